This is an optimization exercise on Yosys and OpenROAD, whose aim is small area, not a production implementation.
RTL that was checked went through simulation tests only; none was proved equivalent to the original.
Order is by start time. A run may have started before the one above it ended, and the first run may already hold edits.
Not every run is shown, and edits may drop behaviour that the tests do not exercise.
No functional check of the RTL was part of runs 3 to 5.
Power figures rest on the tool's default switching activity, not on a simulated workload.

**flow/design.v**
```verilog
package calc_pkg;
  typedef logic [3:0] key_code_t;
  typedef enum logic [1:0] {
    op_add,
    op_sub,
    op_mul,
    op_div
  } op_t;
  typedef struct packed {
    logic      valid;
    key_code_t code;
  } key_event_t;
  typedef enum logic [2:0] {
    st_idle,
    st_a_one,
    st_a_two,
    st_op_set,
    st_b_one,
    st_b_two,
    st_result
  } calc_state_t;
  typedef enum logic [2:0] {
    act_none,
    act_clear,
    act_load_a,
    act_append_a,
    act_set_op,
    act_load_b,
    act_append_b,
    act_commit
  } calc_action_t;
  typedef logic [8-1:0] operand_t;
  typedef logic [16-1:0]  result_t;
endpackage
package display_pkg;
  typedef logic [3:0] bcd_digit_t;
  typedef struct packed {
    bcd_digit_t thousands;
    bcd_digit_t hundreds;
    bcd_digit_t tens;
    bcd_digit_t ones;
  } display_word_t;
endpackage
`timescale 1ns/1ps
module key_debounce #(
  parameter int stable_cycles = 100000
) (
  input  logic clk,
  input  logic rst_n,
  input  logic button,
  output logic press
);
  localparam int timer_w = $clog2(stable_cycles);
  localparam logic [timer_w-1:0] timer_last = timer_w'(stable_cycles - 1);
  logic [timer_w-1:0] timer;
  logic               level;
  logic               level_q;
  always_ff @(posedge clk or negedge rst_n) begin
    if (!rst_n) begin
      timer <= '0;
      level <= 1'b0;
    end else if (button != level) begin
      if (timer == timer_last) begin
        level <= button;
        timer <= '0;
      end else begin
        timer <= timer + 1'b1;
      end
    end else begin
      timer <= '0;
    end
  end
  always_ff @(posedge clk or negedge rst_n) begin
    if (!rst_n) begin
      level_q <= 1'b0;
      press   <= 1'b0;
    end else begin
      level_q <= level;
      press   <= level & ~level_q;
    end
  end
endmodule
`timescale 1ns/1ps
module calc_fsm (
  input  logic         clk,
  input  logic         rst_n,
  input  calc_pkg::key_event_t   key,
  input  logic         equals,
  input  logic         save,
  output calc_pkg::calc_action_t action,
  output calc_pkg::op_t          op,
  output calc_pkg::key_code_t    digit,
  output logic         store_write
);
  calc_pkg::calc_state_t  state;
  calc_pkg::calc_state_t  state_next;
  calc_pkg::calc_action_t action_next;
  logic         is_digit;
  logic         is_oper;
  calc_pkg::key_code_t    op_offset;
  assign is_digit  = key.valid && (key.code <= 4'd9);
  assign is_oper   = key.valid && (key.code >= 4'ha) && (key.code <= 4'hd);
  assign op_offset = key.code - 4'ha;
  always_comb begin
    state_next  = state;
    action_next = calc_pkg::act_none;
    if (equals) begin
      case (state)
        calc_pkg::st_a_one: state_next = calc_pkg::st_result;
        calc_pkg::st_a_two, calc_pkg::st_b_one, calc_pkg::st_b_two: begin
          state_next  = calc_pkg::st_result;
          action_next = calc_pkg::act_commit;
        end
        calc_pkg::st_op_set: begin
          state_next  = calc_pkg::st_idle;
          action_next = calc_pkg::act_clear;
        end
        default: ;
      endcase
    end else if (is_oper) begin
      if (state == calc_pkg::st_a_one || state == calc_pkg::st_a_two || state == calc_pkg::st_result) begin
        state_next  = calc_pkg::st_op_set;
        action_next = calc_pkg::act_set_op;
      end
    end else if (is_digit) begin
      case (state)
        calc_pkg::st_idle, calc_pkg::st_result: begin
          state_next  = calc_pkg::st_a_one;
          action_next = calc_pkg::act_load_a;
        end
        calc_pkg::st_a_one: begin
          state_next  = calc_pkg::st_a_two;
          action_next = calc_pkg::act_append_a;
        end
        calc_pkg::st_op_set: begin
          state_next  = calc_pkg::st_b_one;
          action_next = calc_pkg::act_load_b;
        end
        calc_pkg::st_b_one: begin
          state_next  = calc_pkg::st_b_two;
          action_next = calc_pkg::act_append_b;
        end
        default: ;
      endcase
    end
  end
  always_ff @(posedge clk or negedge rst_n) begin
    if (!rst_n) begin
      state       <= calc_pkg::st_idle;
      action      <= calc_pkg::act_none;
      store_write <= 1'b0;
    end else begin
      state       <= state_next;
      action      <= action_next;
      store_write <= save && (state == calc_pkg::st_result);
    end
  end
  always_ff @(posedge clk) begin
    if (is_digit) begin
      digit <= key.code;
    end
    if (is_oper) begin
      op <= calc_pkg::op_t'(op_offset[1:0]);
    end
  end
endmodule
`timescale 1ns/1ps
module calc_datapath (
  input  logic         clk,
  input  logic         rst_n,
  input  calc_pkg::calc_action_t action,
  input  calc_pkg::op_t          op,
  input  calc_pkg::key_code_t    digit,
  output calc_pkg::result_t      result,
  output calc_pkg::result_t      last_result
);
  calc_pkg::operand_t a;
  calc_pkg::operand_t b;
  calc_pkg::op_t      op_q;
  always_comb begin
    case (op_q)
      calc_pkg::op_add: result = calc_pkg::result_t'(a) + calc_pkg::result_t'(b);
      calc_pkg::op_sub: result = calc_pkg::result_t'(a) - calc_pkg::result_t'(b);
      calc_pkg::op_mul: result = calc_pkg::result_t'(a) * calc_pkg::result_t'(b);
      default: result = (b == '0) ? '0 : calc_pkg::result_t'(a / b);
    endcase
  end
  always_ff @(posedge clk or negedge rst_n) begin
    if (!rst_n) begin
      a           <= '0;
      b           <= '0;
      op_q        <= calc_pkg::op_add;
      last_result <= '0;
    end else begin
      case (action)
        calc_pkg::act_clear: begin
          a    <= '0;
          b    <= '0;
          op_q <= calc_pkg::op_add;
        end
        calc_pkg::act_load_a: begin
          a    <= calc_pkg::operand_t'(digit);
          b    <= '0;
          op_q <= calc_pkg::op_add;
        end
        calc_pkg::act_append_a: a <= calc_pkg::operand_t'(a * 10 + digit);
        calc_pkg::act_set_op:   op_q <= op;
        calc_pkg::act_load_b:   b <= calc_pkg::operand_t'(digit);
        calc_pkg::act_append_b: b <= calc_pkg::operand_t'(b * 10 + digit);
        calc_pkg::act_commit: begin
          last_result <= result;
          a <= calc_pkg::operand_t'(result % 100);
        end
        default: ;
      endcase
    end
  end
endmodule
`timescale 1ns/1ps
module display_formatter (
  input  logic          clk,
  input  logic          rst_n,
  input  calc_pkg::calc_action_t  action,
  input  calc_pkg::op_t           op,
  input  calc_pkg::key_code_t     digit,
  input  calc_pkg::result_t       result,
  input  calc_pkg::result_t       stored,
  output display_pkg::display_word_t out1,
  output display_pkg::display_word_t out2
);
  calc_pkg::key_code_t op_code;
  calc_pkg::key_code_t shift_nibble;
  function automatic display_pkg::display_word_t to_bcd(input calc_pkg::result_t value);
    display_pkg::display_word_t word;
    word.thousands = display_pkg::bcd_digit_t'((value / 1000) % 10);
    word.hundreds  = display_pkg::bcd_digit_t'((value / 100) % 10);
    word.tens      = display_pkg::bcd_digit_t'((value / 10) % 10);
    word.ones      = display_pkg::bcd_digit_t'(value % 10);
    to_bcd = word;
  endfunction
  assign op_code      = 4'ha + {2'b00, op};
  assign shift_nibble = (action == calc_pkg::act_set_op) ? op_code : digit;
  always_ff @(posedge clk or negedge rst_n) begin
    if (!rst_n) begin
      out1 <= '0;
    end else begin
      case (action)
        calc_pkg::act_clear:  out1 <= '0;
        calc_pkg::act_load_a: out1 <= display_pkg::display_word_t'({12'h000, digit});
        calc_pkg::act_append_a, calc_pkg::act_set_op, calc_pkg::act_load_b, calc_pkg::act_append_b: begin
          out1 <= {out1.hundreds, out1.tens, out1.ones, shift_nibble};
        end
        calc_pkg::act_commit: out1 <= to_bcd(result);
        default: ;
      endcase
    end
  end
  assign out2 = to_bcd(stored);
endmodule
`timescale 1ns/1ps
module result_store (
  input  logic    clk,
  input  logic    rst_n,
  input  logic    write,
  input  calc_pkg::result_t data,
  input  logic    page_up,
  input  logic    page_down,
  output calc_pkg::result_t read
);
  localparam int depth = 4;
  localparam int ptr_w = $clog2(depth);
  localparam logic [ptr_w-1:0] ptr_last = ptr_w'(depth - 1);
  calc_pkg::result_t          mem [depth];
  logic [depth-1:0] filled;
  logic [ptr_w-1:0] wr_ptr;
  logic [ptr_w-1:0] page;
  always_ff @(posedge clk) begin
    if (write) begin
      mem[wr_ptr] <= data;
    end
  end
  always_ff @(posedge clk or negedge rst_n) begin
    if (!rst_n) begin
      wr_ptr <= '0;
      filled <= '0;
    end else if (write) begin
      filled[wr_ptr] <= 1'b1;
      wr_ptr         <= (wr_ptr == ptr_last) ? '0 : wr_ptr + 1'b1;
    end
  end
  always_ff @(posedge clk or negedge rst_n) begin
    if (!rst_n) begin
      page <= '0;
    end else if (page_up && !page_down) begin
      page <= (page == '0) ? ptr_last : page - 1'b1;
    end else if (page_down && !page_up) begin
      page <= (page == ptr_last) ? '0 : page + 1'b1;
    end
  end
  assign read = filled[page] ? mem[page] : '0;
endmodule
`timescale 1ns/1ps
module calc_top #(
  parameter int debounce_cycles = 100000
) (
  input  logic          clk,
  input  logic          rst_n,
  input  calc_pkg::key_event_t    key,
  input  logic          equals,
  input  logic          save,
  input  logic          page_up,
  input  logic          page_down,
  output display_pkg::display_word_t out1,
  output display_pkg::display_word_t out2
);
  logic         save_press;
  logic         page_up_press;
  logic         page_down_press;
  calc_pkg::calc_action_t action;
  calc_pkg::op_t          op;
  calc_pkg::key_code_t    digit;
  logic         store_write;
  calc_pkg::result_t      result;
  calc_pkg::result_t      last_result;
  calc_pkg::result_t      stored;
  key_debounce #(.stable_cycles(debounce_cycles)) save_db0 (
    .clk    (clk),
    .rst_n  (rst_n),
    .button (save),
    .press  (save_press)
  );
  key_debounce #(.stable_cycles(debounce_cycles)) page_up_db0 (
    .clk    (clk),
    .rst_n  (rst_n),
    .button (page_up),
    .press  (page_up_press)
  );
  key_debounce #(.stable_cycles(debounce_cycles)) page_down_db0 (
    .clk    (clk),
    .rst_n  (rst_n),
    .button (page_down),
    .press  (page_down_press)
  );
  calc_fsm fsm0 (
    .clk         (clk),
    .rst_n       (rst_n),
    .key         (key),
    .equals      (equals),
    .save        (save_press),
    .action      (action),
    .op          (op),
    .digit       (digit),
    .store_write (store_write)
  );
  calc_datapath datapath0 (
    .clk         (clk),
    .rst_n       (rst_n),
    .action      (action),
    .op          (op),
    .digit       (digit),
    .result      (result),
    .last_result (last_result)
  );
  display_formatter formatter0 (
    .clk    (clk),
    .rst_n  (rst_n),
    .action (action),
    .op     (op),
    .digit  (digit),
    .result (result),
    .stored (stored),
    .out1   (out1),
    .out2   (out2)
  );
  result_store store0 (
    .clk       (clk),
    .rst_n     (rst_n),
    .write     (store_write),
    .data      (last_result),
    .page_up   (page_up_press),
    .page_down (page_down_press),
    .read      (stored)
  );
endmodule
`timescale 1ns/1ps
module calc_chip (
  input  logic        clk,
  input  logic        rst_n,
  input  logic        key_valid,
  input  logic [3:0]  key_code,
  input  logic        equals,
  input  logic        save,
  input  logic        page_up,
  input  logic        page_down,
  output logic [15:0] out1,
  output logic [15:0] out2
);
  calc_top top0 (
    .clk       (clk),
    .rst_n     (rst_n),
    .key       ({key_valid, key_code}),
    .equals    (equals),
    .save      (save),
    .page_up   (page_up),
    .page_down (page_down),
    .out1      (out1),
    .out2      (out2)
  );
endmodule
```
**flow/run.sh**
```bash
#!/bin/bash
# synth_recipe.tcl (not shown) runs the flow's synth.tcl, then flattens the netlist and writes it again
# the make line also repeats each setting of config.mk as NAME=value (left out here)
make -C /OpenROAD-flow-scripts/flow DESIGN_CONFIG=/design/flow/config.mk WORK_HOME=/design/flow/orfs CLKGATE_MAP_FILE= SYNTH_SCRIPT=/design/flow/synth_recipe.tcl finish
```
**flow/config.mk**
```make
export PLATFORM = sky130hd
export DESIGN_NAME = calc_chip
export DESIGN_NICKNAME = calc_chip
export VERILOG_FILES = /design/flow/design.v
export SDC_FILE = /design/flow/constraint.sdc
export NUM_CORES = 4
export LEC_CHECK = 0
export CAP_MARGIN = 20
export CORE_MARGIN = 2
export CORE_UTILIZATION = 40
export SLEW_MARGIN = 20
```
**flow/constraint.sdc**
```tcl
create_clock -name core_clock -period 45.0 [get_ports {clk}]
set_input_delay 9.0000 -clock core_clock [delete_from_list [all_inputs] [get_ports {clk}]]
set_output_delay 9.0000 -clock core_clock [all_outputs]
set_load 0.01 [all_outputs]
```
==> results of run 1 <==
[flip-flops by register name (all words and copies together), names as in the netlist, 3 cells and up]
register,cells
top0.page_up_db0.timer,17
top0.fsm0.digit,4
top0.save_db0.timer,17
top0.datapath0.a,8
top0.formatter0.out1,16
top0.fsm0.action,3
top0.datapath0.b,8
top0.store0.filled,4
top0.fsm0.state,3
top0.page_down_db0.timer,17
top0.store0.mem,64
top0.datapath0.last_result,16
[per-layer routing]
layer	routed length (um)	global-route usage, %
met3	8400	3.01
met4	3390	7.61
met2	52900	38.3
met1	56600	35.5
met5	28	0
[cells by family after synthesis]
group | after synthesis
xor+xnor | 281
simple gates | 1998
flops | 195
other cells | 1
mux | 120
fa+ha+maj | 292
compound gates | 1780
buf+inv | 438
[Yosys cell counts (45+ instances only)]
| master | n | area share (%) |
|---|---|---|
| o22ai_1 | 50 | 0.84 |
| or3_1 | 59 | 0.99 |
| a211oi_1 | 81 | 1.6 |
| nor4_1 | 49 | 0.82 |
| o21ai_0 | 329 | 4.4 |
| clkbuf_1 | 196 | 2.0 |
| o211ai_1 | 91 | 1.8 |
| nor2_1 | 514 | 5.2 |
| and3_1 | 61 | 1.0 |
| nand4_1 | 60 | 1.0 |
| xnor2_1 | 202 | 4.8 |
| inv_1 | 167 | 1.7 |
| a21o_1 | 61 | 1.2 |
| nand2b_1 | 56 | 0.94 |
| dfrtp_1 | 125 | 8.4 |
| mux2i_1 | 59 | 1.6 |
| ha_1 | 216 | 7.3 |
| xor2_1 | 79 | 1.9 |
| a21oi_1 | 322 | 4.3 |
| or2_2 | 45 | 0.76 |
| nand2_1 | 505 | 5.1 |
| o31ai_1 | 70 | 1.4 |
| edfxtp_1 | 70 | 5.7 |
| nand3_1 | 192 | 2.6 |
| a31oi_1 | 81 | 1.4 |
| and2_1 | 87 | 1.5 |
| o21a_1 | 103 | 2.1 |
| nor3_1 | 201 | 2.7 |
[cell type report]
class / instances / area share, %
Clock inverter: 15 / 0.465
Inverter: 175 / 1.67
Clock buffer: 17 / 1.08
Tap cell: 1243 / 3.96
Multi-Input combinational cell: 4479 / 77.1
Sequential cell: 195 / 13.3
Timing Repair Buffer: 112 / 2.41
[stage by stage]
stage	hold slack, ns	area [sq um]	setup WS [ns]	utilization (%)
after CTS	0.396	39300	7.26	42.8
final	0.397	39300	6.81	42.8
after floorplan	0.378	37200	12.67	-
after global placement	0.380	38700	8.56	42.1
after global routing	0.420	39300	3.56	42.8
after detailed placement	0.382	38700	7.41	42.1
[final timing paths]
path | from | endpoint | slack (ns) | depth (start not counted)
max | top0.datapath0.b[0]$_DFFE_PN0P_ | top0.formatter0.out1[2]$_DFFE_PN0P_ | 6.81 | 149
min | top0.page_down_db0.level_q$_DFF_PN0_ | top0.page_down_db0.press$_DFF_PN0_ | 0.40 | 1
max reg2reg | top0.datapath0.b[0]$_DFFE_PN0P_ | top0.formatter0.out1[2]$_DFFE_PN0P_ | 6.81 | 149
min reg2reg | top0.page_down_db0.level_q$_DFF_PN0_ | top0.page_down_db0.press$_DFF_PN0_ | 0.40 | 1
max in group asynchronous | rst_n | top0.fsm0.state[1]$_DFFE_PN0P_ | 35.19 | 2
min in group asynchronous | rst_n | top0.formatter0.out1[3]$_DFFE_PN0P_ | 8.54 | 1
[critical path: cells and delay by family, from the launching register on]
kind	cells	cell delay (ns)
AO/OA/AOI/OAI	83	20.62
AND/OR/NAND/NOR	43	9.87
multiplexers	2	0.66
adder cells (fa/ha/maj)	15	4.85
buffers and inverters	5	0.94
flip-flops	1	0.75
XOR/XNOR	1	0.25
==> run notes, run 1 <==
CTS max path bufs 2; Post-CTS Setup Repair Bufs 0; final hold vios 0; # rows between 100 and 150; CP most frequent cell o21a_1; RSZ-0062 raised after global routing no; total clock sinks 195; Slew Limit Fails 0; number of routed nets with antenna violations 0; clk latency of the worst-skew pair roughly 0.49 ns; simple-gate portion of the synthesized area 26.5%; htree depth 4; Slowest-stage cell, CP a21oi_1; Initial Util 40.4%; Worst setup EP type flop; complex-gate fraction of the synthesized area 33.8%; drt initial violations 3799; dominant synthesized flop cell dfrtp_1; Layout Cells excl Fill 6236; vias per cell 6.42; Antenna Cells 0; post-synthesis async set-or-reset flop share 64.1%; layout overhead on the synthesized area 5.71%; cts bufs inserted 17; max cap viols 0; total gr overflow 0; Fillers between 9000 and 10000; CP arrival 38.55 ns; vias in the first global route 36300; Total GRT Usage 24.7%; largest family of logic cells by synthesized area compound AO/OA/AOI/OAI gates; first-pass GRT wire length 195 mm; post-route DRC violation count 0; mux contribution to synthesized area 4.00%; dpl hpwl 91.9 mm; area occupied by registers 5230 sq um; dpl cells around 6200; post-synth cell types 140; Clock Tree Root clkbuf_16; Core Region roughly 92000 sq um; Avg Inst Size Synth 7.28 sq um; die height 309 um; max incr delay on CP 0.84 ns; IO buf count 42; area share of fa/ha/maj cells after synthesis 10.4%; die area between 90000 and 100000 sq um; DR WL/cell 19.4 um; Clk pin slew, worst setup/hold paths 0.09 ns; critical path launch point type flop; Initial DRT Pass Iterations 7; Finish-stage setup viols 0; register area share after synthesis 14.1%; Tcrit/Tclk final 84.9%; synth warn 5; Post-Route Setup TNS 0 ns; worst-case clock skew 0.0204 ns; # IOs 43; worst-path fanout max 17; CTS tree built; Routed WL ~120 mm; WP data required 45.36 ns; min Tclk post-route 38.19 ns; initial antenna violation count 3; synthesized flop and latch total 195; Multi-input gate area 30300 sq um; f_max 0.0262 GHz; Post-synth EDFFs 70; Slew headroom between 20% and 30%; CTS Hold Bufs 0; post-synthesis cell area 37200 sq um; Min-Delay Path Class flop to flop; Worst-Margin Slew 1.11 ns; status timing/DRC/antenna clean; commonest cells after routing, fill and taps aside nor2_1, nand2_1, o21ai_0; post-synthesis xor/xnor area fraction 6.62%; WS Path Type flop to flop; routability congestion estimate 0.946; cell count after synthesis ~5100; layout net count approximately 5200; most common cell after layout, fill and taps aside nor2_1; DIE WIDTH roughly 310 um; share of cells above drive strength 1 6.87%; largest net degree at the start of global routing 67; Resized cells post-CTS 0; detailed-route via count 40000
Power of run 1 is left out: the tool's default activity adds up to more than one toggle a clock period on the data nets, which glitch-free logic cannot reach.
==> inputs of run 2 (changes only) <==
==> flow/design.v (replaced) <==
package calc_pkg;
  typedef logic [3:0] key_code_t;
  typedef enum logic [1:0] {
    op_add,
    op_sub,
    op_mul,
    op_div
  } op_t;
  typedef struct packed {
    logic      valid;
    key_code_t code;
  } key_event_t;
  typedef enum logic [2:0] {
    st_idle,
    st_a_one,
    st_a_two,
    st_op_set,
    st_b_one,
    st_b_two,
    st_result
  } calc_state_t;
  typedef enum logic [2:0] {
    act_none,
    act_clear,
    act_load_a,
    act_append_a,
    act_set_op,
    act_load_b,
    act_append_b,
    act_commit
  } calc_action_t;
  typedef logic [8-1:0] operand_t;
  typedef logic [16-1:0]  result_t;
endpackage
package display_pkg;
  typedef logic [3:0] bcd_digit_t;
  typedef struct packed {
    bcd_digit_t thousands;
    bcd_digit_t hundreds;
    bcd_digit_t tens;
    bcd_digit_t ones;
  } display_word_t;
endpackage
`timescale 1ns/1ps
module key_debounce (
  input  logic clk,
  input  logic rst_n,
  input  logic started,
  input  logic button,
  output logic press
);
  localparam logic [16:0] lfsr_last = 17'h0546b;
  logic [16:0] timer;
  logic        level;
  logic        level_q;
  logic        diff;
  logic        last;
  logic        run;
  assign diff = button ^ level;
  assign last = started && (timer == lfsr_last);
  assign run  = diff && !last;
  always_ff @(posedge clk) begin
    if (run && started) timer <= {timer[15:0], ~(timer[16] ^ timer[13])};
    else if (run)       timer <= 17'd1;
    else                timer <= 17'd0;
  end
  always_ff @(posedge clk or negedge rst_n) begin
    if (!rst_n) begin
      level   <= 1'b0;
      level_q <= 1'b0;
      press   <= 1'b0;
    end else begin
      if (diff && last) level <= button;
      level_q <= level;
      press   <= level & ~level_q;
    end
  end
endmodule
`timescale 1ns/1ps
module calc_fsm (
  input  logic       clk,
  input  logic       rst_n,
  input  logic       key_valid,
  input  logic [3:0] key_code,
  input  logic       equals,
  input  logic       save,
  output logic [2:0] act,
  output logic [3:0] code_q,
  output logic       store_write
);
  localparam logic [2:0] st_idle = 3'd0, st_a_one = 3'd1, st_a_two = 3'd2,
                         st_op_set = 3'd3, st_b_one = 3'd4, st_b_two = 3'd5,
                         st_result = 3'd6;
  localparam logic [2:0] act_none = 3'd0, act_clear = 3'd1, act_load = 3'd2,
                         act_shift = 3'd3, act_commit_a2 = 3'd4,
                         act_commit_b1 = 3'd5, act_commit_b2 = 3'd6;
  logic [2:0] state;
  logic [2:0] state_next;
  logic [2:0] act_next;
  logic       is_digit;
  logic       is_oper;
  assign is_digit = key_valid && (key_code <= 4'd9);
  assign is_oper  = key_valid && (key_code >= 4'ha) && (key_code <= 4'hd);
  always_comb begin
    state_next = state;
    act_next   = act_none;
    if (equals) begin
      case (state)
        st_a_one: state_next = st_result;
        st_a_two: begin state_next = st_result; act_next = act_commit_a2; end
        st_b_one: begin state_next = st_result; act_next = act_commit_b1; end
        st_b_two: begin state_next = st_result; act_next = act_commit_b2; end
        st_op_set: begin state_next = st_idle; act_next = act_clear; end
        default: ;
      endcase
    end else if (is_oper) begin
      if (state == st_a_one || state == st_a_two || state == st_result) begin
        state_next = st_op_set;
        act_next   = act_shift;
      end
    end else if (is_digit) begin
      case (state)
        st_idle, st_result: begin state_next = st_a_one; act_next = act_load; end
        st_a_one: begin state_next = st_a_two; act_next = act_shift; end
        st_op_set: begin state_next = st_b_one; act_next = act_shift; end
        st_b_one: begin state_next = st_b_two; act_next = act_shift; end
        default: ;
      endcase
    end
  end
  always_ff @(posedge clk or negedge rst_n) begin
    if (!rst_n) begin
      state       <= st_idle;
      act         <= act_none;
      store_write <= 1'b0;
    end else begin
      state       <= state_next;
      act         <= act_next;
      store_write <= save && (state == st_result);
    end
  end
  always_ff @(posedge clk) code_q <= key_code;
endmodule
`timescale 1ns/1ps
module calc_datapath (
  input  logic [1:0]  op,
  input  logic [6:0]  a,
  input  logic [6:0]  b,
  output logic [13:0] result
);
  logic [7:0]  diff;
  logic [7:0]  sum;
  logic [13:0] prod;
  logic [6:0]  quot;
  logic [7:0]  rem [8];
  logic [8:0]  trial [7];
  assign sum  = {1'b0, a} + {1'b0, b};
  assign diff = {1'b0, a} - {1'b0, b};
  assign prod = a * b;
  always_comb begin
    rem[7] = 8'd0;
    for (int i = 6; i >= 0; i--) begin
      trial[i] = {rem[i+1], a[i]} - {2'b00, b};
      quot[i]  = !trial[i][8];
      rem[i]   = quot[i] ? trial[i][7:0] : {rem[i+1][6:0], a[i]};
    end
  end
  always_comb begin
    case (op)
      2'd0: result = {6'd0, sum};
      2'd1: result = diff[7] ? {6'b010101, diff[7:5] + 3'd5, diff[4:0]} : {6'd0, diff};
      2'd2: result = prod;
      default: result = (b == 7'd0) ? 14'd0 : {7'd0, quot};
    endcase
  end
endmodule
`timescale 1ns/1ps
module display_formatter (
  input  logic [13:0] value,
  output logic [15:0] bcd
);
  always_comb begin
    logic [29:0] s;
    s = {16'd0, value};
    for (int i = 0; i < 14; i++) begin
      if (s[17:14] >= 4'd5) s[17:14] = s[17:14] + 4'd3;
      if (s[21:18] >= 4'd5) s[21:18] = s[21:18] + 4'd3;
      if (s[25:22] >= 4'd5) s[25:22] = s[25:22] + 4'd3;
      if (s[29:26] >= 4'd5) s[29:26] = s[29:26] + 4'd3;
      s = s << 1;
    end
    bcd = s[29:14];
  end
endmodule
`timescale 1ns/1ps
module result_store (
  input  logic        clk,
  input  logic        rst_n,
  input  logic        write,
  input  logic [15:0] data,
  input  logic        page_up,
  input  logic        page_down,
  output logic [15:0] read
);
  logic [15:0] mem [4];
  logic [1:0]  wr_ptr;
  logic        wrapped;
  logic [1:0]  page;
  always_ff @(posedge clk) begin
    if (write) mem[wr_ptr] <= data;
  end
  always_ff @(posedge clk or negedge rst_n) begin
    if (!rst_n) begin
      wr_ptr  <= 2'd0;
      wrapped <= 1'b0;
    end else if (write) begin
      wr_ptr <= wr_ptr + 2'd1;
      if (wr_ptr == 2'd3) wrapped <= 1'b1;
    end
  end
  always_ff @(posedge clk or negedge rst_n) begin
    if (!rst_n) begin
      page <= 2'd0;
    end else if (page_up && !page_down) begin
      page <= page - 2'd1;
    end else if (page_down && !page_up) begin
      page <= page + 2'd1;
    end
  end
  assign read = (wrapped || page < wr_ptr) ? mem[page] : 16'd0;
endmodule
`timescale 1ns/1ps
module calc_top (
  input  logic        clk,
  input  logic        rst_n,
  input  logic        key_valid,
  input  logic [3:0]  key_code,
  input  logic        equals,
  input  logic        save,
  input  logic        page_up,
  input  logic        page_down,
  output logic [15:0] out1,
  output logic [15:0] out2
);
  localparam logic [2:0] act_none = 3'd0, act_clear = 3'd1, act_load = 3'd2,
                         act_shift = 3'd3, act_commit_a2 = 3'd4,
                         act_commit_b1 = 3'd5, act_commit_b2 = 3'd6;
  logic        started;
  logic        save_press;
  logic        page_up_press;
  logic        page_down_press;
  logic [2:0]  act;
  logic [3:0]  code_q;
  logic        store_write;
  logic [3:0]  a_tens;
  logic [15:0] last_result;
  logic [15:0] stored;
  logic [3:0]  at, ao, bt, bo, opc;
  logic [1:0]  op;
  logic [6:0]  a, b;
  logic [13:0] result;
  logic [15:0] result_bcd;
  always_ff @(posedge clk or negedge rst_n) begin
    if (!rst_n) started <= 1'b0;
    else        started <= 1'b1;
  end
  key_debounce save_db0 (.clk(clk), .rst_n(rst_n), .started(started), .button(save), .press(save_press));
  key_debounce page_up_db0 (.clk(clk), .rst_n(rst_n), .started(started), .button(page_up), .press(page_up_press));
  key_debounce page_down_db0 (.clk(clk), .rst_n(rst_n), .started(started), .button(page_down), .press(page_down_press));
  calc_fsm fsm0 (
    .clk(clk), .rst_n(rst_n), .key_valid(key_valid), .key_code(key_code),
    .equals(equals), .save(save_press), .act(act), .code_q(code_q),
    .store_write(store_write)
  );
  always_comb begin
    at = 4'd0; ao = 4'd0; bt = out1[7:4]; bo = out1[3:0]; opc = 4'ha;
    if (act == act_commit_b1) begin
      at = out1[15:12]; ao = out1[11:8]; bt = 4'd0; opc = out1[7:4];
    end else if (act == act_commit_b2) begin
      at = a_tens; ao = out1[15:12]; opc = out1[11:8];
    end
  end
  assign op = {~opc[1], opc[0]};
  assign a  = at * 7'd10 + ao;
  assign b  = bt * 7'd10 + bo;
  calc_datapath datapath0 (.op(op), .a(a), .b(b), .result(result));
  display_formatter formatter0 (.value(result), .bcd(result_bcd));
  always_ff @(posedge clk or negedge rst_n) begin
    if (!rst_n) begin
      out1        <= 16'd0;
      last_result <= 16'd0;
    end else begin
      case (act)
        act_clear: out1 <= 16'd0;
        act_load:  out1 <= {12'd0, code_q};
        act_shift: out1 <= {out1[11:0], code_q};
        act_commit_a2, act_commit_b1, act_commit_b2: begin
          out1        <= result_bcd;
          last_result <= result_bcd;
        end
        default: ;
      endcase
    end
  end
  always_ff @(posedge clk) begin
    if (act == act_shift) a_tens <= out1[15:12];
  end
  result_store store0 (
    .clk(clk), .rst_n(rst_n), .write(store_write), .data(last_result),
    .page_up(page_up_press), .page_down(page_down_press), .read(stored)
  );
  assign out2 = stored;
endmodule
`timescale 1ns/1ps
module calc_chip (
  input  logic        clk,
  input  logic        rst_n,
  input  logic        key_valid,
  input  logic [3:0]  key_code,
  input  logic        equals,
  input  logic        save,
  input  logic        page_up,
  input  logic        page_down,
  output logic [15:0] out1,
  output logic [15:0] out2
);
  calc_top top0 (
    .clk       (clk),
    .rst_n     (rst_n),
    .key_valid (key_valid),
    .key_code  (key_code),
    .equals    (equals),
    .save      (save),
    .page_up   (page_up),
    .page_down (page_down),
    .out1      (out1),
    .out2      (out2)
  );
endmodule
--- a/flow/config.mk
+++ b/flow/config.mk
@@ -5,6 +5,7 @@
 export SDC_FILE = /design/flow/constraint.sdc
 export NUM_CORES = 4
 export LEC_CHECK = 0
+export ABC_AREA = 1
 export CAP_MARGIN = 20
 export CORE_MARGIN = 2
 export CORE_UTILIZATION = 40
==> run 2 against run 1 <==
- highest routed layer unchanged
- setup slack gained 23 ns
- still clean on timing, DRC and antenna
- fmax grew 150%
- largest cell class unchanged
- clock skew shrank 0.013 ns
- final cell count shrank 61%
- sequential share of layout area grew 15 points
- critical path depth shrank 66
==> run notes, run 2 <==
status timing/DRC/antenna clean; Tcrit/Tclk final 34.2%; Slew Limit Fails 0; max FFs per register 64; Total GRT Usage 18.0%; Largest Register top0.store0.mem; synth cell count leaders nand2_1, inv_1, nor2_1, ha_1, nand3_1; drt initial violations roughly 650; worst r2r path cells 83; most frequent cell after synthesis nand2_1; share of cells above drive strength 1 8.12%; Fillers 3456; htree depth 4; detailed-route via count 11900; max cap viols 0; first-pass GRT wire length 55.4 mm; cell count of the worst hold path 1; cts bufs inserted 17; met1 WL 15.6 mm; Resized cells post-CTS 0; DIE WIDTH 194 um; # IOs 43; worst-path fanout max 15; worst setup path end top0.out1[13]$_DFFE_PN0P_; die area 37500 sq um; Post-synth EDFFs 68; Slew headroom between 40% and 50%; IO buf count 42; layout overhead on the synthesized area 11.1%; synth warn 8; Worst R2R Start top0.fsm0.act[1]$_DFF_PN0_; number of routed nets with antenna violations 0; min Tclk post-route roughly 15 ns; Initial Util 40.5%; Avg Inst Size Synth approximately 7.6 sq um; Worst-Margin Slew 0.894 ns; WL met3 1.34 mm; Core Region about 35000 sq um; mux contribution to synthesized area 0%; Initial DRT Pass Iterations 5; largest net degree at the start of global routing 55; Reg2Reg Setup Slack 29.62 ns; RSZ-0062 raised after global routing no; clk latency of the worst-skew pair roughly 0.43 ns; Slowest-stage cell, CP xor2_1; post-synthesis async set-or-reset flop share 30.5%; area share of fa/ha/maj cells after synthesis 17.9%; vias in the first global route 11400; met2 WL 15.6 mm; DR WL/cell 13.7 um; WP data required between 40 and 50 ns; Worst Setup SP top0.fsm0.act[1]$_DFF_PN0_; initial antenna violation count 1; post-route DRC violation count 0; CTS max path bufs 2; post-synthesis xor/xnor area fraction 4.01%; Routed WL 33.1 mm; CTS tree built; die height slightly below 200 um; largest cells by area after synthesis edfxtp_1, ha_1, nand2_1, dfrtp_1, inv_1; critical path launch point type flop; worst-case clock skew around 0.0073 ns; simple-gate portion of the synthesized area 27.1%; vias per cell roughly 5.0; layout net count roughly 2100; post-synth cell types 69; # rows 69; synthesized flop and latch total 177; dominant cell type by area after synthesis edfxtp_1; dpl hpwl 25.7 mm; routability congestion estimate 0.931; register area share after synthesis 31.3%; CTS Hold Bufs 0; post-synthesis cell area roughly 14000 sq um; f_max 0.0650 GHz; Finish-stage setup viols 0; complex-gate fraction of the synthesized area about a tenth; total clock sinks ~180; max layer used met5; commonest cells after routing, fill and taps aside nand2_1, inv_1, nor2_1; total gr overflow 0; WS Path Type flop to flop; CP arrival 15.66 ns; Antenna Cells 0; cell count after synthesis between 1500 and 2000; RR Endpoint top0.out1[13]$_DFFE_PN0P_; Clk pin slew, worst setup/hold paths 0.07 ns; Worst setup EP type flop; final hold vios 0; largest family of logic cells by synthesized area simple AND/OR/NAND/NOR gates; max incr delay on CP ~0.61 ns; most common cell after layout, fill and taps aside nand2_1; Synth top area share between 10% and 20%; Clock Tree Root clkbuf_16; Min-Delay Path Class flop to flop; Post-Route Setup TNS 0 ns; Post-CTS Setup Repair Bufs 0; dominant synthesized flop cell edfxtp_1
[run 2: changes by cell type in the layout (fill, tap and decap cells not counted), moves of 102 or more]
cell     previous run  this run
nor2_1            510       200
a21oi_1           319        56
o21ai_0           329        71
nor3_1            199         5
xnor2_1           202        30
inv_1             167       315
nand2_1           505       401
o21a_1            103         1
[run 2: final cells by class]
cell class	count	area, sq um	area share [%]
Timing Repair Buffer	51	483	3.02
Sequential cell	177	4490	28.1
Tap cell	461	577	3.61
Clock inverter	12	141	0.885
Multi-Input combinational cell	1347	8500	53.2
Clock buffer	20	500	3.13
Inverter	339	1280	8.00
[run 2: worst min-delay path by stage]
stage | endpoint | slack [ns] | startpoint
after floorplan | top0.page_down_db0.press$_DFF_PN0_ | 0.38 | top0.page_down_db0.level_q$_DFF_PN0_
after global placement | top0.save_db0.press$_DFF_PN0_ | 0.38 | top0.save_db0.level_q$_DFF_PN0_
after detailed placement | top0.save_db0.press$_DFF_PN0_ | 0.39 | top0.save_db0.level_q$_DFF_PN0_
after CTS | top0.save_db0.press$_DFF_PN0_ | 0.40 | top0.save_db0.level_q$_DFF_PN0_
after global routing | top0.page_down_db0.press$_DFF_PN0_ | 0.41 | top0.page_down_db0.level_q$_DFF_PN0_
final | top0.save_db0.press$_DFF_PN0_ | 0.39 | top0.save_db0.level_q$_DFF_PN0_
[run 2: stage by stage]
step	std cells	hold WS, ns	area [sq um]	worst slack [ns]	util [%]
final	2407	0.391	16000	29.62	45.0
after global routing	2407	0.414	16000	28.12	45.0
after CTS	2407	0.397	16000	29.58	45.0
after detailed placement	2375	0.389	15300	29.64	43.2
after global placement	2375	0.383	15300	30.11	43.2
after floorplan	1886	0.377	14400	31.72	-
[run 2: critical path: cells and delay by family (launching register included)]
family / cells / cell delay [ns]
flops: 1 / 0.44
xor+xnor: 6 / 1.98
compound gates: 11 / 2.35
fa+ha+maj: 22 / 5.85
simple gates: 25 / 3.04
buf+inv: 19 / 1.52
[run 2: cell families after synthesis]
kind of cell / Yosys count
xor+xnor: 61
flops: 177
other cells: 2
buf+inv: 362
fa+ha+maj: 185
simple gates: 862
compound gates: 236
[run 2: metal layers]
layer  up-vias  global-route usage [%]
met5         -                       0
met4         2                    4.78
met3        42                    2.55
met2       212                    30.1
met1      5502                    24.3
li1       6188                       -
Power of run 2 is left out for the same reason.
==> inputs of run 3 (changes only) <==
--- a/flow/design.v
+++ b/flow/design.v
@@ -148,29 +148,59 @@
   input  logic [6:0]  b,
   output logic [13:0] result
 );
-  logic [7:0]  diff;
+  function automatic logic [15:0] radd(input logic [15:0] x, input logic [15:0] y, input logic cin);
+    logic c;
+    c = cin;
+    for (int i = 0; i < 16; i++) begin
+      radd[i] = x[i] ^ y[i] ^ c;
+      c = (x[i] & y[i]) | (c & (x[i] ^ y[i]));
+    end
+  endfunction
+  logic        sub;
   logic [7:0]  sum;
   logic [13:0] prod;
   logic [6:0]  quot;
-  logic [7:0]  rem [8];
-  logic [8:0]  trial [7];
-  assign sum  = {1'b0, a} + {1'b0, b};
-  assign diff = {1'b0, a} - {1'b0, b};
-  assign prod = a * b;
+  logic        neg;
+  assign sub = (op == 2'd1);
+  always_comb begin
+    logic [15:0] s;
+    s   = radd({9'd0, a}, {9'd0, b ^ {7{sub}}}, sub);
+    sum = {s[7] ^ sub, s[6:0]};
+  end
+  assign neg = sub & sum[7];
+  logic [2:0] hi5;
+  assign hi5 = {~(sum[7] ^ (sum[6] & sum[5])), sum[6] ^ sum[5], ~sum[5]};
+  always_comb begin
+    logic [15:0] acc;
+    acc = {9'd0, a & {7{b[0]}}};
+    for (int i = 1; i < 7; i++) begin
+      logic [15:0] s;
+      s = radd({9'd0, acc[i +: 7]}, {9'd0, a & {7{b[i]}}}, 1'b0);
+      acc[i +: 8] = s[7:0];
+    end
+    prod = acc[13:0];
+  end
   always_comb begin
-    rem[7] = 8'd0;
+    logic [6:0] rem;
+    rem = 7'd0;
     for (int i = 6; i >= 0; i--) begin
-      trial[i] = {rem[i+1], a[i]} - {2'b00, b};
-      quot[i]  = !trial[i][8];
-      rem[i]   = quot[i] ? trial[i][7:0] : {rem[i+1][6:0], a[i]};
+      logic [6:0]  p;
+      logic [15:0] t;
+      logic        fits;
+      p = {rem[5:0], a[i]} & 7'((8'd1 << (7 - i)) - 8'd1);
+      t = radd({9'd0, p}, {9'd0, ~b}, 1'b1);
+      fits = t[7];
+      for (int j = 7 - i; j < 7; j++) fits = fits & ~b[j];
+      quot[i] = fits;
+      rem = fits ? (t[6:0] & 7'((8'd1 << (7 - i)) - 8'd1)) : p;
     end
   end
   always_comb begin
     case (op)
       2'd0: result = {6'd0, sum};
-      2'd1: result = diff[7] ? {6'b010101, diff[7:5] + 3'd5, diff[4:0]} : {6'd0, diff};
+      2'd1: result = neg ? {6'b010101, hi5, sum[4:0]} : {7'd0, sum[6:0]};
       2'd2: result = prod;
-      default: result = (b == 7'd0) ? 14'd0 : {7'd0, quot};
+      default: result = {7'd0, quot & {7{|b}}};
     endcase
   end
 endmodule
@@ -179,17 +209,23 @@
   input  logic [13:0] value,
   output logic [15:0] bcd
 );
+  function automatic logic [3:0] add3(input logic [3:0] x);
+    add3[3] = x[3] | (x[2] & x[0]) | (x[2] & x[1]);
+    add3[2] = (x[3] & x[0]) | (x[2] & ~x[1] & ~x[0]);
+    add3[1] = (x[3] & ~x[0]) | (~x[2] & x[1]) | (x[1] & x[0]);
+    add3[0] = (x[3] & ~x[0]) | (~x[3] & ~x[2] & x[0]) | (x[2] & x[1] & ~x[0]);
+  endfunction
   always_comb begin
-    logic [29:0] s;
-    s = {16'd0, value};
+    logic [29:0] w;
+    w = {16'd0, value};
     for (int i = 0; i < 14; i++) begin
-      if (s[17:14] >= 4'd5) s[17:14] = s[17:14] + 4'd3;
-      if (s[21:18] >= 4'd5) s[21:18] = s[21:18] + 4'd3;
-      if (s[25:22] >= 4'd5) s[25:22] = s[25:22] + 4'd3;
-      if (s[29:26] >= 4'd5) s[29:26] = s[29:26] + 4'd3;
-      s = s << 1;
+      if (i >= 3)  w[17:14] = add3(w[17:14]);
+      if (i >= 6)  w[21:18] = add3(w[21:18]);
+      if (i >= 9)  w[25:22] = add3(w[25:22]);
+      if (i >= 12) w[29:26] = add3(w[29:26]);
+      w = w << 1;
     end
-    bcd = s[29:14];
+    bcd = w[29:14];
   end
 endmodule
 `timescale 1ns/1ps
@@ -245,6 +281,20 @@
   localparam logic [2:0] act_none = 3'd0, act_clear = 3'd1, act_load = 3'd2,
                          act_shift = 3'd3, act_commit_a2 = 3'd4,
                          act_commit_b1 = 3'd5, act_commit_b2 = 3'd6;
+  function automatic logic [15:0] radd(input logic [15:0] x, input logic [15:0] y, input logic cin);
+    logic c;
+    c = cin;
+    for (int i = 0; i < 16; i++) begin
+      radd[i] = x[i] ^ y[i] ^ c;
+      c = (x[i] & y[i]) | (c & (x[i] ^ y[i]));
+    end
+  endfunction
+  function automatic logic [6:0] dec2(input logic [3:0] t, input logic [3:0] o);
+    logic [15:0] s;
+    s = radd({11'd0, t, 1'b0}, {12'd0, o}, 1'b0);
+    s = radd({9'd0, t, 3'b0}, s, 1'b0);
+    dec2 = s[6:0];
+  endfunction
   logic        started;
   logic        save_press;
   logic        page_up_press;
@@ -281,8 +331,8 @@
     end
   end
   assign op = {~opc[1], opc[0]};
-  assign a  = at * 7'd10 + ao;
-  assign b  = bt * 7'd10 + bo;
+  assign a  = dec2(at, ao);
+  assign b  = dec2(bt, bo);
   calc_datapath datapath0 (.op(op), .a(a), .b(b), .result(result));
   display_formatter formatter0 (.value(result), .bcd(result_bcd));
   always_ff @(posedge clk or negedge rst_n) begin
==> flow/flow/run.sh (new file) <==
#!/bin/bash
# Own layout flow: the standard ORFS flow, with a synthesis script that
# differs from the standard one only in technology mapping (full adders only
# from extract_fa, and an area-oriented ABC script). Registers, flattening and
# renaming are as in the standard synthesis.
set -euo pipefail
HERE=$(pwd)
OWN=$HERE/flow
mkdir -p $HERE/own

# the standard synthesis script of this ORFS, with the two mapping changes
sed -e 's|^  extract_fa {\*}\[dont_use_extract_fa_args\]$|  extract_fa -fa|' \
    -e 's|^  log_cmd abc {\*}\$abc_args$|  log_cmd abc -script $::env(OWN_ABC_SCRIPT) {*}[lrange $abc_args 2 end]|' \
    $FLOW_HOME/scripts/synth.tcl > $HERE/own/synth_mod.tcl
grep -q '^  extract_fa -fa$' $HERE/own/synth_mod.tcl
grep -q 'OWN_ABC_SCRIPT' $HERE/own/synth_mod.tcl
sed -e "s|source \$::env(SCRIPTS_DIR)/synth.tcl|source $HERE/own/synth_mod.tcl|" synth_recipe.tcl > $HERE/own/synth_own.tcl
grep -q synth_mod.tcl $HERE/own/synth_own.tcl
export OWN_ABC_SCRIPT=$OWN/abc_own.script

# The standard flow's make command line, with our synthesis script
CMD=$(grep '^make ' standard.sh)
CMD=${CMD//SYNTH_SCRIPT=$HERE\/synth_recipe.tcl/SYNTH_SCRIPT=$HERE/own/synth_own.tcl}
CMD=${CMD//\"\$\{@:-finish\}\"/}
echo "$CMD $(cat $OWN/make_args.txt 2>/dev/null) finish" > $HERE/own_make_cmd.log
eval "$CMD $(cat $OWN/make_args.txt 2>/dev/null) finish" > $HERE/own_make.log 2>&1

B=$HERE/orfs/results/$FLOW_PLATFORM/calc_chip/base
: # left out here: write the final layout as DEF
==> flow/flow/abc_own.script (new file) <==
strash
&get -n
&st
&dch
&nf -R 1000
&put
topo
==> flow/flow/make_args.txt (new file) <==
BUFFER_PORTS_ARGS="-buffer_cell sky130_fd_sc_hd__buf_1"
==> flow/standard.sh (new file) <==
#!/bin/bash
# synth_recipe.tcl (not shown) runs the flow's synth.tcl, then flattens the netlist and writes it again
# the make line also repeats each setting of config.mk as NAME=value (left out here)
make -C /OpenROAD-flow-scripts/flow DESIGN_CONFIG=/design/flow/config.mk WORK_HOME=/design/flow/orfs CLKGATE_MAP_FILE= SYNTH_SCRIPT=/design/flow/synth_recipe.tcl "${@:-finish}"
--- a/flow/config.mk
+++ b/flow/config.mk
@@ -5,7 +5,6 @@
 export SDC_FILE = /design/flow/constraint.sdc
 export NUM_CORES = 4
 export LEC_CHECK = 0
-export ABC_AREA = 1
 export CAP_MARGIN = 20
 export CORE_MARGIN = 2
 export CORE_UTILIZATION = 40
removed: flow/run.sh
==> run 3 against run 2 <==
- via count shrank 40%
- sequential cell count is the same
- final area fell by 29%
- final cell count down 44%
- highest routed layer is now met4
- still clean
- sequential share of layout area grew 12 points
- largest cell class unchanged
==> run notes, run 3 <==
Reg2Reg Setup Slack between 30 and 40 ns; layout overhead on the synthesized area 12.3%; Fillers roughly 2400; worst-case clock skew 0.00635 ns; hold path endpoint top0.save_db0.press$_DFF_PN0_; DIE WIDTH 163 um; commonest cells after routing, fill and taps aside nand2_1, nor2_1, edfxtp_1; Post-synth EDFFs roughly 70; cell count after synthesis 947; Clk pin slew, worst setup/hold paths 0.07 ns; total clock sinks ~180; dpl hpwl approximately 16 mm; CP arrival 15.29 ns; max incr delay on CP 0.59 ns; WP data required about 45 ns; post-synth cell types 54; status timing/DRC/antenna clean; Slew Limit Fails 0; layout net count 1091; synth warn 6; Slew headroom 35.0%; vias in the first global route 6933; synth cell count leaders nand2_1, nor2_1, edfxtp_1, fa_1, and3_1; number of routed nets with antenna violations 0; placed instance area 10700 sq um; detailed-route via count 7146; dominant cell type by area after synthesis edfxtp_1; Hold Crit Start top0.save_db0.level_q$_DFF_PN0_; Antenna Cells 0; complex-gate fraction of the synthesized area between 10% and 20%; Worst-Margin Slew slightly below 1 ns; die height 163 um; CTS Hold Bufs 0; Largest Register top0.store0.mem; Finish-stage setup viols 0; Total GRT Usage 16.7%; post-layout util 45.3%; Initial DRT Pass Iterations 5; largest family of logic cells by synthesized area simple AND/OR/NAND/NOR gates; Core Region 25000 sq um; initial antenna violation count 0; register area share after synthesis between 40% and 50%; # rows 58; Top delay family on crit path adder cells; Clock Tree Root clkbuf_16; total gr overflow 0; post-synthesis xor/xnor area fraction 3.31%; drt initial violations about 420; Avg Inst Size Synth roughly 11 sq um; post-route DRC violation count 0; Min-Delay Path Class flop to flop; cts bufs inserted 17; die area 26400 sq um; Post-Route Setup TNS 0 ns; IO buf count 42; DR WL/cell 15.7 um; most common cell after layout, fill and taps aside nand2_1; post-route design area 11300 sq um; critical path launch point type flop; Post-CTS Setup Repair Bufs 0; # IOs 43; CTS max path bufs 2; mux contribution to synthesized area between 5 and 6%; vias per cell ~5.3; RSZ-0062 raised after global routing no; min Tclk post-route 14.94 ns; dominant synthesized flop cell edfxtp_1; first-pass GRT wire length 35.2 mm; max FFs per register 64; post-synthesis async set-or-reset flop share 30.5%; synthesized flop and latch total between 150 and 200; share of cells above drive strength 1 between 5 and 6%; htree depth 4; Resized cells post-CTS 0; simple-gate portion of the synthesized area around a fifth; WS Path Type flop to flop; area share of fa/ha/maj cells after synthesis 13.3%; Routed WL 21.3 mm; final hold vios 0; most frequent cell after synthesis nand2_1; CTS tree built; worst r2r path cells 48; f_max 0.0669 GHz; worst-path fanout max 10; clk latency of the worst-skew pair 0.41 ns; Worst Hold Slack 0.397 ns; Worst R2R Start top0.fsm0.act[2]$_DFF_PN0_; WP buf/inv 3; post-synthesis cell area slightly above 10000 sq um; cell count of the worst hold path 1; routability congestion estimate 0.848; RR Endpoint top0.out1[9]$_DFFE_PN0P_; largest cells by area after synthesis edfxtp_1, dfrtp_1, fa_1, dfxtp_1, nand2_1; Initial Util between 40% and 50%; CP most frequent cell fa_1; max cap viols 0; Synth top area share 20.3%; Slowest-stage cell, CP fa_1; Tcrit/Tclk final 33.2%; largest net degree at the start of global routing 55; Worst setup EP type flop
run 3: through the flow:
step | cells | worst slack (ns)
2_1_floorplan | 947 | 31.31
3_5_place_dp | 1327 | 30.05
3_3_place_gp | 1327 | 30.33
6_report | 1359 | 30.06
5_1_grt | 1359 | 28.97
4_1_cts | 1359 | 30.06
run 3: cells by family after synthesis:
group,Yosys count
other,1
AND/OR/NAND/NOR,418
flip-flops,177
AO/OA/AOI/OAI,160
buffers and inverters,47
multiplexers,36
XOR/XNOR,38
adder cells (fa/ha/maj),70
run 3: cell type report:
cell class,count,area (sq um),share of cell area (%)
Timing Repair Buffer,50,219,1.94
Clock buffer,20,478,4.23
Sequential cell,177,4490,39.7
Clock inverter,12,116,1.03
Multi-Input combinational cell,723,5410,47.8
Tap cell,330,413,3.65
Inverter,47,176,1.56
run 3: metal layers:
layer  track usage, %  wire [um]  up-vias
li1                 -          -     3524
met3             2.65        694        6
met2             27.5      10200      100
met5                0          0        -
met4             3.10         78        0
met1             23.7      10400     3516
run 3: how the worst max path moves through the flow:
stage                                          start                        end  slack, ns  cells past startpoint
final                     top0.fsm0.act[2]$_DFF_PN0_   top0.out1[9]$_DFFE_PN0P_      30.06                     48
after detailed placement  top0.fsm0.act[2]$_DFF_PN0_   top0.out1[9]$_DFFE_PN0P_      30.05                     48
after global routing      top0.fsm0.act[2]$_DFF_PN0_  top0.out1[10]$_DFFE_PN0P_      28.97                     49
after global placement    top0.fsm0.act[2]$_DFF_PN0_   top0.out1[9]$_DFFE_PN0P_      30.33                     47
after floorplan           top0.fsm0.act[2]$_DFF_PN0_   top0.out1[9]$_DFFE_PN0P_      31.31                     47
after CTS                 top0.fsm0.act[2]$_DFF_PN0_   top0.out1[9]$_DFFE_PN0P_      30.06                     48
Power of run 3 is not shown: the default activity estimate is doubtful for this run.
==> inputs of run 4 (changes only) <==
--- a/flow/config.mk
+++ b/flow/config.mk
@@ -8,4 +8,6 @@
 export CAP_MARGIN = 20
 export CORE_MARGIN = 2
 export CORE_UTILIZATION = 40
+export CTS_BUF_LIST = sky130_fd_sc_hd__clkbuf_8
+export CTS_CLUSTER_SIZE = 20
 export SLEW_MARGIN = 20
==> run 4 against run 3 <==
- critical path type unchanged
- critical path depth unchanged
- die area unchanged
- critical endpoint unchanged
- hold slack improved by 0.00096 ns
==> run notes, run 4 <==
status timing/DRC/antenna clean; post-synthesis async set-or-reset flop share a little under a third; Slew Limit Fails 0; Tcrit/Tclk final 33.2%; number of routed nets with antenna violations 0; post-synthesis cell area 10100 sq um; die height 163 um; drt initial violations 471; total gr overflow 0; WS Path Type flop to flop; max layer used met4; Post-CTS Setup Repair Bufs 0; synth cell count leaders nand2_1, nor2_1, edfxtp_1, fa_1, and3_1; # IOs 43; routability congestion estimate about 0.85; IO buf count 42; CTS tree built; largest cells by area after synthesis edfxtp_1, dfrtp_1, fa_1, dfxtp_1, nand2_1; die area 26400 sq um; synthesized flop and latch total ~180; post-synth cell types 54; total clock sinks 177; initial antenna violation count 0; CP most frequent cell fa_1; DR WL/cell 15.6 um; synth warn 6; dominant synthesized flop cell edfxtp_1; max cap viols 0; Antenna Cells 0; critical path launch point type flop; post-route DRC violation count 0; Largest Register top0.store0.mem; cts bufs inserted 17; Total GRT Usage 16.6%; area share of fa/ha/maj cells after synthesis a little over an eighth; CTS max path bufs 2; post-synthesis xor/xnor area fraction under 10%; vias per cell 5.27; simple-gate portion of the synthesized area around 20%; met1 WL 10.3 mm; most frequent cell after synthesis nand2_1; DIE WIDTH 163 um; post-route design area between 10000 and 15000 sq um; f_max 0.0670 GHz; Routed WL 21.1 mm; # rows 58; worst-path fanout max 10; WL met3 676 um; worst-case clock skew 0.0140 ns; dpl hpwl 15.7 mm; Worst setup EP type flop; most common cell after layout, fill and taps aside nand2_1; CTS Hold Bufs 0; Post-synth EDFFs 68; Initial DRT Pass Iterations 5; vias in the first global route a little under 7000; Worst-Margin Slew around 0.99 ns; min Tclk post-route 14.94 ns; layout overhead on the synthesized area 10.5%; share of cells above drive strength 1 5.83%; placed instance area 10700 sq um; commonest cells after routing, fill and taps aside nand2_1, nor2_1, edfxtp_1; mux contribution to synthesized area 5.71%; Clock Tree Root clkbuf_8; Min-Delay Path Class flop to flop; met2 WL 9.98 mm; Slowest-stage cell, CP fa_1; final hold vios 0; register area share after synthesis 44.7%; CP arrival 15.32 ns; clk latency of the worst-skew pair 0.43 ns; Slew headroom 34.1%; layout net count 1091; dominant cell type by area after synthesis edfxtp_1; Post-Route Setup TNS 0 ns; Worst Hold Slack 0.398 ns; complex-gate fraction of the synthesized area roughly 11%; detailed-route via count 7167; cell count after synthesis 947; WP data required 45.38 ns; Fillers between 2000 and 2500; htree depth 4; largest family of logic cells by synthesized area simple AND/OR/NAND/NOR gates; first-pass GRT wire length 35.0 mm; Clk pin slew, worst setup/hold paths 0.09 ns; Initial Util 40.3%; Resized cells post-CTS 0; Finish-stage setup viols 0; Synth top area share slightly above 20%; max FFs per register 64; Core Region 25000 sq um; Avg Inst Size Synth 10.6 sq um; largest net degree at the start of global routing 55; RSZ-0062 raised after global routing no; max incr delay on CP about 0.59 ns
==> run 4: cell counts after synthesis <==
Identical to the previous run, type by type.
==> run 4: per-stage QoR <==
step / utilization (%) / setup slack [ns] / instances
finish: 44.5 / 30.06 / 1359
global route: 44.5 / 28.97 / 1359
CTS: 44.5 / 30.06 / 1359
detailed placement: 42.9 / 30.05 / 1327
global placement: 42.9 / 30.33 / 1327
floorplan: - / 31.31 / 947
==> run 4: layer usage <==
metal | GRT usage, % | vias up
met5 | 0 | -
met4 | 3.18 | 0
met3 | 2.83 | 12
met2 | 26.9 | 107
met1 | 23.7 | 3523
li1 | - | 3525
==> run 4: path summary, 6_finish.rpt <==
kind,startpoint,end,slack (ns),cells after the start
setup / recovery,top0.fsm0.act[2]$_DFF_PN0_,top0.out1[9]$_DFFE_PN0P_,30.06,48
hold / removal,top0.save_db0.level_q$_DFF_PN0_,top0.save_db0.press$_DFF_PN0_,0.40,1
setup reg to reg,top0.fsm0.act[2]$_DFF_PN0_,top0.out1[9]$_DFFE_PN0P_,30.06,48
hold reg to reg,top0.save_db0.level_q$_DFF_PN0_,top0.save_db0.press$_DFF_PN0_,0.40,1
max in group asynchronous,rst_n,top0.store0.wr_ptr[1]$_DFFE_PN0P_,35.83,2
min in group asynchronous,rst_n,top0.last_result[12]$_DFFE_PN0N_,8.70,2
==> run 4: logic make-up (layout without fill, tap and decap cells) <==
logic type	after synthesis	count (layout)
AND/OR/NAND/NOR	418	418
flip-flops	177	177
AO/OA/AOI/OAI	160	160
adder cells (fa/ha/maj)	70	70
buffers and inverters	47	129
XOR/XNOR	38	38
multiplexers	36	36
other	1	1
==> run 4: final cells by class <==
cell class | count | area (sq um) | share of cell area [%]
Multi-Input combinational cell | 723 | 5410 | 48.6
Tap cell | 330 | 413 | 3.71
Clock inverter | 13 | 146 | 1.32
Inverter | 47 | 176 | 1.59
Timing Repair Buffer | 50 | 219 | 1.97
Sequential cell | 177 | 4490 | 40.4
Clock buffer | 19 | 262 | 2.35
==> run 4: worst max-delay path, delay by kind of cell (launching register included) <==
kind                       cells  cell delay, ns
DFF                            1            0.46
buffers and inverters          3            0.27
AOI/OAI and AO/OA             12            3.33
and+or+nand+nor               15            2.84
adders and majority gates     17            7.77
xor gates and xnor gates       1            0.19
Power of run 4 is not shown: the default activity estimate is doubtful for this run.
==> inputs of run 5 (changes only) <==
==> flow/flow/make_args.txt (replaced) <==
BUFFER_PORTS_ARGS="-buffer_cell sky130_fd_sc_hd__buf_1" CTS_ARGS="-sink_clustering_enable -repair_clock_nets -buf_list sky130_fd_sc_hd__clkbuf_8 -sink_clustering_size 20 -dont_use_dummy_load"
--- a/flow/config.mk
+++ b/flow/config.mk
@@ -8,6 +8,4 @@
 export CAP_MARGIN = 20
 export CORE_MARGIN = 2
 export CORE_UTILIZATION = 40
-export CTS_BUF_LIST = sky130_fd_sc_hd__clkbuf_8
-export CTS_CLUSTER_SIZE = 20
 export SLEW_MARGIN = 20
==> run 5 against run 4 <==
- still clean
- area after synthesis unchanged
- critical path type unchanged
- first-iteration DRC count up 5.1%
- non-clock buffer count unchanged
==> run notes, run 5 <==
status timing/DRC/antenna clean; Reg2Reg Setup Slack 30.10 ns; layout overhead on the synthesized area 8.76%; CP most frequent cell fa_1; dpl hpwl 15.7 mm; WS Path Type flop to flop; number of routed nets with antenna violations 0; post-synth cell types 54; f_max 0.0671 GHz; vias in the first global route 6902; max FFs per register 64; Clk pin slew, worst setup/hold paths around 0.09 ns; htree depth 4; Tcrit/Tclk final 33.1%; drt initial violations 495; clk latency of the worst-skew pair 0.42 ns; IO buf count 42; DIE WIDTH 163 um; Slowest-stage cell, CP fa_1; Slew headroom approximately a third; Avg Inst Size Synth roughly 11 sq um; DR WL/cell 15.7 um; commonest cells after routing, fill and taps aside nand2_1, nor2_1, edfxtp_1; largest net degree at the start of global routing 55; worst-case clock skew 0.0242 ns; synth cell count leaders nand2_1, nor2_1, edfxtp_1, fa_1, and3_1; Worst setup EP type flop; max layer used met4; Routed WL 21.1 mm; min Tclk post-route approximately 15 ns; cell count after synthesis 947; total gr overflow 0; # rows 58; most common cell after layout, fill and taps aside nand2_1; met1 WL between 10 and 15 mm; routability congestion estimate between 0.8 and 0.9; dominant synthesized flop cell edfxtp_1; post-route DRC violation count 0; initial antenna violation count 0; # IOs 43; Min-Delay Path Class flop to flop; Post-CTS Setup Repair Bufs 0; Core Region 25000 sq um; synthesized flop and latch total 177; CTS tree built; WL met3 615 um; first-pass GRT wire length 34.8 mm; CP arrival 15.26 ns; RSZ-0062 raised after global routing no; post-synthesis async set-or-reset flop share a little under a third; synth warn 6; Initial DRT Pass Iterations 5; Synth top area share 20.3%; Post-synth EDFFs 68; most frequent cell after synthesis nand2_1; Worst-Margin Slew 1.00 ns; register area share after synthesis 44.7%; largest cells by area after synthesis edfxtp_1, dfrtp_1, fa_1, dfxtp_1, nand2_1; die area 26400 sq um; CTS max path bufs 2; Resized cells post-CTS 0; final hold vios 0; max cap viols 0; die height about 160 um; met2 WL about 10 mm; Initial Util between 40% and 50%; worst-path fanout max 10; post-synthesis cell area 10100 sq um; critical path launch point type flop; Finish-stage setup viols 0; Antenna Cells 0; Clock Tree Root clkbuf_8; detailed-route via count 7120; Post-Route Setup TNS 0 ns; vias per cell ~5.3; Slew Limit Fails 0; WP data required 45.36 ns; Total GRT Usage 16.5%; dominant cell type by area after synthesis edfxtp_1; total clock sinks 177; layout net count 1091; cts bufs inserted 17; share of cells above drive strength 1 4.44%; Largest Register top0.store0.mem; max incr delay on CP about 0.60 ns; CTS Hold Bufs 0
[run 5: changes by cell type in the layout (fill, tap and decap cells not counted)]
cell and change:
bufinv_16 -2, clkbuf_8 -2, clkinv_2 -1, clkinv_4 -2
clkinvlp_4 -1, inv_4 -2, inv_6 -5
[run 5: kinds of logic (layout without fill, tap and decap cells)]
group	count (synthesis)	after routing	share of synthesized area (%)
AO/OA/AOI/OAI	160	160	10.9
XOR/XNOR	38	38	3.31
adder cells (fa/ha/maj)	70	70	13.3
buffers and inverters	47	114	1.75
flip-flops	177	177	44.7
multiplexers	36	36	5.71
other	1	1	0.0373
AND/OR/NAND/NOR	418	418	20.3
[run 5: final timing paths]
| check | startpoint | to | cells past startpoint |
|---|---|---|---|
| min in group asynchronous | rst_n | top0.last_result[12]$_DFFE_PN0N_ | 2 |
| max | top0.fsm0.act[2]$_DFF_PN0_ | top0.out1[9]$_DFFE_PN0P_ | 48 |
| min reg2reg | top0.page_down_db0.level_q$_DFF_PN0_ | top0.page_down_db0.press$_DFF_PN0_ | 1 |
| max reg2reg | top0.fsm0.act[2]$_DFF_PN0_ | top0.out1[9]$_DFFE_PN0P_ | 48 |
| min | top0.page_down_db0.level_q$_DFF_PN0_ | top0.page_down_db0.press$_DFF_PN0_ | 1 |
| max in group asynchronous | rst_n | top0.store0.wr_ptr[0]$_DFFE_PN0P_ | 2 |
[run 5: layout make-up]
class | instances | area (sq um)
clock buffers | 17 | 234
fillers | 2403 | 14000
inverters | 47 | 176
multi-input cells | 723 | 5410
flip-flops and latches | 177 | 4490
well taps | 330 | 413
repair buffers | 50 | 219
[run 5: critical path, delay by kind of cell, from the launching register on]
kind / cells / cell delay (ns)
buf+inv: 3 / 0.27
xor+xnor: 1 / 0.19
flops: 1 / 0.45
simple gates: 15 / 2.85
compound gates: 12 / 3.31
fa+ha+maj: 17 / 7.78
[run 5: stage by stage]
stage / setup slack, ns / util [%] / area (sq um) / cells / hold WS, ns
2_1_floorplan: 31.31 / - / 10100 / 947 / 0.378
3_3_place_gp: 30.33 / 42.9 / 10700 / 1327 / 0.383
3_5_place_dp: 30.05 / 42.9 / 10700 / 1327 / 0.385
4_1_cts: 30.07 / 43.8 / 10900 / 1344 / 0.418
5_1_grt: 28.97 / 43.9 / 10900 / 1344 / 0.433
6_report: 30.10 / 43.9 / 10900 / 1344 / 0.410
[run 5: layer usage]
| layer | track usage (%) | vias up |
|---|---|---|
| met3 | 2.57 | 9 |
| met2 | 27.1 | 86 |
| li1 | - | 3501 |
| met5 | 0 | - |
| met4 | 3.26 | 0 |
| met1 | 23.5 | 3524 |
Power of run 5 is not shown: the default activity estimate is doubtful for this run.
==> inputs of run 6 (changes only) <==
--- a/flow/design.v
+++ b/flow/design.v
@@ -184,15 +184,22 @@
     logic [6:0] rem;
     rem = 7'd0;
     for (int i = 6; i >= 0; i--) begin
-      logic [6:0]  p;
-      logic [15:0] t;
-      logic        fits;
-      p = {rem[5:0], a[i]} & 7'((8'd1 << (7 - i)) - 8'd1);
-      t = radd({9'd0, p}, {9'd0, ~b}, 1'b1);
-      fits = t[7];
+      logic [6:0] p, d;
+      logic       bw, fits;
+      p  = {rem[5:0], a[i]};
+      bw = 1'b0;
+      for (int j = 0; j < 7; j++) begin
+        if (j < 7 - i) begin
+          d[j] = p[j] ^ b[j] ^ bw;
+          bw   = (~p[j] & b[j]) | (bw & ~(p[j] ^ b[j]));
+        end else begin
+          d[j] = 1'b0;
+        end
+      end
+      fits = ~bw;
       for (int j = 7 - i; j < 7; j++) fits = fits & ~b[j];
       quot[i] = fits;
-      rem = fits ? (t[6:0] & 7'((8'd1 << (7 - i)) - 8'd1)) : p;
+      for (int j = 0; j < 7; j++) rem[j] = (j < 7 - i) ? (fits ? d[j] : p[j]) : 1'b0;
     end
   end
   always_comb begin
==> run 6 against run 5 <==
- die area fell by 0.69%
- final area fell by 0.53%
- area after synthesis fell by 0.71%
- synthesized cell count fell by 2.9%
- fmax fell by 0.41%
- still clean
- critical path depth did not move
- sequential cell count did not move
- largest cell class unchanged
- final cell count fell by 2.3%
==> run notes, run 6 <==
hold path endpoint top0.save_db0.press$_DFF_PN0_; Post-CTS Setup Repair Bufs 0; post-synthesis cell area 9990 sq um; Antenna Cells 0; CTS tree built; worst-path fanout max 10; Hold Crit Start top0.save_db0.level_q$_DFF_PN0_; WP data required around 45 ns; post-route DRC violation count 0; drt initial violations 459; RSZ-0062 raised after global routing no; Worst setup EP type flop; Reg2Reg Setup Slack 30.04 ns; max cap viols 0; maximum VDD drop 0.0831 mV; commonest cells after routing, fill and taps aside nor2_1, nand2_1, edfxtp_1; cell count after synthesis 920; Worst R2R Start top0.fsm0.act[2]$_DFF_PN0_; initial antenna violation count 1; post-layout util 44.6%; max FFs per register 64; synth cell count leaders nor2_1, nand2_1, edfxtp_1, fa_1; Slew Limit Fails 0; f_max roughly 0.067 GHz; Avg Inst Size Synth around 11 sq um; WP buf/inv 4; worst r2r path cells 48; vias per cell between 5 and 6; Top delay family on crit path adder cells; synth warn 6; Min-Delay Path Class flop to flop; Synth top area share 20.4%; final hold vios 0; critical path launch point type flop; worst-case clock skew 0.0297 ns; Tcrit/Tclk final 33.2%; total clock sinks 177; dominant synthesized flop cell edfxtp_1; Clk pin slew, worst setup/hold paths 0.09 ns; die height 162 um; Slew headroom 38.4%; cell count of the worst hold path 1; cts bufs inserted 17; Finish-stage setup viols 0; Fillers approximately 2300; CP arrival about 15 ns; Clock Tree Root clkbuf_8; Initial DRT Pass Iterations 5; Resized cells post-CTS 0; synthesized flop and latch total 177; Post-Route Setup TNS 0 ns; Worst-Margin Slew 0.923 ns; routability congestion estimate between 0.8 and 0.9; max incr delay on CP 0.61 ns; largest cells by area after synthesis edfxtp_1, dfrtp_1, fa_1, dfxtp_1, nor2_1; layout overhead on the synthesized area 8.96%; WS Path Type flop to flop; Routed WL 20.9 mm; CTS max path bufs 2; most frequent cell after synthesis nor2_1; IO buf count 42; layout net count 1066; min Tclk post-route 14.96 ns; DR WL/cell 15.9 um; total gr overflow 0; first-pass GRT wire length 35.3 mm; # IOs 43; Post-synth EDFFs 68; dpl hpwl 15.4 mm; post-synthesis async set-or-reset flop share 30.5%; Initial Util 41.0%; htree depth 4; most common cell after layout, fill and taps aside nor2_1; Core Region 24400 sq um; vias in the first global route 6924; number of routed nets with antenna violations 0; die area approximately 26000 sq um; share of cells above drive strength 1 4.65%; DIE WIDTH roughly 160 um; register area share after synthesis 45.0%; P per Cell Area ~60 nW/um^2; CTS Hold Bufs 0; WP depth 48; Pleak 4.39 nW; detailed-route via count 7042; status timing/DRC/antenna clean; largest net degree at the start of global routing between 50 and 60; CP most frequent cell fa_1; # rows 57; dominant cell type by area after synthesis edfxtp_1; pre-CTS setup slack roughly 30 ns; Largest Register top0.store0.mem; Final WS setup ~30 ns; Total GRT Usage roughly 17%; area occupied by registers 4490 sq um; Slowest-stage cell, CP fa_1; Multi-input gate area 5370 sq um; post-synth cell types slightly above 50; clk latency of the worst-skew pair 0.44 ns; RR Endpoint top0.out1[7]$_DFFE_PN0P_
[run 6: cell count changes after synthesis, moves of 4 or more]
cell	before	now
and3_1	59	55
or3_1	3	9
clkinv_1	47	41
nand3_1	27	16
nor3_1	19	14
mux2i_1	9	2
xnor2_1	28	33
nand2_1	120	100
mux2_1	11	16
nand3b_1	1	5
o22ai_1	13	19
[run 6: area by class of cell]
| class | instances | share of cell area (%) |
|---|---|---|
| Clock buffer | 17 | 2.15 |
| Tap cell | 324 | 3.72 |
| Inverter | 41 | 1.41 |
| Sequential cell | 177 | 41.3 |
| Timing Repair Buffer | 52 | 2.15 |
| Multi-Input combinational cell | 702 | 49.3 |
[run 6: layer usage]
| metal | vias up | GRT usage [%] | wire, um | share of wire (%) |
|---|---|---|---|---|
| met2 | 133 | 26.7 | 9690 | 46 |
| met3 | 12 | 3.80 | 914 | 4.4 |
| met1 | 3438 | 23.9 | 10200 | 49 |
| li1 | 3457 | - | - | - |
| met4 | 2 | 3.58 | 116 | 0.55 |
| met5 | - | 0 | 13 | 0.062 |
[run 6: cells by family (layout without fill, tap and decap cells)]
| kind of cell | Yosys count | after routing | synth area share [%] |
|---|---|---|---|
| simple gates | 387 | 387 | 19.2 |
| compound gates | 170 | 170 | 11.7 |
| flops | 177 | 177 | 45.0 |
| other cells | 1 | 1 | 0.0375 |
| fa+ha+maj | 69 | 69 | 13.3 |
| mux | 34 | 34 | 5.61 |
| xor+xnor | 41 | 41 | 3.59 |
| buf+inv | 41 | 110 | 1.54 |
[run 6: worst max path at each step]
stage,start,endpoint,slack (ns)
final,top0.fsm0.act[2]$_DFF_PN0_,top0.out1[7]$_DFFE_PN0P_,30.04
after global routing,top0.fsm0.act[2]$_DFF_PN0_,top0.out1[7]$_DFFE_PN0P_,28.93
after CTS,top0.fsm0.act[2]$_DFF_PN0_,top0.out1[7]$_DFFE_PN0P_,30.03
after detailed placement,top0.fsm0.act[2]$_DFF_PN0_,top0.out1[7]$_DFFE_PN0P_,30.05
after global placement,top0.fsm0.act[2]$_DFF_PN0_,top0.out1[7]$_DFFE_PN0P_,30.28
after floorplan,top0.fsm0.act[2]$_DFF_PN0_,top0.out1[14]$_DFFE_PN0P_,31.27
[run 6: power by group]
group / leakage (nW) / switching, mW / internal (mW)
Sequential: 1.80 / 0.0157 / 0.183
Combinational: 2.46 / 0.220 / 0.150
Clock: 0.122 / 0.0463 / 0.0334
[run 6: stage by stage]
| step | instances | instance area (sq um) | hold WS [ns] | power, mW |
|---|---|---|---|---|
| 2_1_floorplan | 920 | 9990 | 0.378 | 0.485 |
| 3_3_place_gp | 1296 | 10600 | 0.381 | 0.561 |
| 3_5_place_dp | 1296 | 10600 | 0.384 | 0.569 |
| 4_1_cts | 1313 | 10900 | 0.393 | 0.651 |
| 5_1_grt | 1313 | 10900 | 0.414 | 0.711 |
| 6_report | 1313 | 10900 | 0.393 | 0.649 |
==> inputs of run 7 (changes only) <==
--- a/flow/design.v
+++ b/flow/design.v
@@ -50,20 +50,24 @@
   output logic press
 );
   localparam logic [16:0] lfsr_last = 17'h0546b;
+  localparam logic [16:0] inv       = 17'b0_1010_1010_1010_1010;
+  logic [16:0] timer_q;
   logic [16:0] timer;
+  logic [16:0] timer_next;
   logic        level;
   logic        level_q;
   logic        diff;
   logic        last;
   logic        run;
-  assign diff = button ^ level;
-  assign last = started && (timer == lfsr_last);
-  assign run  = diff && !last;
-  always_ff @(posedge clk) begin
-    if (run && started) timer <= {timer[15:0], ~(timer[16] ^ timer[13])};
-    else if (run)       timer <= 17'd1;
-    else                timer <= 17'd0;
+  assign timer = timer_q ^ inv;
+  assign diff  = button ^ level;
+  assign last  = started && (timer == lfsr_last);
+  assign run   = diff && !last;
+  always_comb begin
+    timer_next[0] = run && (!started || !(timer[16] ^ timer[13]));
+    for (int i = 1; i < 17; i++) timer_next[i] = run && started && timer[i-1];
   end
+  always_ff @(posedge clk) timer_q <= timer_next ^ inv;
   always_ff @(posedge clk or negedge rst_n) begin
     if (!rst_n) begin
       level   <= 1'b0;
@@ -270,7 +274,12 @@
       page <= page + 2'd1;
     end
   end
-  assign read = (wrapped || page < wr_ptr) ? mem[page] : 16'd0;
+  logic [3:0] show;
+  always_comb begin
+    for (int k = 0; k < 4; k++) show[k] = (page == 2'(k)) && (wrapped || 2'(k) < wr_ptr);
+  end
+  assign read = ({16{show[0]}} & mem[0]) | ({16{show[1]}} & mem[1]) |
+                ({16{show[2]}} & mem[2]) | ({16{show[3]}} & mem[3]);
 endmodule
 `timescale 1ns/1ps
 module calc_top (
==> flow/flow/make_args.txt (replaced) <==
BUFFER_PORTS_ARGS="-buffer_cell sky130_fd_sc_hd__buf_1" CTS_ARGS="-sink_clustering_enable -repair_clock_nets -buf_list sky130_fd_sc_hd__clkbuf_8 -sink_clustering_size 30 -sink_clustering_max_diameter 100 -sink_clustering_levels 1 -dont_use_dummy_load"
==> run 7 against run 6 <==
- still clean
- combinational power grew 22%
- utilization shrank 0.53 points
- fmax grew 0.40%
- wire length grew 0.99%
- critical path depth grew 1
- register-to-register slack gained 0.06 ns
- non-clock buffer count is the same
- sequential share of layout area grew 0.86 points
- hold slack lost 0.022 ns
- clock power is essentially flat
- global-route usage grew 0.38 points
- count of clock-buffer cells in the layout is the same
- critical path type unchanged
- largest power group unchanged
==> run notes, run 7 <==
largest net degree at the start of global routing 55; RR Endpoint top0.out1[9]$_DFFE_PN0P_; Initial Util between 40% and 50%; post-synthesis async set-or-reset flop share 30.5%; WP depth 49; Clk pin slew, worst setup/hold paths roughly 0.070 ns; register area share after synthesis 46.0%; worst setup path end top0.out1[9]$_DFFE_PN0P_; die area 25700 sq um; largest cells by area after synthesis edfxtp_1, dfrtp_1, fa_1, dfxtp_1, nand2_1; maximum VDD drop approximately 0.10 mV; Antenna Cells 0; WP buf/inv 3; first-pass GRT wire length 35.5 mm; Slew headroom 38.3%; Worst setup EP type flop; Finish-stage setup viols 0; Initial DRT Pass Iterations 7; # IOs between 40 and 50; Reg2Reg Setup Slack between 30 and 40 ns; Min-Delay Path Class flop to flop; Worst Setup SP top0.fsm0.act[2]$_DFF_PN0_; post-synthesis cell area 9770 sq um; CTS Hold Bufs 0; layout net count 1105; vias per cell 5.29; CTS tree built; Comb pwr share 61.1%; Post-CTS Setup Repair Bufs 0; Post-synth EDFFs 68; cell count after synthesis 959; worst r2r path cells between 40 and 50; Top delay family on crit path adder cells; CP arrival 15.27 ns; DIE WIDTH ~160 um; Worst-Margin Slew 0.923 ns; die height approximately 160 um; synthesized flop and latch total 177; post-route DRC violation count 0; f_max 0.0671 GHz; met2 WL 9.93 mm; WL met3 918 um; Core Region 24200 sq um; Clock Tree Root clkbuf_8; sequential share of power 28.1%; commonest cells after routing, fill and taps aside nand2_1, nor2_1, edfxtp_1; # rows 57; htree depth 4; clk latency of the worst-skew pair 0.45 ns; dpl hpwl 15.7 mm; IO buf count 42; dominant cell type by area after synthesis edfxtp_1; Final WS setup 30.10 ns; Largest Register top0.store0.mem; drt initial violations roughly 600; P per Cell Area just under 70 nW/um^2; WS Path Type flop to flop; most common cell after layout, fill and taps aside nand2_1; vias in the first global route 6985; pre-CTS setup slack 30.10 ns; share of cells above drive strength 1 3.11%; number of routed nets with antenna violations 0; detailed-route via count a little over 7000; total clock sinks between 150 and 200; max layer used met4; Slowest-stage cell, CP fa_1; synth cell count leaders nand2_1, nor2_1, edfxtp_1, fa_1, dfxtp_1; WP data required 45.37 ns; dominant synthesized flop cell edfxtp_1; max FFs per register 64; initial antenna violation count 0; Int Power 0.400 mW; cts bufs inserted 17; Total GRT Usage roughly 17%; status timing/DRC/antenna clean; met1 WL 10.2 mm; Routed WL 21.1 mm; synth warn 6; max cap viols 0; max incr delay on CP 0.62 ns; Pleak ~4.2 nW; Slew Limit Fails 0; total gr overflow 0; Resized cells post-CTS 0; final hold vios 0; clock power share 10.8%; Sw Ratio roughly 46%; Synth top area share 20.9%; Post-Route Setup TNS 0 ns; layout overhead on the synthesized area 9.18%; DR WL/cell roughly 16 um; CP most frequent cell fa_1; Worst R2R Start top0.fsm0.act[2]$_DFF_PN0_; critical path launch point type flop; min Tclk post-route 14.90 ns; Sw Pwr 0.338 mW; worst-path fanout max 10; Avg Inst Size Synth 10.2 sq um; Hold Crit Start top0.page_down_db0.timer_q[4]$_DFF_P_; Tcrit/Tclk final about a third; RSZ-0062 raised after global routing no; worst-case clock skew 0.0364 ns; most frequent cell after synthesis nand2_1; CTS max path bufs 2; routability congestion estimate around 0.85; post-synth cell types 53
-- run 7: cell types whose count changed in the layout (fill, tap and decap cells not counted), moves of 5 or more --
cell      before  now
nor2b_1       36   21
and3_1        55   10
a222oi_1       0   16
and2_0        12   18
o22ai_1       19   14
a22o_1        12    7
nand2_1      100  176
xor2_1         8   15
mux4_2        16    0
nor2_1       101  132
-- run 7: metrics by stage --
stage | std cells | power (mW) | cell area [sq um] | hold WS (ns) | util, %
after floorplan | 959 | 0.553 | 9770 | 0.353 | -
after global placement | 1335 | 0.651 | 10400 | 0.359 | 43.1
after detailed placement | 1335 | 0.660 | 10400 | 0.361 | 43.2
after CTS | 1352 | 0.742 | 10700 | 0.375 | 44.1
after global routing | 1352 | 0.813 | 10700 | 0.392 | 44.1
final | 1352 | 0.738 | 10700 | 0.371 | 44.1
-- run 7: logic make-up (layout without fill, tap and decap cells) --
family	Yosys count	in the layout	share of synthesized area, %
buffers and inverters	37	106	1.42
other	1	1	0.0384
flip-flops	177	177	46.0
AND/OR/NAND/NOR	432	432	19.8
AO/OA/AOI/OAI	181	181	13.1
multiplexers	18	18	2.05
XOR/XNOR	45	45	4.03
adder cells (fa/ha/maj)	68	68	13.5
-- run 7: power by group through the flow --
stage	combinational (mW)	clock (mW)	sequential, mW
3_3_place_gp	0.441	0	0.210
3_5_place_dp	0.449	0	0.211
2_1_floorplan	0.348	0	0.206
4_1_cts	0.452	0.0826	0.207
5_1_grt	0.514	0.0890	0.210
6_report	0.451	0.0799	0.207
-- run 7: worst reg2reg max path: cells and delay by family, from the launching register on --
kind | cells | cell delay, ns
flip-flops | 1 | 0.46
AO/OA/AOI/OAI | 13 | 3.30
buffers and inverters | 3 | 0.21
adder cells (fa/ha/maj) | 17 | 7.71
XOR/XNOR | 1 | 0.12
AND/OR/NAND/NOR | 15 | 3.08
-- run 7: cell type report --
type / instances / area, sq um
Clock buffer: 17 / 234
Multi-Input combinational cell: 745 / 5160
Timing Repair Buffer: 52 / 234
Sequential cell: 177 / 4490
Tap cell: 324 / 405
Inverter: 37 / 139
Fill cell: 2297 / 13500
-- run 7: worst min-delay path by stage --
stage / end / slack, ns / cells past startpoint
after floorplan: top0.save_db0.timer_q[9]$_DFF_P_ / 0.35 / 1
after global placement: top0.save_db0.timer_q[9]$_DFF_P_ / 0.36 / 1
after detailed placement: top0.save_db0.timer_q[1]$_DFF_P_ / 0.36 / 1
after CTS: top0.page_down_db0.timer_q[5]$_DFF_P_ / 0.37 / 1
after global routing: top0.page_down_db0.timer_q[5]$_DFF_P_ / 0.39 / 1
final: top0.page_down_db0.timer_q[5]$_DFF_P_ / 0.37 / 1
-- run 7: per-layer routing --
layer	track usage (%)	vias up
met3	3.19	14
met1	24.2	3495
met2	28.0	126
li1	-	3522
met4	3.64	0
met5	0	-
==> inputs of run 8 (changes only) <==
==> flow/flow/make_args.txt (replaced) <==
BUFFER_PORTS_ARGS="-buffer_cell sky130_fd_sc_hd__buf_1" CTS_ARGS="-sink_clustering_enable -repair_clock_nets -buf_list sky130_fd_sc_hd__clkbuf_8 -sink_clustering_size 20 -dont_use_dummy_load"
==> run 8 against run 7 <==
- still clean
- sequential power barely moved
- critical path type unchanged
- wire length is the same
- final area did not move
- global-route usage is the same
- via count unchanged
- first-iteration DRC count unchanged
- critical endpoint unchanged
==> run notes, run 8 <==
largest cells by area after synthesis edfxtp_1, dfrtp_1, fa_1, dfxtp_1, nand2_1; post-synthesis async set-or-reset flop share 30.5%; Pleak 4.20 nW; worst-path fanout max 10; Post-Route Setup TNS 0 ns; CP arrival roughly 15 ns; post-synth cell types 53; initial antenna violation count 0; clk latency of the worst-skew pair 0.45 ns; P per Cell Area roughly 69 nW/um^2; Top delay family on crit path adder cells; share of cells above drive strength 1 approximately 3.1%; max cap viols 0; die area ~26000 sq um; CP most frequent cell fa_1; area occupied by registers ~4500 sq um; min Tclk post-route 14.90 ns; critical path launch point type flop; Slew headroom a little under two fifths; Post-synth EDFFs 68; vias in the first global route 6985; Worst-Margin Slew around 0.92 ns; Worst setup EP type flop; vias per cell 5.29; layout net count 1105; post-synthesis cell area 9770 sq um; routability congestion estimate 0.846; CTS max path bufs 2; final hold vios 0; sequential share of power 28.1%; Multi-input gate area 5160 sq um; dominant synthesized flop cell edfxtp_1; Clock Tree Root clkbuf_8; cell count after synthesis 959; Synth top area share 20.9%; most frequent cell after synthesis nand2_1; Sw Pwr 0.338 mW; dpl hpwl 15.7 mm; register area share after synthesis 46.0%; post-route DRC violation count 0; total clock sinks 177; first-pass GRT wire length around 35 mm; Comb pwr share 61.1%; DR WL/cell 15.6 um; Fillers ~2300; # rows 57; most common cell after layout, fill and taps aside nand2_1; Finish-stage setup viols 0; Tcrit/Tclk final approximately a third; status timing/DRC/antenna clean; Slowest-stage cell, CP fa_1; largest net degree at the start of global routing 55; total power between 0.7 and 0.8 mW; Avg Inst Size Synth 10.2 sq um; detailed-route via count roughly 7000; Initial Util 40.4%; Clk pin slew, worst setup/hold paths about 0.07 ns; Min-Delay Path Class flop to flop; WP data required 45.37 ns; CTS Hold Bufs 0; placed instance area 10400 sq um; synth cell count leaders nand2_1, nor2_1, edfxtp_1, fa_1, dfxtp_1; htree depth 4; synth warn 6; # IOs 43; layout overhead on the synthesized area 9.18%; Int Power 0.400 mW; Total GRT Usage roughly 17%; f_max approximately 0.067 GHz; DIE WIDTH 160 um; max incr delay on CP 0.62 ns; Routed WL approximately 21 mm; WS Path Type flop to flop; Slew Limit Fails 0; synthesized flop and latch total 177; post-route design area 10700 sq um; Post-CTS Setup Repair Bufs 0; drt initial violations ~600; die height between 150 and 200 um; dominant cell type by area after synthesis edfxtp_1; Sw Ratio 45.8%; max FFs per register between 60 and 70; commonest cells after routing, fill and taps aside nand2_1, nor2_1, edfxtp_1; WP buf/inv 3; Largest Register top0.store0.mem; IO buf count 42; Resized cells post-CTS 0; clock power share 10.8%; RSZ-0062 raised after global routing no; number of routed nets with antenna violations 0; worst-case clock skew 0.0364 ns; maximum VDD drop 0.105 mV; total gr overflow 0; Antenna Cells 0; cts bufs inserted 17; Initial DRT Pass Iterations 7; CTS tree built; Core Region 24200 sq um
==> run 8: power by group through the flow <==
| stage | combinational, mW | clock (mW) | sequential (mW) |
|---|---|---|---|
| after floorplan | 0.348 | 0 | 0.206 |
| after global routing | 0.514 | 0.0890 | 0.210 |
| final | 0.451 | 0.0799 | 0.207 |
| after detailed placement | 0.449 | 0 | 0.211 |
| after CTS | 0.452 | 0.0826 | 0.207 |
| after global placement | 0.441 | 0 | 0.210 |
==> run 8: metrics by stage <==
stage	util [%]	setup WS (ns)	hold WS, ns	cells
CTS	44.1	30.06	0.375	1352
global route	44.1	28.88	0.392	1352
finish	44.1	30.10	0.371	1352
floorplan	-	31.47	0.353	959
global placement	43.1	30.39	0.359	1335
detailed placement	43.2	30.10	0.361	1335
==> run 8: final cells by class <==
type	instances	share of cell area (%)
repair buffers	52	2.19
well taps	324	3.80
inverters	37	1.30
multi-input cells	745	48.4
flip-flops and latches	177	42.1
clock buffers	17	2.19
==> run 8: final timing paths <==
check,start,end,slack [ns],cells past startpoint
max,top0.fsm0.act[2]$_DFF_PN0_,top0.out1[9]$_DFFE_PN0P_,30.10,49
min,top0.page_down_db0.timer_q[4]$_DFF_P_,top0.page_down_db0.timer_q[5]$_DFF_P_,0.37,1
max reg2reg,top0.fsm0.act[2]$_DFF_PN0_,top0.out1[9]$_DFFE_PN0P_,30.10,49
min reg2reg,top0.page_down_db0.timer_q[4]$_DFF_P_,top0.page_down_db0.timer_q[5]$_DFF_P_,0.37,1
max in group asynchronous,rst_n,top0.save_db0.level$_DFFE_PN0P_,35.81,2
min in group asynchronous,rst_n,top0.last_result[2]$_DFFE_PN0N_,8.69,2
==> run 8: per-layer routing <==
| layer | track usage [%] | wire length, um |
|---|---|---|
| met1 | 24.2 | 10200 |
| met2 | 28.0 | 9930 |
| met3 | 3.19 | 918 |
| met4 | 3.64 | 121 |
| met5 | 0 | 0 |
==> run 8: cell families (layout without fill, tap and decap cells) <==
family,count (synthesis),count (layout),synth area share (%)
DFF,177,177,46.0
AOI/OAI and AO/OA,181,181,13.1
xor gates and xnor gates,45,45,4.03
adders and majority gates,68,68,13.5
and+or+nand+nor,432,432,19.8
buffers and inverters,37,106,1.42
muxes,18,18,2.05
other,1,1,0.0384
==> inputs of run 9 (changes only) <==
--- a/flow/config.mk
+++ b/flow/config.mk
@@ -7,5 +7,5 @@
 export LEC_CHECK = 0
 export CAP_MARGIN = 20
 export CORE_MARGIN = 2
-export CORE_UTILIZATION = 40
+export CORE_UTILIZATION = 65
 export SLEW_MARGIN = 20
==> run 9 against run 8 <==
- still clean on timing, DRC and antenna
- global-route usage is 11 points higher
- final cell count down 11%
- clock power decreased by 1%
- die area is 38% lower
- first-iteration DRC count is 8.5% higher
- via count rose by 5.4%
- combinational power increased by 2%
- area after synthesis unchanged
- fmax is essentially flat
- utilization rose by 28 points
- critical endpoint unchanged
- largest cell class unchanged
==> run notes, run 9 <==
Avg Inst Size Synth 10.2 sq um; # IOs 43; total gr overflow 0; Resized cells post-CTS 0; status timing/DRC/antenna clean; CTS Hold Bufs 0; post-synthesis cell area between 9000 and 10000 sq um; Worst Hold Slack ~0.37 ns; die area between 15000 and 20000 sq um; cts bufs inserted 17; synth cell count leaders nand2_1, nor2_1, edfxtp_1, fa_1, dfxtp_1; Total GRT Usage between 20% and 30%; # rows 44; Worst-Margin Slew 1.04 ns; max incr delay on CP 0.58 ns; vias per cell 6.23; Antenna Cells 0; cell count after synthesis between 900 and 1000; Slew headroom 30.0%; post-synth cell types 53; CTS max path bufs 2; Layout Cells excl Fill 1210; Post-CTS Setup Repair Bufs 0; Slew Limit Fails 0; post-synthesis async set-or-reset flop share 30.5%; RSZ-0062 raised after global routing no; DR WL/cell 17.9 um; Fillers 1066; htree depth 4; Top delay family on crit path adder cells; detailed-route via count ~7500; P per Cell Area 71.2 nW/um^2; clk latency of the worst-skew pair 0.45 ns; Post-Route Setup TNS 0 ns; Routed WL 21.7 mm; first-pass GRT wire length about 36 mm; number of routed nets with antenna violations 0; min Tclk post-route 14.90 ns; Finish-stage setup viols 0; worst-case clock skew 0.0393 ns; share of cells above drive strength 1 under 10%; total power around 0.75 mW; dominant synthesized flop cell edfxtp_1; worst-path fanout max 10; die height 127 um; Core Region 14600 sq um; Tcrit/Tclk final 33.1%; Initial DRT Pass Iterations 5; Post-synth EDFFs 68; total clock sinks 177; WP buf/inv 3; dominant cell type by area after synthesis edfxtp_1; largest net degree at the start of global routing 55; post-route DRC violation count 0; max cap viols 0; critical path launch point type flop; CTS tree built; IO buf count 42; layout overhead on the synthesized area 7.20%; Initial Util 67.0%; Clock Tree Root clkbuf_8; vias in the first global route 7422; Pleak between 4 and 5 nW; maximum VDD drop around 0.065 mV; Clk pin slew, worst setup/hold paths about 0.090 ns; initial antenna violation count 0; synthesized flop and latch total 177; f_max approximately 0.067 GHz; final hold vios 0; synth warn 6; Min-Delay Path Class flop to flop; WS Path Type flop to flop; max FFs per register 64; Worst setup EP type flop; largest cells by area after synthesis edfxtp_1, dfrtp_1, fa_1, dfxtp_1, nand2_1; CP most frequent cell fa_1; Synth top area share approximately a fifth; routability congestion estimate 0.897; commonest cells after routing, fill and taps aside nand2_1, nor2_1, edfxtp_1; Slowest-stage cell, CP fa_1; register area share after synthesis 46.0%; DIE WIDTH 127 um; layout net count 1103; most common cell after layout, fill and taps aside nand2_1; Largest Register top0.store0.mem; dpl hpwl 16.4 mm; dpl cells 1193; drt initial violations 650; most frequent cell after synthesis nand2_1; WP data required around 45 ns; CP arrival 15.25 ns
-- run 9: cell counts after synthesis --
Identical to the previous run, type by type.
-- run 9: logic make-up after synthesis --
group	synth area share [%]
buf+inv	1.42
other cells	0.0384
fa+ha+maj	13.5
flops	46.0
compound gates	13.1
mux	2.05
simple gates	19.8
xor+xnor	4.03
-- run 9: power breakdown --
| part | total (mW) | internal [mW] | switching [mW] | leakage [nW] |
|---|---|---|---|---|
| logic | 0.460 | 0.181 | 0.279 | 2.26 |
| registers | 0.207 | 0.188 | 0.0188 | 1.80 |
| clock network | 0.0790 | 0.0334 | 0.0456 | 0.122 |
-- run 9: area by class of cell --
type                    count  area [sq um]  share of cell area [%]
inverters                  37           139                    1.33
multi-input cells         745          5160                    49.2
flip-flops and latches    177          4490                    42.9
repair buffers             50           219                    2.09
clock buffers              17           234                    2.23
well taps                 184           230                    2.20
-- run 9: per-stage QoR --
stage | instance area [sq um] | worst slack, ns | util [%]
2_1_floorplan | 9770 | 31.47 | -
3_3_place_gp | 10200 | 30.60 | 70.2
3_5_place_dp | 10200 | 30.15 | 70.2
4_1_cts | 10500 | 30.15 | 71.8
5_1_grt | 10500 | 28.94 | 71.8
6_report | 10500 | 30.10 | 71.8
-- run 9: worst register-to-register path: cells and delay by family, from the launching register on --
family,cells,cell delay [ns]
fa+ha+maj,17,7.62
buf+inv,3,0.20
flops,1,0.45
compound gates,13,3.26
simple gates,14,2.96
xor+xnor,2,0.30
-- run 9: layer usage --
metal,wire length (um),global-route usage [%]
met5,0,0
met4,520,10.4
met3,1190,4.60
met2,10700,47.2
met1,9240,37.6
-- run 9: path summary, 6_finish.rpt --
check,from,end,slack [ns],cells after the start
max reg2reg,top0.fsm0.act[2]$_DFF_PN0_,top0.out1[9]$_DFFE_PN0P_,30.10,49
max in group asynchronous,rst_n,top0.out1[10]$_DFFE_PN0P_,35.84,2
min reg2reg,top0.save_db0.timer_q[14]$_DFF_P_,top0.save_db0.timer_q[15]$_DFF_P_,0.37,1
min,top0.save_db0.timer_q[14]$_DFF_P_,top0.save_db0.timer_q[15]$_DFF_P_,0.37,1
min in group asynchronous,rst_n,top0.page_up_db0.level$_DFFE_PN0P_,8.68,2
max,top0.fsm0.act[2]$_DFF_PN0_,top0.out1[9]$_DFFE_PN0P_,30.10,49
==> inputs of run 10 (changes only) <==
--- a/flow/design.v
+++ b/flow/design.v
@@ -89,12 +89,12 @@
   input  logic       equals,
   input  logic       save,
   output logic [2:0] act,
-  output logic [3:0] code_q,
+  output logic       in_b_two,
   output logic       store_write
 );
-  localparam logic [2:0] st_idle = 3'd0, st_a_one = 3'd1, st_a_two = 3'd2,
-                         st_op_set = 3'd3, st_b_one = 3'd4, st_b_two = 3'd5,
-                         st_result = 3'd6;
+  localparam logic [2:0] st_idle = 3'd0, st_a_one = 3'd1, st_a_two = 3'd7,
+                         st_op_set = 3'd2, st_b_one = 3'd3, st_b_two = 3'd6,
+                         st_result = 3'd5;
   localparam logic [2:0] act_none = 3'd0, act_clear = 3'd1, act_load = 3'd2,
                          act_shift = 3'd3, act_commit_a2 = 3'd4,
                          act_commit_b1 = 3'd5, act_commit_b2 = 3'd6;
@@ -143,7 +143,7 @@
       store_write <= save && (state == st_result);
     end
   end
-  always_ff @(posedge clk) code_q <= key_code;
+  assign in_b_two = (state == st_b_two);
 endmodule
 `timescale 1ns/1ps
 module calc_datapath (
@@ -316,9 +316,9 @@
   logic        page_up_press;
   logic        page_down_press;
   logic [2:0]  act;
-  logic [3:0]  code_q;
+  logic        in_b_two;
   logic        store_write;
-  logic [3:0]  a_tens;
+  logic [3:0]  keep;
   logic [15:0] last_result;
   logic [15:0] stored;
   logic [3:0]  at, ao, bt, bo, opc;
@@ -335,7 +335,7 @@
   key_debounce page_down_db0 (.clk(clk), .rst_n(rst_n), .started(started), .button(page_down), .press(page_down_press));
   calc_fsm fsm0 (
     .clk(clk), .rst_n(rst_n), .key_valid(key_valid), .key_code(key_code),
-    .equals(equals), .save(save_press), .act(act), .code_q(code_q),
+    .equals(equals), .save(save_press), .act(act), .in_b_two(in_b_two),
     .store_write(store_write)
   );
   always_comb begin
@@ -343,7 +343,7 @@
     if (act == act_commit_b1) begin
       at = out1[15:12]; ao = out1[11:8]; bt = 4'd0; opc = out1[7:4];
     end else if (act == act_commit_b2) begin
-      at = a_tens; ao = out1[15:12]; opc = out1[11:8];
+      at = keep; ao = out1[15:12]; opc = out1[11:8];
     end
   end
   assign op = {~opc[1], opc[0]};
@@ -353,23 +353,24 @@
   display_formatter formatter0 (.value(result), .bcd(result_bcd));
   always_ff @(posedge clk or negedge rst_n) begin
     if (!rst_n) begin
-      out1        <= 16'd0;
-      last_result <= 16'd0;
+      out1 <= 16'd0;
     end else begin
       case (act)
         act_clear: out1 <= 16'd0;
-        act_load:  out1 <= {12'd0, code_q};
-        act_shift: out1 <= {out1[11:0], code_q};
-        act_commit_a2, act_commit_b1, act_commit_b2: begin
-          out1        <= result_bcd;
-          last_result <= result_bcd;
-        end
+        act_load:  out1 <= {12'd0, keep};
+        act_shift: out1 <= {out1[11:0], keep};
+        act_commit_a2, act_commit_b1, act_commit_b2: out1 <= result_bcd;
         default: ;
       endcase
     end
   end
   always_ff @(posedge clk) begin
-    if (act == act_shift) a_tens <= out1[15:12];
+    if (!started) last_result <= 16'd0;
+    else if (act == act_commit_a2 || act == act_commit_b1 || act == act_commit_b2) last_result <= result_bcd;
+  end
+  always_ff @(posedge clk) begin
+    if (!in_b_two) keep <= key_code;
+    else if (act == act_shift) keep <= out1[15:12];
   end
   result_store store0 (
     .clk(clk), .rst_n(rst_n), .write(store_write), .data(last_result),
--- a/flow/config.mk
+++ b/flow/config.mk
@@ -7,5 +7,5 @@
 export LEC_CHECK = 0
 export CAP_MARGIN = 20
 export CORE_MARGIN = 2
-export CORE_UTILIZATION = 65
+export CORE_UTILIZATION = 40
 export SLEW_MARGIN = 20
==> run 10 against run 9 <==
- global-route usage is 11 points lower
- fmax is 5.1% lower
- setup slack worse by 0.80 ns
- critical endpoint is now top0.out1[14]$_DFFE_PN0P_
- sequential power decreased by 7%
- final cell count grew 13%
- register-to-register slack worse by 0.80 ns
- critical path type unchanged
- hold slack got worse by 0.028 ns
- via count is 3.5% lower
==> run notes, run 10 <==
initial antenna violation count 0; synth cell count leaders nand2_1, nor2_1, edfxtp_1, dfxtp_1, fa_1; Routed WL about 22 mm; commonest cells after routing, fill and taps aside nand2_1, nor2_1, edfxtp_1; Initial Util 41.1%; largest net degree at the start of global routing 39; max FFs per register 64; register area share after synthesis 44.7%; CTS Hold Bufs 0; max cap viols 0; cell count after synthesis 975; worst-case clock skew 0.0379 ns; Clock Tree Root clkbuf_8; Initial DRT Pass Iterations 6; Post-Route Setup TNS 0 ns; Total GRT Usage 17.3%; Tcrit/Tclk final 34.9%; IO buf count 42; Antenna Cells 0; synth warn 6; most common cell after layout, fill and taps aside nand2_1; Worst Hold Slack around 0.34 ns; layout overhead on the synthesized area 9.04%; die area 25500 sq um; # rows 56; Largest Register top0.store0.mem; DIE WIDTH 160 um; critical path launch point type flop; Layout Cells excl Fill between 1000 and 1500; post-route DRC violation count 0; dominant cell type by area after synthesis edfxtp_1; htree depth 4; CTS max path bufs 2; detailed-route via count a little over 7000; WP data required ~45 ns; cts bufs inserted 17; clk latency of the worst-skew pair 0.44 ns; Core Region 23600 sq um; post-synthesis async set-or-reset flop share 22.0%; post-synth cell types 51; Reg2Reg Setup Slack 29.31 ns; largest cells by area after synthesis edfxtp_1, dfxtp_1, fa_1, dfrtp_1, nand2_1; post-layout util around 45%; Clk pin slew, worst setup/hold paths 0.10 ns; vias per cell 5.34; Slowest-stage cell, CP clkinv_1; post-synthesis cell area 9700 sq um; dominant synthesized flop cell edfxtp_1; final hold vios 0; max incr delay on CP 0.64 ns; first-pass GRT wire length 35.6 mm; # IOs 43; CP most frequent cell fa_1; die height about 160 um; share of cells above drive strength 1 under 10%; RSZ-0062 raised after global routing no; Post-synth EDFFs 68; routability congestion estimate 0.837; Min-Delay Path Class flop to flop; worst-path fanout max 10; drt initial violations 484; CTS tree built; Post-CTS Setup Repair Bufs 0; CP arrival 16.02 ns; Slew Limit Fails 0; most frequent cell after synthesis nand2_1; number of routed nets with antenna violations 0; maximum VDD drop 0.135 mV; Synth top area share 21.1%; vias in the first global route 6897; Resized cells post-CTS 0; Avg Inst Size Synth 9.95 sq um; total gr overflow 0; Finish-stage setup viols 0; status timing/DRC/antenna clean; dpl cells 1345; Slew headroom 38.3%; min Tclk post-route 15.69 ns; WS Path Type flop to flop; dpl hpwl about 16 mm; Fillers 2288; synthesized flop and latch total 173; layout net count approximately 1100; P per Cell Area about 70 nW/um^2; Worst setup EP type flop; Pleak 3.86 nW; Worst-Margin Slew 0.924 ns; f_max ~0.064 GHz; DR WL/cell about 16 um; total clock sinks approximately 170
[run 10: cell types whose count changed in the layout (fill, tap and decap cells not counted), sizes merged, moves of 5 or more]
| cell | change |
|---|---|
| dfrtp | -16 |
| a21o | -12 |
| dfxtp | +12 |
| a22oi | +10 |
| nand2b | +6 |
| nor3 | +6 |
| a21boi | +5 |
| nor2b | +5 |
[run 10: metrics by stage]
step	power (mW)	instance area (sq um)	worst slack, ns
finish	0.746	10600	29.31
floorplan	0.560	9700	30.92
global placement	0.657	10300	29.50
detailed placement	0.668	10300	29.33
global route	0.822	10600	28.13
CTS	0.748	10600	29.35
[run 10: worst max-delay path: cells and delay by family, from the launching register on]
kind | cells | cell delay [ns]
fa+ha+maj | 16 | 7.04
buf+inv | 3 | 0.85
compound gates | 9 | 2.20
xor+xnor | 1 | 0.18
flops | 1 | 0.44
simple gates | 18 | 4.90
[run 10: kinds of logic after synthesis]
logic type / after synthesis / synth area share [%]
AOI/OAI and AO/OA: 184 / 13.1
xor gates and xnor gates: 42 / 3.79
adders and majority gates: 66 / 13.4
buffers and inverters: 37 / 1.43
DFF: 173 / 44.7
muxes: 20 / 2.28
other: 1 / 0.0387
and+or+nand+nor: 452 / 21.2
[run 10: path summary, 6_finish.rpt]
check	to	depth (start not counted)	from
max	top0.out1[14]$_DFFE_PN0P_	47	top0.fsm0.act[1]$_DFF_PN0_
min	top0.page_down_db0.timer_q[15]$_DFF_P_	1	top0.page_down_db0.timer_q[14]$_DFF_P_
max reg2reg	top0.out1[14]$_DFFE_PN0P_	47	top0.fsm0.act[1]$_DFF_PN0_
min reg2reg	top0.page_down_db0.timer_q[15]$_DFF_P_	1	top0.page_down_db0.timer_q[14]$_DFF_P_
max in group asynchronous	top0.fsm0.act[1]$_DFF_PN0_	1	rst_n
min in group asynchronous	top0.page_down_db0.level_q$_DFF_PN0_	1	rst_n
[run 10: layer usage]
metal / share of wire [%] / GRT usage, % / vias to the layer above
met2: 47 / 28.3 / 137
met4: 0.44 / 2.64 / 0
met5: 0 / 0 / -
met1: 49 / 24.7 / 3544
met3: 3.8 / 2.88 / 6
li1: - / - / 3590
[run 10: power breakdown]
group	leakage (nW)	internal [mW]	switching (mW)
Clock	0.122	0.0334	0.0446
Sequential	1.63	0.178	0.0155
Combinational	2.12	0.191	0.284
[run 10: area by class of cell]
type	count	area, sq um	area share (%)
well taps	319	399	3.77
flip-flops and latches	173	4330	41.0
clock buffers	17	234	2.21
inverters	37	139	1.31
multi-input cells	765	5240	49.5
repair buffers	52	231	2.19
==> inputs of run 11 (changes only) <==
--- a/flow/config.mk
+++ b/flow/config.mk
@@ -5,7 +5,7 @@
 export SDC_FILE = /design/flow/constraint.sdc
 export NUM_CORES = 4
 export LEC_CHECK = 0
-export CAP_MARGIN = 20
+export CAP_MARGIN = 0
 export CORE_MARGIN = 2
 export CORE_UTILIZATION = 40
-export SLEW_MARGIN = 20
+export SLEW_MARGIN = 0
==> run 11 against run 10 <==
- synthesized cell count is the same
- clock power hardly changed
- sequential power about the same
- wire length is essentially flat
- critical endpoint unchanged
- area after synthesis unchanged
- fmax hardly changed
==> run notes, run 11 <==
status timing/DRC/antenna clean; post-synth cell types a little over 50; Finish-stage setup viols 0; min Tclk post-route about 16 ns; Post-Route Setup TNS 0 ns; max incr delay on CP approximately 0.64 ns; Resized cells post-CTS 0; Antenna Cells 0; htree depth 4; largest net degree at the start of global routing 39; dominant cell type by area after synthesis edfxtp_1; layout net count around 1100; detailed-route via count 7263; dpl hpwl 16.1 mm; CP most frequent cell fa_1; Worst setup EP type flop; Slowest-stage cell, CP clkinv_1; Largest Register top0.store0.mem; Synth top area share 21.1%; post-synthesis async set-or-reset flop share 22.0%; clk latency of the worst-skew pair 0.44 ns; Top delay family on crit path adder cells; most frequent cell after synthesis nand2_1; vias in the first global route 6897; worst-path fanout max 10; IO buf count 42; post-route design area 10600 sq um; synth warn 6; # IOs 43; cell count after synthesis 975; Pleak 3.86 nW; total gr overflow 0; cts bufs inserted 17; worst-case clock skew ~0.038 ns; most common cell after layout, fill and taps aside nand2_1; register area share after synthesis 44.7%; Min-Delay Path Class flop to flop; routability congestion estimate between 0.8 and 0.9; vias per cell 5.33; die height approximately 160 um; WS Path Type flop to flop; Clk pin slew, worst setup/hold paths ~0.1 ns; first-pass GRT wire length 35.6 mm; Worst Hold Slack 0.345 ns; DR WL/cell approximately 16 um; dominant synthesized flop cell edfxtp_1; total clock sinks 173; max cap viols 0; post-synthesis cell area 9700 sq um; Tcrit/Tclk final 34.8%; final hold vios 0; CTS tree built; critical path launch point type flop; Fillers between 2000 and 2500; synth cell count leaders nand2_1, nor2_1, edfxtp_1, dfxtp_1, fa_1; Slew Limit Fails 0; CP arrival between 15 and 20 ns; max FFs per register 64; Initial DRT Pass Iterations 8; Core Region 23600 sq um; RSZ-0062 raised after global routing no; Post-synth EDFFs 68; Worst-Margin Slew 1.10 ns; WP buf/inv 3; synthesized flop and latch total 173; Initial Util 41.1%; f_max 0.0638 GHz; # rows 56; drt initial violations 465; DIE WIDTH around 160 um; Clock Tree Root clkbuf_8; WP data required ~45 ns; post-route DRC violation count 0; Total GRT Usage 17.3%; Routed WL ~22 mm; commonest cells after routing, fill and taps aside nand2_1, nor2_1, edfxtp_1; Avg Inst Size Synth 9.95 sq um; CTS max path bufs 2; largest cells by area after synthesis edfxtp_1, dfxtp_1, fa_1, dfrtp_1, nand2_1; number of routed nets with antenna violations 0; P per Cell Area 70.5 nW/um^2; layout overhead on the synthesized area 8.99%; share of cells above drive strength 1 2.88%; die area 25500 sq um; maximum VDD drop 0.135 mV; initial antenna violation count 0; Post-CTS Setup Repair Bufs 0; CTS Hold Bufs 0; Slew headroom around a quarter; placed instance area 10300 sq um
==> run 11: area by class of cell <==
cell class / count / area (sq um) / share of cell area [%]
multi-input combinational: 765 / 5240 / 49.6
tap: 319 / 399 / 3.78
inverter: 37 / 139 / 1.31
timing repair buffer: 51 / 226 / 2.14
sequential: 173 / 4330 / 41.0
clock buffer: 17 / 234 / 2.21
==> run 11: routing by layer <==
layer | track usage [%] | up-vias | part of all wire, %
met5 | 0 | - | 0
met4 | 2.64 | 0 | 0.41
met3 | 2.88 | 6 | 4.1
met2 | 28.3 | 124 | 47
met1 | 24.7 | 3548 | 49
li1 | - | 3585 | -
==> run 11: worst paths after layout <==
path	from	end	slack (ns)	cells past startpoint
min in group asynchronous	rst_n	top0.page_down_db0.level_q$_DFF_PN0_	8.73	1
worst min register to register	top0.page_down_db0.timer_q[14]$_DFF_P_	top0.page_down_db0.timer_q[15]$_DFF_P_	0.34	1
max in group asynchronous	rst_n	top0.fsm0.act[1]$_DFF_PN0_	35.59	1
worst max register to register	top0.fsm0.act[1]$_DFF_PN0_	top0.out1[14]$_DFFE_PN0P_	29.32	47
worst max-delay path	top0.fsm0.act[1]$_DFF_PN0_	top0.out1[14]$_DFFE_PN0P_	29.32	47
worst min-delay path	top0.page_down_db0.timer_q[14]$_DFF_P_	top0.page_down_db0.timer_q[15]$_DFF_P_	0.34	1
==> run 11: power breakdown <==
group	switching, mW	internal, mW	leakage (nW)	total, mW
registers	0.0155	0.178	1.63	0.193
logic	0.284	0.191	2.11	0.474
clock network	0.0446	0.0334	0.122	0.0780
==> run 11: cell families (layout without fill, tap and decap cells) <==
kind of cell	count (synthesis)	in the layout	synth area share (%)
AND/OR/NAND/NOR	452	452	21.2
AO/OA/AOI/OAI	184	184	13.1
flip-flops	173	173	44.7
adder cells (fa/ha/maj)	66	66	13.4
XOR/XNOR	42	42	3.79
buffers and inverters	37	105	1.43
multiplexers	20	20	2.28
other	1	1	0.0387
==> run 11: stage by stage <==
step / total power, mW / cells / setup slack (ns) / utilization (%)
floorplan: 0.560 / 975 / 30.92 / -
global placement: 0.657 / 1345 / 29.50 / 43.8
detailed placement: 0.668 / 1345 / 29.33 / 43.8
CTS: 0.748 / 1362 / 29.35 / 44.8
global route: 0.822 / 1362 / 28.13 / 44.8
finish: 0.746 / 1362 / 29.32 / 44.8
==> inputs of run 12 (changes only) <==
--- a/flow/config.mk
+++ b/flow/config.mk
@@ -5,7 +5,9 @@
 export SDC_FILE = /design/flow/constraint.sdc
 export NUM_CORES = 4
 export LEC_CHECK = 0
-export CAP_MARGIN = 0
+export CAP_MARGIN = 20
 export CORE_MARGIN = 2
 export CORE_UTILIZATION = 40
-export SLEW_MARGIN = 0
+export GPL_ROUTABILITY_DRIVEN = 0
+export GPL_TIMING_DRIVEN = 0
+export SLEW_MARGIN = 20
==> run 12 against run 11 <==
- still clean
- count of clock-buffer cells in the layout did not move
- die area did not move
- critical path depth rose by 2
- largest cell class unchanged
==> run notes, run 12 <==
final hold vios 0; Tcrit/Tclk final 35.5%; Avg Inst Size Synth 9.95 sq um; Resized cells post-CTS 0; Routed WL 21.4 mm; Post-synth EDFFs 68; share of cells above drive strength 1 slightly above 3%; min Tclk post-route between 15 and 20 ns; Finish-stage setup viols 0; Post-CTS Setup Repair Bufs 0; initial antenna violation count 0; post-layout util around 45%; dpl cells 1342; RSZ-0062 raised after global routing no; Total GRT Usage between 10% and 20%; vias in the first global route 6963; CTS tree built; Pleak 3.86 nW; CTS Hold Bufs 0; synth warn 6; # IOs 43; die area 25500 sq um; Worst-Margin Slew 0.918 ns; Sw Pwr 0.340 mW; f_max about 0.063 GHz; dominant synthesized flop cell edfxtp_1; Layout Cells excl Fill 1359; CTS max path bufs 2; Comb pwr share 62.9%; cts bufs inserted 17; simple-gate portion of the synthesized area a little over a fifth; Slew headroom 38.8%; first-pass GRT wire length about 36 mm; mux contribution to synthesized area 2.28%; post-synthesis async set-or-reset flop share between 20 and 25%; commonest cells after routing, fill and taps aside nand2_1, nor2_1, edfxtp_1; clock power share 10.6%; Sw Ratio 45.9%; Int Power 0.400 mW; dpl hpwl between 15 and 20 mm; WS Path Type flop to flop; complex-gate fraction of the synthesized area a little over an eighth; max cap viols 0; Antenna Cells 0; critical path launch point type flop; Clk pin slew, worst setup/hold paths 0.09 ns; Min-Delay Path Class flop to flop; worst-path fanout max 10; detailed-route via count 7275; largest net degree at the start of global routing 30; die height 160 um; CP most frequent cell fa_1; layout net count 1117; vias per cell between 5 and 6; P per Cell Area 69.9 nW/um^2; synthesized flop and latch total ~170; most frequent cell after synthesis nand2_1; Initial Util 41.1%; maximum VDD drop 0.100 mV; post-route DRC violation count 0; IO buf count between 40 and 50; CP arrival ~16 ns; Slowest-stage cell, CP clkinv_1; area occupied by registers 4330 sq um; status timing/DRC/antenna clean; post-synthesis xor/xnor area fraction 3.79%; max FFs per register 64; worst r2r path cells 49; largest cells by area after synthesis edfxtp_1, dfxtp_1, fa_1, dfrtp_1, nand2_1; post-synth cell types 51; largest family of logic cells by synthesized area simple AND/OR/NAND/NOR gates; register area share after synthesis 44.7%; max incr delay on CP between 0.6 and 0.7 ns; layout overhead on the synthesized area 9.24%; WP data required 45.40 ns; htree depth 4; DR WL/cell 15.7 um; Largest Register top0.store0.mem; clk latency of the worst-skew pair between 0.4 and 0.5 ns; number of routed nets with antenna violations 0; sequential share of power 26.5%; DIE WIDTH approximately 160 um; synth cell count leaders nand2_1, nor2_1, edfxtp_1, dfxtp_1, fa_1; cell count of the worst hold path 1; Fillers 2276; worst-case clock skew 0.0332 ns; Post-Route Setup TNS 0 ns; drt initial violations 525; Worst setup EP type flop; cell count after synthesis 975; total clock sinks ~170; dominant cell type by area after synthesis edfxtp_1; Slew Limit Fails 0; # rows 56; Initial DRT Pass Iterations 7; Clock Tree Root clkbuf_8; Multi-input gate area 5260 sq um; post-synthesis cell area 9700 sq um; Core Region approximately 24000 sq um; total gr overflow 0; area share of fa/ha/maj cells after synthesis 13.4%; Synth top area share approximately a fifth; most common cell after layout, fill and taps aside nand2_1
==> run 12: cell counts after synthesis <==
No cell type changed its count.
==> run 12: layout make-up <==
cell class                 count  share of cell area (%)
sequential                   173                    40.9
clock buffer                  17                    2.21
multi-input combinational    765                    49.7
timing repair buffer          48                    2.15
tap                          319                    3.77
inverter                      37                    1.31
==> run 12: final timing paths <==
path | start | endpoint | slack, ns
setup reg to reg | top0.fsm0.act[1]$_DFF_PN0_ | top0.last_result[9]$_SDFFE_PN0P_ | 29.04
hold / removal | top0.page_down_db0.timer_q[2]$_DFF_P_ | top0.page_down_db0.timer_q[3]$_DFF_P_ | 0.37
max in group asynchronous | rst_n | top0.save_db0.press$_DFF_PN0_ | 36.11
min in group asynchronous | rst_n | top0.page_up_db0.level_q$_DFF_PN0_ | 8.41
setup / recovery | top0.fsm0.act[1]$_DFF_PN0_ | top0.last_result[9]$_SDFFE_PN0P_ | 29.04
hold reg to reg | top0.page_down_db0.timer_q[2]$_DFF_P_ | top0.page_down_db0.timer_q[3]$_DFF_P_ | 0.37
==> run 12: cells by family after synthesis <==
logic type | Yosys count
AOI/OAI and AO/OA | 184
and+or+nand+nor | 452
DFF | 173
muxes | 20
other | 1
buffers and inverters | 37
adders and majority gates | 66
xor gates and xnor gates | 42
==> run 12: critical path: cells and delay by family, from the launching register on <==
kind / cells / cell delay, ns
XOR/XNOR: 1 / 0.18
buffers and inverters: 3 / 0.87
flip-flops: 1 / 0.45
adder cells (fa/ha/maj): 16 / 7.08
AND/OR/NAND/NOR: 20 / 5.34
AO/OA/AOI/OAI: 9 / 2.03
==> run 12: routing by layer <==
metal / vias to the layer above / track usage [%] / share of wire (%)
met3: 17 / 2.42 / 3.4
met5: - / 0 / 0
met2: 124 / 28.8 / 47
met4: 0 / 3.64 / 0.94
li1: 3588 / - / -
met1: 3546 / 24.9 / 48
==> run 12: stage by stage <==
| step | cell area [sq um] | hold WS (ns) | setup WS [ns] | power [mW] |
|---|---|---|---|---|
| 6_report | 10600 | 0.370 | 29.04 | 0.740 |
| 5_1_grt | 10600 | 0.385 | 27.82 | 0.817 |
| 4_1_cts | 10600 | 0.371 | 28.94 | 0.745 |
| 3_5_place_dp | 10400 | 0.361 | 28.93 | 0.664 |
| 3_3_place_gp | 10300 | 0.359 | 29.26 | 0.652 |
| 2_1_floorplan | 9700 | 0.353 | 30.92 | 0.560 |
==> run 12: power by group through the flow <==
| stage | Combinational [mW] | Sequential, mW | Clock [mW] |
|---|---|---|---|
| floorplan | 0.366 | 0.194 | 0 |
| global placement | 0.453 | 0.198 | 0 |
| detailed placement | 0.465 | 0.199 | 0 |
| CTS | 0.468 | 0.196 | 0.0812 |
| global route | 0.531 | 0.198 | 0.0875 |
| finish | 0.465 | 0.196 | 0.0788 |
==> inputs of run 13 (changes only) <==
==> flow/flow/abc_own.script (replaced) <==
strash
&get -n
&st
&dch -x
&nf -R 2000 -C 32
&put
topo
--- a/flow/config.mk
+++ b/flow/config.mk
@@ -8,6 +8,4 @@
 export CAP_MARGIN = 20
 export CORE_MARGIN = 2
 export CORE_UTILIZATION = 40
-export GPL_ROUTABILITY_DRIVEN = 0
-export GPL_TIMING_DRIVEN = 0
 export SLEW_MARGIN = 20
==> run 13 against run 12 <==
- still clean on timing, DRC and antenna
- final cell count up 0.22%
- die area down 0.73%
- via count up 0.49%
- total power up 1.0%
- count of clock-buffer cells in the layout unchanged
- register-to-register slack better by 0.77 ns
- sequential share of layout area up 0.33 points
- clock skew up 0.0042 ns
- area after synthesis down 0.75%
- synthesized cell count unchanged
- utilization down 0.23 points
- clock power up 2%
- highest routed layer unchanged
==> run notes, run 13 <==
Finish-stage setup viols 0; simple-gate portion of the synthesized area 21.1%; synth warn 6; placed instance area approximately 10000 sq um; f_max 0.0658 GHz; RR Endpoint top0.out1[9]$_DFFE_PN0P_; post-synthesis cell area a little under 10000 sq um; Pleak 3.94 nW; commonest cells after routing, fill and taps aside nand2_1, nor2_1, edfxtp_1; layout overhead on the synthesized area 9.18%; critical path launch point type flop; Tcrit/Tclk final between 30% and 40%; post-synth cell types 49; share of cells above drive strength 1 2.97%; Clk pin slew, worst setup/hold paths around 0.080 ns; Avg Inst Size Synth approximately 9.9 sq um; vias in the first global route 7060; WP data required 45.30 ns; Resized cells post-CTS 0; dpl hpwl 16.2 mm; min Tclk post-route around 15 ns; Initial Util 40.9%; CTS max path bufs 2; Slew headroom 37.4%; Slew Limit Fails 0; DR WL/cell 15.8 um; htree depth 4; Worst Setup SP top0.fsm0.act[1]$_DFF_PN0_; Clock Tree Root clkbuf_8; pre-CTS setup slack a little under 30 ns; # IOs 43; total power around 0.75 mW; Reg2Reg Setup Slack 29.81 ns; max cap viols 0; # rows between 50 and 60; final hold vios 0; register area share after synthesis 45.0%; Routed WL 21.5 mm; Worst R2R Start top0.fsm0.act[1]$_DFF_PN0_; P per Cell Area approximately 70 nW/um^2; clk latency of the worst-skew pair between 0.4 and 0.5 ns; total gr overflow 0; post-route design area roughly 11000 sq um; dominant synthesized flop cell edfxtp_1; cell count of the worst hold path 1; Largest Register top0.store0.mem; Worst setup EP type flop; CP arrival roughly 15 ns; vias per cell 5.37; drt initial violations around 560; mux contribution to synthesized area 2.18%; largest net degree at the start of global routing 39; Final WS setup 29.81 ns; CTS tree built; WP buf/inv 3; synth cell count leaders nand2_1, nor2_1, edfxtp_1, dfxtp_1, fa_1; WP depth 48; total clock sinks about 170; area share of fa/ha/maj cells after synthesis 13.9%; Core Region roughly 24000 sq um; CTS Hold Bufs 0; Post-synth EDFFs 68; Initial DRT Pass Iterations 5; cts bufs inserted 17; routability congestion estimate 0.912; die height approximately 160 um; first-pass GRT wire length 36.1 mm; WS Path Type flop to flop; most frequent cell after synthesis nand2_1; Post-CTS Setup Repair Bufs 0; layout net count around 1100; Worst-Margin Slew 0.931 ns; Synth top area share 21.2%; largest family of logic cells by synthesized area simple AND/OR/NAND/NOR gates; Min-Delay Path Class flop to flop; status timing/DRC/antenna clean; IO buf count 42; DIE WIDTH 159 um; worst-path fanout max 9; Slowest-stage cell, CP clkinv_1; Total GRT Usage 17.6%; synthesized flop and latch total 173; die area 25300 sq um; complex-gate fraction of the synthesized area about 12%; detailed-route via count between 7000 and 8000; worst-case clock skew 0.0374 ns; Post-Route Setup TNS 0 ns; dominant cell type by area after synthesis edfxtp_1; Antenna Cells 0; Hold Crit Start top0.save_db0.timer_q[0]$_DFF_P_; post-synthesis xor/xnor area fraction 3.91%; worst r2r path cells 48; Top delay family on crit path adder cells; hold path endpoint top0.save_db0.timer_q[1]$_DFF_P_; initial antenna violation count 0; post-synthesis async set-or-reset flop share 22.0%; number of routed nets with antenna violations 0; most common cell after layout, fill and taps aside nand2_1; RSZ-0062 raised after global routing no; max FFs per register 64; post-route DRC violation count 0; CP most frequent cell fa_1; maximum VDD drop between 0.08 and 0.09 mV; largest cells by area after synthesis edfxtp_1, dfxtp_1, fa_1, dfrtp_1, nand2_1; max incr delay on CP roughly 0.56 ns; cell count after synthesis 975
## run 13: cell count changes in the layout (fill, tap and decap cells not counted), moves of 6 or more
cell	before	now
nand2_1	178	187
nor2b_1	26	14
a21oi_1	37	50
nor2_1	128	141
a21boi_0	11	5
buf_4	2	9
a22oi_1	19	12
## run 13: where the power goes
group / total [mW] / leakage [nW] / switching, mW / internal (mW)
Sequential: 0.196 / 1.65 / 0.0164 / 0.180
Clock: 0.0801 / 0.122 / 0.0467 / 0.0334
Combinational: 0.472 / 2.16 / 0.278 / 0.193
Total: 0.748 / 3.94 / 0.341 / 0.406
## run 13: routing by layer
| metal | up-vias | track usage (%) | share of wire, % |
|---|---|---|---|
| met4 | 0 | 5.62 | 2.1 |
| met5 | - | 0 | 0 |
| met3 | 30 | 3.31 | 4.3 |
| met1 | 3549 | 24.1 | 47 |
| met2 | 174 | 28.4 | 46 |
| li1 | 3558 | - | - |
## run 13: stage by stage
step                hold WS [ns]  cells  utilization, %
floorplan                  0.353    975               -
global placement           0.357   1343            43.6
detailed placement         0.363   1343            43.6
CTS                        0.365   1360            44.6
global route               0.386   1362            44.6
finish                     0.362   1362            44.6
## run 13: cell families after synthesis
group,after synthesis
AOI/OAI and AO/OA,177
and+or+nand+nor,456
DFF,173
other,1
muxes,19
buffers and inverters,36
xor gates and xnor gates,43
adders and majority gates,70
## run 13: cell type report
type,instances,area (sq um)
fillers,2285,13000
multi-input cells,766,5180
flip-flops and latches,173,4330
well taps,319,399
clock buffers,17,234
repair buffers,51,226
inverters,36,135
## run 13: worst reg2reg max path: cells and delay by family, from the launching register on
kind	cells	cell delay (ns)
adders and majority gates	16	7.00
and+or+nand+nor	18	4.16
AOI/OAI and AO/OA	9	2.38
buffers and inverters	3	0.81
DFF	1	0.42
xor gates and xnor gates	2	0.30
## run 13: how the worst max path moves through the flow
stage	slack (ns)	end
floorplan	31.02	top0.out1[9]$_DFFE_PN0P_
global placement	30.08	top0.out1[9]$_DFFE_PN0P_
finish	29.81	top0.out1[9]$_DFFE_PN0P_
global route	28.69	top0.last_result[5]$_SDFFE_PN0P_
CTS	29.74	top0.out1[9]$_DFFE_PN0P_
detailed placement	29.77	top0.out1[9]$_DFFE_PN0P_
==> inputs of run 14 (changes only) <==
--- a/flow/design.v
+++ b/flow/design.v
@@ -220,23 +220,37 @@
   input  logic [13:0] value,
   output logic [15:0] bcd
 );
+  function automatic logic [15:0] radd(input logic [15:0] x, input logic [15:0] y, input logic cin);
+    logic c;
+    c = cin;
+    for (int i = 0; i < 16; i++) begin
+      radd[i] = x[i] ^ y[i] ^ c;
+      c = (x[i] & y[i]) | (c & (x[i] ^ y[i]));
+    end
+  endfunction
   function automatic logic [3:0] add3(input logic [3:0] x);
     add3[3] = x[3] | (x[2] & x[0]) | (x[2] & x[1]);
     add3[2] = (x[3] & x[0]) | (x[2] & ~x[1] & ~x[0]);
     add3[1] = (x[3] & ~x[0]) | (~x[2] & x[1]) | (x[1] & x[0]);
     add3[0] = (x[3] & ~x[0]) | (~x[3] & ~x[2] & x[0]) | (x[2] & x[1] & ~x[0]);
   endfunction
+  logic [3:0]  h;
+  logic [15:0] h3;
+  logic [15:0] m;
+  assign h  = value[13:10];
+  assign h3 = radd({12'd0, h}, {11'd0, h, 1'b0}, 1'b0);
+  assign m  = radd({6'd0, value[9:0]}, {h3[12:0], 3'd0}, 1'b0);
   always_comb begin
-    logic [29:0] w;
-    w = {16'd0, value};
-    for (int i = 0; i < 14; i++) begin
-      if (i >= 3)  w[17:14] = add3(w[17:14]);
-      if (i >= 6)  w[21:18] = add3(w[21:18]);
-      if (i >= 9)  w[25:22] = add3(w[25:22]);
-      if (i >= 12) w[29:26] = add3(w[29:26]);
+    logic [26:0] w;
+    w = {16'd0, m[10:0]};
+    for (int i = 0; i < 11; i++) begin
+      if (i >= 3) w[14:11] = add3(w[14:11]);
+      if (i >= 6) w[18:15] = add3(w[18:15]);
+      if (i >= 9) w[22:19] = add3(w[22:19]);
       w = w << 1;
     end
-    bcd = w[29:14];
+    bcd[11:0]  = w[22:11];
+    bcd[15:12] = h + {3'd0, w[23]};
   end
 endmodule
 `timescale 1ns/1ps
==> run 14 against run 13 <==
- largest cell class unchanged
- fmax decreased by 6.9%
- still clean on timing, DRC and antenna
- critical path depth unchanged
- first-iteration DRC count decreased by 9.2%
==> run notes, run 14 <==
Slew Limit Fails 0; Sw Pwr between 0.3 and 0.4 mW; Int Power 0.373 mW; Slew headroom 33.4%; routability congestion estimate 0.899; critical path launch point type flop; Worst Hold Slack roughly 0.36 ns; Comb pwr share 59.7%; post-route design area about 10000 sq um; synth warn 6; largest cells by area after synthesis edfxtp_1, fa_1, dfxtp_1, dfrtp_1, nand2_1; number of routed nets with antenna violations 0; Avg Inst Size Synth 10.4 sq um; share of cells above drive strength 1 3.01%; detailed-route via count 6733; Largest Register top0.store0.mem; WP data required between 40 and 50 ns; Routed WL 20.7 mm; post-synthesis cell area 9300 sq um; Post-Route Setup TNS 0 ns; Worst setup EP type flop; P per Cell Area about 67 nW/um^2; Worst-Margin Slew 0.994 ns; post-route DRC violation count 0; vias per cell ~5.4; Pleak approximately 3.8 nW; max cap viols 0; die height 156 um; CTS max path bufs 2; clock power share 11.6%; DR WL/cell 16.6 um; layout net count 1048; vias in the first global route 6444; Finish-stage setup viols 0; worst-case clock skew 0.0403 ns; Total GRT Usage between 10% and 20%; Min-Delay Path Class flop to flop; WP buf/inv 4; Antenna Cells 0; final hold vios 0; placed instance area 9900 sq um; # IOs 43; Resized cells post-CTS 0; sequential share of power 28.7%; Slowest-stage cell, CP fa_1; drt initial violations slightly above 500; dominant cell type by area after synthesis edfxtp_1; DIE WIDTH 156 um; most frequent cell after synthesis nand2_1; total gr overflow 0; maximum VDD drop 0.0807 mV; # rows 55; largest net degree at the start of global routing 39; cell count after synthesis roughly 900; Core Region 22700 sq um; commonest cells after routing, fill and taps aside nand2_1, nor2_1, fa_1; htree depth 4; Top delay family on crit path adder cells; Clk pin slew, worst setup/hold paths 0.08 ns; clk latency of the worst-skew pair 0.44 ns; Fillers ~2200; Synth top area share 22.0%; total power 0.674 mW; CTS Hold Bufs 0; total clock sinks roughly 170; Sw Ratio ~45%; WS Path Type flop to flop; layout overhead on the synthesized area 8.93%; min Tclk post-route between 15 and 20 ns; CP arrival ~17 ns; Initial DRT Pass Iterations 7; RSZ-0062 raised after global routing no; dpl hpwl ~15 mm; initial antenna violation count 0; post-synth cell types 48; Multi-input gate area 4810 sq um; max FFs per register 64; Post-synth EDFFs 68; post-synthesis async set-or-reset flop share 22.0%; worst-path fanout max 10; dominant synthesized flop cell edfxtp_1; max incr delay on CP 0.58 ns; dpl cells 1233; IO buf count 42; CTS tree built; die area 24500 sq um; first-pass GRT wire length approximately 34 mm; synthesized flop and latch total 173; Tcrit/Tclk final 36.3%; Post-CTS Setup Repair Bufs 0; synth cell count leaders nand2_1, nor2_1, fa_1, edfxtp_1, dfxtp_1; f_max 0.0613 GHz; most common cell after layout, fill and taps aside nand2_1; Initial Util between 40 and 50%; area occupied by registers 4330 sq um; CP most frequent cell fa_1; cts bufs inserted 17; Layout Cells excl Fill between 1000 and 1500; status timing/DRC/antenna clean; register area share after synthesis 46.6%; Clock Tree Root clkbuf_8
run 14: cell count changes after synthesis, sizes merged, moves of 4 or more:
cell     delta
o22ai       -7
fa          +6
and2        -4
a31oi       -6
a2bb2oi     -4
nand2      -32
a21oi       +6
o21ai       -9
nor2       -18
clkinv     +11
run 14: cell type report:
cell class              instances  area share (%)
multi-input cells             678            47.5
repair buffers                 50            2.16
clock buffers                  17            2.31
well taps                     285            3.52
inverters                      47            1.74
flip-flops and latches        173            42.8
run 14: layer usage:
layer  GRT usage [%]  part of all wire [%]  vias to the layer above
met3            2.82                   5.0                       10
met1            26.0                    49                     3282
met4            3.63                   1.0                        0
li1                -                     -                     3285
met2            27.7                    45                      156
met5               0                     0                        -
run 14: worst register-to-register path: cells and delay by family, from the launching register on:
kind / cells / cell delay (ns)
adders and majority gates: 22 / 10.07
and+or+nand+nor: 11 / 2.68
AOI/OAI and AO/OA: 10 / 2.54
DFF: 1 / 0.44
buffers and inverters: 4 / 0.33
xor gates and xnor gates: 1 / 0.13
run 14: worst paths after layout:
path | from | endpoint | slack, ns | cells after the start
worst max-delay path | top0.fsm0.act[2]$_DFF_PN0_ | top0.out1[15]$_DFFE_PN0P_ | 28.68 | 48
worst min-delay path | top0.page_down_db0.timer_q[2]$_DFF_P_ | top0.page_down_db0.timer_q[3]$_DFF_P_ | 0.36 | 1
worst max register to register | top0.fsm0.act[2]$_DFF_PN0_ | top0.out1[15]$_DFFE_PN0P_ | 28.68 | 48
worst min register to register | top0.page_down_db0.timer_q[2]$_DFF_P_ | top0.page_down_db0.timer_q[3]$_DFF_P_ | 0.36 | 1
max in group asynchronous | rst_n | top0.fsm0.state[0]$_DFFE_PN0P_ | 35.75 | 1
min in group asynchronous | rst_n | top0.save_db0.level$_DFFE_PN0P_ | 8.67 | 1
run 14: cells by family after synthesis:
family / after synthesis / share of synthesized area, %
simple gates: 390 / 18.6
compound gates: 155 / 11.4
other cells: 1 / 0.0403
mux: 18 / 2.17
buf+inv: 47 / 1.90
flops: 173 / 46.6
fa+ha+maj: 76 / 15.7
xor+xnor: 38 / 3.58
run 14: metrics by stage:
| step | setup slack (ns) | util [%] |
|---|---|---|
| after floorplan | 29.69 | - |
| after global placement | 28.98 | 43.6 |
| after detailed placement | 28.73 | 43.6 |
| after CTS | 28.69 | 44.6 |
| after global routing | 27.50 | 44.6 |
| final | 28.68 | 44.6 |
run 14: power by group through the flow:
stage / sequential (mW) / combinational [mW] / clock, mW
CTS: 0.193 / 0.405 / 0.0804
floorplan: 0.194 / 0.310 / 0
global route: 0.196 / 0.466 / 0.0865
global placement: 0.197 / 0.393 / 0
finish: 0.193 / 0.403 / 0.0781
detailed placement: 0.197 / 0.403 / 0
==> inputs of run 15 (changes only) <==
--- a/flow/design.v
+++ b/flow/design.v
@@ -92,9 +92,9 @@
   output logic       in_b_two,
   output logic       store_write
 );
-  localparam logic [2:0] st_idle = 3'd0, st_a_one = 3'd1, st_a_two = 3'd7,
-                         st_op_set = 3'd2, st_b_one = 3'd3, st_b_two = 3'd6,
-                         st_result = 3'd5;
+  localparam logic [2:0] st_idle = 3'd0, st_a_one = 3'd1, st_a_two = 3'd6,
+                         st_op_set = 3'd2, st_b_one = 3'd3, st_b_two = 3'd7,
+                         st_result = 3'd4;
   localparam logic [2:0] act_none = 3'd0, act_clear = 3'd1, act_load = 3'd2,
                          act_shift = 3'd3, act_commit_a2 = 3'd4,
                          act_commit_b1 = 3'd5, act_commit_b2 = 3'd6;
==> run 15 against run 14 <==
- critical path depth decreased by 1
- final area decreased by 0.36%
- final cell count decreased by 0.24%
- hold slack improved by 0.0042 ns
- combinational power increased by 9.9%
- total power increased by 6.0%
==> run notes, run 15 <==
status timing/DRC/antenna clean; Reg2Reg Setup Slack 28.83 ns; Avg Inst Size Synth 10.4 sq um; Pleak 3.78 nW; largest cells by area after synthesis edfxtp_1, fa_1, dfxtp_1, dfrtp_1, nand2_1; cell count of the worst hold path 1; synthesized flop and latch total 173; Sw Pwr approximately 0.33 mW; Slowest-stage cell, CP fa_1; Initial Util 40.8%; total gr overflow 0; Largest Register top0.store0.mem; sequential share of power 26.9%; Slew headroom 36.9%; worst-case clock skew 0.0415 ns; synth warn 6; Post-synth EDFFs 68; Clock Tree Root clkbuf_8; layout overhead on the synthesized area 8.95%; Total GRT Usage 17.9%; final hold vios 0; Routed WL ~21 mm; Layout Cells excl Fill 1247; CP most frequent cell fa_1; Synth top area share 22.0%; Sw Ratio 45.5%; Clk pin slew, worst setup/hold paths 0.08 ns; post-synthesis cell area 9260 sq um; clock power share between 10% and 20%; maximum VDD drop ~0.088 mV; Antenna Cells 0; worst-path fanout max 10; number of routed nets with antenna violations 0; layout net count 1045; max incr delay on CP 0.58 ns; Int Power 0.389 mW; # IOs 43; dpl hpwl 15.5 mm; CTS max path bufs 2; initial antenna violation count 0; Tcrit/Tclk final around 36%; critical path launch point type flop; WS Path Type flop to flop; CP arrival between 15 and 20 ns; vias in the first global route 6491; CTS tree built; Slew Limit Fails 0; DIE WIDTH 156 um; min Tclk post-route 16.17 ns; Resized cells post-CTS 0; Post-Route Setup TNS 0 ns; cell count after synthesis 894; post-route design area ~10000 sq um; CTS Hold Bufs 0; IO buf count 42; RSZ-0062 raised after global routing no; commonest cells after routing, fill and taps aside nand2_1, nor2_1, fa_1; Min-Delay Path Class flop to flop; WP data required 45.33 ns; most common cell after layout, fill and taps aside nand2_1; drt initial violations about 550; Finish-stage setup viols 0; RR Endpoint top0.out1[15]$_DFFE_PN0P_; largest net degree at the start of global routing 39; Worst setup EP type flop; max cap viols 0; total clock sinks around 170; die area between 20000 and 25000 sq um; Worst R2R Start top0.fsm0.act[2]$_DFF_PN0_; cts bufs inserted 17; Core Region 22700 sq um; total power between 0.7 and 0.8 mW; # rows 55; Hold Crit Start top0.page_down_db0.timer_q[4]$_DFF_P_; share of cells above drive strength 1 3.12%; post-synth cell types 50; f_max between 0.06 and 0.07 GHz; Worst-Margin Slew 0.946 ns; DR WL/cell 16.7 um; dpl cells 1230; post-route DRC violation count 0; Initial DRT Pass Iterations 5; detailed-route via count a little under 7000; vias per cell 5.41; die height roughly 160 um; Comb pwr share 62.0%; clk latency of the worst-skew pair about 0.46 ns; Worst Hold Slack 0.362 ns; routability congestion estimate between 0.8 and 0.9; first-pass GRT wire length between 30 and 40 mm; post-synthesis async set-or-reset flop share 22.0%; placed instance area 9860 sq um; dominant cell type by area after synthesis edfxtp_1; htree depth 4; Post-CTS Setup Repair Bufs 0; worst r2r path cells 47; most frequent cell after synthesis nand2_1; hold path endpoint top0.page_down_db0.timer_q[5]$_DFF_P_; P per Cell Area 70.8 nW/um^2; max FFs per register between 60 and 70; synth cell count leaders nand2_1, nor2_1, fa_1, edfxtp_1, dfxtp_1; dominant synthesized flop cell edfxtp_1; register area share after synthesis 46.8%
run 15: cell types whose count changed after synthesis, sizes merged, moves of 3 or more:
cell,change
a21oi,-10
clkinv,-8
nor2,+8
o21ai,+8
o31ai,-5
nand2b,-3
or2,-3
run 15: kinds of logic (layout without fill, tap and decap cells):
group,after synthesis,after routing,synth area share [%]
muxes,19,19,2.31
DFF,173,173,46.8
and+or+nand+nor,397,397,18.9
xor gates and xnor gates,36,36,3.40
AOI/OAI and AO/OA,153,153,11.2
buffers and inverters,39,107,1.58
other,1,1,0.0405
adders and majority gates,76,76,15.8
run 15: metrics by stage:
step	utilization [%]	worst slack, ns
after floorplan	-	29.99
after global placement	43.4	29.19
after detailed placement	43.4	28.82
after CTS	44.4	28.83
after global routing	44.4	27.75
final	44.4	28.83
run 15: power groups by stage:
stage / registers [mW] / logic (mW) / clock network (mW)
floorplan: 0.193 / 0.342 / 0
global placement: 0.195 / 0.435 / 0
detailed placement: 0.195 / 0.442 / 0
CTS: 0.192 / 0.446 / 0.0812
global route: 0.194 / 0.508 / 0.0868
finish: 0.192 / 0.443 / 0.0792
run 15: how the worst max path moves through the flow:
| stage | startpoint | to | depth (start not counted) |
|---|---|---|---|
| 6_report | top0.fsm0.act[2]$_DFF_PN0_ | top0.out1[15]$_DFFE_PN0P_ | 47 |
| 5_1_grt | top0.fsm0.act[2]$_DFF_PN0_ | top0.out1[15]$_DFFE_PN0P_ | 50 |
| 4_1_cts | top0.fsm0.act[2]$_DFF_PN0_ | top0.out1[15]$_DFFE_PN0P_ | 47 |
| 3_5_place_dp | top0.fsm0.act[2]$_DFF_PN0_ | top0.out1[15]$_DFFE_PN0P_ | 47 |
| 3_3_place_gp | top0.fsm0.act[2]$_DFF_PN0_ | top0.out1[15]$_DFFE_PN0P_ | 49 |
| 2_1_floorplan | top0.fsm0.act[2]$_DFF_PN0_ | top0.out1[15]$_DFFE_PN0P_ | 49 |
run 15: layer usage:
metal | wire (um) | track usage [%]
met1 | 10100 | 25.5
met2 | 9520 | 28.7
met3 | 917 | 3.31
met4 | 290 | 3.98
met5 | 0 | 0
run 15: layout make-up:
| cell class | count | area [sq um] |
|---|---|---|
| fill | 2191 | 12600 |
| multi-input combinational | 682 | 4800 |
| sequential | 173 | 4330 |
| tap | 285 | 357 |
| clock buffer | 17 | 234 |
| timing repair buffer | 51 | 226 |
| inverter | 39 | 146 |
run 15: worst max-delay path: cells and delay by family, from the launching register on:
kind	cells	cell delay [ns]
xor gates and xnor gates	1	0.16
DFF	1	0.44
AOI/OAI and AO/OA	9	2.20
buffers and inverters	3	0.20
adders and majority gates	22	10.01
and+or+nand+nor	12	3.01
==> inputs of run 16 (changes only) <==
==> flow/flow/make_args.txt (replaced) <==
BUFFER_PORTS_ARGS="-buffer_cell sky130_fd_sc_hd__buf_1" CTS_ARGS="-sink_clustering_enable -repair_clock_nets -buf_list {sky130_fd_sc_hd__clkbuf_4 sky130_fd_sc_hd__clkbuf_8} -sink_clustering_size 12 -dont_use_dummy_load"
==> run 16 against run 15 <==
- count of clock-buffer cells in the layout stayed put
- final area stayed put
- first-iteration DRC count is the same
- synthesized cell count is the same
- critical endpoint unchanged
- hold slack stayed put
- clock power about the same
- sequential cell count stayed put
- utilization is the same
- die area is the same
- area after synthesis did not move
- global-route usage unchanged
==> run notes, run 16 <==
Slowest-stage cell, CP fa_1; Antenna Cells 0; Worst Setup SP top0.fsm0.act[2]$_DFF_PN0_; final hold vios 0; die height 156 um; Initial DRT Pass Iterations 5; vias per cell 5.41; worst-path fanout max 10; layout overhead on the synthesized area 8.95%; # IOs 43; number of routed nets with antenna violations 0; Worst setup EP type flop; first-pass GRT wire length 34.3 mm; complex-gate fraction of the synthesized area between 10% and 20%; max cap viols 0; die area 24400 sq um; cts bufs inserted 17; vias in the first global route 6491; clk latency of the worst-skew pair 0.46 ns; total gr overflow 0; Largest Register top0.store0.mem; post-synth cell types 50; min Tclk post-route 16.17 ns; Post-synth EDFFs 68; Slew headroom around 37%; Pleak 3.78 nW; Initial Util 40.8%; max FFs per register 64; synth warn 6; worst r2r path cells 47; largest net degree at the start of global routing 39; total clock sinks about 170; Avg Inst Size Synth 10.4 sq um; commonest cells after routing, fill and taps aside nand2_1, nor2_1, fa_1; drt initial violations 547; Post-CTS Setup Repair Bufs 0; synth cell count leaders nand2_1, nor2_1, fa_1, edfxtp_1, dfxtp_1; share of cells above drive strength 1 3.12%; Top delay family on crit path adder cells; f_max 0.0619 GHz; htree depth 4; post-route design area slightly above 10000 sq um; largest cells by area after synthesis edfxtp_1, fa_1, dfxtp_1, dfrtp_1, nand2_1; DR WL/cell 16.7 um; Synth top area share 22.0%; post-route DRC violation count 0; mux contribution to synthesized area between 2 and 2.5%; maximum VDD drop about 0.088 mV; CTS Hold Bufs 0; GR Util met1 approximately a quarter; synthesized flop and latch total approximately 170; max incr delay on CP 0.58 ns; IO buf count 42; dpl hpwl between 15 and 20 mm; simple-gate portion of the synthesized area 18.9%; Post-Route Setup TNS 0 ns; RR Endpoint top0.out1[15]$_DFFE_PN0P_; WP depth 47; layout net count 1045; status timing/DRC/antenna clean; worst-case clock skew 0.0415 ns; layer with the highest usage met2; WP buf/inv 3; CP most frequent cell fa_1; Worst-Margin Slew 0.946 ns; most common cell after layout, fill and taps aside nand2_1; post-synthesis xor/xnor area fraction 3.40%; DIE WIDTH around 160 um; Worst R2R Start top0.fsm0.act[2]$_DFF_PN0_; area share of fa/ha/maj cells after synthesis 15.8%; worst setup path end top0.out1[15]$_DFFE_PN0P_; register area share after synthesis 46.8%; Finish-stage setup viols 0; WS Path Type flop to flop; Clock Tree Root clkbuf_8; WP data required 45.33 ns; post-synthesis async set-or-reset flop share 22.0%; Resized cells post-CTS 0; critical path launch point type flop; P per Cell Area around 71 nW/um^2; GRT met2 Usage approximately 29%; dominant cell type by area after synthesis edfxtp_1; detailed-route via count roughly 6800; placed instance area 9860 sq um; post-synthesis cell area 9260 sq um; Total GRT Usage about 18%; CTS max path bufs 2; Reg2Reg Setup Slack around 29 ns; RSZ-0062 raised after global routing no; dominant synthesized flop cell edfxtp_1; cell count after synthesis 894; Clk pin slew, worst setup/hold paths ~0.08 ns; Min-Delay Path Class flop to flop; routability congestion estimate approximately 0.86; Routed WL 20.8 mm; largest family of logic cells by synthesized area simple AND/OR/NAND/NOR gates; Slew Limit Fails 0; CP arrival 16.49 ns; # rows between 50 and 60; Core Region 22700 sq um; most frequent cell after synthesis nand2_1; initial antenna violation count 0; CTS tree built; Tcrit/Tclk final 35.9%; met3 Use GR 3.31%
==> run 16: cell counts after synthesis <==
No cell type changed its count.
==> run 16: routing by layer <==
layer	up-vias	wire, um
li1	3279	-
met1	3295	10100
met2	162	9520
met3	16	917
met4	0	290
met5	-	0
==> run 16: worst min-delay path by stage <==
stage | from | end | slack (ns) | depth (start not counted)
floorplan | top0.page_down_db0.timer_q[8]$_DFF_P_ | top0.page_down_db0.timer_q[9]$_DFF_P_ | 0.35 | 1
global placement | top0.page_up_db0.timer_q[14]$_DFF_P_ | top0.page_up_db0.timer_q[15]$_DFF_P_ | 0.36 | 1
detailed placement | top0.page_up_db0.timer_q[8]$_DFF_P_ | top0.page_up_db0.timer_q[9]$_DFF_P_ | 0.36 | 1
CTS | top0.page_down_db0.timer_q[4]$_DFF_P_ | top0.page_down_db0.timer_q[5]$_DFF_P_ | 0.37 | 1
global route | top0.page_down_db0.timer_q[4]$_DFF_P_ | top0.page_down_db0.timer_q[5]$_DFF_P_ | 0.38 | 1
finish | top0.page_down_db0.timer_q[4]$_DFF_P_ | top0.page_down_db0.timer_q[5]$_DFF_P_ | 0.36 | 1
==> run 16: layout make-up <==
cell class	instances	area, sq um
Multi-Input combinational cell	682	4800
Inverter	39	146
Fill cell	2191	12600
Timing Repair Buffer	51	226
Sequential cell	173	4330
Clock buffer	17	234
Tap cell	285	357
==> run 16: power by group <==
group          internal, mW  switching [mW]  total, mW  leakage [nW]
Clock                0.0334          0.0459     0.0792         0.122
Sequential            0.178          0.0144      0.192          1.66
Combinational         0.178           0.265      0.443          1.99
Total                 0.389           0.325      0.714          3.78
==> run 16: through the flow <==
stage          cells  hold slack, ns  total power [mW]  utilization (%)  setup slack (ns)
2_1_floorplan    894           0.353             0.536                -             29.99
3_3_place_gp    1230           0.360             0.630             43.4             29.19
3_5_place_dp    1230           0.364             0.638             43.4             28.82
4_1_cts         1247           0.368             0.719             44.4             28.83
5_1_grt         1247           0.379             0.788             44.4             27.75
6_report        1247           0.362             0.714             44.4             28.83
==> run 16: cell families after synthesis <==
group	after synthesis
buffers and inverters	39
other	1
AND/OR/NAND/NOR	397
multiplexers	19
AO/OA/AOI/OAI	153
XOR/XNOR	36
adder cells (fa/ha/maj)	76
flip-flops	173
==> inputs of run 17 (changes only) <==
--- a/flow/design.v
+++ b/flow/design.v
@@ -165,13 +165,6 @@
   logic [13:0] prod;
   logic [6:0]  quot;
   logic        neg;
-  assign sub = (op == 2'd1);
-  always_comb begin
-    logic [15:0] s;
-    s   = radd({9'd0, a}, {9'd0, b ^ {7{sub}}}, sub);
-    sum = {s[7] ^ sub, s[6:0]};
-  end
-  assign neg = sub & sum[7];
   logic [2:0] hi5;
   assign hi5 = {~(sum[7] ^ (sum[6] & sum[5])), sum[6] ^ sum[5], ~sum[5]};
   always_comb begin
@@ -184,10 +177,12 @@
     end
     prod = acc[13:0];
   end
+  logic [6:0] rem1;
+  logic [6:1] quot_hi;
   always_comb begin
     logic [6:0] rem;
     rem = 7'd0;
-    for (int i = 6; i >= 0; i--) begin
+    for (int i = 6; i >= 1; i--) begin
       logic [6:0] p, d;
       logic       bw, fits;
       p  = {rem[5:0], a[i]};
@@ -202,10 +197,21 @@
       end
       fits = ~bw;
       for (int j = 7 - i; j < 7; j++) fits = fits & ~b[j];
-      quot[i] = fits;
+      quot_hi[i] = fits;
       for (int j = 0; j < 7; j++) rem[j] = (j < 7 - i) ? (fits ? d[j] : p[j]) : 1'b0;
     end
+    rem1 = rem;
+  end
+  assign sub = (op != 2'd0);
+  always_comb begin
+    logic [15:0] s;
+    logic [6:0]  x;
+    x   = op[1] ? {rem1[5:0], a[0]} : a;
+    s   = radd({9'd0, x}, {9'd0, b ^ {7{sub}}}, sub);
+    sum = {s[7] ^ sub, s[6:0]};
   end
+  assign quot = {quot_hi, ~sum[7]};
+  assign neg = ~op[1] & op[0] & sum[7];
   always_comb begin
     case (op)
       2'd0: result = {6'd0, sum};
==> flow/flow/make_args.txt (replaced) <==
BUFFER_PORTS_ARGS="-buffer_cell sky130_fd_sc_hd__buf_1" CTS_ARGS="-sink_clustering_enable -repair_clock_nets -buf_list sky130_fd_sc_hd__clkbuf_8 -sink_clustering_size 20 -dont_use_dummy_load"
==> run 17 against run 16 <==
- hold slack better by 0.020 ns
- global-route usage is 0.64 points higher
- register-to-register slack worse by 5.0 ns
- non-clock buffer count is 1 higher
- utilization is 0.14 points higher
- synthesized cell count is 1.0% lower
- sequential share of layout area is 0.13 points lower
- die area hardly changed
- clock skew is 0.010 ns lower
- fmax is 23% lower
- first-iteration DRC count is 5.5% higher
- setup slack worse by 5.0 ns
- highest routed layer unchanged
==> run notes, run 17 <==
Final WS setup around 24 ns; post-synthesis xor/xnor area fraction 4.06%; WS Path Type flop to flop; CTS max path bufs 2; Avg Inst Size Synth 10.5 sq um; post-synthesis cell area 9270 sq um; Post-CTS Setup Repair Bufs 0; DIE WIDTH 156 um; CP most frequent cell fa_1; max cap viols 0; post-synthesis async set-or-reset flop share 22.0%; CP arrival around 21 ns; post-route DRC violation count 0; Min-Delay Path Class flop to flop; vias in the first global route ~6700; number of routed nets with antenna violations 0; critical path launch point type flop; RSZ-0062 raised after global routing no; Clock Tree Root clkbuf_8; max incr delay on CP ~0.71 ns; Antenna Cells 0; worst-path fanout max 7; Tcrit/Tclk final 47.0%; min Tclk post-route 21.13 ns; die area 24400 sq um; area share of fa/ha/maj cells after synthesis 15.3%; vias per cell roughly 5.4; clk latency of the worst-skew pair between 0.4 and 0.5 ns; layout net count 1038; Total GRT Usage 18.6%; layout overhead on the synthesized area 9.22%; worst r2r path cells 80; Slew Limit Fails 0; Post-synth EDFFs 68; complex-gate fraction of the synthesized area 10.7%; Largest Register top0.store0.mem; cell count of the worst hold path 1; largest net degree at the start of global routing 39; DR WL/cell 17.2 um; register area share after synthesis 46.8%; largest family of logic cells by synthesized area simple AND/OR/NAND/NOR gates; CTS Hold Bufs 0; Slew headroom 36.9%; htree depth 4; first-pass GRT wire length 35.3 mm; drt initial violations ~580; max FFs per register 64; Clk pin slew, worst setup/hold paths 0.09 ns; IO buf count 42; WP data required 45.31 ns; synthesized flop and latch total 173; dominant cell type by area after synthesis edfxtp_1; Synth top area share 22.0%; cell count after synthesis 885; most common cell after layout, fill and taps aside nand2_1; synth warn 6; Fillers 2184; Core Region 22700 sq um; worst-case clock skew between 0.03 and 0.04 ns; dominant synthesized flop cell edfxtp_1; CTS tree built; # IOs 43; Finish-stage setup viols 0; initial antenna violation count 0; routability congestion estimate 0.922; status timing/DRC/antenna clean; synth cell count leaders nand2_1, nor2_1, fa_1, edfxtp_1, dfxtp_1; Slowest-stage cell, CP nor4_1; Worst setup EP type flop; dpl hpwl 15.9 mm; post-synth cell types 50; commonest cells after routing, fill and taps aside nand2_1, nor2_1, fa_1; cts bufs inserted 17; largest cells by area after synthesis edfxtp_1, fa_1, dfxtp_1, dfrtp_1, nand2_1; Post-Route Setup TNS 0 ns; Initial Util 40.8%; die height 156 um; simple-gate portion of the synthesized area 19.4%; most frequent cell after synthesis nand2_1; # rows 55; Routed WL 21.4 mm; pre-CTS setup slack 24.15 ns; Initial DRT Pass Iterations 5; mux contribution to synthesized area 2.19%; f_max between 0.04 and 0.05 GHz; final hold vios 0; total gr overflow 0; total clock sinks ~170; Worst-Margin Slew 0.942 ns; share of cells above drive strength 1 3.35%; Resized cells post-CTS 0; detailed-route via count 6731
==> run 17: cell count changes in the layout (fill, tap and decap cells not counted), sizes merged, moves of 5 or more <==
cell    before  now
mux2        19   10
mux2i        0    9
nor2       132  123
nand2b       4   12
a21o         8    2
maj3         6    0
nand2      157  151
nor3        21   15
xnor2       25   31
or2          5   10
==> run 17: critical path, delay by kind of cell, from the launching register on <==
family | cells | cell delay [ns]
AO/OA/AOI/OAI | 7 | 1.46
XOR/XNOR | 6 | 1.33
adder cells (fa/ha/maj) | 29 | 10.50
buffers and inverters | 7 | 0.48
flip-flops | 1 | 0.43
multiplexers | 1 | 0.38
AND/OR/NAND/NOR | 30 | 6.38
==> run 17: logic make-up after synthesis <==
family / after synthesis
multiplexers: 19
other: 1
AO/OA/AOI/OAI: 144
XOR/XNOR: 43
buffers and inverters: 37
adder cells (fa/ha/maj): 71
flip-flops: 173
AND/OR/NAND/NOR: 397
==> run 17: metal layers <==
metal	up-vias	wire, um	track usage [%]
met5	-	0	0
met3	25	1370	4.62
met1	3276	9870	25.6
met2	196	9820	29.5
li1	3234	-	-
met4	0	309	4.81
==> run 17: worst paths after layout <==
check	from	end	slack [ns]
min in group asynchronous	rst_n	top0.save_db0.level$_DFFE_PN0P_	8.43
min	top0.page_up_db0.timer_q[4]$_DFF_P_	top0.page_up_db0.timer_q[5]$_DFF_P_	0.38
max	top0.fsm0.act[1]$_DFF_PN0_	top0.out1[15]$_DFFE_PN0P_	23.87
max in group asynchronous	rst_n	top0.out1[13]$_DFFE_PN0P_	36.07
min reg2reg	top0.page_up_db0.timer_q[4]$_DFF_P_	top0.page_up_db0.timer_q[5]$_DFF_P_	0.38
max reg2reg	top0.fsm0.act[1]$_DFF_PN0_	top0.out1[15]$_DFFE_PN0P_	23.87
==> run 17: through the flow <==
stage,instances,hold slack [ns],cell area (sq um),util (%)
finish,1239,0.382,10100,44.6
global route,1239,0.383,10100,44.6
CTS,1238,0.381,10100,44.5
detailed placement,1221,0.367,9870,43.5
global placement,1221,0.361,9870,43.5
floorplan,885,0.353,9270,-
==> run 17: area by class of cell <==
cell class	count	area (sq um)	share of cell area, %
tap	285	357	3.52
inverter	37	139	1.37
multi-input combinational	675	4810	47.6
timing repair buffer	52	246	2.43
sequential	173	4330	42.8
clock buffer	17	234	2.31
Power of run 17 is not shown: the default activity estimate is doubtful for this run.

separate check: timing with driven ports:
No port has a modelled driver above. Below, the same layouts with a new extraction and two added sets of constraints.
Step 1 assumes that a clkbuf_16 drives the clock port and a buf_2 every other input.
Step 2 times the ports against the registers' clock, not the clock port: input delays grow and output delays shrink by t, the midpoint of the rising clock arrivals with the driver on.
a / b / c = ideal / step 1 / step 2; a / b = the first two.
run | t (ns) | setup WS [ns] | clock arrival spread, ns | pins driven straight from the clock port
run 1 | 0.542 | 6.815 / 6.815 / 6.815 | 0.022 / 0.021 | 1
run 2 | 0.470 | 29.625 / 29.625 / 29.625 | 0.010 / 0.010 | 1
run 3 | 0.445 | 30.059 / 30.059 / 30.059 | 0.008 / 0.008 | 1
run 4 | 0.465 | 30.064 / 30.064 / 30.064 | 0.014 / 0.014 | 1
run 5 | 0.448 | 30.101 / 30.101 / 30.101 | 0.029 / 0.028 | 1
run 6 | 0.463 | 30.040 / 30.040 / 30.040 | 0.036 / 0.035 | 1
run 7 | 0.468 | 30.099 / 30.099 / 30.099 | 0.040 / 0.040 | 1
run 8 | 0.468 | 30.099 / 30.099 / 30.099 | 0.040 / 0.040 | 1
run 9 | 0.468 | 30.103 / 30.103 / 30.103 | 0.039 / 0.039 | 1
run 10 | 0.456 | 29.306 / 29.306 / 29.306 | 0.040 / 0.040 | 1
run 11 | 0.454 | 29.319 / 29.319 / 29.319 | 0.040 / 0.040 | 1
run 12 | 0.474 | 29.043 / 29.043 / 29.043 | 0.034 / 0.033 | 1
run 13 | 0.474 | 29.808 / 29.808 / 29.808 | 0.039 / 0.039 | 1
run 14 | 0.459 | 28.684 / 28.684 / 28.684 | 0.041 / 0.042 | 1
run 15 | 0.475 | 28.833 / 28.833 / 28.833 | 0.041 / 0.042 | 1
run 16 | 0.475 | 28.833 / 28.833 / 28.833 | 0.041 / 0.042 | 1
run 17 | 0.469 | 23.872 / 23.872 / 23.872 | 0.031 / 0.031 | 1
After both steps setup and hold are still met in every run listed.
